What follows belongs to an exercise in optimizing a design on an open flow for small area, a short achievable clock period and few clock cycles per item; a production flow would make more cautious choices. RTL that was checked went through simulation tests only; none was proved equivalent to the original. The runs stand in the order in which they began. Some may have run side by side, so a run need not build on the results above it, and the first need not be the original design. Some runs may be left out. An edit can pass the tests and still lose a function that they never use. No functional check of the RTL was part of runs 4 and 7 to 9.

### flow/run.sh
#!/bin/bash
# synth_recipe.tcl (not shown) runs the flow's synth.tcl, then flattens the netlist and writes it again
# the make line also repeats each setting of config.mk as NAME=value (left out here)
make -C /OpenROAD-flow-scripts/flow DESIGN_CONFIG=/design/flow/config.mk WORK_HOME=/design/flow/orfs CLKGATE_MAP_FILE= SYNTH_SCRIPT=/design/flow/synth_recipe.tcl finish
### flow/config.mk
export PLATFORM = sky130hd
export DESIGN_NAME = hough_top
export DESIGN_NICKNAME = hough_top
export VERILOG_FILES = /design/flow/design.v
export SDC_FILE = /design/flow/constraint.sdc
export NUM_CORES = 4
export LEC_CHECK = 0
export CAP_MARGIN = 20
export CORE_MARGIN = 2
export CORE_UTILIZATION = 40
export SLEW_MARGIN = 20
### flow/constraint.sdc
create_clock -name core_clock -period 12.0 [get_ports {clk}]
set_input_delay 2.4000 -clock core_clock [delete_from_list [all_inputs] [get_ports {clk}]]
set_output_delay 2.4000 -clock core_clock [all_outputs]
set_load 0.01 [all_outputs]
### flow/design.v
package hough_pkg;
    typedef enum logic [2:0] {
        IDLE,
        CLEAR_ACC,      
        VOTE,           
        FIND_PEAKS,     
        DONE_STATE
    } hough_state_t;
    typedef logic [$clog2(16)-1:0]   coord_t;       
    typedef logic [$clog2(16)-1:0] theta_idx_t;   
    typedef logic [$clog2(16)-1:0]   rho_bin_t;     
    typedef logic [$clog2(63+1)-1:0] vote_t;
    typedef logic [$clog2(256)-1:0]  acc_addr_t;
    typedef logic [7:0] line_field_t;   
endpackage
module edge_image_buffer (
    input  logic               clk,
    input  logic               reset_n,
    input  logic               wr_en,       
    input  logic [7:0]         wr_addr,
    input  logic [7:0]         wr_data,     
    input  hough_pkg::coord_t  pixel_x,
    input  hough_pkg::coord_t  pixel_y,
    output logic               edge_bit
);
    logic [7:0] img_mem [32];
    logic [7:0] pix_idx;      
    logic       wr_ok;
    assign wr_ok = wr_en && (wr_addr < 8'(32));
    always_ff @(posedge clk or negedge reset_n) begin
        if (!reset_n) begin
            for (int i = 0; i < 32; i++) begin
                img_mem[i] <= '0;    
            end
        end else if (wr_ok) begin
            img_mem[wr_addr[4:0]] <= wr_data;
        end
    end
    assign pix_idx = {pixel_y, pixel_x};
    assign edge_bit = img_mem[pix_idx[7:3]][pix_idx[2:0]];
endmodule
module rho_binner (
    input  hough_pkg::coord_t     pixel_x,
    input  hough_pkg::coord_t     pixel_y,
    input  hough_pkg::theta_idx_t theta_idx,
    output hough_pkg::rho_bin_t   rho_bin
);
    logic signed [15:0] sin_val;    
    logic signed [15:0] cos_val;    
    logic signed [15:0] prod_x;
    logic signed [15:0] prod_y;
    logic signed [15:0] rho_sum;    
    logic signed [15:0] rho_raw;
    always_comb begin
        case (theta_idx)
            4'd0:    begin sin_val = 16'sd0;   cos_val = 16'sd256;  end   
            4'd1:    begin sin_val = 16'sd50;  cos_val = 16'sd251;  end   
            4'd2:    begin sin_val = 16'sd98;  cos_val = 16'sd237;  end   
            4'd3:    begin sin_val = 16'sd142; cos_val = 16'sd213;  end   
            4'd4:    begin sin_val = 16'sd181; cos_val = 16'sd181;  end   
            4'd5:    begin sin_val = 16'sd213; cos_val = 16'sd142;  end   
            4'd6:    begin sin_val = 16'sd237; cos_val = 16'sd98;   end   
            4'd7:    begin sin_val = 16'sd251; cos_val = 16'sd50;   end   
            4'd8:    begin sin_val = 16'sd256; cos_val = 16'sd0;    end   
            4'd9:    begin sin_val = 16'sd251; cos_val = -16'sd50;  end   
            4'd10:   begin sin_val = 16'sd237; cos_val = -16'sd98;  end   
            4'd11:   begin sin_val = 16'sd213; cos_val = -16'sd142; end   
            4'd12:   begin sin_val = 16'sd181; cos_val = -16'sd181; end   
            4'd13:   begin sin_val = 16'sd142; cos_val = -16'sd213; end   
            4'd14:   begin sin_val = 16'sd98;  cos_val = -16'sd237; end   
            default: begin sin_val = 16'sd50;  cos_val = -16'sd251; end   
        endcase
    end
    always_comb begin
        prod_x  = $signed({1'b0, pixel_x}) * cos_val;
        prod_y  = $signed({1'b0, pixel_y}) * sin_val;
        rho_sum = prod_x + prod_y;
        rho_raw = rho_sum / (16'sd1 <<< 8);   
        if (rho_raw < 0) begin
            rho_bin = '0;
        end else if (rho_raw >= 16) begin
            rho_bin = 4'(16 - 1);
        end else begin
            rho_bin = 4'(rho_raw);
        end
    end
endmodule
module hough_accumulator (
    input  logic                 clk,
    input  hough_pkg::acc_addr_t acc_addr,
    input  logic                 acc_clear,    
    input  logic                 acc_incr,     
    output hough_pkg::vote_t     acc_votes
);
    hough_pkg::vote_t acc_mem [256];
    hough_pkg::vote_t cur_votes;
    logic  at_max;
    assign cur_votes = acc_mem[acc_addr];
    assign at_max    = (cur_votes == 6'(63));
    always_ff @(posedge clk) begin
        if (acc_clear) begin
            acc_mem[acc_addr] <= '0;
        end else if (acc_incr && !at_max) begin
            acc_mem[acc_addr] <= cur_votes + 1'b1;    
        end
    end
    assign acc_votes = cur_votes;
endmodule
module peak_tracker (
    input  logic                     clk,
    input  logic                     reset_n,
    input  logic                     track_clear,    
    input  logic                     scan_valid,     
    input  hough_pkg::rho_bin_t      scan_rho,
    input  hough_pkg::theta_idx_t    scan_theta,
    input  hough_pkg::vote_t         acc_votes,
    output hough_pkg::line_field_t   line_count,
    output logic [4-1:0][7:0]   line_rho,
    output logic [4-1:0][7:0]   line_theta,
    output logic [4-1:0][7:0]   line_votes
);
    logic [$clog2(4)-1:0] min_idx;    
    logic [$clog2(4)-1:0] wr_idx;     
    logic        hit;         
    logic        has_room;
    logic        beats_min;   
    hough_pkg::line_field_t new_votes;
    hough_pkg::line_field_t new_theta;   
    assign hit       = scan_valid && (acc_votes >= 6'(5));
    assign has_room  = (line_count < 8'(4));
    assign wr_idx    = line_count[$clog2(4)-1:0];
    assign new_votes = 8'(acc_votes);
    assign new_theta = 8'((32'(scan_theta) * 180) / 16);
    always_comb begin
        min_idx = '0;
        for (int i = 1; i < 4; i++) begin
            if (line_votes[i] < line_votes[min_idx]) begin
                min_idx = i[$clog2(4)-1:0];
            end
        end
    end
    assign beats_min = (new_votes > line_votes[min_idx]);
    always_ff @(posedge clk or negedge reset_n) begin
        if (!reset_n) begin
            line_count <= '0;
            for (int i = 0; i < 4; i++) begin
                line_rho[i]   <= '0;
                line_theta[i] <= '0;
                line_votes[i] <= '0;
            end
        end else if (track_clear) begin
            line_count <= '0;    
            for (int i = 0; i < 4; i++) begin
                line_rho[i]   <= '0;
                line_theta[i] <= '0;
                line_votes[i] <= '0;
            end
        end else if (hit) begin
            if (has_room) begin
                line_rho[wr_idx]   <= 8'(scan_rho);
                line_theta[wr_idx] <= new_theta;
                line_votes[wr_idx] <= new_votes;
                line_count         <= line_count + 1'b1;
            end else if (beats_min) begin
                line_rho[min_idx]   <= 8'(scan_rho);    
                line_theta[min_idx] <= new_theta;
                line_votes[min_idx] <= new_votes;
            end
        end
    end
endmodule
module hough_sequencer (
    input  logic                     clk,
    input  logic                     reset_n,
    input  logic                     start,         
    output logic                     busy,
    output logic                     done,          
    output hough_pkg::coord_t        pixel_x,       
    output hough_pkg::coord_t        pixel_y,       
    output hough_pkg::theta_idx_t    theta_idx,
    input  logic                     edge_bit,
    input  hough_pkg::rho_bin_t      rho_bin,
    output hough_pkg::acc_addr_t     acc_addr,
    output logic                     acc_clear,
    output logic                     acc_incr,
    output logic                     track_clear,
    output logic                     scan_valid,
    output hough_pkg::rho_bin_t      scan_rho,
    output hough_pkg::theta_idx_t    scan_theta
);
    hough_pkg::hough_state_t state;
    logic [$clog2(256):0] clear_count;   
    logic clear_busy;
    logic last_theta;
    logic last_x;
    logic last_y;
    assign clear_busy = (clear_count < 256);
    assign last_theta = (theta_idx == 4'(16 - 1));
    assign last_x     = (pixel_x == 4'(16 - 1));
    assign last_y     = (pixel_y == 4'(16 - 1));
    always_ff @(posedge clk or negedge reset_n) begin
        if (!reset_n) begin
            state       <= hough_pkg::IDLE;
            busy        <= 1'b0;
            done        <= 1'b0;
            clear_count <= '0;
            pixel_x     <= '0;
            pixel_y     <= '0;
            theta_idx   <= '0;
        end else begin
            done <= 1'b0;    
            case (state)
                hough_pkg::IDLE: begin
                    if (start) begin
                        busy        <= 1'b1;
                        clear_count <= '0;
                        state       <= hough_pkg::CLEAR_ACC;
                    end
                end
                hough_pkg::CLEAR_ACC: begin
                    if (clear_busy) begin
                        clear_count <= clear_count + 1'b1;
                    end else begin
                        pixel_x   <= '0;    
                        pixel_y   <= '0;
                        theta_idx <= '0;
                        state     <= hough_pkg::VOTE;
                    end
                end
                hough_pkg::VOTE: begin
                    theta_idx <= theta_idx + 1'b1;
                    if (last_theta) begin
                        pixel_x <= pixel_x + 1'b1;
                        if (last_x) begin
                            pixel_y <= pixel_y + 1'b1;
                            if (last_y) state <= hough_pkg::FIND_PEAKS;    
                        end
                    end
                end
                hough_pkg::FIND_PEAKS: begin
                    pixel_y <= pixel_y + 1'b1;
                    if (pixel_y == 4'(16 - 1)) begin
                        pixel_x <= pixel_x + 1'b1;
                        if (pixel_x == 4'(16 - 1)) state <= hough_pkg::DONE_STATE;
                    end
                end
                hough_pkg::DONE_STATE: begin
                    done  <= 1'b1;
                    busy  <= 1'b0;
                    state <= hough_pkg::IDLE;
                end
                default: state <= hough_pkg::IDLE;
            endcase
        end
    end
    always_comb begin
        case (state)
            hough_pkg::CLEAR_ACC:  acc_addr = 8'(clear_count);
            hough_pkg::VOTE:       acc_addr = {rho_bin, theta_idx};    
            hough_pkg::FIND_PEAKS: acc_addr = {pixel_x, pixel_y};
            default:    acc_addr = '0;
        endcase
    end
    assign acc_clear   = (state == hough_pkg::CLEAR_ACC) && clear_busy;
    assign acc_incr    = (state == hough_pkg::VOTE) && edge_bit;    
    assign track_clear = (state == hough_pkg::IDLE) && start;       
    assign scan_valid  = (state == hough_pkg::FIND_PEAKS);
    assign scan_rho    = 4'(pixel_x);
    assign scan_theta  = 4'(pixel_y);
endmodule
module hough_top (
    input  logic                   clk,
    input  logic                   reset_n,
    input  logic                   start,
    output logic                   busy,
    output logic                   done,
    input  logic                   wr_en,
    input  logic [7:0]             wr_addr,
    input  logic [7:0]             wr_data,
    output hough_pkg::line_field_t num_lines,
    output logic [4*8-1:0] line_rho,
    output logic [4*8-1:0] line_theta,
    output logic [4*8-1:0] line_votes
);
    hough_pkg::coord_t     pixel_x;
    hough_pkg::coord_t     pixel_y;
    hough_pkg::theta_idx_t theta_idx;
    logic       edge_bit;
    hough_pkg::rho_bin_t   rho_bin;
    hough_pkg::acc_addr_t  acc_addr;
    logic       acc_clear;
    logic       acc_incr;
    hough_pkg::vote_t      acc_votes;
    logic       track_clear;
    logic       scan_valid;
    hough_pkg::rho_bin_t   scan_rho;
    hough_pkg::theta_idx_t scan_theta;
    edge_image_buffer u_image (
        .clk(clk), .reset_n(reset_n), .wr_en(wr_en), .wr_addr(wr_addr), .wr_data(wr_data),
        .pixel_x(pixel_x), .pixel_y(pixel_y), .edge_bit(edge_bit)
    );
    rho_binner u_rho (
        .pixel_x(pixel_x), .pixel_y(pixel_y), .theta_idx(theta_idx), .rho_bin(rho_bin)
    );
    hough_accumulator u_acc (
        .clk(clk), .acc_addr(acc_addr), .acc_clear(acc_clear), .acc_incr(acc_incr),
        .acc_votes(acc_votes)
    );
    peak_tracker u_peaks (
        .clk(clk), .reset_n(reset_n), .track_clear(track_clear), .scan_valid(scan_valid),
        .scan_rho(scan_rho), .scan_theta(scan_theta), .acc_votes(acc_votes),
        .line_count(num_lines), .line_rho(line_rho), .line_theta(line_theta),
        .line_votes(line_votes)
    );
    hough_sequencer u_seq (
        .clk(clk), .reset_n(reset_n), .start(start), .busy(busy), .done(done),
        .pixel_x(pixel_x), .pixel_y(pixel_y), .theta_idx(theta_idx),
        .edge_bit(edge_bit), .rho_bin(rho_bin),
        .acc_addr(acc_addr), .acc_clear(acc_clear), .acc_incr(acc_incr),
        .track_clear(track_clear), .scan_valid(scan_valid),
        .scan_rho(scan_rho), .scan_theta(scan_theta)
    );
endmodule
==> results of run 1 <==
## cells in the final DEF (no fill, tap or decap), drive strengths merged, types with 17 or more instances in the layout
cell type and instances:
ha 120, clkbuf 255, a311oi 176, or3 24, inv 155, mux2 265, o21ai 100, a221oi 53
dfrtp 386, a22o 17, or4 18, and2 63, nand2b 21, clkinv 91, o22ai 26, a31oi 103
edfxtp 1536, a32o 22, nand2 1705, a211oi 35, a22oi 68, o31ai 17, a41oi 23, o21a 17
and3 145, nor2 277, a21o 18, buf 206, nand3 796, a32oi 19, a21oi 180, clkdlybuf4s50 123
fa 58, mux2i 24, nand4 42, nor3 212
## how the worst max path moves through the flow
stage / to / slack (ps) / cells after the start
final: u_acc.acc_mem[213][4]$_DFFE_PP_ / 620 / 39
after global routing: u_peaks.line_theta[13]$_DFFE_PN0P_ / -20 / 49
after CTS: u_peaks.line_rho[19]$_DFFE_PN0P_ / 90 / 52
after detailed placement: u_peaks.line_rho[19]$_DFFE_PN0P_ / 190 / 51
after global placement: u_peaks.line_theta[13]$_DFFE_PN0P_ / 180 / 51
after floorplan: u_acc.acc_mem[0][1]$_DFFE_PP_ / 7 / 42
## routing by layer
| metal | routed length (um) | share of wire (%) |
|---|---|---|
| met3 | 21300 | 8.0 |
| met1 | 114000 | 43 |
| met4 | 7770 | 2.9 |
| met2 | 124000 | 46 |
| met5 | 0 | 0 |
## final cells by class
class	instances	area [sq um]	share of cell area (%)
repair buffers	329	3230	3.28
inverters	152	571	0.580
clock buffers	255	5290	5.38
well taps	2854	3570	3.63
flip-flops and latches	1922	55800	56.7
multi-input cells	4831	29000	29.5
clock inverters	109	951	0.966
## flip-flops by register name (all words and copies together) (netlist names)
| register | cells |
|---|---|
| u_acc.acc_mem | 1536 |
| u_image.img_mem | 256 |
| u_peaks.line_count | 8 |
| u_peaks.line_rho | 32 |
| u_peaks.line_theta | 32 |
| u_peaks.line_votes | 32 |
| u_seq.busy | 1 |
| u_seq.clear_count | 9 |
| u_seq.done | 1 |
| u_seq.pixel_x | 4 |
| u_seq.pixel_y | 4 |
| u_seq.state | 3 |
| u_seq.theta_idx | 4 |
## logic make-up (layout without fill, tap and decap cells)
kind of cell / Yosys count / in the layout / synth area share, %
adder cells (fa/ha/maj): 178 / 178 / 3.05
XOR/XNOR: 27 / 27 / 0.295
flip-flops: 1922 / 1922 / 63.9
AND/OR/NAND/NOR: 3358 / 3359 / 17.3
buffers and inverters: 679 / 845 / 3.42
AO/OA/AOI/OAI: 975 / 975 / 8.28
multiplexers: 292 / 292 / 3.77
## through the flow
step	instances	worst slack, ps	utilization (%)
global route	10500	-21.7	45.3
finish	10500	622	45.3
floorplan	7431	7.31	-
CTS	10400	91.0	45.2
detailed placement	10100	192	42.3
global placement	10100	183	42.3
## critical path, delay by kind of cell (launching register included)
kind,cells,cell delay [ps]
AO/OA/AOI/OAI,11,2800
flip-flops,1,370
XOR/XNOR,1,160
buffers and inverters,8,1200
adder cells (fa/ha/maj),9,3660
AND/OR/NAND/NOR,10,2730
## repair_timing
action	4_1_cts	5_1_grt
setup buffers	0	7
hold endpoints to repair	0	0
hold buffers	0	0
setup endpoints to repair	0	2703
resized for setup	0	33
==> impl_metrics.csv, run 1 <==
group,metric,value,unit
detailed_routing,postRouteAntennaNets,0,
global_route,grt_antenna_before_repair,5,
finish,final_area,98400,sq um
global_route,grt_util_met2,36.9,%
global_route,grt_pass1_vias,58100,
synthesis,ys_async_sr_fraction,20.1,%
die,die_area,222000,sq um
hold_path,min_from,"u_peaks.line_rho[22]$_DFFE_PN0P_",
die,die_y,471,um
die,rows,171,
run_status,outcome,"finished clean",
setup_path,r2r_end,"u_acc.acc_mem[213][4]$_DFFE_PP_",
die,ios,126,
place,gp_congestion,0.930,
synthesis,synth_top_cell_area_share,52.8,%
sta,finalSetupViolations,0,
finish,diodes,0,
global_route,grt_max_degree,168,
global_route,grt.overflow.total,0,
setup_path,reg2reg_depth,39,
synthesis,syn_inst,7431,
sta,hold_ws,492,ps
global_route,grt_most_used_layer,"met2",
sta,worstMarginPinSlew,1190,ps
setup_path,regToRegSetupSlack,620,ps
synthesis,syn_avg_cell_area,11.8,sq um
place,portBuffers,125,
sta,hold_violations,0,
cts,clk-insertion-delay-late,860,ps
sta,maxSlewHeadroom,20.1,%
sta,fin_skew,53.3,ps
synthesis,yosysMostFrequentCell,"nand2_1",
cts,clk_pin_slew,60,ps
hold_path,hold_depth,1,
detailed_routing,firstDrtPassIters,9,
global_route,met3_usage,3.91,%
setup_path,critPathArrivalTime,11840,ps
detailed_routing,first_iter_violations,7094,
synthesis,synth_enable_flop_cells,1536,
finish,drive_gt1_share,12.0,%
hold_path,hold_end,"u_peaks.line_rho[22]$_DFFE_PN0P_",
setup_path,cp_slowest_cell,"nor3_1",
die,fp.coreArea,217000,sq um
detailed_routing,vias,61400,
cts,cts_tree,"done",
cts,clock_path_buffers,3,
synthesis,yosysWarnings,6,
setup_path,path_max_fanout,32,
global_route,grt_pass1_wl,394,mm
cts,cts_root_buf,"clkbuf_16",
place,dp_hpwl,163,mm
detailed_routing,wl_per_cell,25.5,um
cts,numCtsBuffers,198,
die,start_util,40.2,%
synthesis,synth_flop_cell,"edfxtp_1",
setup_path,cp_common_cell,"fa_1",
synthesis,yosys.area.top_type,"edfxtp_1",
sta,period_share,94.8,%
setup_path,max_stage_delay,880,ps
synthesis,yosys-top-cells-count,"1703 x nand2_1, 1536 x edfxtp_1, 795 x nand3_1, 386 x dfrtp_1, 274 x nor2_1",
setup_path,critPathLaunch,"u_seq.theta_idx[0]$_DFFE_PN0P_",
sta,fin_crit,11380,ps
synthesis,ys_types,105,
global_route,grt_usage,23.4,%
cts,htree_levels,4,
sta,drv_slew,0,
setup_path,cp-end-kind,"register",
detailed_routing,via_per_inst,5.88,
die,die_w,471,um
detailed_routing,routed_wl,267,mm
place,dpl-instance-area,91900,sq um
hold_path,hold_class,"reg2reg",
sta,max_freq,87.9,MHz
setup_path,criticalPathCategory,"reg2reg",
sta,setup_tns,0,ps
finish,finalNetCount,7632,
global_route,grtUsageMet1,33.2,%
detailed_routing,route.detailed.drc,0,
setup_path,start_kind,"register",
synthesis,synth_area_leaders,"edfxtp_1 53%, dfrtp_1 11%, nand2_1 7.3%",
finish,area_delta_synth_final,12.7,%
synthesis,synthesis.area,87300,sq um
setup_path,critPathRequiredTime,12460,ps
finish,nFillCells,19400,
cts,clkSinkCount,1922,
synthesis,yosysSeqAreaShare,63.9,%
setup_path,crit-reg2reg-launch,"u_seq.theta_idx[0]$_DFFE_PN0P_",
run,maxCapViolCount,0,
synthesis,synth_seq_cells,1922,
Testbench counts, summed over its fixed seeds: cycles 445,728, frames 96.
Power of run 1 is not shown: the default activity estimate is doubtful for this run.
==> run 2: changes to the inputs <==
==> flow/design.v (replaced) <==
package hough_pkg;
    typedef enum logic [2:0] {
        IDLE,
        CLEAR_ACC,      
        VOTE,           
        FIND_PEAKS,     
        DONE_STATE
    } hough_state_t;
    typedef logic [$clog2(16)-1:0]   coord_t;       
    typedef logic [$clog2(16)-1:0] theta_idx_t;   
    typedef logic [$clog2(16)-1:0]   rho_bin_t;     
    typedef logic [$clog2(63+1)-1:0] vote_t;
    typedef logic [$clog2(256)-1:0]  acc_addr_t;
    typedef logic [7:0] line_field_t;   
endpackage
module rho_binner (
    input  logic [7:0]  pix,         
    output logic [63:0] rbins         
);
    always_comb begin
        case (pix)
            8'd0: rbins = 64'h0000000000000000;
            8'd1: rbins = 64'h0000000000000001;
            8'd2: rbins = 64'h0000000000111112;
            8'd3: rbins = 64'h0000000001122223;
            8'd4: rbins = 64'h0000000001223334;
            8'd5: rbins = 64'h0000000001234445;
            8'd6: rbins = 64'h0000000012344556;
            8'd7: rbins = 64'h0000000012345667;
            8'd8: rbins = 64'h0000000013456778;
            8'd9: rbins = 64'h0000000013467889;
            8'd10: rbins = 64'h000000001357899a;
            8'd11: rbins = 64'h0000000024679aab;
            8'd12: rbins = 64'h0000000024689bbc;
            8'd13: rbins = 64'h000000002479accd;
            8'd14: rbins = 64'h000000002579bcde;
            8'd15: rbins = 64'h00000000258acdef;
            8'd16: rbins = 64'h0000000100000000;
            8'd17: rbins = 64'h0000000111111111;
            8'd18: rbins = 64'h0000000111122222;
            8'd19: rbins = 64'h0000000112223333;
            8'd20: rbins = 64'h0000000112333444;
            8'd21: rbins = 64'h0000000112344555;
            8'd22: rbins = 64'h0000000123445566;
            8'd23: rbins = 64'h0000000123456677;
            8'd24: rbins = 64'h0000000123567788;
            8'd25: rbins = 64'h0000000124578899;
            8'd26: rbins = 64'h00000001246789aa;
            8'd27: rbins = 64'h0000000135689aab;
            8'd28: rbins = 64'h000000013579abbc;
            8'd29: rbins = 64'h000000013589bccd;
            8'd30: rbins = 64'h00000001368acdde;
            8'd31: rbins = 64'h00000001369bdeef;
            8'd32: rbins = 64'h0011111211111000;
            8'd33: rbins = 64'h0000111222221111;
            8'd34: rbins = 64'h0000011222222222;
            8'd35: rbins = 64'h0000001223333333;
            8'd36: rbins = 64'h0000001223344444;
            8'd37: rbins = 64'h0000000223445555;
            8'd38: rbins = 64'h0000000234456666;
            8'd39: rbins = 64'h0000000234566777;
            8'd40: rbins = 64'h0000000234677888;
            8'd41: rbins = 64'h0000000235678999;
            8'd42: rbins = 64'h0000000235789aaa;
            8'd43: rbins = 64'h000000024679aabb;
            8'd44: rbins = 64'h000000024689bbcc;
            8'd45: rbins = 64'h00000002468abcdd;
            8'd46: rbins = 64'h00000002479bcdee;
            8'd47: rbins = 64'h00000002479cdeff;
            8'd48: rbins = 64'h0112222322221100;
            8'd49: rbins = 64'h0001122333322211;
            8'd50: rbins = 64'h0000122333333322;
            8'd51: rbins = 64'h0000012333444333;
            8'd52: rbins = 64'h0000012334444444;
            8'd53: rbins = 64'h0000001334555555;
            8'd54: rbins = 64'h0000001345566666;
            8'd55: rbins = 64'h0000001345677777;
            8'd56: rbins = 64'h0000001345678888;
            8'd57: rbins = 64'h0000001346789999;
            8'd58: rbins = 64'h0000000346899aaa;
            8'd59: rbins = 64'h000000035689abbb;
            8'd60: rbins = 64'h00000003579abccc;
            8'd61: rbins = 64'h00000003579bcddd;
            8'd62: rbins = 64'h0000000358acdeee;
            8'd63: rbins = 64'h0000000358acefff;
            8'd64: rbins = 64'h0122333433322100;
            8'd65: rbins = 64'h0012233444333211;
            8'd66: rbins = 64'h0001223444443322;
            8'd67: rbins = 64'h0000123444444433;
            8'd68: rbins = 64'h0000123445555544;
            8'd69: rbins = 64'h0000012445666655;
            8'd70: rbins = 64'h0000012456677766;
            8'd71: rbins = 64'h0000012456778877;
            8'd72: rbins = 64'h0000002456788888;
            8'd73: rbins = 64'h0000002457899999;
            8'd74: rbins = 64'h000000145789aaaa;
            8'd75: rbins = 64'h00000014679abbbb;
            8'd76: rbins = 64'h00000014689bcccc;
            8'd77: rbins = 64'h0000001468acdddd;
            8'd78: rbins = 64'h0000001469bcdeee;
            8'd79: rbins = 64'h0000000469bdefff;
            8'd80: rbins = 64'h0123444544432100;
            8'd81: rbins = 64'h0012344555443211;
            8'd82: rbins = 64'h0012334555544322;
            8'd83: rbins = 64'h0001234555555433;
            8'd84: rbins = 64'h0000134556666544;
            8'd85: rbins = 64'h0000123556676655;
            8'd86: rbins = 64'h0000023566777766;
            8'd87: rbins = 64'h0000013567888877;
            8'd88: rbins = 64'h0000013567899988;
            8'd89: rbins = 64'h000001356899aa99;
            8'd90: rbins = 64'h00000025689abbaa;
            8'd91: rbins = 64'h0000002578abbcbb;
            8'd92: rbins = 64'h0000002579accdcc;
            8'd93: rbins = 64'h0000002579bcdddd;
            8'd94: rbins = 64'h0000002579bdeeee;
            8'd95: rbins = 64'h000000157aceffff;
            8'd96: rbins = 64'h1234455655443210;
            8'd97: rbins = 64'h0123455665544321;
            8'd98: rbins = 64'h0012345666654432;
            8'd99: rbins = 64'h0002345666665543;
            8'd100: rbins = 64'h0001245667776654;
            8'd101: rbins = 64'h0000234667777665;
            8'd102: rbins = 64'h0000134677888776;
            8'd103: rbins = 64'h0000124678899887;
            8'd104: rbins = 64'h0000024678999998;
            8'd105: rbins = 64'h00000246799aaa99;
            8'd106: rbins = 64'h0000013679abbbaa;
            8'd107: rbins = 64'h0000013689bcccbb;
            8'd108: rbins = 64'h000000368abcddcc;
            8'd109: rbins = 64'h000000368acdeedd;
            8'd110: rbins = 64'h000000368aceefee;
            8'd111: rbins = 64'h000000268bdeffff;
            8'd112: rbins = 64'h1234566766543210;
            8'd113: rbins = 64'h0134566776654321;
            8'd114: rbins = 64'h0023456777665432;
            8'd115: rbins = 64'h0012456777776543;
            8'd116: rbins = 64'h0002346778877654;
            8'd117: rbins = 64'h0001345778888765;
            8'd118: rbins = 64'h0000245788998876;
            8'd119: rbins = 64'h0000135789999987;
            8'd120: rbins = 64'h0000135789aaaa98;
            8'd121: rbins = 64'h0000035789abbba9;
            8'd122: rbins = 64'h000002478abccbba;
            8'd123: rbins = 64'h000002479abcdccb;
            8'd124: rbins = 64'h000001479bcddddc;
            8'd125: rbins = 64'h000001479bdeeeed;
            8'd126: rbins = 64'h000001479bdefffe;
            8'd127: rbins = 64'h000000379cefffff;
            8'd128: rbins = 64'h1345677877654310;
            8'd129: rbins = 64'h0234677887765321;
            8'd130: rbins = 64'h0124567888776432;
            8'd131: rbins = 64'h0013467888876543;
            8'd132: rbins = 64'h0012457888887654;
            8'd133: rbins = 64'h0002356889998765;
            8'd134: rbins = 64'h0001356899999876;
            8'd135: rbins = 64'h000024689aaaa987;
            8'd136: rbins = 64'h000024689abbba98;
            8'd137: rbins = 64'h000013689abcbba9;
            8'd138: rbins = 64'h000013589bccccba;
            8'd139: rbins = 64'h000003589bcdddcb;
            8'd140: rbins = 64'h00000258acdeeedc;
            8'd141: rbins = 64'h00000258acdeffed;
            8'd142: rbins = 64'h00000258aceffffe;
            8'd143: rbins = 64'h00000148adefffff;
            8'd144: rbins = 64'h1346788988764310;
            8'd145: rbins = 64'h0245678998875421;
            8'd146: rbins = 64'h0134678999876532;
            8'd147: rbins = 64'h0024578999987643;
            8'd148: rbins = 64'h0013568999998754;
            8'd149: rbins = 64'h000246799aa99865;
            8'd150: rbins = 64'h000246799aaa9976;
            8'd151: rbins = 64'h00013579abbba987;
            8'd152: rbins = 64'h00003579abbcba98;
            8'd153: rbins = 64'h00002479abcccba9;
            8'd154: rbins = 64'h00001469acdddcba;
            8'd155: rbins = 64'h00001469acdeedcb;
            8'd156: rbins = 64'h00000369bceeeedc;
            8'd157: rbins = 64'h00000369bdefffed;
            8'd158: rbins = 64'h00000269bdfffffe;
            8'd159: rbins = 64'h00000259beffffff;
            8'd160: rbins = 64'h1357899a99875310;
            8'd161: rbins = 64'h0246789aa9876421;
            8'd162: rbins = 64'h0135789aaa987532;
            8'd163: rbins = 64'h0134689aaa998643;
            8'd164: rbins = 64'h0024679aaaa98754;
            8'd165: rbins = 64'h0013578aabba9865;
            8'd166: rbins = 64'h0002468aabbba976;
            8'd167: rbins = 64'h0002468abbccba87;
            8'd168: rbins = 64'h0001368abccccb98;
            8'd169: rbins = 64'h0000358abcdddca9;
            8'd170: rbins = 64'h0000257abddeddba;
            8'd171: rbins = 64'h0000257abdeeeecb;
            8'd172: rbins = 64'h0000147acdeffedc;
            8'd173: rbins = 64'h0000147aceffffed;
            8'd174: rbins = 64'h0000037acefffffe;
            8'd175: rbins = 64'h0000036acfffffff;
            8'd176: rbins = 64'h24679aabaa976420;
            8'd177: rbins = 64'h135789abaa986531;
            8'd178: rbins = 64'h024689abbaa97642;
            8'd179: rbins = 64'h013579abbba98653;
            8'd180: rbins = 64'h002468abbbba9764;
            8'd181: rbins = 64'h0014689bbcbba875;
            8'd182: rbins = 64'h0013579bbcccb986;
            8'd183: rbins = 64'h0002579bccdcba97;
            8'd184: rbins = 64'h0002479bcdddcb98;
            8'd185: rbins = 64'h0001469bcdeedca9;
            8'd186: rbins = 64'h0000368bceeeedba;
            8'd187: rbins = 64'h0000358bcefffecb;
            8'd188: rbins = 64'h0000258bdeffffdc;
            8'd189: rbins = 64'h0000158bdfffffed;
            8'd190: rbins = 64'h0000148bdffffffe;
            8'd191: rbins = 64'h0000047bdfffffff;
            8'd192: rbins = 64'h24689bbcbb986420;
            8'd193: rbins = 64'h13579abcbba97531;
            8'd194: rbins = 64'h02478abccbb98642;
            8'd195: rbins = 64'h014689bcccba9753;
            8'd196: rbins = 64'h003579accccb9864;
            8'd197: rbins = 64'h002479accdcca975;
            8'd198: rbins = 64'h001468accddcba86;
            8'd199: rbins = 64'h000368acddddcb97;
            8'd200: rbins = 64'h000258acdeeedca8;
            8'd201: rbins = 64'h000247acdeeeecb9;
            8'd202: rbins = 64'h0001479cdeffedca;
            8'd203: rbins = 64'h0000369cdffffedb;
            8'd204: rbins = 64'h0000369cefffffec;
            8'd205: rbins = 64'h0000269ceffffffd;
            8'd206: rbins = 64'h0000259ceffffffe;
            8'd207: rbins = 64'h0000158cefffffff;
            8'd208: rbins = 64'h2479accdcca97420;
            8'd209: rbins = 64'h1468abcdccb98531;
            8'd210: rbins = 64'h03579bcddcba8642;
            8'd211: rbins = 64'h02479acdddcb9753;
            8'd212: rbins = 64'h01368abddddca864;
            8'd213: rbins = 64'h00358abddddcb975;
            8'd214: rbins = 64'h002479bddeedca86;
            8'd215: rbins = 64'h001469bdeeeedb97;
            8'd216: rbins = 64'h000368bdeffedca8;
            8'd217: rbins = 64'h000258adefffedb9;
            8'd218: rbins = 64'h000258adeffffeca;
            8'd219: rbins = 64'h000147adefffffdb;
            8'd220: rbins = 64'h000047adffffffec;
            8'd221: rbins = 64'h000037adfffffffd;
            8'd222: rbins = 64'h000036adfffffffe;
            8'd223: rbins = 64'h0000269dffffffff;
            8'd224: rbins = 64'h2579bcdedcb97520;
            8'd225: rbins = 64'h1469bcdeddca8631;
            8'd226: rbins = 64'h0368acdeedcb9742;
            8'd227: rbins = 64'h02579bdeeedca853;
            8'd228: rbins = 64'h01479bceeedcb964;
            8'd229: rbins = 64'h00368bceeeedb975;
            8'd230: rbins = 64'h00258aceefeeca86;
            8'd231: rbins = 64'h00147acefffedb97;
            8'd232: rbins = 64'h001479ceffffeca8;
            8'd233: rbins = 64'h000369befffffdb9;
            8'd234: rbins = 64'h000269befffffeca;
            8'd235: rbins = 64'h000258beffffffdb;
            8'd236: rbins = 64'h000148beffffffec;
            8'd237: rbins = 64'h000047befffffffd;
            8'd238: rbins = 64'h000037aefffffffe;
            8'd239: rbins = 64'h000037aeffffffff;
            8'd240: rbins = 64'h258acdefedca8520;
            8'd241: rbins = 64'h1479bdefeedb9631;
            8'd242: rbins = 64'h0369bdeffedc9742;
            8'd243: rbins = 64'h0258acefffeca853;
            8'd244: rbins = 64'h0247acdfffedb964;
            8'd245: rbins = 64'h01479bdffffeca75;
            8'd246: rbins = 64'h00369bdffffedb86;
            8'd247: rbins = 64'h00258bdfffffec97;
            8'd248: rbins = 64'h00148adfffffeda8;
            8'd249: rbins = 64'h00047acffffffeb9;
            8'd250: rbins = 64'h00036acfffffffca;
            8'd251: rbins = 64'h000269cfffffffdb;
            8'd252: rbins = 64'h000259cfffffffec;
            8'd253: rbins = 64'h000158cffffffffd;
            8'd254: rbins = 64'h000048bffffffffe;
            8'd255: rbins = 64'h000048bfffffffff;
            default: rbins = '0;
        endcase
    end
endmodule
module reach_mask (
    input  logic [0:0] grp,
    output logic [255:0] mask
);
    always_comb begin
        case (grp)
            0: mask = 256'hffffffffffffffffffffffffffffffffffffffffffffffffffffffffffffffff;
            1: mask = 256'hfffffffffffffffffffffffffffffffffff0ffc0ff80ff80ff00ff00ff00ff00;
            default: mask = '1;
        endcase
    end
endmodule
module hough_top (
    input  logic                   clk,
    input  logic                   reset_n,
    input  logic                   start,
    output logic                   busy,
    output logic                   done,
    input  logic                   wr_en,
    input  logic [7:0]             wr_addr,
    input  logic [7:0]             wr_data,
    output logic [7:0]             num_lines,
    output logic [4*8-1:0] line_rho,
    output logic [4*8-1:0] line_theta,
    output logic [4*8-1:0] line_votes
);
    localparam int K  = 8;               
    localparam int KB = $clog2(K);
    localparam int NG = 16 / K;          
    localparam int GB = (NG > 1) ? $clog2(NG) : 1;
    localparam int HB = KB + 4;          
    localparam logic [1:0] S_IDLE = 2'd0, S_VOTE = 2'd1, S_HIT = 2'd2;
    logic        wq_en;
    logic [4:0]  wq_addr;
    logic [7:0]  wq_data;
    logic [255:0] img;
    always_ff @(posedge clk or negedge reset_n) begin
        if (!reset_n) begin
            wq_en   <= 1'b0;
            wq_addr <= '0;
            wq_data <= '0;
        end else begin
            wq_en   <= wr_en && (wr_addr[7:5] == 3'd0);
            wq_addr <= wr_addr[4:0];
            wq_data <= wr_data;
        end
    end
    always_ff @(posedge clk or negedge reset_n) begin
        if (!reset_n) img <= '0;
        else if (wq_en) img[wq_addr*8 +: 8] <= wq_data;
    end
    logic [1:0]    state;
    logic [GB-1:0] pass;
    logic          clr_q;           
    logic [8:0]    pptr;            
    logic          pix_v;
    logic [7:0]    pix_q;
    logic [HB:0]   hptr;            
    logic          hp_v;
    logic [HB-1:0] hpos;
    logic          busy_r, done_r;
    logic [255:0]  reach;
    logic          pf_found;
    logic [7:0]    pf_idx;
    logic [K*16-1:0] hitv;
    logic          hf_found;
    logic [HB-1:0] hf_idx;
    logic          last_pass;
    reach_mask u_reach (.grp(pass), .mask(reach));
    ffs_ptr #(.NGRP(16)) u_pfind (
        .v(img & reach), .ptr(pptr), .found(pf_found), .idx(pf_idx)
    );
    ffs_ptr #(.NGRP(K)) u_hfind (
        .v(hitv), .ptr(hptr), .found(hf_found), .idx(hf_idx)
    );
    assign last_pass = (NG == 1) ? 1'b1 : (pass == GB'(NG - 1));
    always_ff @(posedge clk or negedge reset_n) begin
        if (!reset_n) begin
            state  <= S_IDLE;
            pass   <= '0;
            clr_q  <= 1'b0;
            pptr   <= '0;
            pix_v  <= 1'b0;
            pix_q  <= '0;
            hptr   <= '0;
            hp_v   <= 1'b0;
            hpos   <= '0;
            busy_r <= 1'b0;
            done_r <= 1'b0;
        end else begin
            done_r <= 1'b0;
            clr_q  <= 1'b0;
            case (state)
                S_IDLE: begin
                    if (start) begin
                        busy_r <= 1'b1;
                        state  <= S_VOTE;
                        pass   <= '0;
                        clr_q  <= 1'b1;
                        pptr   <= '0;
                    end
                end
                S_VOTE: begin
                    if (pf_found) begin
                        pix_v <= 1'b1;
                        pix_q <= pf_idx;
                        pptr  <= {1'b0, pf_idx} + 9'd1;
                    end else begin
                        pix_v <= 1'b0;       
                        state <= S_HIT;
                        hptr  <= '0;
                    end
                end
                S_HIT: begin
                    if (hf_found) begin
                        hp_v <= 1'b1;
                        hpos <= hf_idx;
                        hptr <= {1'b0, hf_idx} + 1'b1;
                    end else begin
                        hp_v <= 1'b0;        
                        if (last_pass) begin
                            state  <= S_IDLE;
                            busy_r <= 1'b0;
                            done_r <= 1'b1;
                        end else begin
                            state <= S_VOTE;
                            pass  <= pass + 1'b1;
                            clr_q <= 1'b1;
                            pptr  <= '0;
                        end
                    end
                end
                default: state <= S_IDLE;
            endcase
        end
    end
    assign busy = busy_r;
    assign done = done_r;
    logic [63:0]      rbins;
    logic [K*16*6-1:0] acc;
    logic [16*6-1:0]  rd;           
    logic [5:0]       rdv;          
    rho_binner u_bin (.pix(pix_q), .rbins(rbins));
    genvar t, r;
    generate
        for (t = 0; t < 16; t++) begin : g_col
            logic [3:0]    b;
            logic          ing;
            logic [KB-1:0] rsel;
            logic [5:0]    cur;
            logic [5:0]    nxt;
            assign b    = rbins[4*t +: 4];
            if (K == 16) begin : g_one
                assign ing = 1'b1;
            end else begin : g_grp
                assign ing = (b[3:KB] == pass);
            end
            assign rsel = (state == S_HIT) ? hpos[HB-1:4] : b[KB-1:0];
            assign cur  = acc[(32'(rsel)*16 + t)*6 +: 6];
            assign rd[t*6 +: 6] = cur;
            assign nxt  = clr_q ? 6'd0 : (cur + {5'd0, (cur != 6'd63)});
            for (r = 0; r < K; r++) begin : g_row
                always_ff @(posedge clk) begin
                    if (clr_q || (pix_v && ing && (b[KB-1:0] == KB'(r))))
                        acc[(r*16 + t)*6 +: 6] <= nxt;
                end
                assign hitv[r*16 + t] = (acc[(r*16 + t)*6 +: 6] >= 6'd5);
            end
        end
    endgenerate
    assign rdv = rd[hpos[3:0]*6 +: 6];
    logic [2:0]  cnt;
    logic [15:0] s_rho;             
    logic [15:0] s_t;
    logic [23:0] s_v;               
    logic [1:0]  min_idx;
    logic [3:0]  new_rho;
    always_comb begin
        logic [1:0] a, b2;
        a  = (s_v[6 +: 6] < s_v[0 +: 6])  ? 2'd1 : 2'd0;
        b2 = (s_v[18 +: 6] < s_v[12 +: 6]) ? 2'd3 : 2'd2;
        min_idx = (s_v[b2*6 +: 6] < s_v[a*6 +: 6]) ? b2 : a;
    end
    if (K == 16) begin : g_rho16
        assign new_rho = hpos[7:4];
    end else begin : g_rho
        assign new_rho = {pass, hpos[HB-1:4]};
    end
    always_ff @(posedge clk or negedge reset_n) begin
        if (!reset_n) begin
            cnt   <= '0;
            s_rho <= '0;
            s_t   <= '0;
            s_v   <= '0;
        end else if (clr_q && (pass == '0)) begin
            cnt   <= '0;
            s_rho <= '0;
            s_t   <= '0;
            s_v   <= '0;
        end else if (hp_v && (state == S_HIT)) begin
            if (!cnt[2]) begin
                s_rho[cnt[1:0]*4 +: 4] <= new_rho;
                s_t[cnt[1:0]*4 +: 4]   <= hpos[3:0];
                s_v[cnt[1:0]*6 +: 6]   <= rdv;
                cnt <= cnt + 1'b1;
            end else if (rdv > s_v[min_idx*6 +: 6]) begin
                s_rho[min_idx*4 +: 4] <= new_rho;
                s_t[min_idx*4 +: 4]   <= hpos[3:0];
                s_v[min_idx*6 +: 6]   <= rdv;
            end
        end
    end
    function automatic logic [7:0] theta_deg(input logic [3:0] ti);
        case (ti)
            4'd0:  theta_deg = 8'd0;    4'd1:  theta_deg = 8'd11;
            4'd2:  theta_deg = 8'd22;   4'd3:  theta_deg = 8'd33;
            4'd4:  theta_deg = 8'd45;   4'd5:  theta_deg = 8'd56;
            4'd6:  theta_deg = 8'd67;   4'd7:  theta_deg = 8'd78;
            4'd8:  theta_deg = 8'd90;   4'd9:  theta_deg = 8'd101;
            4'd10: theta_deg = 8'd112;  4'd11: theta_deg = 8'd123;
            4'd12: theta_deg = 8'd135;  4'd13: theta_deg = 8'd146;
            4'd14: theta_deg = 8'd157;  default: theta_deg = 8'd168;
        endcase
    endfunction
    assign num_lines = {5'd0, cnt};
    generate
        for (t = 0; t < 4; t++) begin : g_out
            assign line_rho[8*t +: 8]   = {4'd0, s_rho[4*t +: 4]};
            assign line_theta[8*t +: 8] = theta_deg(s_t[4*t +: 4]);
            assign line_votes[8*t +: 8] = {2'd0, s_v[6*t +: 6]};
        end
    endgenerate
endmodule
module ffs_ptr #(
    parameter int NGRP = 16
) (
    input  logic [NGRP*16-1:0]          v,
    input  logic [$clog2(NGRP)+4:0]     ptr,      
    output logic                        found,
    output logic [$clog2(NGRP)+3:0]     idx
);
    localparam int GB = (NGRP > 1) ? $clog2(NGRP) : 1;
    logic [NGRP-1:0]   gnz;           
    logic [NGRP*4-1:0] gfirst;        
    logic [GB-1:0]     gsel;
    logic              gany;
    function automatic logic [3:0] first16(input logic [15:0] x);
        first16 = 4'd0;
        for (int i = 15; i >= 0; i--) if (x[i]) first16 = 4'(i);
    endfunction
    genvar g;
    generate
        for (g = 0; g < NGRP; g++) begin : g_grp
            logic [15:0] m;
            logic [15:0] c;
            always_comb begin
                for (int i = 0; i < 16; i++) m[i] = (4'(i) >= ptr[3:0]);
            end
            always_comb begin
                if (ptr[$clog2(NGRP)+4]) c = '0;
                else if (GB'(g) > ptr[GB+3:4] || NGRP == 1) c = (NGRP == 1) ? (v[g*16 +: 16] & m) : v[g*16 +: 16];
                else if (GB'(g) == ptr[GB+3:4]) c = v[g*16 +: 16] & m;
                else c = '0;
            end
            assign gnz[g] = |c;
            assign gfirst[g*4 +: 4] = first16(c);
        end
    endgenerate
    always_comb begin
        gsel = '0;
        for (int i = NGRP - 1; i >= 0; i--) if (gnz[i]) gsel = GB'(i);
    end
    assign gany  = |gnz;
    assign found = gany;
    if (NGRP == 1) begin : g_single
        assign idx = gfirst[3:0];
    end else begin : g_multi
        assign idx = {gsel, gfirst[gsel*4 +: 4]};
    end
endmodule
--- a/flow/config.mk
+++ b/flow/config.mk
@@ -9,3 +9,4 @@
 export CORE_MARGIN = 2
 export CORE_UTILIZATION = 40
 export SLEW_MARGIN = 20
+export SYNTH_MEMORY_MAX_BITS = 65536
==> impl_metrics.csv, run 2 <==
group,metric,value,unit
setup_path,cp_common_cell,"o21ai_0",
die,die_w,432,um
hold_path,hold_class,"reg2reg",
cts,postCtsSetupBuffers,0,
detailed_routing,firstDrtPassIters,8,
die,rows,157,
detailed_routing,wl_per_cell,33.5,um
finish,finalNonFillerCells,10000,
place,dp_hpwl,246,mm
setup_path,cp-end-kind,"register",
synthesis,yosys-top-cells-count,"826 x nand2_1, 750 x edfxtp_1, 689 x o21ai_0, 508 x nor2_1, 404 x a21oi_1",
die,start_util,40.2,%
sta,rsz0062_at_grt,"no",
die,fp.coreArea,183000,sq um
setup_path,start_kind,"register",
global_route,grt_max_degree,113,
setup_path,criticalPathCategory,"reg2reg",
synthesis,synth_enable_flop_cells,750,
detailed_routing,routed_wl,336,mm
synthesis,syn_inst,7610,
setup_path,max_stage_delay,950,ps
finish,finalNetCount,7679,
synthesis,syn_avg_cell_area,9.64,sq um
global_route,grt_antenna_before_repair,9,
place,gp_congestion,1.09,
synthesis,synth_seq_cells,1119,
place,dp.cells,9765,
cts,hold_buffers,0,
setup_path,critPathArrivalTime,10970,ps
global_route,grt_pass1_vias,64600,
place,place_ws,2310,ps
cts,numCtsBuffers,130,
synthesis,yosys.area.top_type,"edfxtp_1",
run,maxCapViolCount,0,
synthesis,yosysMostFrequentCell,"nand2_1",
detailed_routing,postRouteAntennaNets,0,
finish,reg_top3,"acc x750, img x256, s_v x24",
finish,final_common_cell,"nand2_1",
global_route,grt_usage,34.9,%
sta,fin_ws,1740,ps
run_status,outcome,"finished clean",
synthesis,yosysSeqAreaShare,43.3,%
global_route,grt_pass1_wl,473,mm
sta,fin_crit,10260,ps
cts,clk_pin_slew,60,ps
detailed_routing,via_per_inst,6.86,
global_route,grt.overflow.total,0,
cts,cts_root_buf,"clkbuf_16",
synthesis,ys_async_sr_fraction,33.0,%
sta,hold_violations,0,
finish,layout_common_cells,"825 x nand2_1, 750 x edfxtp_1, 678 x o21ai_0, 507 x nor2_1, 399 x a21oi_1",
synthesis,synthesis.area,73400,sq um
detailed_routing,route.detailed.drc,0,
setup_path,path_max_fanout,50,
sta,worstMarginPinSlew,1350,ps
place,portBuffers,96,
synthesis,synth_area_leaders,"edfxtp_1 31%, dfrtp_1 13%, o21ai_0 4.7%",
cts,cts_tree,"done",
sta,drv_slew,0,
detailed_routing,vias,68700,
setup_path,critPathRequiredTime,12720,ps
cts,clk-insertion-delay-late,840,ps
cts,clkSinkCount,1119,
synthesis,synth_top_cell_area_share,30.7,%
cts,cts-resized-gates,0,
die,die_y,432,um
die,die_area,187000,sq um
sta,finalSetupViolations,0,
detailed_routing,first_iter_violations,9695,
finish,top_register,"acc",
synthesis,synth_flop_cell,"edfxtp_1",
cts,clock_path_buffers,3,
sta,fin_skew,47.2,ps
sta,period_share,85.5,%
synthesis,yosysWarnings,5,
sta,maxSlewHeadroom,9.83,%
finish,drive_gt1_share,10.2,%
synthesis,ys_types,131,
setup_path,cp_slowest_cell,"a221o_1",
finish,area_delta_synth_final,10.3,%
die,ios,126,
finish,largest_register_ffs,750,
sta,max_freq,97.5,MHz
sta,setup_tns,0,ps
cts,htree_levels,4,
[run 2: changes by cell type in the layout (fill, tap and decap cells not counted), moves of 184 or more]
| cell | change |
|---|---|
| nand3_1 | -617 |
| mux2i_1 | +291 |
| edfxtp_1 | -786 |
| o21ai_0 | +591 |
| nor2_1 | +248 |
| a21oi_1 | +230 |
| a22o_1 | +184 |
| nand2_1 | -870 |
[run 2: cells by family after synthesis]
| kind of cell | synth area share (%) |
|---|---|
| AOI/OAI and AO/OA | 24.4 |
| muxes | 8.33 |
| xor gates and xnor gates | 1.12 |
| DFF | 43.3 |
| and+or+nand+nor | 15.8 |
| other | 0.00511 |
| buffers and inverters | 4.62 |
| adders and majority gates | 2.43 |
[run 2: critical path: cells and delay by family (launching register included)]
family / cells / cell delay [ps]
AO/OA/AOI/OAI: 15 / 3910
adder cells (fa/ha/maj): 3 / 1740
multiplexers: 4 / 1610
AND/OR/NAND/NOR: 5 / 1150
buffers and inverters: 2 / 940
flip-flops: 1 / 730
[run 2: final timing paths]
| kind | startpoint | endpoint | slack (ps) | cells after the start |
|---|---|---|---|---|
| max | pix_q[2]$_DFFE_PN0P_ | s_v[22]$_DFFE_PN0P_ | 1740 | 29 |
| min | img[170]$_DFFE_PN0P_ | img[170]$_DFFE_PN0P_ | 500 | 1 |
| min in group asynchronous | reset_n | img[158]$_DFFE_PN0P_ | 1610 | 1 |
| min reg2reg | img[170]$_DFFE_PN0P_ | img[170]$_DFFE_PN0P_ | 500 | 1 |
| max reg2reg | pix_q[2]$_DFFE_PN0P_ | s_v[22]$_DFFE_PN0P_ | 1740 | 29 |
| max in group asynchronous | reset_n | pix_q[2]$_DFFE_PN0P_ | 8070 | 3 |
[run 2: final cells by class]
| type | instances | area, sq um |
|---|---|---|
| clock buffer | 152 | 3400 |
| timing repair buffer | 294 | 2490 |
| clock inverter | 83 | 958 |
| multi-input combinational | 5789 | 38600 |
| sequential | 1119 | 31800 |
| inverter | 183 | 689 |
| antenna | 8 | 20.0 |
| fill | 17400 | 102000 |
| tap | 2385 | 2980 |
[run 2: metal layers]
layer | share of wire, % | vias to the layer above | global-route usage (%)
li1 | - | 29000 | -
met1 | 38 | 33800 | 44.4
met4 | 7.9 | 8 | 23.6
met2 | 42 | 4679 | 51.3
met5 | 0.016 | - | 0
met3 | 11 | 1154 | 10.0
[run 2: per-stage QoR]
step	area, sq um	hold WS (ps)	utilization (%)
3_5_place_dp	76500	476	41.9
3_3_place_gp	76400	480	41.8
4_1_cts	80800	496	44.3
5_1_grt	80900	513	44.3
2_1_floorplan	73500	458	-
6_report	81000	498	44.3
Testbench counts for the RTL of run 2, summed over its fixed seeds: cycles 9,042, frames 96.
Power of run 2 is not shown: the default activity estimate is doubtful for this run.
==> run 3: changes to the inputs <==
==> flow/design.v (replaced) <==
package hough_pkg;
    typedef enum logic [2:0] {
        IDLE,
        CLEAR_ACC,      
        VOTE,           
        FIND_PEAKS,     
        DONE_STATE
    } hough_state_t;
    typedef logic [$clog2(16)-1:0]   coord_t;       
    typedef logic [$clog2(16)-1:0] theta_idx_t;   
    typedef logic [$clog2(16)-1:0]   rho_bin_t;     
    typedef logic [$clog2(63+1)-1:0] vote_t;
    typedef logic [$clog2(256)-1:0]  acc_addr_t;
    typedef logic [7:0] line_field_t;   
endpackage
module rho_binner (
    input  logic [7:0]  pix,         
    output logic [63:0] codes        
);
    always_comb begin
        case (pix)
            8'd0: codes = 64'h0000000000000000;
            8'd1: codes = 64'h0000000000000001;
            8'd2: codes = 64'h0000000000111112;
            8'd3: codes = 64'h0000000001122223;
            8'd4: codes = 64'h0000000001223334;
            8'd5: codes = 64'h0000000001234445;
            8'd6: codes = 64'h0000000012344556;
            8'd7: codes = 64'h0000000012345667;
            8'd8: codes = 64'h0000000013456778;
            8'd9: codes = 64'h0000000013467889;
            8'd10: codes = 64'h000000001357899a;
            8'd11: codes = 64'h0000000024679aab;
            8'd12: codes = 64'h0000000024689bbc;
            8'd13: codes = 64'h000000002479accd;
            8'd14: codes = 64'h000000002579bcde;
            8'd15: codes = 64'h00000000258acdef;
            8'd16: codes = 64'h0000000100000000;
            8'd17: codes = 64'h0000000111111111;
            8'd18: codes = 64'h0000000111122222;
            8'd19: codes = 64'h0000000112223333;
            8'd20: codes = 64'h0000000112333444;
            8'd21: codes = 64'h0000000112344555;
            8'd22: codes = 64'h0000000123445566;
            8'd23: codes = 64'h0000000123456677;
            8'd24: codes = 64'h0000000123567788;
            8'd25: codes = 64'h0000000124578899;
            8'd26: codes = 64'h00000001246789aa;
            8'd27: codes = 64'h0000000135689aab;
            8'd28: codes = 64'h000000013579abbc;
            8'd29: codes = 64'h000000013589bccd;
            8'd30: codes = 64'h00000001368acdde;
            8'd31: codes = 64'h00000001369bdeef;
            8'd32: codes = 64'h0011111211111000;
            8'd33: codes = 64'h0000111222221111;
            8'd34: codes = 64'h0000011222222222;
            8'd35: codes = 64'h0000001223333333;
            8'd36: codes = 64'h0000001223344444;
            8'd37: codes = 64'h0000000223445555;
            8'd38: codes = 64'h0000000234456666;
            8'd39: codes = 64'h0000000234566777;
            8'd40: codes = 64'h0000000234677888;
            8'd41: codes = 64'h0000000235678999;
            8'd42: codes = 64'h0000000235789aaa;
            8'd43: codes = 64'h000000024679aabb;
            8'd44: codes = 64'h000000024689bbcc;
            8'd45: codes = 64'h00000002468abcdd;
            8'd46: codes = 64'h00000002479bcdee;
            8'd47: codes = 64'h00000002479cdeff;
            8'd48: codes = 64'h0112222322221100;
            8'd49: codes = 64'h0001122333322211;
            8'd50: codes = 64'h0000122333333322;
            8'd51: codes = 64'h0000012333444333;
            8'd52: codes = 64'h0000012334444444;
            8'd53: codes = 64'h0000001334555555;
            8'd54: codes = 64'h0000001345566666;
            8'd55: codes = 64'h0000001345677777;
            8'd56: codes = 64'h0000001345678888;
            8'd57: codes = 64'h0000001346789999;
            8'd58: codes = 64'h0000000346899aaa;
            8'd59: codes = 64'h000000035689abbb;
            8'd60: codes = 64'h00000003579abccc;
            8'd61: codes = 64'h00000003579bcddd;
            8'd62: codes = 64'h0000000358acdeee;
            8'd63: codes = 64'h0000000358acefff;
            8'd64: codes = 64'h0122333433322100;
            8'd65: codes = 64'h0012233444333211;
            8'd66: codes = 64'h0001223444443322;
            8'd67: codes = 64'h0000123444444433;
            8'd68: codes = 64'h0000123445555544;
            8'd69: codes = 64'h0000012445666655;
            8'd70: codes = 64'h0000012456677766;
            8'd71: codes = 64'h0000012456778877;
            8'd72: codes = 64'h0000002456788888;
            8'd73: codes = 64'h0000002457899999;
            8'd74: codes = 64'h000000145789aaaa;
            8'd75: codes = 64'h00000014679abbbb;
            8'd76: codes = 64'h00000014689bcccc;
            8'd77: codes = 64'h0000001468acdddd;
            8'd78: codes = 64'h0000001469bcdeee;
            8'd79: codes = 64'h0000000469bdefff;
            8'd80: codes = 64'h0123444544432100;
            8'd81: codes = 64'h0012344555443211;
            8'd82: codes = 64'h0012334555544322;
            8'd83: codes = 64'h0001234555555433;
            8'd84: codes = 64'h0000134556666544;
            8'd85: codes = 64'h0000123556676655;
            8'd86: codes = 64'h0000023566777766;
            8'd87: codes = 64'h0000013567888877;
            8'd88: codes = 64'h0000013567899988;
            8'd89: codes = 64'h000001356899aa99;
            8'd90: codes = 64'h00000025689abbaa;
            8'd91: codes = 64'h0000002578abbcbb;
            8'd92: codes = 64'h0000002579accdcc;
            8'd93: codes = 64'h0000002579bcdddd;
            8'd94: codes = 64'h0000002579bdeeee;
            8'd95: codes = 64'h000000157aceffff;
            8'd96: codes = 64'h1234455655443210;
            8'd97: codes = 64'h0123455665544321;
            8'd98: codes = 64'h0012345666654432;
            8'd99: codes = 64'h0002345666665543;
            8'd100: codes = 64'h0001245667776654;
            8'd101: codes = 64'h0000234667777665;
            8'd102: codes = 64'h0000134677888776;
            8'd103: codes = 64'h0000124678899887;
            8'd104: codes = 64'h0000024678999998;
            8'd105: codes = 64'h00000246799aaa99;
            8'd106: codes = 64'h0000013679abbbaa;
            8'd107: codes = 64'h0000013689bcccbb;
            8'd108: codes = 64'h000000368abcddcc;
            8'd109: codes = 64'h000000368acdeedd;
            8'd110: codes = 64'h000000368aceefee;
            8'd111: codes = 64'h000000268bdeffff;
            8'd112: codes = 64'h1234566766543210;
            8'd113: codes = 64'h0134566776654321;
            8'd114: codes = 64'h0023456777665432;
            8'd115: codes = 64'h0012456777776543;
            8'd116: codes = 64'h0002346778877654;
            8'd117: codes = 64'h0001345778888765;
            8'd118: codes = 64'h0000245788998876;
            8'd119: codes = 64'h0000135789999987;
            8'd120: codes = 64'h0000135789aaaa98;
            8'd121: codes = 64'h0000035789abbba9;
            8'd122: codes = 64'h000002478abccbba;
            8'd123: codes = 64'h000002479abcdccb;
            8'd124: codes = 64'h000001479bcddddc;
            8'd125: codes = 64'h000001479bdeeeed;
            8'd126: codes = 64'h000001479bdefffe;
            8'd127: codes = 64'h000000379cefffff;
            8'd128: codes = 64'h1345677877654310;
            8'd129: codes = 64'h0234677887765321;
            8'd130: codes = 64'h0124567888776432;
            8'd131: codes = 64'h0013467888876543;
            8'd132: codes = 64'h0012457888887654;
            8'd133: codes = 64'h0002356889998765;
            8'd134: codes = 64'h0001356899999876;
            8'd135: codes = 64'h000024689aaaa987;
            8'd136: codes = 64'h000024689abbba98;
            8'd137: codes = 64'h000013689abcbba9;
            8'd138: codes = 64'h000013589bccccba;
            8'd139: codes = 64'h000003589bcdddcb;
            8'd140: codes = 64'h00000258acdeeedc;
            8'd141: codes = 64'h00000258acdeffed;
            8'd142: codes = 64'h00000258aceffffe;
            8'd143: codes = 64'h00000148adefffff;
            8'd144: codes = 64'h1346788988764310;
            8'd145: codes = 64'h0245678998875421;
            8'd146: codes = 64'h0134678999876532;
            8'd147: codes = 64'h0024578999987643;
            8'd148: codes = 64'h0013568999998754;
            8'd149: codes = 64'h000246799aa99865;
            8'd150: codes = 64'h000246799aaa9976;
            8'd151: codes = 64'h00013579abbba987;
            8'd152: codes = 64'h00003579abbcba98;
            8'd153: codes = 64'h00002479abcccba9;
            8'd154: codes = 64'h00001469acdddcba;
            8'd155: codes = 64'h00001469acdeedcb;
            8'd156: codes = 64'h00000369bceeeedc;
            8'd157: codes = 64'h00000369bdefffed;
            8'd158: codes = 64'h00000269bdfffffe;
            8'd159: codes = 64'h00000259beffffff;
            8'd160: codes = 64'h1357899a99875310;
            8'd161: codes = 64'h0246789aa9876421;
            8'd162: codes = 64'h0135789aaa987532;
            8'd163: codes = 64'h0134689aaa998643;
            8'd164: codes = 64'h0024679aaaa98754;
            8'd165: codes = 64'h0013578aabba9865;
            8'd166: codes = 64'h0002468aabbba976;
            8'd167: codes = 64'h0002468abbccba87;
            8'd168: codes = 64'h0001368abccccb98;
            8'd169: codes = 64'h0000358abcdddca9;
            8'd170: codes = 64'h0000257abddeddba;
            8'd171: codes = 64'h0000257abdeeeecb;
            8'd172: codes = 64'h0000147acdeffedc;
            8'd173: codes = 64'h0000147aceffffed;
            8'd174: codes = 64'h0000037acefffffe;
            8'd175: codes = 64'h0000036acfffffff;
            8'd176: codes = 64'h24679aabaa976420;
            8'd177: codes = 64'h135789abaa986531;
            8'd178: codes = 64'h024689abbaa97642;
            8'd179: codes = 64'h013579abbba98653;
            8'd180: codes = 64'h002468abbbba9764;
            8'd181: codes = 64'h0014689bbcbba875;
            8'd182: codes = 64'h0013579bbcccb986;
            8'd183: codes = 64'h0002579bccdcba97;
            8'd184: codes = 64'h0002479bcdddcb98;
            8'd185: codes = 64'h0001469bcdeedca9;
            8'd186: codes = 64'h0000368bceeeedba;
            8'd187: codes = 64'h0000358bcefffecb;
            8'd188: codes = 64'h0000258bdeffffdc;
            8'd189: codes = 64'h0000158bdfffffed;
            8'd190: codes = 64'h0000148bdffffffe;
            8'd191: codes = 64'h0000047bdfffffff;
            8'd192: codes = 64'h24689bbcbb986420;
            8'd193: codes = 64'h13579abcbba97531;
            8'd194: codes = 64'h02478abccbb98642;
            8'd195: codes = 64'h014689bcccba9753;
            8'd196: codes = 64'h003579accccb9864;
            8'd197: codes = 64'h002479accdcca975;
            8'd198: codes = 64'h001468accddcba86;
            8'd199: codes = 64'h000368acddddcb97;
            8'd200: codes = 64'h000258acdeeedca8;
            8'd201: codes = 64'h000247acdeeeecb9;
            8'd202: codes = 64'h0001479cdeffedca;
            8'd203: codes = 64'h0000369cdffffedb;
            8'd204: codes = 64'h0000369cefffffec;
            8'd205: codes = 64'h0000269ceffffffd;
            8'd206: codes = 64'h0000259ceffffffe;
            8'd207: codes = 64'h0000158cefffffff;
            8'd208: codes = 64'h2479accdcca97420;
            8'd209: codes = 64'h1468abcdccb98531;
            8'd210: codes = 64'h03579bcddcba8642;
            8'd211: codes = 64'h02479acdddcb9753;
            8'd212: codes = 64'h01368abddddca864;
            8'd213: codes = 64'h00358abddddcb975;
            8'd214: codes = 64'h002479bddeedca86;
            8'd215: codes = 64'h001469bdeeeedb97;
            8'd216: codes = 64'h000368bdeffedca8;
            8'd217: codes = 64'h000258adefffedb9;
            8'd218: codes = 64'h000258adeffffeca;
            8'd219: codes = 64'h000147adefffffdb;
            8'd220: codes = 64'h000047adffffffec;
            8'd221: codes = 64'h000037adfffffffd;
            8'd222: codes = 64'h000036adfffffffe;
            8'd223: codes = 64'h0000269dffffffff;
            8'd224: codes = 64'h2579bcdedcb97520;
            8'd225: codes = 64'h1469bcdeddca8631;
            8'd226: codes = 64'h0368acdeedcb9742;
            8'd227: codes = 64'h02579bdeeedca853;
            8'd228: codes = 64'h01479bceeedcb964;
            8'd229: codes = 64'h00368bceeeedb975;
            8'd230: codes = 64'h00258aceefeeca86;
            8'd231: codes = 64'h00147acefffedb97;
            8'd232: codes = 64'h001479ceffffeca8;
            8'd233: codes = 64'h000369befffffdb9;
            8'd234: codes = 64'h000269befffffeca;
            8'd235: codes = 64'h000258beffffffdb;
            8'd236: codes = 64'h000148beffffffec;
            8'd237: codes = 64'h000047befffffffd;
            8'd238: codes = 64'h000037aefffffffe;
            8'd239: codes = 64'h000037aeffffffff;
            8'd240: codes = 64'h257abdefedca8520;
            8'd241: codes = 64'h1479bdefeedb9631;
            8'd242: codes = 64'h0369bdeffedc9742;
            8'd243: codes = 64'h0258acefffeca853;
            8'd244: codes = 64'h0247acdfffedb964;
            8'd245: codes = 64'h01479bdffffeca75;
            8'd246: codes = 64'h00369bdffffedb86;
            8'd247: codes = 64'h00258bdfffffec97;
            8'd248: codes = 64'h00148adfffffeda8;
            8'd249: codes = 64'h00047acffffffeb9;
            8'd250: codes = 64'h00036acfffffffca;
            8'd251: codes = 64'h000269cfffffffdb;
            8'd252: codes = 64'h000259cfffffffec;
            8'd253: codes = 64'h000158cffffffffd;
            8'd254: codes = 64'h000048bffffffffe;
            8'd255: codes = 64'h000048bfffffffff;
            default: codes = '0;
        endcase
    end
endmodule
module hough_top (
    input  logic                   clk,
    input  logic                   reset_n,
    input  logic                   start,
    output logic                   busy,
    output logic                   done,
    input  logic                   wr_en,
    input  logic [7:0]             wr_addr,
    input  logic [7:0]             wr_data,
    output logic [7:0]             num_lines,
    output logic [4*8-1:0] line_rho,
    output logic [4*8-1:0] line_theta,
    output logic [4*8-1:0] line_votes
);
    localparam logic [767:0] CELL_W   = 768'h000005bb6dad000005b6db6d000025b6cb6d0000e5b6db6d00012db6cb6d00072db6db6d00392db6db6d00096db6cb6d00496db6596d01bb6db6cb6d01c96db6496d0e5b6db2492d124b6db2392d725b6db1c72d92cb6d8d86e5db6db560001d;
    localparam logic [15:0]  COL_SAT  = 16'hfc00;
    localparam logic [1:0] S_IDLE = 2'd0, S_VOTE = 2'd1, S_HIT = 2'd2;
    logic        wq_en;
    logic [4:0]  wq_addr;
    logic [7:0]  wq_data;
    logic [255:0] img;
    always_ff @(posedge clk or negedge reset_n) begin
        if (!reset_n) wq_en <= 1'b0;
        else          wq_en <= wr_en && (wr_addr[7:5] == 3'd0);
    end
    always_ff @(posedge clk) begin
        wq_addr <= wr_addr[4:0];
        wq_data <= wr_data;
    end
    always_ff @(posedge clk or negedge reset_n) begin
        if (!reset_n) img <= '0;
        else if (wq_en) img[wq_addr*8 +: 8] <= wq_data;
    end
    logic [1:0]    state;
    logic          first_q;         
    logic          pix_v;
    logic [7:0]    pix_q;
    logic          hp_v;
    logic [7:0]    hpos;
    logic          busy_r, done_r;
    logic [31:0]   written;         
    logic [15:0]   voted;           
    logic          inval;           
    logic          clr;             
    logic [15:0]   elig;
    logic          pe_hold, pe_valid, pe_load;
    logic [7:0]    pe_idx;
    logic [15:0]   pe_load_oh;
    logic          he_restart, he_valid;
    logic [7:0]    he_idx;
    logic [255:0]  hitv;
    logic          hit_end;
    logic          wq_hit_voted;
    always_comb begin
        for (int i = 0; i < 16; i++)
            elig[i] = (state != S_IDLE) || (written[2*i] && written[2*i + 1]);
    end
    assign pe_hold = clr || (state == S_HIT);
    row_walk u_pix_walk (
        .clk(clk), .reset_n(reset_n), .rows(img), .elig(elig & ~voted), .hold(pe_hold),
        .valid(pe_valid), .idx(pe_idx), .load(pe_load), .load_oh(pe_load_oh)
    );
    row_enum u_hit_enum (
        .clk(clk), .reset_n(reset_n), .rows(hitv), .restart(he_restart),
        .valid(he_valid), .idx(he_idx)
    );
    assign he_restart = (state != S_HIT);
    assign hit_end    = (state == S_HIT) && !he_valid;
    assign clr        = inval || hit_end;
    assign wq_hit_voted = wq_en && (voted[wq_addr[4:1]] || (pe_load && pe_load_oh[wq_addr[4:1]]));
    always_ff @(posedge clk or negedge reset_n) begin
        if (!reset_n) begin
            written <= '0;
            voted   <= '0;
            inval   <= 1'b1;
        end else begin
            if (clr) begin
                voted <= '0;
                inval <= 1'b0;
            end else begin
                if (pe_load) voted <= voted | pe_load_oh;
                if (wq_hit_voted) inval <= 1'b1;
            end
            for (int i = 0; i < 32; i++) begin
                if (wq_en && (wq_addr == 5'(i))) written[i] <= 1'b1;
                else if (clr) written[i] <= 1'b0;
            end
        end
    end
    always_ff @(posedge clk or negedge reset_n) begin
        if (!reset_n) begin
            state   <= S_IDLE;
            first_q <= 1'b0;
            pix_v   <= 1'b0;
            pix_q   <= '0;
            hp_v    <= 1'b0;
            hpos    <= '0;
            busy_r  <= 1'b0;
            done_r  <= 1'b0;
        end else begin
            done_r  <= 1'b0;
            first_q <= 1'b0;
            pix_v   <= pe_valid && !pe_hold;
            pix_q   <= pe_idx;
            case (state)
                S_IDLE: begin
                    if (start) begin
                        busy_r  <= 1'b1;
                        state   <= S_VOTE;
                        first_q <= 1'b1;
                    end
                end
                S_VOTE: begin
                    if (!inval && !pe_valid) state <= S_HIT;
                end
                S_HIT: begin
                    hp_v <= he_valid;
                    hpos <= he_idx;
                    if (!he_valid) begin              
                        state  <= S_IDLE;
                        busy_r <= 1'b0;
                        done_r <= 1'b1;
                    end
                end
                default: state <= S_IDLE;
            endcase
        end
    end
    assign busy = busy_r;
    assign done = done_r;
    logic [63:0]      codes;
    logic [256*6-1:0] cellv;        
    logic [16*6-1:0]  rd;           
    logic [5:0]       rdv;          
    rho_binner u_bin (.pix(pix_q), .codes(codes));
    genvar t, r;
    generate
        for (t = 0; t < 16; t++) begin : g_col
            logic [3:0]  code;
            logic [3:0]  rsel;
            logic [15:0] sel;            
            logic [15:0] wsel;           
            logic [5:0]  cur;
            logic [5:0]  nxt;
            assign code = codes[4*t +: 4];
            assign rsel = (state == S_HIT) ? hpos[7:4] : code;
            always_comb begin
                for (int i = 0; i < 16; i++) sel[i] = (rsel == 4'(i));
            end
            assign wsel = {16{clr}} | ({16{pix_v}} & sel);
            always_comb begin
                cur = '0;
                for (int i = 0; i < 16; i++) cur = cur | (cellv[(i*16 + t)*6 +: 6] & {6{sel[i]}});
            end
            assign rd[t*6 +: 6] = cur;
            if (COL_SAT[t]) begin : g_sat
                assign nxt = clr ? 6'd0 : (cur + {5'd0, (cur != 6'd63)});
            end else begin : g_nosat
                assign nxt = clr ? 6'd0 : (cur + 6'd1);
            end
            for (r = 0; r < 16; r++) begin : g_row
                localparam int W = int'(CELL_W[(r*16 + t)*3 +: 3]);
                if (W > 0) begin : g_cell
                    logic [W-1:0] q;
                    always_ff @(posedge clk) begin
                        if (wsel[r]) q <= nxt[W-1:0];
                    end
                    assign cellv[(r*16 + t)*6 +: 6] = 6'(q);
                    assign hitv[r*16 + t] = (q >= W'(5));
                end else begin : g_none
                    assign cellv[(r*16 + t)*6 +: 6] = 6'd0;
                    assign hitv[r*16 + t] = 1'b0;
                end
            end
        end
    endgenerate
    assign rdv = rd[hpos[3:0]*6 +: 6];
    logic [2:0]  cnt;
    logic [15:0] s_rho;             
    logic [15:0] s_t;
    logic [23:0] s_v;               
    logic [1:0]  min_idx;
    always_comb begin
        logic [1:0] a, b;
        a = (s_v[6 +: 6] < s_v[0 +: 6])  ? 2'd1 : 2'd0;
        b = (s_v[18 +: 6] < s_v[12 +: 6]) ? 2'd3 : 2'd2;
        min_idx = (s_v[b*6 +: 6] < s_v[a*6 +: 6]) ? b : a;
    end
    always_ff @(posedge clk or negedge reset_n) begin
        if (!reset_n) begin
            cnt   <= '0;
            s_rho <= '0;
            s_t   <= '0;
            s_v   <= '0;
        end else if (first_q) begin
            cnt   <= '0;
            s_rho <= '0;
            s_t   <= '0;
            s_v   <= '0;
        end else if (hp_v) begin
            if (!cnt[2]) begin
                s_rho[cnt[1:0]*4 +: 4] <= hpos[7:4];
                s_t[cnt[1:0]*4 +: 4]   <= hpos[3:0];
                s_v[cnt[1:0]*6 +: 6]   <= rdv;
                cnt <= cnt + 1'b1;
            end else if (rdv > s_v[min_idx*6 +: 6]) begin
                s_rho[min_idx*4 +: 4] <= hpos[7:4];
                s_t[min_idx*4 +: 4]   <= hpos[3:0];
                s_v[min_idx*6 +: 6]   <= rdv;
            end
        end
    end
    function automatic logic [7:0] theta_deg(input logic [3:0] ti);
        case (ti)
            4'd0:  theta_deg = 8'd0;    4'd1:  theta_deg = 8'd11;
            4'd2:  theta_deg = 8'd22;   4'd3:  theta_deg = 8'd33;
            4'd4:  theta_deg = 8'd45;   4'd5:  theta_deg = 8'd56;
            4'd6:  theta_deg = 8'd67;   4'd7:  theta_deg = 8'd78;
            4'd8:  theta_deg = 8'd90;   4'd9:  theta_deg = 8'd101;
            4'd10: theta_deg = 8'd112;  4'd11: theta_deg = 8'd123;
            4'd12: theta_deg = 8'd135;  4'd13: theta_deg = 8'd146;
            4'd14: theta_deg = 8'd157;  default: theta_deg = 8'd168;
        endcase
    endfunction
    assign num_lines = {5'd0, cnt};
    generate
        for (t = 0; t < 4; t++) begin : g_out
            assign line_rho[8*t +: 8]   = {4'd0, s_rho[4*t +: 4]};
            assign line_theta[8*t +: 8] = theta_deg(s_t[4*t +: 4]);
            assign line_votes[8*t +: 8] = {2'd0, s_v[6*t +: 6]};
        end
    endgenerate
endmodule
module row_enum (
    input  logic         clk,
    input  logic         reset_n,
    input  logic [255:0] rows,        
    input  logic         restart,     
    output logic         valid,       
    output logic [7:0]   idx          
);
    logic        first;
    logic [3:0]  y;
    logic [15:0] rem;                 
    logic        have;
    logic [15:0] nz, cand, cand_oh, src, src_oh;
    logic [3:0]  ny;
    function automatic logic [3:0] enc16(input logic [15:0] oh);
        enc16[0] = |(oh & 16'hAAAA);
        enc16[1] = |(oh & 16'hCCCC);
        enc16[2] = |(oh & 16'hF0F0);
        enc16[3] = |(oh & 16'hFF00);
    endfunction
    function automatic logic [15:0] low16(input logic [15:0] v);
        logic seen;
        seen = 1'b0;
        for (int i = 0; i < 16; i++) begin
            low16[i] = v[i] && !seen;
            seen = seen || v[i];
        end
    endfunction
    always_comb begin
        for (int i = 0; i < 16; i++) begin
            nz[i]   = |rows[16*i +: 16];
            cand[i] = nz[i] && (first || (4'(i) > y));
        end
    end
    assign have    = (rem != '0);
    assign cand_oh = low16(cand);
    assign ny      = enc16(cand_oh);
    always_comb begin
        src = rem;
        if (!have) begin
            src = '0;
            for (int i = 0; i < 16; i++) src = src | (rows[16*i +: 16] & {16{cand_oh[i]}});
        end
    end
    assign valid  = have || (cand != '0);
    assign src_oh = low16(src);
    assign idx    = {have ? y : ny, enc16(src_oh)};
    always_ff @(posedge clk or negedge reset_n) begin
        if (!reset_n) begin
            first <= 1'b1;
            y     <= '0;
            rem   <= '0;
        end else if (restart) begin
            first <= 1'b1;
            rem   <= '0;
        end else if (valid) begin
            first <= 1'b0;
            if (!have) y <= ny;
            rem <= src & ~src_oh;
        end
    end
endmodule
module row_walk (
    input  logic         clk,
    input  logic         reset_n,
    input  logic [255:0] rows,        
    input  logic [15:0]  elig,        
    input  logic         hold,        
    output logic         valid,       
    output logic [7:0]   idx,         
    output logic         load,        
    output logic [15:0]  load_oh      
);
    logic [3:0]  y;
    logic [15:0] rem;                 
    logic        have;
    logic [15:0] nz, cand, src, src_oh;
    logic [3:0]  ny;
    function automatic logic [3:0] enc16(input logic [15:0] oh);
        enc16[0] = |(oh & 16'hAAAA);
        enc16[1] = |(oh & 16'hCCCC);
        enc16[2] = |(oh & 16'hF0F0);
        enc16[3] = |(oh & 16'hFF00);
    endfunction
    function automatic logic [15:0] low16(input logic [15:0] v);
        logic seen;
        seen = 1'b0;
        for (int i = 0; i < 16; i++) begin
            low16[i] = v[i] && !seen;
            seen = seen || v[i];
        end
    endfunction
    always_comb begin
        for (int i = 0; i < 16; i++) nz[i] = |rows[16*i +: 16];
    end
    assign have    = (rem != '0);
    assign cand    = nz & elig;
    assign load_oh = low16(cand);
    assign ny      = enc16(load_oh);
    always_comb begin
        src = rem;
        if (!have) begin
            src = '0;
            for (int i = 0; i < 16; i++) src = src | (rows[16*i +: 16] & {16{load_oh[i]}});
        end
    end
    assign valid  = have || (cand != '0);
    assign load   = !hold && !have && (cand != '0);
    assign src_oh = low16(src);
    assign idx    = {have ? y : ny, enc16(src_oh)};
    always_ff @(posedge clk or negedge reset_n) begin
        if (!reset_n) begin
            y   <= '0;
            rem <= '0;
        end else if (hold) begin
            rem <= '0;
        end else if (valid) begin
            if (!have) y <= ny;
            rem <= src & ~src_oh;
        end
    end
endmodule
==> impl_metrics.csv, run 3 <==
group,metric,value,unit
detailed_routing,first_iter_violations,11800,
sta,finalSetupViolations,0,
setup_path,r2r_end,"s_v[14]$_DFFE_PN0P_",
setup_path,max_stage_delay,980,ps
synthesis,syn_avg_cell_area,10.3,sq um
sta,period_share,84.2,%
detailed_routing,routed_wl,381,mm
sta,fin_crit,10100,ps
synthesis,synth_flop_cell,"edfxtp_1",
sta,drv_slew,0,
detailed_routing,via_per_inst,6.90,
cts,htree_levels,4,
hold_path,hold_end,"written[26]$_DFFE_PN0P_",
finish,area_delta_synth_final,11.8,%
synthesis,synth_enable_flop_cells,935,
sta,max_freq,99.0,MHz
hold_path,hold_class,"reg2reg",
die,die_y,449,um
setup_path,cp_slowest_cell,"ha_1",
global_route,grt_usage,36.5,%
setup_path,start_kind,"register",
finish,layout_common_cells,"935 x edfxtp_1, 781 x nand2_1, 608 x o21ai_0, 572 x nor2_1, 415 x dfrtp_1",
synthesis,ys_types,128,
place,portBuffers,96,
setup_path,path_max_fanout,23,
finish,drive_gt1_share,13.1,%
cts,clk-insertion-delay-late,870,ps
global_route,met3_usage,9.88,%
synthesis,yosysMostFrequentCell,"edfxtp_1",
synthesis,syn_inst,7725,
global_route,grt_pass1_wl,529,mm
synthesis,yosys.area.top_type,"edfxtp_1",
die,ios,126,
die,die_area,202000,sq um
setup_path,reg2reg_depth,33,
sta,worstMarginPinSlew,1330,ps
global_route,grtUsageMet1,49.4,%
run,maxCapViolCount,0,
setup_path,critPathArrivalTime,10860,ps
global_route,grt_most_used_layer,"met2",
setup_path,criticalPathCategory,"reg2reg",
setup_path,cp-end-kind,"register",
setup_path,critPathRequiredTime,12750,ps
synthesis,ys_async_sr_fraction,31.1,%
global_route,grt_antenna_before_repair,21,
setup_path,regToRegSetupSlack,1900,ps
sta,fin_skew,64.0,ps
finish,finalNetCount,7878,
hold_path,min_from,"written[26]$_DFFE_PN0P_",
finish,reg_top3,"g_col.g_row.g_cell.q x935, img x256, written x32",
cts,cts_tree,"done",
place,dp_hpwl,288,mm
detailed_routing,wl_per_cell,36.2,um
cts,clk_pin_slew,60,ps
global_route,grt_util_met2,52.8,%
synthesis,yosysSeqAreaShare,49.3,%
synthesis,yosysWarnings,4,
cts,clock_path_buffers,3,
hold_path,hold_depth,2,
cts,postCtsSetupBuffers,0,
sta,maxSlewHeadroom,10.7,%
global_route,grt.overflow.total,0,
cts,clkSinkCount,1375,
finish,largest_register_ffs,935,
global_route,grt_pass1_vias,67600,
detailed_routing,postRouteAntennaNets,0,
sta,setup_tns,0,ps
detailed_routing,vias,72600,
die,rows,163,
finish,final_common_cell,"edfxtp_1",
synthesis,synthesis.area,79200,sq um
synthesis,synth_seq_cells,1375,
setup_path,cp_common_cell,"o21ai_0",
synthesis,synth_top_cell_area_share,35.4,%
setup_path,crit-reg2reg-launch,"pix_q[1]$_DFF_PN0_",
cts,numCtsBuffers,155,
synthesis,yosys-top-cells-count,"935 x edfxtp_1, 781 x nand2_1, 626 x o21ai_0, 586 x nor2_1, 425 x dfrtp_1",
run_status,outcome,"finished clean",
die,fp.coreArea,197000,sq um
cts,hold_buffers,0,
place,gp_congestion,1.09,
global_route,grt_max_degree,181,
detailed_routing,route.detailed.drc,0,
sta,rsz0062_at_grt,"no",
die,start_util,40.2,%
cts,cts_root_buf,"clkbuf_16",
detailed_routing,firstDrtPassIters,14,
finish,top_register,"g_col.g_row.g_cell.q",
synthesis,synth_area_leaders,"edfxtp_1 35%, dfrtp_1 13%, mux2_2 4.4%",
die,die_w,449,um
cts,cts-resized-gates,0,
sta,hold_violations,0,
run 3: worst max-delay path: cells and delay by family, from the launching register on:
kind / cells / cell delay [ps]
compound gates: 13 / 3780
simple gates: 13 / 3390
fa+ha+maj: 3 / 1540
buf+inv: 4 / 870
flops: 1 / 370
run 3: stage by stage:
stage / setup WS (ps) / instance area [sq um] / std cells / hold slack [ps] / util (%)
2_1_floorplan: 4470 / 79300 / 7753 / 446 / -
3_3_place_gp: 1910 / 83300 / 10200 / 459 / 42.3
3_5_place_dp: 2240 / 83400 / 10200 / 470 / 42.3
4_1_cts: 2270 / 88500 / 10500 / 484 / 44.9
5_1_grt: 1900 / 88600 / 10500 / 499 / 44.9
6_report: 1900 / 88600 / 10500 / 479 / 45.0
run 3: routing by layer:
layer,up-vias,share of wire [%]
li1,29800,-
met1,36600,40
met2,5147,42
met3,1064,12
met4,14,6.6
met5,-,0.023
run 3: final cells by class:
cell class                 count  area [sq um]
clock inverter                75           997
timing repair buffer         380          3150
sequential                  1375         39100
tap                         2640          3300
fill                       18600        108000
multi-input combinational   5691         37400
antenna                       14          35.0
clock buffer                 205          4170
inverter                     141           529
run 3: worst max path at each step:
| stage | startpoint | end | slack, ps | cells after the start |
|---|---|---|---|---|
| detailed placement | pix_q[0]$_DFF_PN0_ | s_v[14]$_DFFE_PN0P_ | 2240 | 33 |
| floorplan | pix_q[2]$_DFF_PN0_ | s_v[7]$_DFFE_PN0P_ | 4470 | 32 |
| CTS | pix_q[0]$_DFF_PN0_ | s_v[14]$_DFFE_PN0P_ | 2270 | 33 |
| global route | pix_q[0]$_DFF_PN0_ | s_v[8]$_DFFE_PN0P_ | 1900 | 32 |
| global placement | pix_q[1]$_DFF_PN0_ | s_v[14]$_DFFE_PN0P_ | 1910 | 32 |
| finish | pix_q[1]$_DFF_PN0_ | s_v[14]$_DFFE_PN0P_ | 1900 | 33 |
run 3: cells by family after synthesis:
family | share of synthesized area (%)
buffers and inverters | 4.10
AOI/OAI and AO/OA | 20.4
muxes | 7.17
xor gates and xnor gates | 0.875
and+or+nand+nor | 16.4
DFF | 49.3
adders and majority gates | 1.80
other | 0.00473
Testbench counts for the RTL of run 3, summed over its fixed seeds: cycles 5,062, frames 96.
Power of run 3 is not shown: default switching activity piles up to over one toggle a cycle in this logic, so the estimate is an artifact.
==> run 4: changes to the inputs <==
--- a/flow/design.v
+++ b/flow/design.v
@@ -293,13 +293,14 @@
     output logic [4*8-1:0] line_theta,
     output logic [4*8-1:0] line_votes
 );
-    localparam logic [767:0] CELL_W   = 768'h000005bb6dad000005b6db6d000025b6cb6d0000e5b6db6d00012db6cb6d00072db6db6d00392db6db6d00096db6cb6d00496db6596d01bb6db6cb6d01c96db6496d0e5b6db2492d124b6db2392d725b6db1c72d92cb6d8d86e5db6db560001d;
-    localparam logic [15:0]  COL_SAT  = 16'hfc00;
+    localparam logic [767:0] CELL_W  = 768'h000005bb6dad000005b6db6d000025b6cb6d0000e5b6db6d00012db6cb6d00072db6db6d00392db6db6d00096db6cb6d00496db6596d01bb6db6cb6d01c96db6496d0e5b6db2492d124b6db2392d725b6db1c72d92cb6d8d86e5db6db560001d;
+    localparam logic [15:0]  COL_SAT = 16'hfc00;
     localparam logic [1:0] S_IDLE = 2'd0, S_VOTE = 2'd1, S_HIT = 2'd2;
-    logic        wq_en;
-    logic [4:0]  wq_addr;
-    logic [7:0]  wq_data;
+    logic         wq_en;
+    logic [4:0]   wq_addr;
+    logic [7:0]   wq_data;
     logic [255:0] img;
+    logic [15:0]  nz_q;             
     always_ff @(posedge clk or negedge reset_n) begin
         if (!reset_n) wq_en <= 1'b0;
         else          wq_en <= wr_en && (wr_addr[7:5] == 3'd0);
@@ -312,43 +313,91 @@
         if (!reset_n) img <= '0;
         else if (wq_en) img[wq_addr*8 +: 8] <= wq_data;
     end
+    always_ff @(posedge clk or negedge reset_n) begin
+        if (!reset_n) nz_q <= '0;
+        else for (int i = 0; i < 16; i++) nz_q[i] <= |img[16*i +: 16];
+    end
     logic [1:0]    state;
-    logic          first_q;         
-    logic          pix_v;
-    logic [7:0]    pix_q;
-    logic          hp_v;
-    logic [7:0]    hpos;
+    logic          vfirst_q;        
     logic          busy_r, done_r;
+    logic          clr_pend;        
+    logic          clr;             
     logic [31:0]   written;         
     logic [15:0]   voted;           
     logic          inval;           
-    logic          clr;             
-    logic [15:0]   elig;
-    logic          pe_hold, pe_valid, pe_load;
-    logic [7:0]    pe_idx;
-    logic [15:0]   pe_load_oh;
-    logic          he_restart, he_valid;
-    logic [7:0]    he_idx;
+    logic [15:0]   prem;            
+    logic [3:0]    py;
+    logic [15:0]   p_low, p_after, p_cand, p_take, p_row;
+    logic          p_run, p_fetch, p_more;
+    logic          pix_v;
+    logic [7:0]    pix_q;
+    logic [15:0]   hrem;            
+    logic [3:0]    hy;
+    logic          hfirst;
+    logic [15:0]   hnz_q;           
     logic [255:0]  hitv;
-    logic          hit_end;
-    logic          wq_hit_voted;
+    logic [15:0]   h_low, h_after, h_cand, h_take, h_row, h_gt;
+    logic          h_run, h_fetch, h_more;
+    logic          cv_q;            
+    logic          hv_q;            
+    logic [3:0]    ht_q;
+    logic [63:0]   codes_q;
+    logic          rv_q;            
+    logic [5:0]    rdv_q;
+    logic [3:0]    rr_q, rt_q;
+    logic [63:0]   codes_d;
+    logic [5:0]    rdv;
+    function automatic logic [3:0] enc16(input logic [15:0] oh);
+        enc16[0] = |(oh & 16'hAAAA);
+        enc16[1] = |(oh & 16'hCCCC);
+        enc16[2] = |(oh & 16'hF0F0);
+        enc16[3] = |(oh & 16'hFF00);
+    endfunction
+    function automatic logic [15:0] low16(input logic [15:0] v);
+        logic seen;
+        seen = 1'b0;
+        for (int i = 0; i < 16; i++) begin
+            low16[i] = v[i] && !seen;
+            seen = seen || v[i];
+        end
+    endfunction
+    assign clr = inval || clr_pend;
+    assign p_run   = !clr && (state != S_HIT);
+    assign p_low   = low16(prem);
+    assign p_after = prem & ~p_low;
     always_comb begin
         for (int i = 0; i < 16; i++)
-            elig[i] = (state != S_IDLE) || (written[2*i] && written[2*i + 1]);
+            p_cand[i] = nz_q[i] && !voted[i] &&
+                        ((state != S_IDLE) || (written[2*i] && written[2*i + 1]));
+    end
+    assign p_take  = low16(p_cand);
+    assign p_fetch = p_run && (p_after == '0) && (p_cand != '0);
+    always_comb begin
+        p_row = '0;
+        for (int i = 0; i < 16; i++) p_row = p_row | (img[16*i +: 16] & {16{p_take[i]}});
+    end
+    assign p_more = (prem != '0) || (p_cand != '0);
+    always_ff @(posedge clk) begin
+        pix_q <= {py, enc16(p_low)};
+        if (p_run && p_fetch) py <= enc16(p_take);
+    end
+    always_ff @(posedge clk or negedge reset_n) begin
+        if (!reset_n) begin
+            prem  <= '0;
+            pix_v <= 1'b0;
+        end else begin
+            pix_v <= p_run && (prem != '0);
+            if (!p_run) begin
+                prem <= '0;
+            end else if (p_fetch) begin
+                prem <= p_row;
+            end else begin
+                prem <= p_after;
+            end
+        end
     end
-    assign pe_hold = clr || (state == S_HIT);
-    row_walk u_pix_walk (
-        .clk(clk), .reset_n(reset_n), .rows(img), .elig(elig & ~voted), .hold(pe_hold),
-        .valid(pe_valid), .idx(pe_idx), .load(pe_load), .load_oh(pe_load_oh)
-    );
-    row_enum u_hit_enum (
-        .clk(clk), .reset_n(reset_n), .rows(hitv), .restart(he_restart),
-        .valid(he_valid), .idx(he_idx)
-    );
-    assign he_restart = (state != S_HIT);
-    assign hit_end    = (state == S_HIT) && !he_valid;
-    assign clr        = inval || hit_end;
-    assign wq_hit_voted = wq_en && (voted[wq_addr[4:1]] || (pe_load && pe_load_oh[wq_addr[4:1]]));
+    logic wq_row_taken;
+    assign wq_row_taken = wq_en && (voted[wq_addr[4:1]] || (p_fetch && p_take[wq_addr[4:1]]));
     always_ff @(posedge clk or negedge reset_n) begin
         if (!reset_n) begin
             written <= '0;
@@ -359,8 +408,8 @@
                 voted <= '0;
                 inval <= 1'b0;
             end else begin
-                if (pe_load) voted <= voted | pe_load_oh;
-                if (wq_hit_voted) inval <= 1'b1;
+                if (p_fetch) voted <= voted | p_take;
+                if (wq_row_taken) inval <= 1'b1;
             end
             for (int i = 0; i < 32; i++) begin
                 if (wq_en && (wq_addr == 5'(i))) written[i] <= 1'b1;
@@ -368,39 +417,69 @@
             end
         end
     end
+    assign h_run   = (state == S_HIT);
+    assign h_low   = low16(hrem);
+    assign h_after = hrem & ~h_low;
+    always_comb begin
+        for (int i = 0; i < 16; i++) h_gt[i] = hfirst || (4'(i) > hy);
+    end
+    assign h_cand  = hnz_q & h_gt;
+    assign h_take  = low16(h_cand);
+    assign h_fetch = h_run && (h_after == '0) && (h_cand != '0);
+    always_comb begin
+        h_row = '0;
+        for (int i = 0; i < 16; i++) h_row = h_row | (hitv[16*i +: 16] & {16{h_take[i]}});
+    end
+    assign h_more = (hrem != '0) || (h_cand != '0);
+    always_ff @(posedge clk) begin
+        if (h_run && h_fetch) hy <= enc16(h_take);
+    end
     always_ff @(posedge clk or negedge reset_n) begin
         if (!reset_n) begin
-            state   <= S_IDLE;
-            first_q <= 1'b0;
-            pix_v   <= 1'b0;
-            pix_q   <= '0;
-            hp_v    <= 1'b0;
-            hpos    <= '0;
-            busy_r  <= 1'b0;
-            done_r  <= 1'b0;
+            hrem   <= '0;
+            hfirst <= 1'b1;
+            hnz_q  <= '0;
         end else begin
-            done_r  <= 1'b0;
-            first_q <= 1'b0;
-            pix_v   <= pe_valid && !pe_hold;
-            pix_q   <= pe_idx;
+            for (int i = 0; i < 16; i++) hnz_q[i] <= |hitv[16*i +: 16];
+            if (!h_run) begin
+                hrem   <= '0;
+                hfirst <= 1'b1;
+            end else if (h_fetch) begin
+                hrem   <= h_row;
+                hfirst <= 1'b0;
+            end else begin
+                hrem   <= h_after;
+            end
+        end
+    end
+    always_ff @(posedge clk or negedge reset_n) begin
+        if (!reset_n) begin
+            state    <= S_IDLE;
+            vfirst_q <= 1'b0;
+            busy_r   <= 1'b0;
+            done_r   <= 1'b0;
+            clr_pend <= 1'b0;
+        end else begin
+            done_r   <= 1'b0;
+            vfirst_q <= 1'b0;
+            clr_pend <= 1'b0;
             case (state)
                 S_IDLE: begin
                     if (start) begin
-                        busy_r  <= 1'b1;
-                        state   <= S_VOTE;
-                        first_q <= 1'b1;
+                        busy_r   <= 1'b1;
+                        state    <= S_VOTE;
+                        vfirst_q <= 1'b1;
                     end
                 end
                 S_VOTE: begin
-                    if (!inval && !pe_valid) state <= S_HIT;
+                    if (!vfirst_q && !clr && !p_more && !pix_v && !cv_q) state <= S_HIT;
                 end
                 S_HIT: begin
-                    hp_v <= he_valid;
-                    hpos <= he_idx;
-                    if (!he_valid) begin              
-                        state  <= S_IDLE;
-                        busy_r <= 1'b0;
-                        done_r <= 1'b1;
+                    if (!h_more && !hv_q) begin
+                        state    <= S_IDLE;
+                        busy_r   <= 1'b0;
+                        done_r   <= 1'b1;
+                        clr_pend <= 1'b1;
                     end
                 end
                 default: state <= S_IDLE;
@@ -409,35 +488,48 @@
     end
     assign busy = busy_r;
     assign done = done_r;
-    logic [63:0]      codes;
+    rho_binner u_bin (.pix(pix_q), .codes(codes_d));
+    always_ff @(posedge clk or negedge reset_n) begin
+        if (!reset_n) begin
+            cv_q <= 1'b0;
+            hv_q <= 1'b0;
+        end else begin
+            cv_q <= pix_v && !clr;
+            hv_q <= h_run && (hrem != '0);
+        end
+    end
+    always_ff @(posedge clk) begin
+        ht_q <= enc16(h_low);
+        if (h_run) codes_q <= {16{hy}};          
+        else       codes_q <= codes_d;
+    end
     logic [256*6-1:0] cellv;        
     logic [16*6-1:0]  rd;           
-    logic [5:0]       rdv;          
-    rho_binner u_bin (.pix(pix_q), .codes(codes));
     genvar t, r;
     generate
         for (t = 0; t < 16; t++) begin : g_col
             logic [3:0]  code;
-            logic [3:0]  rsel;
             logic [15:0] sel;            
             logic [15:0] wsel;           
             logic [5:0]  cur;
+            logic [5:0]  inc;
             logic [5:0]  nxt;
-            assign code = codes[4*t +: 4];
-            assign rsel = (state == S_HIT) ? hpos[7:4] : code;
+            assign code = codes_q[4*t +: 4];
             always_comb begin
-                for (int i = 0; i < 16; i++) sel[i] = (rsel == 4'(i));
+                for (int i = 0; i < 16; i++) sel[i] = (code == 4'(i));
             end
-            assign wsel = {16{clr}} | ({16{pix_v}} & sel);
+            assign wsel = {16{clr}} | ({16{cv_q}} & sel);
             always_comb begin
                 cur = '0;
                 for (int i = 0; i < 16; i++) cur = cur | (cellv[(i*16 + t)*6 +: 6] & {6{sel[i]}});
             end
             assign rd[t*6 +: 6] = cur;
+            assign inc = {cur[5] ^ (&cur[4:0]), cur[4] ^ (&cur[3:0]), cur[3] ^ (&cur[2:0]),
+                          cur[2] ^ (&cur[1:0]), cur[1] ^ cur[0], !cur[0]};
             if (COL_SAT[t]) begin : g_sat
-                assign nxt = clr ? 6'd0 : (cur + {5'd0, (cur != 6'd63)});
+                assign nxt = clr ? 6'd0 : ((&cur) ? cur : inc);
             end else begin : g_nosat
-                assign nxt = clr ? 6'd0 : (cur + 6'd1);
+                assign nxt = clr ? 6'd0 : inc;
             end
             for (r = 0; r < 16; r++) begin : g_row
                 localparam int W = int'(CELL_W[(r*16 + t)*3 +: 3]);
@@ -455,182 +547,73 @@
             end
         end
     endgenerate
-    assign rdv = rd[hpos[3:0]*6 +: 6];
+    always_comb begin
+        rdv = '0;
+        for (int i = 0; i < 16; i++) rdv = rdv | (rd[i*6 +: 6] & {6{ht_q == 4'(i)}});
+    end
+    always_ff @(posedge clk or negedge reset_n) begin
+        if (!reset_n) rv_q <= 1'b0;
+        else          rv_q <= hv_q;
+    end
+    always_ff @(posedge clk) begin
+        rdv_q <= rdv;
+        rr_q  <= codes_q[3:0];
+        rt_q  <= ht_q;
+    end
     logic [2:0]  cnt;
     logic [15:0] s_rho;             
-    logic [15:0] s_t;
+    logic [31:0] s_th;              
     logic [23:0] s_v;               
     logic [1:0]  min_idx;
+    logic [7:0]  new_th;
     always_comb begin
         logic [1:0] a, b;
         a = (s_v[6 +: 6] < s_v[0 +: 6])  ? 2'd1 : 2'd0;
         b = (s_v[18 +: 6] < s_v[12 +: 6]) ? 2'd3 : 2'd2;
         min_idx = (s_v[b*6 +: 6] < s_v[a*6 +: 6]) ? b : a;
     end
+    always_comb begin
+        case (rt_q)
+            4'd0:  new_th = 8'd0;    4'd1:  new_th = 8'd11;
+            4'd2:  new_th = 8'd22;   4'd3:  new_th = 8'd33;
+            4'd4:  new_th = 8'd45;   4'd5:  new_th = 8'd56;
+            4'd6:  new_th = 8'd67;   4'd7:  new_th = 8'd78;
+            4'd8:  new_th = 8'd90;   4'd9:  new_th = 8'd101;
+            4'd10: new_th = 8'd112;  4'd11: new_th = 8'd123;
+            4'd12: new_th = 8'd135;  4'd13: new_th = 8'd146;
+            4'd14: new_th = 8'd157;  default: new_th = 8'd168;
+        endcase
+    end
     always_ff @(posedge clk or negedge reset_n) begin
         if (!reset_n) begin
             cnt   <= '0;
             s_rho <= '0;
-            s_t   <= '0;
+            s_th  <= '0;
             s_v   <= '0;
-        end else if (first_q) begin
+        end else if (vfirst_q) begin
             cnt   <= '0;
             s_rho <= '0;
-            s_t   <= '0;
+            s_th  <= '0;
             s_v   <= '0;
-        end else if (hp_v) begin
+        end else if (rv_q) begin
             if (!cnt[2]) begin
-                s_rho[cnt[1:0]*4 +: 4] <= hpos[7:4];
-                s_t[cnt[1:0]*4 +: 4]   <= hpos[3:0];
-                s_v[cnt[1:0]*6 +: 6]   <= rdv;
+                s_rho[cnt[1:0]*4 +: 4] <= rr_q;
+                s_th[cnt[1:0]*8 +: 8]  <= new_th;
+                s_v[cnt[1:0]*6 +: 6]   <= rdv_q;
                 cnt <= cnt + 1'b1;
-            end else if (rdv > s_v[min_idx*6 +: 6]) begin
-                s_rho[min_idx*4 +: 4] <= hpos[7:4];
-                s_t[min_idx*4 +: 4]   <= hpos[3:0];
-                s_v[min_idx*6 +: 6]   <= rdv;
+            end else if (rdv_q > s_v[min_idx*6 +: 6]) begin
+                s_rho[min_idx*4 +: 4] <= rr_q;
+                s_th[min_idx*8 +: 8]  <= new_th;
+                s_v[min_idx*6 +: 6]   <= rdv_q;
             end
         end
     end
-    function automatic logic [7:0] theta_deg(input logic [3:0] ti);
-        case (ti)
-            4'd0:  theta_deg = 8'd0;    4'd1:  theta_deg = 8'd11;
-            4'd2:  theta_deg = 8'd22;   4'd3:  theta_deg = 8'd33;
-            4'd4:  theta_deg = 8'd45;   4'd5:  theta_deg = 8'd56;
-            4'd6:  theta_deg = 8'd67;   4'd7:  theta_deg = 8'd78;
-            4'd8:  theta_deg = 8'd90;   4'd9:  theta_deg = 8'd101;
-            4'd10: theta_deg = 8'd112;  4'd11: theta_deg = 8'd123;
-            4'd12: theta_deg = 8'd135;  4'd13: theta_deg = 8'd146;
-            4'd14: theta_deg = 8'd157;  default: theta_deg = 8'd168;
-        endcase
-    endfunction
     assign num_lines = {5'd0, cnt};
     generate
         for (t = 0; t < 4; t++) begin : g_out
             assign line_rho[8*t +: 8]   = {4'd0, s_rho[4*t +: 4]};
-            assign line_theta[8*t +: 8] = theta_deg(s_t[4*t +: 4]);
+            assign line_theta[8*t +: 8] = s_th[8*t +: 8];
             assign line_votes[8*t +: 8] = {2'd0, s_v[6*t +: 6]};
         end
     endgenerate
 endmodule
-module row_enum (
-    input  logic         clk,
-    input  logic         reset_n,
-    input  logic [255:0] rows,        
-    input  logic         restart,     
-    output logic         valid,       
-    output logic [7:0]   idx          
-);
-    logic        first;
-    logic [3:0]  y;
-    logic [15:0] rem;                 
-    logic        have;
-    logic [15:0] nz, cand, cand_oh, src, src_oh;
-    logic [3:0]  ny;
-    function automatic logic [3:0] enc16(input logic [15:0] oh);
-        enc16[0] = |(oh & 16'hAAAA);
-        enc16[1] = |(oh & 16'hCCCC);
-        enc16[2] = |(oh & 16'hF0F0);
-        enc16[3] = |(oh & 16'hFF00);
-    endfunction
-    function automatic logic [15:0] low16(input logic [15:0] v);
-        logic seen;
-        seen = 1'b0;
-        for (int i = 0; i < 16; i++) begin
-            low16[i] = v[i] && !seen;
-            seen = seen || v[i];
-        end
-    endfunction
-    always_comb begin
-        for (int i = 0; i < 16; i++) begin
-            nz[i]   = |rows[16*i +: 16];
-            cand[i] = nz[i] && (first || (4'(i) > y));
-        end
-    end
-    assign have    = (rem != '0);
-    assign cand_oh = low16(cand);
-    assign ny      = enc16(cand_oh);
-    always_comb begin
-        src = rem;
-        if (!have) begin
-            src = '0;
-            for (int i = 0; i < 16; i++) src = src | (rows[16*i +: 16] & {16{cand_oh[i]}});
-        end
-    end
-    assign valid  = have || (cand != '0);
-    assign src_oh = low16(src);
-    assign idx    = {have ? y : ny, enc16(src_oh)};
-    always_ff @(posedge clk or negedge reset_n) begin
-        if (!reset_n) begin
-            first <= 1'b1;
-            y     <= '0;
-            rem   <= '0;
-        end else if (restart) begin
-            first <= 1'b1;
-            rem   <= '0;
-        end else if (valid) begin
-            first <= 1'b0;
-            if (!have) y <= ny;
-            rem <= src & ~src_oh;
-        end
-    end
-endmodule
-module row_walk (
-    input  logic         clk,
-    input  logic         reset_n,
-    input  logic [255:0] rows,        
-    input  logic [15:0]  elig,        
-    input  logic         hold,        
-    output logic         valid,       
-    output logic [7:0]   idx,         
-    output logic         load,        
-    output logic [15:0]  load_oh      
-);
-    logic [3:0]  y;
-    logic [15:0] rem;                 
-    logic        have;
-    logic [15:0] nz, cand, src, src_oh;
-    logic [3:0]  ny;
-    function automatic logic [3:0] enc16(input logic [15:0] oh);
-        enc16[0] = |(oh & 16'hAAAA);
-        enc16[1] = |(oh & 16'hCCCC);
-        enc16[2] = |(oh & 16'hF0F0);
-        enc16[3] = |(oh & 16'hFF00);
-    endfunction
-    function automatic logic [15:0] low16(input logic [15:0] v);
-        logic seen;
-        seen = 1'b0;
-        for (int i = 0; i < 16; i++) begin
-            low16[i] = v[i] && !seen;
-            seen = seen || v[i];
-        end
-    endfunction
-    always_comb begin
-        for (int i = 0; i < 16; i++) nz[i] = |rows[16*i +: 16];
-    end
-    assign have    = (rem != '0);
-    assign cand    = nz & elig;
-    assign load_oh = low16(cand);
-    assign ny      = enc16(load_oh);
-    always_comb begin
-        src = rem;
-        if (!have) begin
-            src = '0;
-            for (int i = 0; i < 16; i++) src = src | (rows[16*i +: 16] & {16{load_oh[i]}});
-        end
-    end
-    assign valid  = have || (cand != '0);
-    assign load   = !hold && !have && (cand != '0);
-    assign src_oh = low16(src);
-    assign idx    = {have ? y : ny, enc16(src_oh)};
-    always_ff @(posedge clk or negedge reset_n) begin
-        if (!reset_n) begin
-            y   <= '0;
-            rem <= '0;
-        end else if (hold) begin
-            rem <= '0;
-        end else if (valid) begin
-            if (!have) y <= ny;
-            rem <= src & ~src_oh;
-        end
-    end
-endmodule
==> flow/flow/run.sh (new file) <==
#!/bin/bash
set -euo pipefail
MARGIN=${MARGIN:-8.0}
ABCP=${ABCP:-3500}
bash standard.sh SETUP_SLACK_MARGIN=$MARGIN ABC_CLOCK_PERIOD_IN_PS=$ABCP finish > flow_make.log 2>&1
==> flow/standard.sh (new file) <==
#!/bin/bash
# synth_recipe.tcl (not shown) runs the flow's synth.tcl, then flattens the netlist and writes it again
# the make line also repeats each setting of config.mk as NAME=value (left out here)
make -C /OpenROAD-flow-scripts/flow DESIGN_CONFIG=/design/flow/config.mk WORK_HOME=/design/flow/orfs CLKGATE_MAP_FILE= SYNTH_SCRIPT=/design/flow/synth_recipe.tcl "${@:-finish}"
removed: flow/run.sh
==> impl_metrics.csv, run 4 <==
group,metric,value,unit
detailed_routing,first_iter_violations,11200,
setup_path,path_max_fanout,8,
die,rows,165,
setup_path,criticalPathCategory,"reg2reg",
global_route,grt_max_degree,185,
finish,area_delta_synth_final,16.6,%
global_route,grt.overflow.total,0,
cts,clk_pin_slew,60,ps
place,dp_hpwl,228,mm
sta,setup_tns,0,ps
place,gp_congestion,1.01,
global_route,grt_antenna_before_repair,13,
place,portBuffers,96,
finish,final_area,95200,sq um
synthesis,ys_types,101,
global_route,grt_usage,30.5,%
finish,top_register,"g_col.g_row.g_cell.q",
sta,rsz0062_at_grt,"yes",
detailed_routing,route.detailed.drc,0,
finish,layout_common_cells,"943 x edfxtp_1, 758 x nand2_1, 664 x o21ai_0, 586 x nor2_1, 412 x dfrtp_1",
setup_path,cp_slowest_cell,"dfrtp_2",
detailed_routing,postRouteAntennaNets,0,
detailed_routing,firstDrtPassIters,10,
cts,numCtsBuffers,171,
finish,final_common_cell,"edfxtp_1",
finish,finalNetCount,8116,
sta,max_freq,192,MHz
sta,period_share,43.3,%
setup_path,path_buf_inv,7,
synthesis,ys_async_sr_fraction,29.3,%
setup_path,start_kind,"register",
sta,finalSetupViolations,0,
detailed_routing,routed_wl,330,mm
setup_path,critPathRequiredTime,12780,ps
place,dpl-instance-area,85300,sq um
finish,largest_register_ffs,935,
setup_path,critPathArrivalTime,5970,ps
hold_path,hold_class,"reg2reg",
sta,hold_violations,0,
setup_path,critPathLaunch,"s_v[14]$_DFFE_PN0P_",
synthesis,yosysSeqAreaShare,52.5,%
sta,fin_crit,5200,ps
die,start_util,40.3,%
synthesis,synth_enable_flop_cells,943,
synthesis,syn_avg_cell_area,10.3,sq um
synthesis,yosys-top-cells-count,"943 x edfxtp_1, 773 x nand2_1, 758 x o21ai_0, 628 x nor2_1, 482 x clkbuf_1",
sta,drv_slew,0,
synthesis,syn_inst,7918,
die,die_area,208000,sq um
run,maxCapViolCount,0,
cts,cts_tree,"done",
setup_path,crit-reg2reg-launch,"s_v[14]$_DFFE_PN0P_",
cts,htree_levels,4,
sta,fin_ws,6800,ps
hold_path,min_from,"hv_q$_DFF_PN0_",
run_status,outcome,"finished clean",
synthesis,yosys.area.top_type,"edfxtp_1",
synthesis,synth_flop_cell,"edfxtp_1",
detailed_routing,via_per_inst,6.64,
setup_path,max_stage_delay,430,ps
sta,fin_skew,49.4,ps
cts,clkSinkCount,1555,
die,fp.coreArea,203000,sq um
cts,clk-insertion-delay-late,860,ps
global_route,grt_pass1_vias,68600,
synthesis,synth_seq_cells,1555,
die,die_y,456,um
synthesis,synthesis.area,81700,sq um
sta,maxSlewHeadroom,11.3,%
place,place_ws,5000,ps
synthesis,yosysWarnings,2,
synthesis,yosysMostFrequentCell,"edfxtp_1",
synthesis,synth_top_cell_area_share,34.7,%
die,ios,126,
setup_path,critical_path.top_delay_family,"compound AO/OA/AOI/OAI gates",
finish,drive_gt1_share,17.7,%
detailed_routing,vias,71800,
global_route,grt_pass1_wl,478,mm
sta,worstMarginPinSlew,1330,ps
setup_path,cp_common_cell,"a21oi_2",
setup_path,cp-end-kind,"register",
detailed_routing,wl_per_cell,30.5,um
cts,clock_path_buffers,3,
synthesis,synth_area_leaders,"edfxtp_1 35%, dfrtp_1 14%, o21ai_0 4.6%",
finish,reg_top3,"g_col.g_row.g_cell.q x935, img x256, codes_q x62",
cts,cts_root_buf,"clkbuf_16",
die,die_w,456,um
-- run 4: changes by cell type after synthesis, moves of 39 or more --
cell,delta
clkbuf_1,+175
dfxtp_1,+144
o21ai_0,+132
buf_2,-78
a221oi_1,+50
nand4_1,-48
nor2_1,+42
buf_1,+39
-- run 4: cell type report --
| class | count | area, sq um |
|---|---|---|
| fillers | 18600 | 107000 |
| flip-flops and latches | 1555 | 42900 |
| multi-input cells | 5656 | 37800 |
| clock buffers | 240 | 4860 |
| repair buffers | 468 | 4500 |
| well taps | 2672 | 3340 |
| clock inverters | 83 | 1260 |
| inverters | 128 | 515 |
| diodes | 7 | 17.5 |
-- run 4: worst register-to-register path: cells and delay by family, from the launching register on --
family	cells	cell delay, ps
adders and majority gates	3	680
and+or+nand+nor	3	580
DFF	1	430
AOI/OAI and AO/OA	14	2140
buffers and inverters	7	980
muxes	1	330
-- run 4: kinds of logic (layout without fill, tap and decap cells) --
family / after synthesis / in the layout / synth area share [%]
buffers and inverters: 741 / 919 / 3.60
other: 1 / 36 / 0.00459
AO/OA/AOI/OAI: 2383 / 2384 / 19.3
XOR/XNOR: 45 / 45 / 0.483
adder cells (fa/ha/maj): 121 / 121 / 1.84
AND/OR/NAND/NOR: 2568 / 2573 / 15.1
flip-flops: 1555 / 1555 / 52.5
multiplexers: 504 / 504 / 7.20
-- run 4: path summary, 6_finish.rpt --
check                           depth (start not counted)                   to  slack, ps
min in group asynchronous                               1  img[35]$_DFFE_PN0P_       1620
max in group asynchronous                               3   hnz_q[2]$_DFF_PN0_       8330
worst min-delay path                                    0       rv_q$_DFF_PN0_        410
worst max register to register                         28  s_th[4]$_DFFE_PN0P_       6800
worst max-delay path                                   28  s_th[4]$_DFFE_PN0P_       6800
worst min register to register                          0       rv_q$_DFF_PN0_        410
-- run 4: what timing repair did --
item / 4_1_cts / 5_1_grt
setup buffers: 114 / 70
pin swaps: 66 / 99
setup endpoints to repair: 405 / 326
gates cloned: 16 / 6
resized for setup: 479 / 204
hold buffers: 0 / 0
-- run 4: metal layers --
metal	GRT usage, %	share of wire, %	vias to the layer above
met5	0	0.020	-
met4	15.8	6.2	8
met3	6.56	10	1052
met2	45.9	44	4600
met1	41.2	40	35700
li1	-	-	30400
-- run 4: per-stage QoR --
stage	hold WS, ps	utilization [%]	std cells
after floorplan	329	-	7946
after global placement	407	42.1	10300
after detailed placement	408	42.1	10300
after CTS	407	46.3	10700
after global routing	429	47.0	10800
final	413	47.0	10800
Power of run 4 is left out for the same reason.
==> run 5: changes to the inputs <==
--- a/flow/design.v
+++ b/flow/design.v
@@ -333,10 +333,10 @@
     logic [7:0]    pix_q;
     logic [15:0]   hrem;            
     logic [3:0]    hy;
-    logic          hfirst;
+    logic [15:0]   h_above;         
     logic [15:0]   hnz_q;           
     logic [255:0]  hitv;
-    logic [15:0]   h_low, h_after, h_cand, h_take, h_row, h_gt;
+    logic [15:0]   h_low, h_after, h_cand, h_take, h_row, h_gt, h_above_nx;
     logic          h_run, h_fetch, h_more;
     logic          cv_q;            
     logic          hv_q;            
@@ -420,11 +420,17 @@
     assign h_run   = (state == S_HIT);
     assign h_low   = low16(hrem);
     assign h_after = hrem & ~h_low;
-    always_comb begin
-        for (int i = 0; i < 16; i++) h_gt[i] = hfirst || (4'(i) > hy);
-    end
     assign h_cand  = hnz_q & h_gt;
     assign h_take  = low16(h_cand);
+    assign h_gt    = h_above;
+    always_comb begin
+        logic seen;
+        seen = 1'b0;
+        for (int i = 0; i < 16; i++) begin
+            h_above_nx[i] = seen;
+            seen = seen || h_cand[i];
+        end
+    end
     assign h_fetch = h_run && (h_after == '0) && (h_cand != '0);
     always_comb begin
         h_row = '0;
@@ -436,17 +442,17 @@
     end
     always_ff @(posedge clk or negedge reset_n) begin
         if (!reset_n) begin
-            hrem   <= '0;
-            hfirst <= 1'b1;
-            hnz_q  <= '0;
+            hrem    <= '0;
+            h_above <= '1;
+            hnz_q   <= '0;
         end else begin
             for (int i = 0; i < 16; i++) hnz_q[i] <= |hitv[16*i +: 16];
             if (!h_run) begin
-                hrem   <= '0;
-                hfirst <= 1'b1;
+                hrem    <= '0;
+                h_above <= '1;
             end else if (h_fetch) begin
-                hrem   <= h_row;
-                hfirst <= 1'b0;
+                hrem    <= h_row;
+                h_above <= h_above_nx;
             end else begin
                 hrem   <= h_after;
             end
@@ -561,16 +567,24 @@
         rt_q  <= ht_q;
     end
     logic [2:0]  cnt;
+    logic [2:0]  cnt_out;           
     logic [15:0] s_rho;             
     logic [31:0] s_th;              
     logic [23:0] s_v;               
-    logic [1:0]  min_idx;
     logic [7:0]  new_th;
+    logic [3:0]  vmin;              
+    logic [3:0]  beats;             
+    logic [3:0]  wr_slot;           
     always_comb begin
-        logic [1:0] a, b;
-        a = (s_v[6 +: 6] < s_v[0 +: 6])  ? 2'd1 : 2'd0;
-        b = (s_v[18 +: 6] < s_v[12 +: 6]) ? 2'd3 : 2'd2;
-        min_idx = (s_v[b*6 +: 6] < s_v[a*6 +: 6]) ? b : a;
+        logic [5:0] v0, v1, v2, v3;
+        v0 = s_v[0 +: 6];  v1 = s_v[6 +: 6];  v2 = s_v[12 +: 6];  v3 = s_v[18 +: 6];
+        vmin[0] = !(v1 < v0) && !(v2 < v0) && !(v3 < v0);
+        vmin[1] =  (v1 < v0) && !(v2 < v1) && !(v3 < v1);
+        vmin[2] =  (v2 < v0) &&  (v2 < v1) && !(v3 < v2);
+        vmin[3] =  (v3 < v0) &&  (v3 < v1) &&  (v3 < v2);
+        for (int i = 0; i < 4; i++) beats[i] = (rdv_q > s_v[6*i +: 6]);
+        for (int i = 0; i < 4; i++)
+            wr_slot[i] = rv_q && (cnt[2] ? (vmin[i] && beats[i]) : (cnt[1:0] == 2'(i)));
     end
     always_comb begin
         case (rt_q)
@@ -586,29 +600,32 @@
     end
     always_ff @(posedge clk or negedge reset_n) begin
         if (!reset_n) begin
-            cnt   <= '0;
+            cnt     <= '0;
+            cnt_out <= '0;
             s_rho <= '0;
             s_th  <= '0;
             s_v   <= '0;
         end else if (vfirst_q) begin
-            cnt   <= '0;
+            cnt     <= '0;
+            cnt_out <= '0;
             s_rho <= '0;
             s_th  <= '0;
             s_v   <= '0;
-        end else if (rv_q) begin
-            if (!cnt[2]) begin
-                s_rho[cnt[1:0]*4 +: 4] <= rr_q;
-                s_th[cnt[1:0]*8 +: 8]  <= new_th;
-                s_v[cnt[1:0]*6 +: 6]   <= rdv_q;
-                cnt <= cnt + 1'b1;
-            end else if (rdv_q > s_v[min_idx*6 +: 6]) begin
-                s_rho[min_idx*4 +: 4] <= rr_q;
-                s_th[min_idx*8 +: 8]  <= new_th;
-                s_v[min_idx*6 +: 6]   <= rdv_q;
+        end else begin
+            if (rv_q && !cnt[2]) begin
+                cnt     <= cnt + 1'b1;
+                cnt_out <= cnt + 1'b1;
+            end
+            for (int i = 0; i < 4; i++) begin
+                if (wr_slot[i]) begin
+                    s_rho[4*i +: 4] <= rr_q;
+                    s_th[8*i +: 8]  <= new_th;
+                    s_v[6*i +: 6]   <= rdv_q;
+                end
             end
         end
     end
-    assign num_lines = {5'd0, cnt};
+    assign num_lines = {5'd0, cnt_out};
     generate
         for (t = 0; t < 4; t++) begin : g_out
             assign line_rho[8*t +: 8]   = {4'd0, s_rho[4*t +: 4]};
==> flow/flow/run.sh (replaced) <==
#!/bin/bash
set -euo pipefail
MARGIN=${MARGIN:-8.2}
ABCP=${ABCP:-3500}
bash standard.sh SETUP_SLACK_MARGIN=$MARGIN ABC_CLOCK_PERIOD_IN_PS=$ABCP finish > flow_make.log 2>&1
==> impl_metrics.csv, run 5 <==
group,metric,value,unit
sta,max_freq,255,MHz
sta,maxSlewHeadroom,16.2,%
run,maxCapViolCount,0,
setup_path,critPathArrivalTime,4610,ps
cts,clkSinkCount,1570,
synthesis,yosys.area.top_type,"edfxtp_1",
synthesis,ys_async_sr_fraction,29.9,%
sta,fin_skew,53.1,ps
sta,rsz0062_at_grt,"yes",
finish,layout_common_cells,"999 x nand2_1, 943 x edfxtp_1, 848 x o21ai_0, 560 x nor2_1, 424 x dfrtp_1",
sta,fin_crit,3920,ps
synthesis,ys_types,103,
cts,hold_buffers,0,
cts,cts_tree,"done",
global_route,grt_pass1_wl,455,mm
sta,period_share,32.6,%
cts,clock_path_buffers,3,
cts,clk_pin_slew,60,ps
detailed_routing,route.detailed.drc,0,
synthesis,syn_avg_cell_area,10.4,sq um
finish,reg_top3,"g_col.g_row.g_cell.q x935, img x256, codes_q x62",
setup_path,path_max_fanout,8,
setup_path,path_cells,"or4_4 > nor2_4 > o21a_1 > nor2_2 > buf_6 > clkinvlp_4 > buf_4 > buf_4 > ha_4 > buf_4 > nand2_1 > o21ai_0 > nand2_1 > nor3_1 > o21ai_0 > o21ai_0",
setup_path,critical_path.top_delay_family,"simple AND/OR/NAND/NOR gates",
global_route,grt_pass1_vias,65300,
run_status,outcome,"finished clean",
finish,area_delta_synth_final,14.1,%
setup_path,cp-end-kind,"register",
die,die_w,451,um
detailed_routing,routed_wl,315,mm
synthesis,syn_inst,7718,
setup_path,max_stage_delay,630,ps
global_route,grt_usage,30.0,%
detailed_routing,postRouteAntennaNets,0,
setup_path,critPathRequiredTime,12700,ps
synthesis,yosysSeqAreaShare,54.1,%
synthesis,synth_seq_cells,1570,
finish,final_common_cell,"nand2_1",
die,start_util,40.1,%
die,ios,126,
sta,finalSetupViolations,0,
finish,largest_register_ffs,935,
detailed_routing,wl_per_cell,29.8,um
finish,top_register,"g_col.g_row.g_cell.q",
synthesis,synth_area_leaders,"edfxtp_1 35%, dfrtp_1 14%, o21ai_0 5.4%",
synthesis,synth_flop_cell,"edfxtp_1",
global_route,grt_antenna_before_repair,12,
cts,clk-insertion-delay-late,840,ps
global_route,grt.overflow.total,0,
setup_path,start_kind,"register",
cts,htree_levels,4,
setup_path,cp_slowest_cell,"nor3_1",
detailed_routing,first_iter_violations,9708,
die,die_y,451,um
cts,cts_root_buf,"clkbuf_16",
detailed_routing,vias,68200,
global_route,grt_max_degree,190,
synthesis,synth_top_cell_area_share,35.4,%
synthesis,synth_enable_flop_cells,943,
sta,worstMarginPinSlew,1250,ps
die,die_area,203000,sq um
sta,hold_violations,0,
place,gp_congestion,0.997,
setup_path,path_buf_inv,5,
sta,drv_slew,0,
hold_path,hold_class,"reg2reg",
synthesis,yosysWarnings,2,
detailed_routing,via_per_inst,6.46,
die,fp.coreArea,199000,sq um
sta,setup_tns,0,ps
finish,finalNetCount,7917,
place,dp_hpwl,223,mm
synthesis,yosysMostFrequentCell,"nand2_1",
die,rows,164,
detailed_routing,firstDrtPassIters,10,
cts,numCtsBuffers,173,
synthesis,synthesis.area,79900,sq um
synthesis,yosys-top-cells-count,"1005 x nand2_1, 943 x edfxtp_1, 858 x o21ai_0, 597 x nor2_1, 453 x dfrtp_1",
finish,drive_gt1_share,14.1,%
setup_path,criticalPathCategory,"reg2reg",
place,portBuffers,96,
==> run 5: through the flow <==
stage                     instances  hold WS [ps]  worst slack, ps  utilization, %  instance area (sq um)
after floorplan                7746           329             8150               -                  80000
after global placement        10100           408             6490            41.8                  83300
after detailed placement      10100           409             6300            41.9                  83400
after CTS                     10500           397             8140            45.4                  90400
after global routing          10600           423             7990            45.7                  91100
final                         10600           398             8080            45.7                  91200
==> run 5: cell type report <==
type	instances	area [sq um]
fillers	18700	108000
flip-flops and latches	1570	43300
multi-input cells	5514	34800
clock buffers	224	4800
well taps	2656	3320
repair buffers	378	3260
clock inverters	98	1170
inverters	116	470
diodes	6	15.0
repair inverters	1	7.51
==> run 5: routing by layer <==
| layer | part of all wire (%) | GRT usage [%] |
|---|---|---|
| met2 | 44 | 45.4 |
| met1 | 40 | 40.1 |
| met4 | 6.4 | 16.5 |
| met3 | 9.7 | 6.35 |
| met5 | 0.028 | 0 |
==> run 5: cells by family after synthesis <==
| family | Yosys count | share of synthesized area [%] |
|---|---|---|
| fa+ha+maj | 149 | 2.31 |
| flops | 1570 | 54.1 |
| buf+inv | 662 | 3.42 |
| xor+xnor | 44 | 0.482 |
| mux | 366 | 5.61 |
| simple gates | 2646 | 15.6 |
| compound gates | 2280 | 18.4 |
| other cells | 1 | 0.00469 |
==> run 5: final timing paths <==
kind | start | end | slack [ps] | depth (start not counted)
hold reg to reg | codes_d[60]$_DFF_P_ | codes_q[60]$_DFF_P_ | 400 | 2
setup / recovery | prem[1]$_DFF_PN0_ | codes_d[60]$_DFF_P_ | 8080 | 16
hold / removal | codes_d[60]$_DFF_P_ | codes_q[60]$_DFF_P_ | 400 | 2
min in group asynchronous | reset_n | img[162]$_DFFE_PN0P_ | 1420 | 1
max in group asynchronous | reset_n | written[25]$_DFFE_PN0P_ | 8830 | 3
setup reg to reg | prem[1]$_DFF_PN0_ | codes_d[60]$_DFF_P_ | 8080 | 16
==> run 5: worst reg2reg max path, stage by stage (launching register included) <==
cell and delay, ps:
dfrtp_2 440, or4_4 580, nor2_4 130, o21a_1 170, nor2_2 50, buf_6 150, clkinvlp_4 100, buf_4 110
buf_4 120, ha_4 200, buf_4 140, nand2_1 40, o21ai_0 100, nand2_1 170, nor3_1 630, o21ai_0 430
o21ai_0 210
==> run 5: repair_timing <==
| action | CTS | global route |
|---|---|---|
| resized for setup | 499 | 83 |
| pin swaps | 14 | 22 |
| setup buffers | 71 | 45 |
| gates cloned | 5 | 1 |
| setup endpoints to repair | 566 | 378 |
Testbench counts for the RTL of run 5, summed over its fixed seeds: cycles 5,523, frames 96.
Power of run 5 is left out for the same reason.
==> run 6: changes to the inputs <==
--- a/flow/config.mk
+++ b/flow/config.mk
@@ -8,5 +8,7 @@
 export CAP_MARGIN = 20
 export CORE_MARGIN = 2
 export CORE_UTILIZATION = 40
+export CTS_CLUSTER_DIAMETER = 80
+export CTS_CLUSTER_SIZE = 30
 export SLEW_MARGIN = 20
 export SYNTH_MEMORY_MAX_BITS = 65536
==> impl_metrics.csv, run 6 <==
group,metric,value,unit
finish,multi_input_area,34800,sq um
sta,rsz0062_at_grt,"yes",
cts,hold_buffers,0,
finish,area_delta_synth_final,11.1,%
setup_path,critPathRequiredTime,12710,ps
synthesis,ys_types,103,
finish,nFillCells,18900,
sta,finalSetupViolations,0,
synthesis,synth_enable_flop_cells,943,
setup_path,cp-end-kind,"register",
detailed_routing,wl_met1,123,mm
setup_path,critPathArrivalTime,4540,ps
synthesis,yosysWarnings,2,
place,place_ws,6300,ps
hold_path,hold_class,"reg2reg",
detailed_routing,wl_per_cell,29.9,um
detailed_routing,postRouteAntennaNets,0,
global_route,grt_usage,29.7,%
sta,period_share,31.9,%
sta,fin_crit,3830,ps
detailed_routing,firstDrtPassIters,7,
place,gp_congestion,0.997,
sta,setup_tns,0,ps
cts,cts_tree,"done",
cts,htree_levels,3,
detailed_routing,vias,67600,
die,die_w,451,um
sta,worstMarginPinSlew,1320,ps
sta,drv_slew,0,
global_route,grt_pass1_wl,452,mm
setup_path,cp_common_cell,"o21ai_0",
place,dp.cells,10100,
die,fp.coreArea,199000,sq um
finish,drive_gt1_share,13.3,%
synthesis,synthesis.area,79900,sq um
global_route,grt_antenna_before_repair,10,
detailed_routing,route.detailed.drc,0,
cts,clkSinkCount,1570,
finish,finalNetCount,7847,
sta,hold_violations,0,
cts,cts_root_buf,"clkbuf_16",
detailed_routing,wl_met3,31.0,mm
finish,top_register,"g_col.g_row.g_cell.q",
run,maxCapViolCount,0,
die,die_y,451,um
finish,layout_common_cells,"998 x nand2_1, 943 x edfxtp_1, 852 x o21ai_0, 563 x nor2_1, 423 x dfrtp_1",
setup_path,criticalPathCategory,"reg2reg",
place,portBuffers,96,
sta,fin_skew,73.8,ps
detailed_routing,maxUsedRoutingLayer,"met5",
setup_path,path_cells,"or4_4 > nor2_2 > o21a_1 > nor2_1 > buf_6 > clkinvlp_4 > buf_4 > ha_4 > buf_4 > nand2_1 > o21ai_0 > nand2_1 > nor3_1 > o21ai_0 > o21ai_0",
setup_path,start_kind,"register",
synthesis,yosys.area.top_type,"edfxtp_1",
die,start_util,40.1,%
finish,utilization,44.6,%
cts,clk-insertion-delay-late,820,ps
sta,fin_ws,8170,ps
synthesis,yosys-top-cells-count,"1005 x nand2_1, 943 x edfxtp_1, 858 x o21ai_0, 597 x nor2_1, 453 x dfrtp_1",
place,dp_hpwl,223,mm
die,ios,126,
synthesis,synth_flop_cell,"edfxtp_1",
global_route,grt_max_degree,190,
setup_path,path_buf_inv,4,
die,die_area,203000,sq um
synthesis,yosysMostFrequentCell,"nand2_1",
finish,finalNonFillerCells,10400,
synthesis,synth_area_leaders,"edfxtp_1 35%, dfrtp_1 14%, o21ai_0 5.4%",
synthesis,ys_async_sr_fraction,29.9,%
cts,clk_pin_slew,90,ps
detailed_routing,via_per_inst,6.47,
global_route,grt.overflow.total,0,
global_route,grt_pass1_vias,64300,
finish,register_area,43300,sq um
cts,numCtsBuffers,100,
synthesis,synth_seq_cells,1570,
synthesis,synth_top_cell_area_share,35.4,%
setup_path,path_max_fanout,12,
finish,largest_register_ffs,935,
detailed_routing,first_iter_violations,9479,
setup_path,critical_path.top_delay_family,"simple AND/OR/NAND/NOR gates",
run_status,outcome,"finished clean",
setup_path,cp_slowest_cell,"nor3_1",
setup_path,max_stage_delay,610,ps
sta,maxSlewHeadroom,11.5,%
synthesis,yosysSeqAreaShare,54.1,%
synthesis,syn_avg_cell_area,10.4,sq um
detailed_routing,routed_wl,312,mm
die,rows,164,
finish,reg_top3,"g_col.g_row.g_cell.q x935, img x256, codes_q x62",
sta,max_freq,261,MHz
cts,clock_path_buffers,3,
synthesis,syn_inst,7718,
finish,final_common_cell,"nand2_1",
detailed_routing,dr_wl_met2,138,mm
==> run 6: final cells by class <==
class / count / share of cell area [%]
multi-input cells: 5514 / 39.2
well taps: 2656 / 3.74
clock inverters: 83 / 1.31
flip-flops and latches: 1570 / 48.8
clock buffers: 107 / 2.93
repair inverters: 1 / 0.00846
inverters: 116 / 0.530
diodes: 9 / 0.0254
repair buffers: 381 / 3.49
==> run 6: tightest hold or removal path: cells and delay by family, from the launching register on <==
family	cells	cell delay (ps)
flip-flops	1	320
AND/OR/NAND/NOR	2	100
==> run 6: what timing repair did <==
action / 4_1_cts / 5_1_grt
pin swaps: 10 / 16
cloned: 4 / 1
resized for setup: 473 / 71
setup buffers: 66 / 55
endpoints found under the setup margin: 583 / 298
==> run 6: kinds of logic after synthesis <==
group / Yosys count / synth area share, %
other: 1 / 0.00469
DFF: 1570 / 54.1
muxes: 366 / 5.61
and+or+nand+nor: 2646 / 15.6
xor gates and xnor gates: 44 / 0.482
adders and majority gates: 149 / 2.31
AOI/OAI and AO/OA: 2280 / 18.4
buffers and inverters: 662 / 3.42
==> run 6: metrics by stage <==
| stage | instance area (sq um) | hold WS (ps) |
|---|---|---|
| after floorplan | 80000 | 329 |
| after global placement | 83300 | 408 |
| after detailed placement | 83400 | 409 |
| after CTS | 88000 | 411 |
| after global routing | 88800 | 449 |
| final | 88800 | 420 |
==> run 6: metal layers <==
layer / GRT usage (%) / vias to the layer above
met5: 0 / -
met4: 15.9 / 6
met3: 6.01 / 916
met2: 45.2 / 4239
met1: 39.9 / 33400
li1: - / 29000
==> run 6: final timing paths <==
kind | endpoint | from | slack (ps) | cells past startpoint
max | codes_d[60]$_DFF_P_ | prem[4]$_DFF_PN0_ | 8170 | 15
min | codes_q[40]$_DFF_P_ | codes_d[40]$_DFF_P_ | 420 | 2
max reg2reg | codes_d[60]$_DFF_P_ | prem[4]$_DFF_PN0_ | 8170 | 15
min reg2reg | codes_q[40]$_DFF_P_ | codes_d[40]$_DFF_P_ | 420 | 2
max in group asynchronous | img[219]$_DFFE_PN0P_ | reset_n | 8800 | 3
min in group asynchronous | img[162]$_DFFE_PN0P_ | reset_n | 1420 | 1
Power of run 6 is left out for the same reason.
==> run 7: changes to the inputs <==
--- a/flow/design.v
+++ b/flow/design.v
@@ -313,9 +313,8 @@
         if (!reset_n) img <= '0;
         else if (wq_en) img[wq_addr*8 +: 8] <= wq_data;
     end
-    always_ff @(posedge clk or negedge reset_n) begin
-        if (!reset_n) nz_q <= '0;
-        else for (int i = 0; i < 16; i++) nz_q[i] <= |img[16*i +: 16];
+    always_ff @(posedge clk) begin
+        for (int i = 0; i < 16; i++) nz_q[i] <= |img[16*i +: 16];
     end
     logic [1:0]    state;
     logic          vfirst_q;        
@@ -382,39 +381,27 @@
         if (p_run && p_fetch) py <= enc16(p_take);
     end
     always_ff @(posedge clk or negedge reset_n) begin
-        if (!reset_n) begin
-            prem  <= '0;
-            pix_v <= 1'b0;
-        end else begin
-            pix_v <= p_run && (prem != '0);
-            if (!p_run) begin
-                prem <= '0;
-            end else if (p_fetch) begin
-                prem <= p_row;
-            end else begin
-                prem <= p_after;
-            end
-        end
+        if (!reset_n) pix_v <= 1'b0;
+        else          pix_v <= p_run && (prem != '0);
+    end
+    always_ff @(posedge clk) begin
+        if (!p_run)       prem <= '0;
+        else if (p_fetch) prem <= p_row;
+        else              prem <= p_after;
     end
     logic wq_row_taken;
     assign wq_row_taken = wq_en && (voted[wq_addr[4:1]] || (p_fetch && p_take[wq_addr[4:1]]));
     always_ff @(posedge clk or negedge reset_n) begin
-        if (!reset_n) begin
-            written <= '0;
-            voted   <= '0;
-            inval   <= 1'b1;
-        end else begin
-            if (clr) begin
-                voted <= '0;
-                inval <= 1'b0;
-            end else begin
-                if (p_fetch) voted <= voted | p_take;
-                if (wq_row_taken) inval <= 1'b1;
-            end
-            for (int i = 0; i < 32; i++) begin
-                if (wq_en && (wq_addr == 5'(i))) written[i] <= 1'b1;
-                else if (clr) written[i] <= 1'b0;
-            end
+        if (!reset_n)          inval <= 1'b1;
+        else if (clr)          inval <= 1'b0;
+        else if (wq_row_taken) inval <= 1'b1;
+    end
+    always_ff @(posedge clk) begin
+        if (clr)          voted <= '0;
+        else if (p_fetch) voted <= voted | p_take;
+        for (int i = 0; i < 32; i++) begin
+            if (wq_en && (wq_addr == 5'(i))) written[i] <= 1'b1;
+            else if (clr) written[i] <= 1'b0;
         end
     end
     assign h_run   = (state == S_HIT);
@@ -440,22 +427,16 @@
     always_ff @(posedge clk) begin
         if (h_run && h_fetch) hy <= enc16(h_take);
     end
-    always_ff @(posedge clk or negedge reset_n) begin
-        if (!reset_n) begin
+    always_ff @(posedge clk) begin
+        for (int i = 0; i < 16; i++) hnz_q[i] <= |hitv[16*i +: 16];
+        if (!h_run) begin
             hrem    <= '0;
             h_above <= '1;
-            hnz_q   <= '0;
+        end else if (h_fetch) begin
+            hrem    <= h_row;
+            h_above <= h_above_nx;
         end else begin
-            for (int i = 0; i < 16; i++) hnz_q[i] <= |hitv[16*i +: 16];
-            if (!h_run) begin
-                hrem    <= '0;
-                h_above <= '1;
-            end else if (h_fetch) begin
-                hrem    <= h_row;
-                h_above <= h_above_nx;
-            end else begin
-                hrem   <= h_after;
-            end
+            hrem    <= h_after;
         end
     end
     always_ff @(posedge clk or negedge reset_n) begin
--- a/flow/config.mk
+++ b/flow/config.mk
@@ -7,7 +7,7 @@
 export LEC_CHECK = 0
 export CAP_MARGIN = 20
 export CORE_MARGIN = 2
-export CORE_UTILIZATION = 40
+export CORE_UTILIZATION = 65
 export CTS_CLUSTER_DIAMETER = 80
 export CTS_CLUSTER_SIZE = 30
 export SLEW_MARGIN = 20
==> impl_metrics.csv, run 7 <==
group,metric,value,unit
detailed_routing,first_iter_violations,13000,
sta,maxSlewHeadroom,15.4,%
synthesis,yosys.area.top_type,"edfxtp_1",
finish,layout_common_cells,"943 x edfxtp_1, 720 x nand2_1, 653 x o21ai_0, 562 x nor2_1, 344 x a21oi_1",
hold_path,hold_class,"reg2reg",
cts,cts_tree,"done",
setup_path,cp-end-kind,"register",
detailed_routing,firstDrtPassIters,13,
synthesis,synth_flop_cell,"edfxtp_1",
global_route,grt_pass1_vias,64300,
synthesis,yosysWarnings,2,
sta,worstMarginPinSlew,1270,ps
finish,nFillCells,8637,
die,rows,128,
finish,area_delta_synth_final,9.11,%
die,die_area,125000,sq um
global_route,grt_antenna_before_repair,19,
setup_path,critPathRequiredTime,12560,ps
synthesis,yosysMostFrequentCell,"edfxtp_1",
setup_path,regToRegSetupSlack,8150,ps
die,start_util,65.3,%
sta,fin_skew,56.9,ps
setup_path,reg2reg_depth,15,
die,fp.coreArea,121000,sq um
setup_path,path_cells,"or4_4 > buf_12 > or4_4 > o22ai_4 > buf_6 > buf_4 > ha_4 > buf_12 > clkinvlp_4 > nor3_4 > nand2_1 > a41oi_2 > nor2_1 > a211oi_2 > o32ai_1",
setup_path,crit-reg2reg-launch,"prem[1]$_SDFF_PN0_",
setup_path,criticalPathCategory,"reg2reg",
global_route,grt_util_met2,68.6,%
sta,fin_crit,3850,ps
setup_path,start_kind,"register",
sta,period_share,32.1,%
die,die_y,353,um
sta,hold_ws,440,ps
finish,top_register,"g_col.g_row.g_cell.q",
setup_path,cp_slowest_cell,"or4_4",
place,dp_hpwl,212,mm
synthesis,synth_enable_flop_cells,943,
detailed_routing,postRouteAntennaNets,0,
synthesis,syn_inst,7510,
setup_path,path_depth,15,
setup_path,r2r_end,"codes_d[40]$_DFF_P_",
detailed_routing,route.detailed.drc,0,
die,ios,126,
synthesis,syn_avg_cell_area,10.5,sq um
sta,max_freq,260,MHz
setup_path,critPathLaunch,"prem[1]$_SDFF_PN0_",
cts,numCtsBuffers,77,
setup_path,max_stage_delay,560,ps
synthesis,yosys-top-cells-count,"943 x edfxtp_1, 728 x nand2_1, 668 x o21ai_0, 607 x nor2_1, 434 x clkbuf_1",
place,gp_congestion,1.09,
detailed_routing,wl_per_cell,33.1,um
setup_path,critical_path.top_delay_family,"simple AND/OR/NAND/NOR gates",
setup_path,path_max_fanout,16,
finish,largest_register_ffs,935,
detailed_routing,via_per_inst,7.56,
finish,finalNetCount,7603,
synthesis,synth_area_leaders,"edfxtp_1 36%, dfrtp_1 11%, dfxtp_1 7.2%",
sta,hold_violations,0,
sta,setup_tns,0,ps
detailed_routing,routed_wl,302,mm
place,portBuffers,96,
global_route,grtUsageMet1,60.9,%
cts,htree_levels,3,
global_route,grt.overflow.total,0,
setup_path,path_buf_inv,5,
global_route,grt_most_used_layer,"met2",
global_route,grt_usage,47.1,%
synthesis,ys_async_sr_fraction,21.8,%
synthesis,synth_seq_cells,1570,
cts,hold_buffers,0,
synthesis,ys_types,111,
finish,drive_gt1_share,12.7,%
cts,clk-insertion-delay-late,750,ps
cts,cts_root_buf,"clkbuf_16",
finish,final_common_cell,"edfxtp_1",
synthesis,synthesis.area,79200,sq um
synthesis,synth_top_cell_area_share,35.7,%
run_status,outcome,"finished clean",
finish,reg_top3,"g_col.g_row.g_cell.q x935, img x256, codes_q x62",
detailed_routing,vias,69100,
sta,rsz0062_at_grt,"yes",
run,maxCapViolCount,0,
cts,clock_path_buffers,3,
global_route,met3_usage,13.6,%
die,die_w,353,um
setup_path,crit_end,"codes_d[40]$_DFF_P_",
setup_path,critPathArrivalTime,4420,ps
global_route,grt_pass1_wl,436,mm
sta,finalSetupViolations,0,
synthesis,yosysSeqAreaShare,53.8,%
global_route,grt_max_degree,176,
cts,clkSinkCount,1570,
sta,drv_slew,0,
cts,clk_pin_slew,110,ps
==> run 7: area by class of cell <==
class	count	area (sq um)	share of cell area [%]
clock inverter	44	738	0.854
inverter	120	497	0.575
antenna	8	20.0	0.0232
tap	1625	2030	2.35
multi-input combinational	5300	35200	40.7
timing repair buffer	378	3270	3.79
clock buffer	99	2050	2.37
sequential	1570	42600	49.3
==> run 7: worst min-delay path by stage <==
stage                              from             endpoint  slack, ps  cells past startpoint
floorplan            codes_q[2]$_DFF_P_      rr_q[2]$_DFF_P_        330                      0
global placement    codes_d[31]$_DFF_P_  codes_q[31]$_DFF_P_        410                      2
detailed placement   codes_d[7]$_DFF_P_   codes_q[7]$_DFF_P_        410                      2
CTS                 codes_d[26]$_DFF_P_  codes_q[26]$_DFF_P_        440                      2
global route        codes_d[56]$_DFF_P_  codes_q[56]$_DFF_P_        460                      2
finish              codes_d[10]$_DFF_P_  codes_q[10]$_DFF_P_        440                      2
==> run 7: logic make-up after synthesis <==
| logic type | share of synthesized area, % |
|---|---|
| AND/OR/NAND/NOR | 14.6 |
| adder cells (fa/ha/maj) | 2.19 |
| other | 0.00473 |
| buffers and inverters | 3.42 |
| AO/OA/AOI/OAI | 19.6 |
| flip-flops | 53.8 |
| multiplexers | 5.96 |
| XOR/XNOR | 0.498 |
==> run 7: worst register-to-register path: cells and delay by family (launching register included) <==
| kind | cells | cell delay, ps |
|---|---|---|
| compound gates | 4 | 830 |
| fa+ha+maj | 1 | 140 |
| simple gates | 5 | 1470 |
| buf+inv | 5 | 860 |
| flops | 1 | 390 |
==> run 7: repair_timing <==
action	4_1_cts	5_1_grt
endpoints found under the setup margin	339	490
gates cloned	2	1
gates resized for setup	326	160
pin swaps	16	24
setup buffers	77	43
==> run 7: routing by layer <==
layer / vias up / wire length (um)
li1: 28400 / -
met1: 33000 / 104000
met2: 6220 / 127000
met3: 1457 / 42800
met4: 14 / 28100
met5: - / 127
==> run 7: through the flow <==
| step | std cells | util (%) | setup WS, ps | area, sq um |
|---|---|---|---|---|
| 6_report | 9144 | 71.2 | 8150 | 86400 |
| 5_1_grt | 9139 | 71.2 | 8090 | 86400 |
| 4_1_cts | 9089 | 70.4 | 8140 | 85400 |
| 3_5_place_dp | 8867 | 67.1 | 6050 | 81500 |
| 3_3_place_gp | 8867 | 67.1 | 5870 | 81500 |
| 2_1_floorplan | 7538 | - | 8200 | 79400 |
Power of run 7 is not shown: the default activity estimate is doubtful for this run.
==> run 8: changes to the inputs <==
==> flow/design.v (replaced) <==
package hough_pkg;
    typedef enum logic [2:0] {
        IDLE,
        CLEAR_ACC,      
        VOTE,           
        FIND_PEAKS,     
        DONE_STATE
    } hough_state_t;
    typedef logic [$clog2(16)-1:0]   coord_t;       
    typedef logic [$clog2(16)-1:0] theta_idx_t;   
    typedef logic [$clog2(16)-1:0]   rho_bin_t;     
    typedef logic [$clog2(63+1)-1:0] vote_t;
    typedef logic [$clog2(256)-1:0]  acc_addr_t;
    typedef logic [7:0] line_field_t;   
endpackage
module rho_binner (
    input  logic [7:0]  pix,         
    output logic [63:0] codes        
);
    localparam logic [16383:0] TAB = 16384'h000048bfffffffff000048bffffffffe000158cffffffffd000259cfffffffec000269cfffffffdb00036acfffffffca00047acffffffeb900148adfffffeda800258bdfffffec9700369bdffffedb8601479bdffffeca750247acdfffedb9640258acefffeca8530369bdeffedc97421479bdefeedb9631257abdefedca8520000037aeffffffff000037aefffffffe000047befffffffd000148beffffffec000258beffffffdb000269befffffeca000369befffffdb9001479ceffffeca800147acefffedb9700258aceefeeca8600368bceeeedb97501479bceeedcb96402579bdeeedca8530368acdeedcb97421469bcdeddca86312579bcdedcb975200000269dffffffff000036adfffffffe000037adfffffffd000047adffffffec000147adefffffdb000258adeffffeca000258adefffedb9000368bdeffedca8001469bdeeeedb97002479bddeedca8600358abddddcb97501368abddddca86402479acdddcb975303579bcddcba86421468abcdccb985312479accdcca974200000158cefffffff0000259ceffffffe0000269ceffffffd0000369cefffffec0000369cdffffedb0001479cdeffedca000247acdeeeecb9000258acdeeedca8000368acddddcb97001468accddcba86002479accdcca975003579accccb9864014689bcccba975302478abccbb9864213579abcbba9753124689bbcbb9864200000047bdfffffff0000148bdffffffe0000158bdfffffed0000258bdeffffdc0000358bcefffecb0000368bceeeedba0001469bcdeedca90002479bcdddcb980002579bccdcba970013579bbcccb9860014689bbcbba875002468abbbba9764013579abbba98653024689abbaa97642135789abaa98653124679aabaa9764200000036acfffffff0000037acefffffe0000147aceffffed0000147acdeffedc0000257abdeeeecb0000257abddeddba0000358abcdddca90001368abccccb980002468abbccba870002468aabbba9760013578aabba98650024679aaaa987540134689aaa9986430135789aaa9875320246789aa98764211357899a9987531000000259beffffff00000269bdfffffe00000369bdefffed00000369bceeeedc00001469acdeedcb00001469acdddcba00002479abcccba900003579abbcba9800013579abbba987000246799aaa9976000246799aa998650013568999998754002457899998764301346789998765320245678998875421134678898876431000000148adefffff00000258aceffffe00000258acdeffed00000258acdeeedc000003589bcdddcb000013589bccccba000013689abcbba9000024689abbba98000024689aaaa9870001356899999876000235688999876500124578888876540013467888876543012456788877643202346778877653211345677877654310000000379cefffff000001479bdefffe000001479bdeeeed000001479bcddddc000002479abcdccb000002478abccbba0000035789abbba90000135789aaaa9800001357899999870000245788998876000134577888876500023467788776540012456777776543002345677766543201345667766543211234566766543210000000268bdeffff000000368aceefee000000368acdeedd000000368abcddcc0000013689bcccbb0000013679abbbaa00000246799aaa99000002467899999800001246788998870000134677888776000023466777766500012456677766540002345666665543001234566665443201234556655443211234455655443210000000157aceffff0000002579bdeeee0000002579bcdddd0000002579accdcc0000002578abbcbb00000025689abbaa000001356899aa990000013567899988000001356788887700000235667777660000123556676655000013455666654400012345555554330012334555544322001234455544321101234445444321000000000469bdefff0000001469bcdeee0000001468acdddd00000014689bcccc00000014679abbbb000000145789aaaa00000024578999990000002456788888000001245677887700000124566777660000012445666655000012344555554400001234444444330001223444443322001223344433321101223334333221000000000358acefff0000000358acdeee00000003579bcddd00000003579abccc000000035689abbb0000000346899aaa000000134678999900000013456788880000001345677777000000134556666600000013345555550000012334444444000001233344433300001223333333220001122333322211011222232222110000000002479cdeff00000002479bcdee00000002468abcdd000000024689bbcc000000024679aabb0000000235789aaa000000023567899900000002346778880000000234566777000000023445666600000002234455550000001223344444000000122333333300000112222222220000111222221111001111121111100000000001369bdeef00000001368acdde000000013589bccd000000013579abbc0000000135689aab00000001246789aa000000012457889900000001235677880000000123456677000000012344556600000001123445550000000112333444000000011222333300000001111222220000000111111111000000010000000000000000258acdef000000002579bcde000000002479accd0000000024689bbc0000000024679aab000000001357899a0000000013467889000000001345677800000000123456670000000012344556000000000123444500000000012233340000000001122223000000000011111200000000000000010000000000000000;
    assign codes = TAB[64*pix +: 64];
endmodule
module hough_top (
    input  logic                   clk,
    input  logic                   reset_n,
    input  logic                   start,
    output logic                   busy,
    output logic                   done,
    input  logic                   wr_en,
    input  logic [7:0]             wr_addr,
    input  logic [7:0]             wr_data,
    output logic [7:0]             num_lines,
    output logic [4*8-1:0] line_rho,
    output logic [4*8-1:0] line_theta,
    output logic [4*8-1:0] line_votes
);
    localparam logic [767:0] CELL_W  = 768'h000005bb6dad000005b6db6d000025b6cb6d0000e5b6db6d00012db6cb6d00072db6db6d00392db6db6d00096db6cb6d00496db6596d01bb6db6cb6d01c96db6496d0e5b6db2492d124b6db2392d725b6db1c72d92cb6d8d86e5db6db560001d;
    localparam logic [15:0]  COL_SAT = 16'hfc00;
    localparam logic [1:0] S_IDLE = 2'd0, S_VOTE = 2'd1, S_HIT = 2'd2;
    logic         wq_en;
    logic [4:0]   wq_addr;
    logic [7:0]   wq_data;
    logic [255:0] img;
    logic [15:0]  nz_q;             
    always_ff @(posedge clk or negedge reset_n) begin
        if (!reset_n) wq_en <= 1'b0;
        else          wq_en <= wr_en && (wr_addr[7:5] == 3'd0);
    end
    always_ff @(posedge clk) begin
        wq_addr <= wr_addr[4:0];
        wq_data <= wr_data;
    end
    always_ff @(posedge clk or negedge reset_n) begin
        if (!reset_n) img <= '0;
        else if (wq_en) img[wq_addr*8 +: 8] <= wq_data;
    end
    always_ff @(posedge clk) begin
        for (int i = 0; i < 16; i++) nz_q[i] <= |img[16*i +: 16];
    end
    logic [1:0]    state;
    logic          vfirst_q;        
    logic          busy_r, done_r;
    logic          clr_pend;        
    logic          clr;             
    logic [31:0]   written;         
    logic [15:0]   voted;           
    logic          inval;           
    logic [15:0]   prem;            
    logic [3:0]    py;
    logic [15:0]   p_low, p_after, p_cand, p_take, p_row;
    logic          p_run, p_fetch, p_more;
    logic          pix_v;
    logic [7:0]    pix_q;
    logic [15:0]   hrem;            
    logic [3:0]    hy;
    logic [15:0]   h_above;         
    logic [15:0]   hnz_q;           
    logic [255:0]  hitv;
    logic [15:0]   h_low, h_after, h_cand, h_take, h_row, h_gt, h_above_nx;
    logic          h_run, h_fetch, h_more;
    logic          skip8_q;         
    logic          cv_q;            
    logic          hv_q;            
    logic [3:0]    ht_q;
    logic [63:0]   codes_q;
    logic          rv_q;            
    logic [5:0]    rdv_q;
    logic [3:0]    rr_q, rt_q;
    logic [63:0]   codes_d;
    logic [5:0]    rdv;
    function automatic logic [3:0] enc16(input logic [15:0] oh);
        enc16[0] = |(oh & 16'hAAAA);
        enc16[1] = |(oh & 16'hCCCC);
        enc16[2] = |(oh & 16'hF0F0);
        enc16[3] = |(oh & 16'hFF00);
    endfunction
    function automatic logic [15:0] low16(input logic [15:0] v);
        logic seen;
        seen = 1'b0;
        for (int i = 0; i < 16; i++) begin
            low16[i] = v[i] && !seen;
            seen = seen || v[i];
        end
    endfunction
    assign clr = inval || clr_pend;
    assign p_run   = !clr && (state != S_HIT);
    assign p_low   = low16(prem);
    assign p_after = prem & ~p_low;
    always_comb begin
        for (int i = 0; i < 16; i++)
            p_cand[i] = nz_q[i] && !voted[i] &&
                        ((state != S_IDLE) || (written[2*i] && written[2*i + 1]));
    end
    assign p_take  = low16(p_cand);
    assign p_fetch = p_run && (p_after == '0) && (p_cand != '0);
    always_comb begin
        p_row = '0;
        for (int i = 0; i < 16; i++) p_row = p_row | (img[16*i +: 16] & {16{p_take[i]}});
    end
    assign p_more = (prem != '0) || (p_cand != '0);
    always_ff @(posedge clk) begin
        pix_q <= {py, enc16(p_low)};
        if (p_run && p_fetch) py <= enc16(p_take);
    end
    always_ff @(posedge clk or negedge reset_n) begin
        if (!reset_n) pix_v <= 1'b0;
        else          pix_v <= p_run && (prem != '0);
    end
    always_ff @(posedge clk) begin
        if (!p_run)       prem <= '0;
        else if (p_fetch) prem <= p_row;
        else              prem <= p_after;
    end
    logic wq_row_taken;
    assign wq_row_taken = wq_en && (voted[wq_addr[4:1]] || (p_fetch && p_take[wq_addr[4:1]]));
    always_ff @(posedge clk or negedge reset_n) begin
        if (!reset_n)          inval <= 1'b1;
        else if (clr)          inval <= 1'b0;
        else if (wq_row_taken) inval <= 1'b1;
    end
    always_ff @(posedge clk) begin
        if (clr)          voted <= '0;
        else if (p_fetch) voted <= voted | p_take;
        for (int i = 0; i < 32; i++) begin
            if (wq_en && (wq_addr == 5'(i))) written[i] <= 1'b1;
            else if (clr) written[i] <= 1'b0;
        end
    end
    assign h_run   = (state == S_HIT);
    assign h_low   = low16(hrem);
    assign h_after = hrem & ~h_low;
    assign h_cand  = hnz_q & h_gt;
    assign h_take  = low16(h_cand);
    assign h_gt    = h_above;
    always_comb begin
        logic seen;
        seen = 1'b0;
        for (int i = 0; i < 16; i++) begin
            h_above_nx[i] = seen;
            seen = seen || h_cand[i];
        end
    end
    assign h_fetch = h_run && (h_after == '0) && (h_cand != '0);
    always_comb begin
        h_row = '0;
        for (int i = 0; i < 16; i++) h_row = h_row | (hitv[16*i +: 16] & {16{h_take[i]}});
    end
    assign h_more = (hrem != '0) || (h_cand != '0);
    always_ff @(posedge clk) begin
        if (h_run && h_fetch) hy <= enc16(h_take);
    end
    always_ff @(posedge clk) begin
        for (int i = 0; i < 16; i++) hnz_q[i] <= |hitv[16*i +: 16];
        if (!h_run) begin
            hrem    <= '0;
            h_above <= '1;
        end else if (h_fetch) begin
            hrem    <= h_row;
            h_above <= h_above_nx;
        end else begin
            hrem    <= h_after;
        end
    end
    always_ff @(posedge clk or negedge reset_n) begin
        if (!reset_n) begin
            state    <= S_IDLE;
            vfirst_q <= 1'b0;
            busy_r   <= 1'b0;
            done_r   <= 1'b0;
            clr_pend <= 1'b0;
        end else begin
            done_r   <= 1'b0;
            vfirst_q <= 1'b0;
            clr_pend <= 1'b0;
            case (state)
                S_IDLE: begin
                    if (start) begin
                        busy_r   <= 1'b1;
                        state    <= S_VOTE;
                        vfirst_q <= 1'b1;
                    end
                end
                S_VOTE: begin
                    if (!vfirst_q && !clr && !p_more && !pix_v && !cv_q) state <= S_HIT;
                end
                S_HIT: begin
                    if (!h_more && !hv_q) begin
                        state    <= S_IDLE;
                        busy_r   <= 1'b0;
                        done_r   <= 1'b1;
                        clr_pend <= 1'b1;
                    end
                end
                default: state <= S_IDLE;
            endcase
        end
    end
    assign busy = busy_r;
    assign done = done_r;
    rho_binner u_bin (.pix(pix_q), .codes(codes_d));
    always_ff @(posedge clk or negedge reset_n) begin
        if (!reset_n) begin
            cv_q <= 1'b0;
            hv_q <= 1'b0;
        end else begin
            cv_q <= pix_v && !clr;
            hv_q <= h_run && (hrem != '0);
        end
    end
    always_ff @(posedge clk) begin
        ht_q <= enc16(h_low);
        if (h_run) codes_q <= {16{hy}};          
        else       codes_q <= codes_d;
    end
    logic [256*6-1:0] cellv;        
    logic [16*6-1:0]  rd;           
    genvar t, r;
    generate
        for (t = 0; t < 16; t++) begin : g_col
            logic [3:0]  code;
            logic [15:0] sel;            
            logic [15:0] wsel;           
            logic [5:0]  cur;
            logic [5:0]  inc;
            logic [5:0]  nxt;
            assign code = codes_q[4*t +: 4];
            always_comb begin
                for (int i = 0; i < 16; i++) sel[i] = (code == 4'(i));
            end
            assign wsel = {16{clr}} | ({16{cv_q}} & sel);
            always_comb begin
                cur = '0;
                for (int i = 0; i < 16; i++) cur = cur | (cellv[(i*16 + t)*6 +: 6] & {6{sel[i]}});
            end
            assign rd[t*6 +: 6] = cur;
            assign inc = {cur[5] ^ (&cur[4:0]), cur[4] ^ (&cur[3:0]), cur[3] ^ (&cur[2:0]),
                          cur[2] ^ (&cur[1:0]), cur[1] ^ cur[0], !cur[0]};
            if (COL_SAT[t]) begin : g_sat
                assign nxt = clr ? 6'd0 : ((&cur) ? cur : inc);
            end else begin : g_nosat
                assign nxt = clr ? 6'd0 : inc;
            end
            for (r = 0; r < 16; r++) begin : g_row
                localparam int W = int'(CELL_W[(r*16 + t)*3 +: 3]);
                if (W > 0) begin : g_cell
                    logic [W-1:0] q;
                    always_ff @(posedge clk) begin
                        if (wsel[r]) q <= nxt[W-1:0];
                    end
                    assign cellv[(r*16 + t)*6 +: 6] = 6'(q);
                    if (W > 3) begin : g_f8
                        assign hitv[r*16 + t] = (q >= W'(5)) &&
                                                (!skip8_q || (q >= W'(8)));
                    end else begin : g_nf8
                        assign hitv[r*16 + t] = (q >= W'(5)) && !skip8_q;
                    end
                end else begin : g_none
                    assign cellv[(r*16 + t)*6 +: 6] = 6'd0;
                    assign hitv[r*16 + t] = 1'b0;
                end
            end
        end
    endgenerate
    always_comb begin
        rdv = '0;
        for (int i = 0; i < 16; i++) rdv = rdv | (rd[i*6 +: 6] & {6{ht_q == 4'(i)}});
    end
    always_ff @(posedge clk or negedge reset_n) begin
        if (!reset_n) rv_q <= 1'b0;
        else          rv_q <= hv_q;
    end
    always_ff @(posedge clk) begin
        rdv_q <= rdv;
        rr_q  <= codes_q[3:0];
        rt_q  <= ht_q;
    end
    logic [2:0]  cnt;
    logic [2:0]  cnt_out;           
    logic [15:0] s_rho;             
    logic [31:0] s_th;              
    logic [23:0] s_v;               
    logic [7:0]  new_th;
    logic [3:0]  vmin;              
    logic [3:0]  beats;             
    logic [3:0]  wr_slot;           
    always_comb begin
        logic [5:0] v0, v1, v2, v3;
        v0 = s_v[0 +: 6];  v1 = s_v[6 +: 6];  v2 = s_v[12 +: 6];  v3 = s_v[18 +: 6];
        vmin[0] = !(v1 < v0) && !(v2 < v0) && !(v3 < v0);
        vmin[1] =  (v1 < v0) && !(v2 < v1) && !(v3 < v1);
        vmin[2] =  (v2 < v0) &&  (v2 < v1) && !(v3 < v2);
        vmin[3] =  (v3 < v0) &&  (v3 < v1) &&  (v3 < v2);
        for (int i = 0; i < 4; i++) beats[i] = (rdv_q > s_v[6*i +: 6]);
        for (int i = 0; i < 4; i++)
            wr_slot[i] = rv_q && (cnt[2] ? (vmin[i] && beats[i]) : (cnt[1:0] == 2'(i)));
    end
    always_ff @(posedge clk) begin
        logic [5:0] wv;
        wv = '0;
        for (int i = 0; i < 4; i++) wv = wv | (s_v[6*i +: 6] & {6{vmin[i]}});
        skip8_q <= cnt[2] && (wv >= 6'd7) && (state == S_HIT);
    end
    always_comb begin
        case (rt_q)
            4'd0:  new_th = 8'd0;    4'd1:  new_th = 8'd11;
            4'd2:  new_th = 8'd22;   4'd3:  new_th = 8'd33;
            4'd4:  new_th = 8'd45;   4'd5:  new_th = 8'd56;
            4'd6:  new_th = 8'd67;   4'd7:  new_th = 8'd78;
            4'd8:  new_th = 8'd90;   4'd9:  new_th = 8'd101;
            4'd10: new_th = 8'd112;  4'd11: new_th = 8'd123;
            4'd12: new_th = 8'd135;  4'd13: new_th = 8'd146;
            4'd14: new_th = 8'd157;  default: new_th = 8'd168;
        endcase
    end
    always_ff @(posedge clk or negedge reset_n) begin
        if (!reset_n) begin
            cnt     <= '0;
            cnt_out <= '0;
            s_rho <= '0;
            s_th  <= '0;
            s_v   <= '0;
        end else if (vfirst_q) begin
            cnt     <= '0;
            cnt_out <= '0;
            s_rho <= '0;
            s_th  <= '0;
            s_v   <= '0;
        end else begin
            if (rv_q && !cnt[2]) begin
                cnt     <= cnt + 1'b1;
                cnt_out <= cnt + 1'b1;
            end
            for (int i = 0; i < 4; i++) begin
                if (wr_slot[i]) begin
                    s_rho[4*i +: 4] <= rr_q;
                    s_th[8*i +: 8]  <= new_th;
                    s_v[6*i +: 6]   <= rdv_q;
                end
            end
        end
    end
    assign num_lines = {5'd0, cnt_out};
    generate
        for (t = 0; t < 4; t++) begin : g_out
            assign line_rho[8*t +: 8]   = {4'd0, s_rho[4*t +: 4]};
            assign line_theta[8*t +: 8] = s_th[8*t +: 8];
            assign line_votes[8*t +: 8] = {2'd0, s_v[6*t +: 6]};
        end
    endgenerate
endmodule
==> impl_metrics.csv, run 8 <==
group,metric,value,unit
global_route,grt_usage,48.1,%
synthesis,yosys-top-cells-count,"943 x edfxtp_1, 669 x nand2_1, 569 x nor2_1, 563 x o21ai_0, 402 x clkbuf_1",
cts,cts_root_buf,"clkbuf_16",
synthesis,synth_compound_area_share,20.6,%
setup_path,cp-end-kind,"register",
cts,clk-insertion-delay-late,750,ps
detailed_routing,postRouteAntennaNets,0,
synthesis,synth_top_cell_area_share,36.0,%
global_route,grt_pass1_vias,63300,
synthesis,synth_seq_cells,1519,
detailed_routing,routed_wl,304,mm
detailed_routing,wl_met1,108,mm
synthesis,synth_simple_gate_area_share,14.3,%
detailed_routing,route.detailed.drc,0,
sta,fin_crit,3970,ps
detailed_routing,via_per_inst,7.73,
synthesis,syn_inst,7449,
finish,reg_top3,"g_col.g_row.g_cell.q x935, img x256, codes_q x62",
cts,numCtsBuffers,70,
run_status,outcome,"finished clean",
synthesis,synth_area_leaders,"edfxtp_1 36%, dfrtp_1 11%, dfxtp_1 6.0%",
setup_path,start_kind,"register",
detailed_routing,firstDrtPassIters,10,
sta,drv_slew,0,
synthesis,yosys.area.top_type,"edfxtp_1",
sta,finalSetupViolations,0,
die,die_w,352,um
finish,final_area,83600,sq um
sta,max_freq,252,MHz
setup_path,crit-reg2reg-launch,"pix_q[1]$_DFF_P_",
synthesis,synthMuxAreaShare,5.92,%
cts,clkSinkCount,1519,
finish,nFillCells,8751,
synthesis,yosysMostFrequentCell,"edfxtp_1",
setup_path,path_max_fanout,31,
die,ios,126,
detailed_routing,maxUsedRoutingLayer,"met5",
place,gp_congestion,1.10,
hold_path,min_from,"py[3]$_DFFE_PP_",
global_route,grt.overflow.total,0,
synthesis,ys_async_sr_fraction,22.5,%
finish,drive_gt1_share,10.4,%
place,dp_hpwl,219,mm
finish,finalNetCount,7428,
detailed_routing,vias,69200,
synthesis,synth_flop_cell,"edfxtp_1",
synthesis,synth_comb_area_leader,"compound AO/OA/AOI/OAI gates",
run,maxCapViolCount,0,
cts,cts_tree,"done",
place,dp.cells,8769,
cts,hold_buffers,0,
hold_path,hold_class,"reg2reg",
place,dpl-instance-area,80600,sq um
sta,fin_skew,60.8,ps
global_route,grt_antenna_before_repair,24,
finish,top_register,"g_col.g_row.g_cell.q",
synthesis,synthesis.area,78600,sq um
sta,setup_tns,0,ps
setup_path,criticalPathCategory,"reg2reg",
die,die_area,124000,sq um
detailed_routing,wl_met3,50.3,mm
die,rows,127,
synthesis,yosysSeqAreaShare,52.9,%
global_route,grt_pass1_wl,435,mm
sta,worstMarginPinSlew,1410,ps
detailed_routing,first_iter_violations,15000,
synthesis,synth_enable_flop_cells,943,
sta,hold_violations,0,
finish,largest_register_ffs,935,
setup_path,critPathArrivalTime,4530,ps
die,start_util,65.5,%
cts,clock_path_buffers,3,
finish,area_delta_synth_final,6.34,%
cts,clk_pin_slew,110,ps
global_route,grt_max_degree,199,
die,die_y,352,um
synthesis,ys_types,98,
setup_path,critPathLaunch,"pix_q[1]$_DFF_P_",
sta,rsz0062_at_grt,"yes",
synthesis,yosysWarnings,1,
finish,layout_common_cells,"943 x edfxtp_1, 669 x nand2_1, 561 x o21ai_0, 537 x nor2_1, 379 x a21oi_1",
detailed_routing,dr_wl_met2,125,mm
cts,htree_levels,3,
finish,finalNonFillerCells,8954,
setup_path,critPathRequiredTime,12560,ps
synthesis,synth_adder_area_share,2.20,%
finish,final_common_cell,"edfxtp_1",
synthesis,syn_avg_cell_area,10.5,sq um
finish,utilization,69.6,%
synthesis,synth-xor-area-share,0.490,%
place,portBuffers,96,
sta,period_share,33.1,%
sta,maxSlewHeadroom,5.15,%
die,fp.coreArea,120000,sq um
detailed_routing,wl_per_cell,34.0,um
==> run 8: changes by cell type in the layout (fill, tap and decap cells not counted), sizes merged, moves of 21 or more <==
cell,before,now
o21ai,698,564
o211ai,69,191
o21a,57,16
nand2b,96,128
nand3,200,228
o211a,1,22
buf,292,194
dfxtp,285,234
nand2,728,669
a311o,3,32
or2,19,66
nand3b,51,25
inv,128,157
nor2,608,569
==> run 8: worst max-delay path, cell delays in order, from the launching register on <==
cell and delay, ps:
dfxtp_1 320, buf_4 390, ha_1 1060, nor2_1 590, nor2_1 340, nand2_1 200, a211oi_1 450, a31oi_1 100
nor2_1 240, o31ai_1 110
==> run 8: logic make-up (layout without fill, tap and decap cells) <==
family          count (synthesis)  in the layout
mux                           387            387
fa+ha+maj                     139            139
compound gates               2334           2334
xor+xnor                       44             44
simple gates                 2319           2319
buf+inv                       706            556
other cells                     1             44
flops                        1519           1519
==> run 8: layer usage <==
layer / track usage, % / vias up
met5: 0 / -
met4: 24.7 / 26
met2: 68.3 / 6654
met1: 65.3 / 33000
li1: - / 28200
met3: 16.8 / 1364
==> run 8: per-stage QoR <==
stage | worst slack (ps) | hold WS, ps
2_1_floorplan | 8850 | 323
3_3_place_gp | 7620 | 324
3_5_place_dp | 7780 | 329
4_1_cts | 8050 | 355
5_1_grt | 8180 | 361
6_report | 8030 | 358
==> run 8: path summary, 6_finish.rpt <==
| check | endpoint | slack [ps] | cells past startpoint |
|---|---|---|---|
| max in group asynchronous | img[69]$_DFFE_PN0P_ | 8680 | 3 |
| min in group asynchronous | rv_q$_DFF_PN0_ | 1700 | 1 |
| hold reg to reg | pix_q[7]$_DFF_P_ | 360 | 0 |
| setup reg to reg | codes_q[17]$_DFF_P_ | 8030 | 9 |
| hold / removal | pix_q[7]$_DFF_P_ | 360 | 0 |
| setup / recovery | codes_q[17]$_DFF_P_ | 8030 | 9 |
==> run 8: final cells by class <==
cell class              count  area [sq um]  share of cell area, %
clock inverters            30           448                  0.536
multi-input cells        5252         34600                   41.4
diodes                     15          37.5                 0.0449
clock buffers              95          1900                   2.27
repair inverters            1          7.51                0.00898
inverters                 147           564                  0.675
well taps                1612          2020                   2.41
flip-flops and latches   1519         41600                   49.8
repair buffers            283          2380                   2.85
==> run 8: what timing repair did <==
item | in CTS | in global routing
gates resized for setup | 174 | 66
setup buffers | 36 | 5
gates cloned | 1 | 0
setup endpoints to repair | 341 | 486
pin swaps | 1 | 2
Power of run 8 is not shown: the default activity estimate is doubtful for this run.
==> run 9: changes to the inputs <==
--- a/flow/config.mk
+++ b/flow/config.mk
@@ -5,6 +5,7 @@
 export SDC_FILE = /design/flow/constraint.sdc
 export NUM_CORES = 4
 export LEC_CHECK = 0
+export ABC_AREA = 1
 export CAP_MARGIN = 20
 export CORE_MARGIN = 2
 export CORE_UTILIZATION = 65
==> impl_metrics.csv, run 9 <==
group,metric,value,unit
cts,hold_buffers,0,
die,ios,126,
finish,finalNetCount,8907,
sta,setup_tns,0,ps
cts,clock_path_buffers,3,
synthesis,synth_flop_cell,"edfxtp_1",
cts,clkSinkCount,1519,
setup_path,critPathArrivalTime,4530,ps
die,die_area,121000,sq um
sta,rsz0062_at_grt,"yes",
finish,nFillCells,9230,
synthesis,synth_top_cell_area_share,36.8,%
finish,area_delta_synth_final,7.07,%
cts,htree_levels,3,
die,die_w,348,um
synthesis,synth_area_leaders,"edfxtp_1 37%, dfrtp_1 11%, nand2_1 8.6%",
finish,layout_common_cells,"1763 x nand2_1, 1142 x inv_1, 1028 x nor2_1, 943 x edfxtp_1, 559 x o21ai_0",
finish,final_common_cell,"nand2_1",
synthesis,synth_seq_cells,1519,
setup_path,start_kind,"register",
detailed_routing,vias,70900,
global_route,grt_pass1_vias,66000,
cts,cts_root_buf,"clkbuf_16",
synthesis,syn_inst,8716,
synthesis,ys_types,86,
synthesis,yosys.area.top_type,"edfxtp_1",
setup_path,critPathRequiredTime,12580,ps
setup_path,path_max_fanout,76,
finish,final_area,82400,sq um
place,gp_congestion,1.12,
synthesis,synthesis.area,77000,sq um
sta,finalSetupViolations,0,
die,die_y,348,um
synthesis,ys_async_sr_fraction,22.5,%
finish,drive_gt1_share,5.64,%
global_route,grt_pass1_wl,423,mm
run,maxCapViolCount,0,
die,fp.coreArea,118000,sq um
global_route,grt.overflow.total,0,
sta,hold_violations,0,
sta,maxSlewHeadroom,13.5,%
sta,fin_skew,56.2,ps
detailed_routing,wl_per_cell,28.2,um
finish,top_register,"g_col.g_row.g_cell.q",
finish,largest_register_ffs,935,
place,dpl-instance-area,79500,sq um
synthesis,yosysSeqAreaShare,54.0,%
synthesis,syn_avg_cell_area,8.83,sq um
synthesis,yosys-top-cells-count,"1766 x nand2_1, 1149 x inv_1, 1058 x nor2_1, 943 x edfxtp_1, 564 x o21ai_0",
detailed_routing,route.detailed.drc,0,
detailed_routing,routed_wl,292,mm
detailed_routing,firstDrtPassIters,15,
sta,worstMarginPinSlew,1290,ps
finish,multi_input_area,30000,sq um
sta,drv_slew,0,
sta,fin_crit,3950,ps
hold_path,hold_depth,0,
detailed_routing,via_per_inst,6.85,
synthesis,yosysMostFrequentCell,"nand2_1",
place,portBuffers,96,
setup_path,cp-end-kind,"register",
cts,clk_pin_slew,120,ps
setup_path,reg2reg_depth,8,
cts,cts_tree,"done",
cts,clk-insertion-delay-late,720,ps
detailed_routing,postRouteAntennaNets,0,
global_route,grt_max_degree,88,
sta,period_share,32.9,%
global_route,grt_antenna_before_repair,16,
place,dp_hpwl,214,mm
die,rows,126,
cts,numCtsBuffers,69,
run_status,outcome,"finished clean",
hold_path,hold_class,"reg2reg",
synthesis,synth_enable_flop_cells,943,
finish,reg_top3,"g_col.g_row.g_cell.q x935, img x256, codes_q x62",
sta,max_freq,253,MHz
setup_path,criticalPathCategory,"reg2reg",
synthesis,yosysWarnings,1,
detailed_routing,first_iter_violations,12700,
die,start_util,65.4,%
finish,register_area,41600,sq um
global_route,grt_usage,47.2,%
-- run 9: cell type report --
cell class,count,area share (%)
antenna,9,0.0273
inverter,1172,5.37
clock buffer,98,2.33
tap,1536,2.33
sequential,1519,50.5
clock inverter,27,0.460
multi-input combinational,5740,36.5
timing repair buffer,251,2.57
-- run 9: metal layers --
layer | GRT usage (%) | wire (um) | vias up
met5 | 0 | 171 | -
met4 | 31.2 | 24900 | 22
met3 | 17.1 | 45800 | 1435
met2 | 67.7 | 120000 | 6204
met1 | 60.2 | 101000 | 33100
li1 | - | - | 30200
-- run 9: timing repair --
action                     4_1_cts  5_1_grt
gates resized for setup        122       43
pin swaps                        0        3
setup endpoints to repair      390      358
setup buffers                   32       18
-- run 9: per-stage QoR --
step | setup WS, ps | utilization [%] | hold WS (ps) | instances
2_1_floorplan | 9170 | - | 323 | 8744
3_3_place_gp | 6960 | 67.4 | 323 | 10200
3_5_place_dp | 7290 | 67.5 | 330 | 10200
4_1_cts | 8150 | 69.6 | 358 | 10300
5_1_grt | 8140 | 70.0 | 359 | 10300
6_report | 8050 | 70.0 | 358 | 10400
-- run 9: worst paths after layout --
kind                                      start              endpoint  slack (ps)
worst max-delay path            skip8_q$_DFF_P_      hnz_q[6]$_DFF_P_        8050
worst min-delay path            py[0]$_DFFE_PP_      pix_q[4]$_DFF_P_         360
worst max register to register  skip8_q$_DFF_P_      hnz_q[6]$_DFF_P_        8050
worst min register to register  py[0]$_DFFE_PP_      pix_q[4]$_DFF_P_         360
max in group asynchronous               reset_n  img[167]$_DFFE_PN0P_        8570
min in group asynchronous               reset_n   s_v[14]$_DFFE_PN0P_        1690
-- run 9: worst max-delay path, cell delays in order (launching register included) --
cell	delay, ps
dfxtp_2	570
inv_6	250
buf_12	260
buf_4	480
o211ai_1	160
nor3b_1	650
nand4_1	320
nor4b_1	770
nand2_1	90
-- run 9: cell families (layout without fill, tap and decap cells) --
family | count (synthesis) | in the layout | synth area share, %
flops | 1519 | 1519 | 54.0
other cells | 1 | 38 | 0.00487
compound gates | 1795 | 1795 | 14.7
simple gates | 3729 | 3729 | 20.9
buf+inv | 1485 | 1548 | 7.53
fa+ha+maj | 134 | 134 | 2.18
xor+xnor | 21 | 21 | 0.239
mux | 32 | 32 | 0.455
Power of run 9 is not shown: the default activity estimate is doubtful for this run.
==> run 10: changes to the inputs <==
--- a/flow/design.v
+++ b/flow/design.v
@@ -75,7 +75,10 @@
     logic [3:0]    hy;
     logic [15:0]   h_above;         
     logic [15:0]   hnz_q;           
-    logic [255:0]  hitv;
+    logic [255:0]  hitv;            
+    logic [255:0]  hit8v;           
+    logic [15:0]   hnz8_q;          
+    logic [15:0]   h_row5, h_row8;
     logic [15:0]   h_low, h_after, h_cand, h_take, h_row, h_gt, h_above_nx;
     logic          h_run, h_fetch, h_more;
     logic          skip8_q;         
@@ -149,7 +152,7 @@
     assign h_run   = (state == S_HIT);
     assign h_low   = low16(hrem);
     assign h_after = hrem & ~h_low;
-    assign h_cand  = hnz_q & h_gt;
+    assign h_cand  = (skip8_q ? hnz8_q : hnz_q) & h_gt;
     assign h_take  = low16(h_cand);
     assign h_gt    = h_above;
     always_comb begin
@@ -162,15 +165,23 @@
     end
     assign h_fetch = h_run && (h_after == '0) && (h_cand != '0);
     always_comb begin
-        h_row = '0;
-        for (int i = 0; i < 16; i++) h_row = h_row | (hitv[16*i +: 16] & {16{h_take[i]}});
+        h_row5 = '0;
+        h_row8 = '0;
+        for (int i = 0; i < 16; i++) begin
+            h_row5 = h_row5 | (hitv[16*i +: 16] & {16{h_take[i]}});
+            h_row8 = h_row8 | (hit8v[16*i +: 16] & {16{h_take[i]}});
+        end
     end
+    assign h_row = skip8_q ? h_row8 : h_row5;
     assign h_more = (hrem != '0) || (h_cand != '0);
     always_ff @(posedge clk) begin
         if (h_run && h_fetch) hy <= enc16(h_take);
     end
     always_ff @(posedge clk) begin
-        for (int i = 0; i < 16; i++) hnz_q[i] <= |hitv[16*i +: 16];
+        for (int i = 0; i < 16; i++) begin
+            hnz_q[i]  <= |hitv[16*i +: 16];
+            hnz8_q[i] <= |hit8v[16*i +: 16];
+        end
         if (!h_run) begin
             hrem    <= '0;
             h_above <= '1;
@@ -268,15 +279,16 @@
                         if (wsel[r]) q <= nxt[W-1:0];
                     end
                     assign cellv[(r*16 + t)*6 +: 6] = 6'(q);
-                    if (W > 3) begin : g_f8
-                        assign hitv[r*16 + t] = (q >= W'(5)) &&
-                                                (!skip8_q || (q >= W'(8)));
-                    end else begin : g_nf8
-                        assign hitv[r*16 + t] = (q >= W'(5)) && !skip8_q;
+                    assign hitv[r*16 + t] = (q >= W'(5));
+                    if (W > 3) begin : g_8
+                        assign hit8v[r*16 + t] = (q >= W'(8));
+                    end else begin : g_n8
+                        assign hit8v[r*16 + t] = 1'b0;
                     end
                 end else begin : g_none
                     assign cellv[(r*16 + t)*6 +: 6] = 6'd0;
                     assign hitv[r*16 + t] = 1'b0;
+                    assign hit8v[r*16 + t] = 1'b0;
                 end
             end
         end
==> flow/flow/run.sh (replaced) <==
#!/bin/bash
set -euo pipefail
MARGIN=${MARGIN:-8.4}
ABCP=${ABCP:-3500}
bash standard.sh SETUP_SLACK_MARGIN=$MARGIN ABC_CLOCK_PERIOD_IN_PS=$ABCP finish > flow_make.log 2>&1
==> flow/config.mk (replaced) <==
export PLATFORM = sky130hd
export DESIGN_NAME = hough_top
export DESIGN_NICKNAME = hough_top
export VERILOG_FILES = /design/flow/design.v
export SDC_FILE = /design/flow/constraint.sdc
export NUM_CORES = 4
export LEC_CHECK = 0
export CAP_MARGIN = 20
export CORE_MARGIN = 2
export CORE_UTILIZATION = 60
export CTS_CLUSTER_DIAMETER = 80
export CTS_CLUSTER_SIZE = 24
export SLEW_MARGIN = 20
export SYNTH_MEMORY_MAX_BITS = 65536
==> impl_metrics.csv, run 10 <==
group,metric,value,unit
detailed_routing,vias,75500,
sta,finalSetupViolations,0,
place,dp_hpwl,271,mm
finish,top_register,"g_col.g_row.g_cell.q",
finish,largest_register_ffs,935,
detailed_routing,wl_per_cell,38.6,um
setup_path,critPathRequiredTime,12590,ps
detailed_routing,via_per_inst,7.92,
cts,clkSinkCount,1535,
global_route,grt_pass1_vias,69700,
synthesis,syn_avg_cell_area,10.4,sq um
finish,drive_gt1_share,12.2,%
synthesis,synth_area_leaders,"edfxtp_1 35%, dfrtp_1 11%, dfxtp_1 6.2%",
finish,nFillCells,9916,
sta,rsz0062_at_grt,"yes",
setup_path,path_max_fanout,3,
finish,multi_input_area,37100,sq um
synthesis,synth_enable_flop_cells,943,
cts,clock_path_buffers,3,
finish,register_area,41900,sq um
finish,finalNetCount,7832,
finish,layout_common_cells,"943 x edfxtp_1, 659 x nand2_1, 627 x o21ai_0, 595 x nor2_1, 321 x dfrtp_1",
setup_path,reg2reg_depth,4,
synthesis,yosys-top-cells-count,"943 x edfxtp_1, 664 x nand2_1, 663 x o21ai_0, 635 x nor2_1, 448 x clkbuf_1",
place,gp_congestion,1.11,
synthesis,synthesis.area,81100,sq um
synthesis,ys_async_sr_fraction,22.3,%
die,die_w,372,um
synthesis,yosysSeqAreaShare,51.7,%
detailed_routing,postRouteAntennaNets,0,
cts,htree_levels,3,
die,ios,126,
detailed_routing,first_iter_violations,16000,
hold_path,hold_class,"reg2reg",
sta,hold_violations,0,
sta,drv_slew,0,
global_route,grt_max_degree,168,
run_status,outcome,"finished with violations",
finish,area_delta_synth_final,8.13,%
setup_path,criticalPathCategory,"reg2reg",
cts,clk-insertion-delay-late,790,ps
detailed_routing,route.detailed.drc,0,
global_route,grt_pass1_wl,514,mm
synthesis,ys_types,97,
synthesis,synth_top_cell_area_share,34.9,%
finish,final_area,87700,sq um
setup_path,cp-end-kind,"register",
synthesis,yosysMostFrequentCell,"edfxtp_1",
setup_path,start_kind,"register",
sta,worstMarginPinSlew,1460,ps
die,fp.coreArea,134000,sq um
sta,setup_tns,0,ps
synthesis,synth_seq_cells,1535,
cts,cts_root_buf,"clkbuf_16",
place,dpl-instance-area,83500,sq um
die,die_area,138000,sq um
sta,period_share,31.9,%
place,portBuffers,96,
detailed_routing,routed_wl,368,mm
detailed_routing,firstDrtPassIters,14,
sta,maxSlewHeadroom,1.80,%
synthesis,yosys.area.top_type,"edfxtp_1",
die,rows,134,
global_route,grt.overflow.total,0,
finish,reg_top3,"g_col.g_row.g_cell.q x935, img x256, codes_q x62",
sta,fin_skew,61.0,ps
cts,cts_tree,"done",
die,die_y,372,um
setup_path,critPathArrivalTime,4430,ps
global_route,grt_usage,52.0,%
cts,numCtsBuffers,90,
finish,final_common_cell,"edfxtp_1",
synthesis,yosysWarnings,1,
sta,fin_crit,3830,ps
run,maxCapViolCount,1,
cts,clk_pin_slew,100,ps
sta,max_freq,261,MHz
run_status,failed_checks,"capacitance limit",
cts,hold_buffers,0,
global_route,grt_antenna_before_repair,32,
die,start_util,60.6,%
hold_path,hold_depth,0,
synthesis,syn_inst,7799,
synthesis,synth_flop_cell,"edfxtp_1",
==> run 10: critical path, stage by stage (launching register included) <==
cell and delay (ps):
edfxtp_1 420, nor2_1 890, nand2_1 760, nor4_1 1380, nand3_1 200
==> run 10: stage by stage <==
step / worst slack [ps] / cells / hold WS [ps] / utilization [%]
6_report: 8170 / 9538 / 367 / 65.5
5_1_grt: 8180 / 9522 / 381 / 65.5
4_1_cts: 8160 / 9493 / 369 / 65.1
3_5_place_dp: 7180 / 9283 / 334 / 62.4
3_3_place_gp: 6880 / 9281 / 347 / 62.4
2_1_floorplan: 8500 / 7827 / 323 / -
==> run 10: final timing paths <==
| check | startpoint | endpoint | slack, ps |
|---|---|---|---|
| worst max-delay path | g_col[3].g_row[8].g_cell.q[4]$_DFFE_PP_ | hnz_q[8]$_DFF_P_ | 8170 |
| worst min-delay path | py[3]$_DFFE_PP_ | pix_q[7]$_DFF_P_ | 370 |
| worst max register to register | g_col[3].g_row[8].g_cell.q[4]$_DFFE_PP_ | hnz_q[8]$_DFF_P_ | 8170 |
| worst min register to register | py[3]$_DFFE_PP_ | pix_q[7]$_DFF_P_ | 370 |
| max in group asynchronous | reset_n | wq_en$_DFF_PN0_ | 8720 |
| min in group asynchronous | reset_n | img[16]$_DFFE_PN0P_ | 1690 |
==> run 10: final cells by class <==
type / count / share of cell area (%)
Tap cell: 1768 / 2.52
Multi-Input combinational cell: 5583 / 42.4
Antenna cell: 16 / 0.0457
Inverter: 135 / 0.592
Clock buffer: 128 / 2.79
Timing Repair Buffer: 333 / 3.06
Clock inverter: 40 / 0.778
Sequential cell: 1535 / 47.8
==> run 10: per-layer routing <==
metal  GRT usage [%]  wire length [um]  vias up
li1                -                 -    29900
met1            63.1            120000    35800
met2            76.8            154000     7613
met3            15.6             52300     2243
met4            42.3             41200       24
met5               0               160        -
==> run 10: what timing repair did <==
| item | CTS | global route |
|---|---|---|
| setup endpoints to repair | 885 | 878 |
| gates cloned | 0 | 1 |
| pin swaps | 3 | 5 |
| gates resized for setup | 451 | 98 |
| setup buffers | 42 | 24 |
==> run 10: cells by family after synthesis <==
family | count (synthesis) | share of synthesized area [%]
and+or+nand+nor | 2558 | 15.7
muxes | 420 | 6.21
DFF | 1535 | 51.7
buffers and inverters | 709 | 3.46
xor gates and xnor gates | 46 | 0.497
other | 1 | 0.00463
adders and majority gates | 140 | 2.14
AOI/OAI and AO/OA | 2390 | 20.3
Testbench counts for the RTL of run 10, summed over its fixed seeds: cycles 5,014, frames 96.
Power of run 10 is not shown: the default activity estimate is doubtful for this run.
==> run 11: changes to the inputs <==
--- a/flow/config.mk
+++ b/flow/config.mk
@@ -5,6 +5,7 @@
 export SDC_FILE = /design/flow/constraint.sdc
 export NUM_CORES = 4
 export LEC_CHECK = 0
+export ABC_AREA = 1
 export CAP_MARGIN = 20
 export CORE_MARGIN = 2
 export CORE_UTILIZATION = 60
==> impl_metrics.csv, run 11 <==
group,metric,value,unit
run_status,outcome,"finished clean",
die,ios,126,
die,start_util,60.5,%
synthesis,ys_async_sr_fraction,22.3,%
setup_path,crit-reg2reg-launch,"codes_q[35]$_DFF_P_",
sta,max_freq,269,MHz
cts,cts_root_buf,"clkbuf_16",
detailed_routing,firstDrtPassIters,13,
setup_path,path_cells,"buf_2",
run,maxCapViolCount,0,
setup_path,regToRegSetupSlack,8290,ps
setup_path,r2r_end,"rdv_q[1]$_DFF_P_",
setup_path,reg2reg_depth,9,
synthesis,yosysSeqAreaShare,53.4,%
finish,finalNetCount,9356,
sta,setup_tns,0,ps
detailed_routing,vias,75100,
finish,final_area,85300,sq um
finish,top_register,"g_col.g_row.g_cell.q",
sta,finalSetupViolations,0,
setup_path,criticalPathCategory,"reg2out",
detailed_routing,first_iter_violations,14300,
finish,area_delta_synth_final,8.73,%
setup_path,start_kind,"register",
synthesis,syn_inst,9102,
cts,clock_path_buffers,3,
global_route,grt_usage,47.4,%
setup_path,cp-end-kind,"primary output",
synthesis,synth_flop_cell,"edfxtp_1",
finish,largest_register_ffs,935,
sta,drv_slew,0,
global_route,grt_pass1_vias,68700,
sta,maxSlewHeadroom,8.31,%
global_route,grt_antenna_before_repair,28,
synthesis,synthesis.area,78400,sq um
synthesis,synth_top_cell_area_share,36.1,%
setup_path,cp_slowest_cell,"dfrtp_1",
setup_path,crit_end,"line_votes[17]",
die,die_w,366,um
detailed_routing,via_per_inst,6.81,
synthesis,synth_enable_flop_cells,943,
setup_path,critPathRequiredTime,9600,ps
global_route,grt.overflow.total,0,
cts,cts_tree,"done",
synthesis,ys_types,78,
hold_path,hold_class,"reg2reg",
setup_path,path_max_fanout,4,
sta,worstMarginPinSlew,1370,ps
detailed_routing,wl_per_cell,29.5,um
die,rows,132,
sta,period_share,31.0,%
synthesis,yosys.area.top_type,"edfxtp_1",
synthesis,yosysWarnings,1,
cts,clkSinkCount,1535,
setup_path,critPathArrivalTime,1320,ps
cts,htree_levels,3,
place,portBuffers,96,
synthesis,yosysMostFrequentCell,"nand2_1",
global_route,grt_pass1_wl,460,mm
place,dp_hpwl,242,mm
synthesis,yosys-top-cells-count,"1773 x nand2_1, 1229 x inv_1, 1159 x nor2_1, 943 x edfxtp_1, 804 x o21ai_0",
finish,nFillCells,10700,
setup_path,critical_path.top_delay_family,"flip-flops",
die,die_y,366,um
setup_path,path_buf_inv,1,
detailed_routing,postRouteAntennaNets,0,
global_route,grt_max_degree,97,
synthesis,syn_avg_cell_area,8.62,sq um
cts,numCtsBuffers,84,
setup_path,path_depth,1,
sta,fin_crit,3720,ps
cts,clk_pin_slew,100,ps
synthesis,synth_area_leaders,"edfxtp_1 36%, dfrtp_1 11%, nand2_1 8.5%",
cts,clk-insertion-delay-late,760,ps
synthesis,synth_seq_cells,1535,
sta,fin_skew,37.6,ps
detailed_routing,route.detailed.drc,0,
place,gp_congestion,1.14,
finish,reg_top3,"g_col.g_row.g_cell.q x935, img x256, codes_q x62",
setup_path,max_stage_delay,430,ps
die,die_area,134000,sq um
finish,layout_common_cells,"1767 x nand2_1, 1216 x inv_1, 1105 x nor2_1, 943 x edfxtp_1, 800 x o21ai_0",
place,dpl-instance-area,81200,sq um
setup_path,critPathLaunch,"s_v[13]$_DFFE_PN0P_",
sta,hold_violations,0,
finish,final_common_cell,"nand2_1",
sta,rsz0062_at_grt,"yes",
detailed_routing,routed_wl,325,mm
finish,drive_gt1_share,7.10,%
die,fp.coreArea,130000,sq um
## run 11: cell types whose count changed after synthesis, sizes merged, moves of 120 or more
cell    previous run  this run
mux2             217        24
mux2i            158        16
nand2            664      1782
a22oi            133         9
a22o             240        61
inv              122      1251
clkbuf           448       205
o21ai            664       824
o22ai             79       236
nand3            223       343
nor2             635      1180
## run 11: worst reg2reg max path: cells and delay by family, from the launching register on
kind	cells	cell delay, ps
DFF	1	760
and+or+nand+nor	6	1510
AOI/OAI and AO/OA	3	1290
## run 11: what timing repair did
action                                  CTS  global route
gates resized for setup                 413           101
hold buffers                              0             0
setup buffers                            44            53
endpoints found under the setup margin  821           804
cloned                                    3             3
pin swaps                                 1            13
## run 11: layout make-up
type                       instances  area, sq um  share of cell area, %
tap                             1742         2180                   2.56
sequential                      1535        41900                   49.2
clock inverter                    28          403                  0.473
multi-input combinational       6012        31100                   36.5
clock buffer                     128         2370                   2.78
inverter                        1265         4820                   5.66
timing repair inverter             2         12.5                 0.0147
antenna                           15         37.5                 0.0440
timing repair buffer             302         2390                   2.81
## run 11: per-layer routing
metal | vias up | global-route usage, % | share of wire, %
met5 | - | 0 | 0.12
met4 | 38 | 26.1 | 7.4
met3 | 1483 | 19.9 | 17
met2 | 6843 | 67.1 | 40
met1 | 35300 | 61.3 | 35
li1 | 31500 | - | -
## run 11: stage by stage
| step | hold slack [ps] | instances | util, % | worst slack [ps] |
|---|---|---|---|---|
| final | 353 | 11000 | 65.8 | 8280 |
| after global routing | 357 | 11000 | 65.7 | 8240 |
| after CTS | 353 | 11000 | 65.1 | 8260 |
| after detailed placement | 330 | 10800 | 62.6 | 7170 |
| after global placement | 327 | 10800 | 62.6 | 7230 |
| after floorplan | 323 | 9130 | - | 9050 |
## run 11: worst min path at each step
stage                                from               end  slack [ps]  cells past startpoint
after floorplan           py[0]$_DFFE_PP_  pix_q[4]$_DFF_P_         320                      0
after global placement    py[2]$_DFFE_PP_  pix_q[6]$_DFF_P_         330                      0
after detailed placement  py[2]$_DFFE_PP_  pix_q[6]$_DFF_P_         330                      0
after CTS                 py[2]$_DFFE_PP_  pix_q[6]$_DFF_P_         350                      0
after global routing      py[2]$_DFFE_PP_  pix_q[6]$_DFF_P_         360                      0
final                     py[2]$_DFFE_PP_  pix_q[6]$_DFF_P_         350                      0
## run 11: cell families (layout without fill, tap and decap cells)
family	after synthesis	count (layout)	share of synthesized area, %
and+or+nand+nor	3830	3833	20.7
AOI/OAI and AO/OA	1950	1950	15.1
buffers and inverters	1586	1725	7.88
DFF	1535	1535	53.4
adders and majority gates	134	134	2.14
muxes	40	40	0.549
xor gates and xnor gates	26	26	0.290
other	1	44	0.00478
Power of run 11 is not shown: the default activity estimate is doubtful for this run.
==> run 12: changes to the inputs <==
--- a/flow/design.v
+++ b/flow/design.v
@@ -74,6 +74,9 @@
     logic [15:0]   hrem;            
     logic [3:0]    hy;
     logic [15:0]   h_above;         
+    logic          h_first;         
+    logic          h_second;        
+    logic [15:0]   hit0n;           
     logic [15:0]   hnz_q;           
     logic [255:0]  hitv;            
     logic [255:0]  hit8v;           
@@ -83,8 +86,6 @@
     logic          h_run, h_fetch, h_more;
     logic          skip8_q;         
     logic          cv_q;            
-    logic          hv_q;            
-    logic [3:0]    ht_q;
     logic [63:0]   codes_q;
     logic          rv_q;            
     logic [5:0]    rdv_q;
@@ -152,7 +153,7 @@
     assign h_run   = (state == S_HIT);
     assign h_low   = low16(hrem);
     assign h_after = hrem & ~h_low;
-    assign h_cand  = (skip8_q ? hnz8_q : hnz_q) & h_gt;
+    assign h_cand  = ((skip8_q ? hnz8_q : hnz_q) | {15'd0, h_first}) & h_gt;
     assign h_take  = low16(h_cand);
     assign h_gt    = h_above;
     always_comb begin
@@ -163,7 +164,7 @@
             seen = seen || h_cand[i];
         end
     end
-    assign h_fetch = h_run && (h_after == '0) && (h_cand != '0);
+    assign h_fetch = h_run && (h_after == '0) && (h_cand != '0) && !h_second;
     always_comb begin
         h_row5 = '0;
         h_row8 = '0;
@@ -172,19 +173,21 @@
             h_row8 = h_row8 | (hit8v[16*i +: 16] & {16{h_take[i]}});
         end
     end
-    assign h_row = skip8_q ? h_row8 : h_row5;
-    assign h_more = (hrem != '0) || (h_cand != '0);
+    assign h_row = h_first ? hit0n : (skip8_q ? h_row8 : h_row5);
+    assign h_more = (hrem != '0) || (h_cand != '0) || h_second;
     always_ff @(posedge clk) begin
         if (h_run && h_fetch) hy <= enc16(h_take);
     end
     always_ff @(posedge clk) begin
+        h_first  <= !h_run;
+        h_second <= h_run && h_first;
         for (int i = 0; i < 16; i++) begin
             hnz_q[i]  <= |hitv[16*i +: 16];
             hnz8_q[i] <= |hit8v[16*i +: 16];
         end
         if (!h_run) begin
             hrem    <= '0;
-            h_above <= '1;
+            h_above <= 16'h0001;
         end else if (h_fetch) begin
             hrem    <= h_row;
             h_above <= h_above_nx;
@@ -212,10 +215,10 @@
                     end
                 end
                 S_VOTE: begin
-                    if (!vfirst_q && !clr && !p_more && !pix_v && !cv_q) state <= S_HIT;
+                    if (!vfirst_q && !clr && !p_more) state <= S_HIT;
                 end
                 S_HIT: begin
-                    if (!h_more && !hv_q) begin
+                    if (!h_more) begin
                         state    <= S_IDLE;
                         busy_r   <= 1'b0;
                         done_r   <= 1'b1;
@@ -230,18 +233,12 @@
     assign done = done_r;
     rho_binner u_bin (.pix(pix_q), .codes(codes_d));
     always_ff @(posedge clk or negedge reset_n) begin
-        if (!reset_n) begin
-            cv_q <= 1'b0;
-            hv_q <= 1'b0;
-        end else begin
-            cv_q <= pix_v && !clr;
-            hv_q <= h_run && (hrem != '0);
-        end
+        if (!reset_n) cv_q <= 1'b0;
+        else          cv_q <= pix_v && !clr;
     end
     always_ff @(posedge clk) begin
-        ht_q <= enc16(h_low);
-        if (h_run) codes_q <= {16{hy}};          
-        else       codes_q <= codes_d;
+        if (!h_run) codes_q <= codes_d;
+        else        codes_q <= {16{h_fetch ? enc16(h_take) : hy}};
     end
     logic [256*6-1:0] cellv;        
     logic [16*6-1:0]  rd;           
@@ -280,6 +277,10 @@
                     end
                     assign cellv[(r*16 + t)*6 +: 6] = 6'(q);
                     assign hitv[r*16 + t] = (q >= W'(5));
+                    if (r == 0) begin : g_r0
+                        assign hit0n[t] = (q >= W'(5)) ||
+                                          (cv_q && sel[0] && (q == W'(5 - 1)));
+                    end
                     if (W > 3) begin : g_8
                         assign hit8v[r*16 + t] = (q >= W'(8));
                     end else begin : g_n8
@@ -288,6 +289,9 @@
                 end else begin : g_none
                     assign cellv[(r*16 + t)*6 +: 6] = 6'd0;
                     assign hitv[r*16 + t] = 1'b0;
+                    if (r == 0) begin : g_r0
+                        assign hit0n[t] = 1'b0;
+                    end
                     assign hit8v[r*16 + t] = 1'b0;
                 end
             end
@@ -295,16 +299,16 @@
     endgenerate
     always_comb begin
         rdv = '0;
-        for (int i = 0; i < 16; i++) rdv = rdv | (rd[i*6 +: 6] & {6{ht_q == 4'(i)}});
+        for (int i = 0; i < 16; i++) rdv = rdv | (rd[i*6 +: 6] & {6{h_low[i]}});
     end
     always_ff @(posedge clk or negedge reset_n) begin
         if (!reset_n) rv_q <= 1'b0;
-        else          rv_q <= hv_q;
+        else          rv_q <= h_run && (hrem != '0);
     end
     always_ff @(posedge clk) begin
         rdv_q <= rdv;
-        rr_q  <= codes_q[3:0];
-        rt_q  <= ht_q;
+        rr_q  <= hy;
+        rt_q  <= enc16(h_low);
     end
     logic [2:0]  cnt;
     logic [2:0]  cnt_out;           
==> impl_metrics.csv, run 12 <==
group,metric,value,unit
run_status,outcome,"finished clean",
setup_path,critical_path.top_delay_family,"flip-flops",
finish,area_delta_synth_final,8.58,%
setup_path,criticalPathCategory,"reg2out",
detailed_routing,firstDrtPassIters,9,
synthesis,ys_async_sr_fraction,22.3,%
cts,hold_buffers,0,
sta,hold_violations,0,
setup_path,critPathArrivalTime,1380,ps
synthesis,yosysSeqAreaShare,52.9,%
run,maxCapViolCount,0,
cts,clk_pin_slew,90,ps
place,portBuffers,96,
detailed_routing,postRouteAntennaNets,0,
detailed_routing,vias,75600,
setup_path,path_buf_inv,1,
die,start_util,60.3,%
detailed_routing,route.detailed.drc,0,
sta,fin_crit,3780,ps
sta,max_freq,265,MHz
setup_path,path_max_fanout,2,
cts,numCtsBuffers,83,
finish,register_area,41900,sq um
finish,final_common_cell,"nand2_1",
finish,finalNetCount,9629,
sta,hold_ws,354,ps
cts,clkSinkCount,1532,
setup_path,path_cells,"buf_2",
synthesis,yosys-top-cells-count,"2102 x nand2_1, 1222 x inv_1, 1097 x nor2_1, 957 x o21ai_0, 943 x edfxtp_1",
synthesis,synth_area_leaders,"edfxtp_1 36%, dfrtp_1 11%, nand2_1 10%",
setup_path,r2r_end,"codes_q[44]$_DFF_P_",
setup_path,cp_slowest_cell,"dfrtp_1",
global_route,grt_pass1_vias,70700,
finish,multi_input_area,31800,sq um
die,die_w,367,um
cts,clock_path_buffers,3,
setup_path,cp-end-kind,"primary output",
synthesis,yosysWarnings,1,
sta,maxSlewHeadroom,13.5,%
place,gp_congestion,1.10,
global_route,grt_antenna_before_repair,15,
cts,cts_tree,"done",
cts,cts_root_buf,"clkbuf_16",
place,place_ws,6820,ps
hold_path,hold_class,"reg2reg",
die,ios,126,
finish,reg_top3,"g_col.g_row.g_cell.q x935, img x256, codes_q x62",
synthesis,yosys.area.top_type,"edfxtp_1",
synthesis,synthesis.area,79000,sq um
cts,htree_levels,3,
finish,largest_register_ffs,935,
cts,clk-insertion-delay-late,780,ps
setup_path,crit-reg2reg-launch,"pix_q[4]$_DFF_P_",
sta,fin_skew,51.9,ps
hold_path,hold_end,"pix_q[7]$_DFF_P_",
synthesis,synth_seq_cells,1532,
synthesis,syn_avg_cell_area,8.42,sq um
sta,worstMarginPinSlew,1300,ps
sta,fin_ws,8220,ps
die,die_area,135000,sq um
synthesis,synth_enable_flop_cells,943,
finish,layout_common_cells,"2092 x nand2_1, 1209 x inv_1, 1045 x nor2_1, 954 x o21ai_0, 943 x edfxtp_1",
place,dp_hpwl,249,mm
finish,final_area,85800,sq um
synthesis,syn_inst,9383,
detailed_routing,first_iter_violations,13100,
sta,drv_slew,0,
detailed_routing,wl_per_cell,29.5,um
sta,setup_tns,0,ps
setup_path,start_kind,"register",
die,rows,133,
die,fp.coreArea,131000,sq um
global_route,grt_pass1_wl,478,mm
global_route,grt_max_degree,180,
finish,nFillCells,10800,
setup_path,regToRegSetupSlack,8270,ps
sta,period_share,31.5,%
setup_path,critPathRequiredTime,9600,ps
hold_path,min_from,"py[3]$_DFFE_PP_",
synthesis,synth_flop_cell,"edfxtp_1",
synthesis,synth_top_cell_area_share,35.8,%
place,dpl-instance-area,81800,sq um
detailed_routing,via_per_inst,6.69,
die,die_y,367,um
setup_path,reg2reg_depth,10,
synthesis,ys_types,85,
detailed_routing,routed_wl,333,mm
global_route,grt_usage,48.3,%
finish,top_register,"g_col.g_row.g_cell.q",
hold_path,hold_depth,0,
synthesis,yosysMostFrequentCell,"nand2_1",
sta,rsz0062_at_grt,"yes",
global_route,grt.overflow.total,0,
setup_path,max_stage_delay,460,ps
finish,drive_gt1_share,6.77,%
sta,finalSetupViolations,0,
## run 12: logic make-up after synthesis
kind of cell / share of synthesized area, %
AOI/OAI and AO/OA: 13.9
xor gates and xnor gates: 0.188
adders and majority gates: 2.12
buffers and inverters: 7.83
DFF: 52.9
muxes: 0.678
other: 0.00475
and+or+nand+nor: 22.4
## run 12: per-stage QoR
step | instances | util (%)
final | 11300 | 65.4
after floorplan | 9411 | -
after CTS | 11300 | 64.9
after global routing | 11300 | 65.4
after detailed placement | 11000 | 62.3
after global placement | 11000 | 62.2
## run 12: area by class of cell
class | instances | area share [%]
diodes | 5 | 0.0146
repair buffers | 307 | 2.88
flip-flops and latches | 1532 | 48.8
clock inverters | 26 | 0.475
inverters | 1254 | 5.56
clock buffers | 127 | 2.69
well taps | 1755 | 2.56
multi-input cells | 6297 | 37.0
## run 12: timing repair
item / CTS / global route
endpoints found under the hold margin: 0 / 0
pin swaps: 14 / 6
endpoints found under the setup margin: 484 / 633
cloned: 4 / 0
setup buffers: 70 / 40
resized for setup: 405 / 92
## run 12: worst max-delay path by stage
| stage | start | endpoint | slack, ps | depth (start not counted) |
|---|---|---|---|---|
| after floorplan | start | state[0]$_DFFE_PN0P_ | 9100 | 3 |
| after global placement | h_first$_DFF_P_ | codes_q[0]$_DFF_P_ | 6900 | 11 |
| after detailed placement | h_first$_DFF_P_ | codes_q[34]$_DFF_P_ | 6820 | 11 |
| after CTS | busy_r$_DFFE_PN0P_ | busy | 8210 | 1 |
| after global routing | done_r$_DFF_PN0_ | done | 8210 | 1 |
| final | s_v[1]$_DFFE_PN0P_ | line_votes[1] | 8220 | 1 |
## run 12: layer usage
| layer | vias to the layer above | global-route usage [%] | wire length, um |
|---|---|---|---|
| li1 | 32000 | - | - |
| met1 | 35400 | 60.6 | 116000 |
| met2 | 6578 | 71.8 | 141000 |
| met3 | 1562 | 13.8 | 45100 |
| met4 | 28 | 34.7 | 31700 |
| met5 | - | 0.356 | 227 |
Testbench counts for the RTL of run 12, summed over its fixed seeds: cycles 4,696, frames 96.
Power of run 12 is not shown: the default activity estimate is doubtful for this run.
==> run 13: changes to the inputs <==
--- a/flow/design.v
+++ b/flow/design.v
@@ -62,7 +62,7 @@
     logic          busy_r, done_r;
     logic          clr_pend;        
     logic          clr;             
-    logic [31:0]   written;         
+    logic [15:0]   written;         
     logic [15:0]   voted;           
     logic          inval;           
     logic [15:0]   prem;            
@@ -113,7 +113,7 @@
     always_comb begin
         for (int i = 0; i < 16; i++)
             p_cand[i] = nz_q[i] && !voted[i] &&
-                        ((state != S_IDLE) || (written[2*i] && written[2*i + 1]));
+                        ((state != S_IDLE) || written[i]);
     end
     assign p_take  = low16(p_cand);
     assign p_fetch = p_run && (p_after == '0) && (p_cand != '0);
@@ -145,8 +145,8 @@
     always_ff @(posedge clk) begin
         if (clr)          voted <= '0;
         else if (p_fetch) voted <= voted | p_take;
-        for (int i = 0; i < 32; i++) begin
-            if (wq_en && (wq_addr == 5'(i))) written[i] <= 1'b1;
+        for (int i = 0; i < 16; i++) begin
+            if (wq_en && (wq_addr == 5'(2*i + 1))) written[i] <= 1'b1;
             else if (clr) written[i] <= 1'b0;
         end
     end
==> flow/flow/run.sh (replaced) <==
#!/bin/bash
set -euo pipefail
MARGIN=${MARGIN:-8.6}
ABCP=${ABCP:-3500}
bash standard.sh SETUP_SLACK_MARGIN=$MARGIN ABC_CLOCK_PERIOD_IN_PS=$ABCP finish > flow_make.log 2>&1
==> impl_metrics.csv, run 13 <==
group,metric,value,unit
synthesis,yosysMostFrequentCell,"nand2_1",
cts,clock_path_buffers,3,
detailed_routing,firstDrtPassIters,13,
die,die_y,365,um
detailed_routing,via_per_inst,6.91,
finish,final_common_cell,"nand2_1",
die,fp.coreArea,129000,sq um
finish,area_delta_synth_final,9.96,%
place,dpl-instance-area,80800,sq um
setup_path,max_stage_delay,450,ps
detailed_routing,routed_wl,346,mm
setup_path,critical_path.top_delay_family,"flip-flops",
synthesis,yosysSeqAreaShare,53.1,%
global_route,grt_antenna_before_repair,32,
run,maxCapViolCount,0,
synthesis,yosysWarnings,1,
sta,rsz0062_at_grt,"yes",
setup_path,critPathLaunch,"busy_r$_DFFE_PN0P_",
detailed_routing,route.detailed.drc,0,
synthesis,synth_area_leaders,"edfxtp_1 36%, dfrtp_1 11%, nand2_1 9.9%",
setup_path,path_depth,1,
sta,period_share,31.3,%
finish,final_area,85900,sq um
cts,cts_tree,"done",
sta,maxSlewHeadroom,16.3,%
detailed_routing,wl_per_cell,30.9,um
cts,cts_root_buf,"clkbuf_16",
setup_path,path_buf_inv,1,
cts,hold_buffers,0,
setup_path,regToRegSetupSlack,8410,ps
setup_path,criticalPathCategory,"reg2out",
global_route,grt.overflow.total,0,
setup_path,critPathArrivalTime,1360,ps
global_route,grt_pass1_vias,70600,
synthesis,syn_inst,9234,
sta,drv_slew,0,
synthesis,synth_seq_cells,1516,
finish,top_register,"g_col.g_row.g_cell.q",
synthesis,synthesis.area,78100,sq um
setup_path,path_max_fanout,2,
synthesis,synth_top_cell_area_share,36.3,%
hold_path,hold_class,"reg2reg",
cts,clk-insertion-delay-late,780,ps
cts,clk_pin_slew,100,ps
setup_path,cp-end-kind,"primary output",
finish,largest_register_ffs,935,
sta,fin_crit,3760,ps
sta,worstMarginPinSlew,1250,ps
setup_path,r2r_end,"img[175]$_DFFE_PN0P_",
synthesis,ys_types,79,
place,portBuffers,96,
setup_path,cp_slowest_cell,"dfrtp_1",
sta,setup_tns,0,ps
sta,hold_violations,0,
synthesis,yosys.area.top_type,"edfxtp_1",
setup_path,reg2reg_depth,15,
setup_path,crit_end,"busy",
setup_path,start_kind,"register",
die,ios,126,
sta,finalSetupViolations,0,
die,start_util,60.4,%
synthesis,synth_flop_cell,"edfxtp_1",
cts,clkSinkCount,1516,
global_route,grt_usage,50.1,%
finish,layout_common_cells,"2037 x nand2_1, 1181 x inv_1, 1020 x nor2_1, 943 x edfxtp_1, 942 x o21ai_0",
place,dp_hpwl,255,mm
die,die_w,365,um
sta,hold_ws,339,ps
synthesis,syn_avg_cell_area,8.46,sq um
setup_path,path_cells,"buf_6",
sta,fin_skew,61.9,ps
detailed_routing,postRouteAntennaNets,0,
setup_path,crit-reg2reg-launch,"wq_addr[0]$_DFF_P_",
finish,finalNetCount,9543,
global_route,grt_pass1_wl,482,mm
run_status,outcome,"finished clean",
synthesis,ys_async_sr_fraction,22.5,%
global_route,grt_max_degree,104,
detailed_routing,vias,77400,
setup_path,critPathRequiredTime,9600,ps
finish,reg_top3,"g_col.g_row.g_cell.q x935, img x256, codes_q x62",
finish,drive_gt1_share,8.34,%
die,die_area,133000,sq um
place,gp_congestion,1.10,
die,rows,132,
sta,max_freq,266,MHz
cts,htree_levels,3,
cts,numCtsBuffers,82,
synthesis,yosys-top-cells-count,"2057 x nand2_1, 1202 x inv_1, 1108 x nor2_1, 954 x o21ai_0, 943 x edfxtp_1",
synthesis,synth_enable_flop_cells,943,
detailed_routing,first_iter_violations,16200,
## run 13: timing repair
item	CTS	global route
setup endpoints to repair	1083	909
setup buffers	82	71
gates resized for setup	501	170
gates cloned	3	1
pin swaps	10	16
## run 13: cell type report
cell class	count	area, sq um
fillers	10100	43400
flip-flops and latches	1516	41500
multi-input cells	6206	31700
inverters	1232	4730
repair buffers	353	3090
clock buffers	107	2210
well taps	1742	2180
clock inverters	28	395
diodes	23	57.6
## run 13: how the worst min path moves through the flow
stage,from,to,slack [ps],cells past startpoint
finish,py[3]$_DFFE_PP_,pix_q[7]$_DFF_P_,340,0
global route,py[3]$_DFFE_PP_,pix_q[7]$_DFF_P_,350,0
CTS,py[3]$_DFFE_PP_,pix_q[7]$_DFF_P_,340,0
detailed placement,py[0]$_DFFE_PP_,pix_q[4]$_DFF_P_,330,0
global placement,py[1]$_DFFE_PP_,pix_q[5]$_DFF_P_,320,0
floorplan,py[0]$_DFFE_PP_,pix_q[4]$_DFF_P_,320,0
## run 13: per-stage QoR
step | worst slack [ps] | util [%] | cells
3_5_place_dp | 6730 | 62.5 | 10900
4_1_cts | 8230 | 65.3 | 11100
6_report | 8240 | 66.4 | 11200
5_1_grt | 8250 | 66.4 | 11200
2_1_floorplan | 9170 | - | 9262
3_3_place_gp | 6860 | 62.5 | 10900
## run 13: logic make-up (layout without fill, tap and decap cells)
| family | count (synthesis) | count (layout) | share of synthesized area (%) |
|---|---|---|---|
| DFF | 1516 | 1516 | 53.1 |
| buffers and inverters | 1543 | 1720 | 7.72 |
| muxes | 25 | 25 | 0.320 |
| xor gates and xnor gates | 21 | 21 | 0.235 |
| and+or+nand+nor | 4109 | 4112 | 22.2 |
| other | 1 | 52 | 0.00480 |
| AOI/OAI and AO/OA | 1887 | 1887 | 14.3 |
| adders and majority gates | 132 | 132 | 2.11 |
## run 13: per-layer routing
layer	part of all wire [%]	vias to the layer above	track usage [%]
met5	0.067	-	0.980
met3	18	1785	21.3
met2	39	7838	69.3
met4	7.4	30	25.8
li1	-	31700	-
met1	35	36100	66.7
Testbench counts for the RTL of run 13, summed over its fixed seeds: cycles 4,696, frames 96.
Power of run 13 is not shown: the default activity estimate is doubtful for this run.
==> run 14: changes to the inputs <==
==> flow/flow/run.sh (replaced) <==
#!/bin/bash
set -euo pipefail
MARGIN=${MARGIN:-8.8}
ABCP=${ABCP:-3500}
bash standard.sh SETUP_SLACK_MARGIN=$MARGIN ABC_CLOCK_PERIOD_IN_PS=$ABCP finish > flow_make.log 2>&1
==> impl_metrics.csv, run 14 <==
group,metric,value,unit
sta,fin_crit,3740,ps
global_route,grt_usage,50.3,%
sta,rsz0062_at_grt,"yes",
synthesis,synth_area_leaders,"edfxtp_1 36%, dfrtp_1 11%, nand2_1 9.9%",
sta,hold_violations,0,
cts,htree_levels,3,
setup_path,criticalPathCategory,"reg2out",
die,die_w,365,um
cts,cts_root_buf,"clkbuf_16",
cts,cts_tree,"done",
synthesis,yosysSeqAreaShare,53.1,%
setup_path,regToRegSetupSlack,8650,ps
cts,clkSinkCount,1516,
finish,finalNonFillerCells,11300,
sta,finalSetupViolations,0,
synthesis,yosys.area.top_type,"edfxtp_1",
setup_path,max_stage_delay,440,ps
setup_path,cp_slowest_cell,"dfrtp_1",
place,dp_hpwl,255,mm
setup_path,critical_path.top_delay_family,"flip-flops",
global_route,grt_antenna_before_repair,29,
synthesis,synth_enable_flop_cells,943,
detailed_routing,wl_per_cell,30.9,um
place,gp_congestion,1.10,
finish,area_delta_synth_final,11.4,%
die,die_area,133000,sq um
finish,layout_common_cells,"2019 x nand2_1, 1171 x inv_1, 983 x nor2_1, 943 x edfxtp_1, 928 x o21ai_0",
synthesis,synth_top_cell_area_share,36.3,%
setup_path,critPathRequiredTime,9600,ps
synthesis,syn_avg_cell_area,8.46,sq um
detailed_routing,vias,77700,
sta,setup_tns,0,ps
synthesis,synth_flop_cell,"edfxtp_1",
die,start_util,60.4,%
global_route,grt.overflow.total,0,
hold_path,hold_class,"reg2reg",
cts,clk_pin_slew,100,ps
die,die_y,365,um
sta,max_freq,267,MHz
die,fp.coreArea,129000,sq um
synthesis,synth_seq_cells,1516,
setup_path,path_buf_inv,1,
synthesis,yosysWarnings,1,
global_route,grt_pass1_wl,484,mm
place,dp.cells,10900,
finish,final_common_cell,"nand2_1",
synthesis,syn_inst,9234,
setup_path,path_cells,"buf_6",
detailed_routing,firstDrtPassIters,10,
finish,finalNetCount,9587,
cts,numCtsBuffers,82,
sta,period_share,31.2,%
detailed_routing,via_per_inst,6.91,
detailed_routing,route.detailed.drc,0,
setup_path,start_kind,"register",
cts,clock_path_buffers,3,
finish,drive_gt1_share,10.0,%
synthesis,synthesis.area,78100,sq um
sta,fin_skew,56.7,ps
synthesis,ys_types,79,
finish,top_register,"g_col.g_row.g_cell.q",
setup_path,critPathArrivalTime,1340,ps
sta,drv_slew,0,
global_route,grt_pass1_vias,70700,
finish,reg_top3,"g_col.g_row.g_cell.q x935, img x256, codes_q x62",
synthesis,yosys-top-cells-count,"2057 x nand2_1, 1202 x inv_1, 1108 x nor2_1, 954 x o21ai_0, 943 x edfxtp_1",
detailed_routing,routed_wl,348,mm
die,rows,132,
synthesis,yosysMostFrequentCell,"nand2_1",
detailed_routing,postRouteAntennaNets,0,
run_status,outcome,"finished clean",
setup_path,path_max_fanout,2,
finish,largest_register_ffs,935,
setup_path,cp-end-kind,"primary output",
run,maxCapViolCount,0,
global_route,grt_max_degree,104,
detailed_routing,first_iter_violations,16100,
sta,worstMarginPinSlew,1340,ps
cts,clk-insertion-delay-late,770,ps
sta,maxSlewHeadroom,10.6,%
place,portBuffers,96,
synthesis,ys_async_sr_fraction,22.5,%
die,ios,126,
==> run 14: cell types whose count changed in the layout (fill, tap and decap cells not counted), moves of 9 or more <==
| cell | before | now |
|---|---|---|
| nor2_1 | 1020 | 983 |
| buf_4 | 219 | 246 |
| nor2_4 | 45 | 68 |
| nand2_1 | 2037 | 2019 |
| dfxtp_1 | 202 | 185 |
| nand2_2 | 40 | 56 |
| nor2_2 | 62 | 76 |
| o21ai_0 | 942 | 928 |
| nand3_1 | 374 | 363 |
| o21ai_1 | 13 | 24 |
| dfxtp_4 | 3 | 13 |
| inv_1 | 1181 | 1171 |
| buf_8 | 0 | 9 |
==> run 14: metal layers <==
| layer | part of all wire [%] | GRT usage [%] | up-vias |
|---|---|---|---|
| met4 | 7.4 | 25.5 | 20 |
| met3 | 18 | 20.5 | 1762 |
| met1 | 35 | 67.8 | 36100 |
| met2 | 40 | 69.9 | 7995 |
| li1 | - | - | 31800 |
| met5 | 0.039 | 0 | - |
==> run 14: stage by stage <==
step | util [%] | setup slack, ps | instance area (sq um) | hold slack [ps]
floorplan | - | 9170 | 78200 | 323
global placement | 62.5 | 6860 | 80800 | 324
detailed placement | 62.5 | 6730 | 80800 | 327
CTS | 65.8 | 8230 | 85100 | 340
global route | 67.2 | 8250 | 86900 | 347
finish | 67.3 | 8260 | 87000 | 342
==> run 14: final timing paths <==
check	cells after the start	end	from
min in group asynchronous	1	rv_q$_DFF_PN0_	reset_n
worst min register to register	0	pix_q[7]$_DFF_P_	py[3]$_DFFE_PP_
worst max-delay path	1	busy	busy_r$_DFFE_PN0P_
worst min-delay path	0	pix_q[7]$_DFF_P_	py[3]$_DFFE_PP_
worst max register to register	12	skip8_q$_DFF_P_	s_v[17]$_DFFE_PN0P_
max in group asynchronous	3	img[108]$_DFFE_PN0P_	reset_n
==> run 14: final cells by class <==
| class | count | area (sq um) |
|---|---|---|
| multi-input cells | 6207 | 32200 |
| repair inverters | 2 | 11.3 |
| clock inverters | 28 | 395 |
| repair buffers | 394 | 3550 |
| fillers | 9989 | 42300 |
| clock buffers | 107 | 2210 |
| diodes | 25 | 62.6 |
| well taps | 1742 | 2180 |
| flip-flops and latches | 1516 | 41600 |
| inverters | 1232 | 4740 |
==> run 14: repair_timing <==
item | 4_1_cts | 5_1_grt
gates cloned | 6 | 3
hold buffers | 0 | 0
endpoints found under the setup margin | 1367 | 1384
resized for setup | 606 | 277
setup buffers | 108 | 84
pin swaps | 20 | 33
==> run 14: logic make-up after synthesis <==
family	after synthesis	share of synthesized area, %
AO/OA/AOI/OAI	1887	14.3
XOR/XNOR	21	0.235
adder cells (fa/ha/maj)	132	2.11
buffers and inverters	1543	7.72
flip-flops	1516	53.1
multiplexers	25	0.320
other	1	0.00480
AND/OR/NAND/NOR	4109	22.2
Power of run 14 is not shown: the default activity estimate is doubtful for this run.

-- port drivers added, routing unchanged --
The flow's constraints put no driver on any port. The routed layouts listed below were extracted and timed again, unchanged, in two steps.
Step 1 assumes that a clkbuf_16 drives the clock port and a buf_2 every other input.
Step 2 also shifts input and output timing later by t, the mid clock arrival at the registers, as if the neighbouring blocks saw the same clock.
Slacks: no drivers / after step 1 / after step 2; pairs: no drivers / after step 1.
| run | t, ns | slack for setup (ns) | worst setup path after step 2 | clock arrival spread, ns |
|---|---|---|---|---|
| run 1 | 0.928 | 0.622 / 0.622 / 0.622 | register to register | 0.053 / 0.053 |
| run 2 | 0.899 | 1.743 / 1.743 / 1.743 | register to register | 0.048 / 0.048 |
| run 3 | 0.926 | 1.896 / 1.896 / 1.896 | register to register | 0.070 / 0.070 |
| run 4 | 0.932 | 6.802 / 6.802 / 6.802 | register to register | 0.052 / 0.052 |
| run 5 | 0.907 | 8.083 / 8.083 / 7.971 | input, reset recovery | 0.058 / 0.058 |
| run 6 | 0.881 | 8.172 / 8.124 / 7.961 | input, reset recovery | 0.075 / 0.075 |
| run 7 | 0.812 | 8.147 / 8.105 / 8.147 | register to register | 0.064 / 0.063 |
| run 8 | 0.810 | 8.027 / 8.027 / 7.909 | input, reset recovery | 0.064 / 0.065 |
| run 9 | 0.769 | 8.047 / 8.047 / 7.819 | input, reset recovery | 0.060 / 0.060 |
| run 10 | 0.845 | 8.167 / 8.076 / 7.924 | input, reset recovery | 0.063 / 0.064 |
| run 11 | 0.827 | 8.282 / 8.197 / 7.818 | input, reset recovery | 0.046 / 0.045 |
| run 12 | 0.836 | 8.223 / 8.137 / 8.041 | input, reset recovery | 0.054 / 0.053 |
| run 13 | 0.835 | 8.244 / 8.157 / 8.035 | input, reset recovery | 0.066 / 0.066 |
| run 14 | 0.827 | 8.262 / 8.177 / 8.212 | input, reset recovery | 0.057 / 0.056 |
The setup slack of run 11, which loses most, moves by -0.085 ns with the drivers and by -0.464 ns with both steps. The worst setup slack also covers recovery checks on asynchronous resets.
